Source: an optimization exercise on an open RTL-to-GDS flow (aim: small area). Production flows keep margins and buffers that such runs may drop. The RTL was checked by simulation tests, not by an equivalence proof against the original design. The runs stand in the order in which they began. Some may have run side by side, so a run need not build on the results above it, and the first need not be the original design. The series may have gaps, and a smaller design here may also do less where the tests do not look. No activity file was given, so power comes from the tool's default toggle rates. The flow treats the clock pin as an ideal source, which a real chip does not have.

File: config.mk
export PLATFORM = sky130hd
export DESIGN_NAME = pulse_timing_top
export DESIGN_NICKNAME = pulse_timing_top
export VERILOG_FILES = /design/flow/design.v
export SDC_FILE = /design/flow/constraint.sdc
export NUM_CORES = 4
export LEC_CHECK = 0
export CAP_MARGIN = 20
export CORE_MARGIN = 2
export CORE_UTILIZATION = 40
export SLEW_MARGIN = 20
File: constraint.sdc
create_clock -name core_clock -period 6.0 [get_ports {clk_pll}]
set_input_delay 1.2000 -clock core_clock [delete_from_list [all_inputs] [get_ports {clk_pll}]]
set_output_delay 1.2000 -clock core_clock [all_outputs]
set_load 0.01 [all_outputs]
File: design.v
package pulse_pkg;
   typedef struct packed {
      logic [31:0] period;
      logic [31:0] sync_up;
      logic [31:0] p1width;
      logic [31:0] p2start;
      logic [31:0] att_down;
      logic [31:0] delay;
      logic [31:0] offres_delay;
      logic [6:0]  pp_pump;
      logic [6:0]  pp_probe;
      logic [6:0]  post_att;
      logic        double_pulse;
      logic        pump_on;
   } pulse_timing_t;
   typedef struct packed {
      logic [3:0]  addr;
      logic [31:0] data;
   } host_wr_t;
   typedef struct packed {
      logic        sync_on;
      logic        pulse_on;
      logic [6:0]  att1;
      logic [6:0]  att3;
      logic        record_start;
      logic        frame_start;
   } pulse_out_t;
endpackage
`timescale 1ns/1ps
module timing_loader
(
   input  logic          clk_pll,
   input  logic          resetn,
   input  logic          host_valid,
   input  pulse_pkg::host_wr_t      host_wr,
   output logic          host_ready,
   output logic          push,
   output pulse_pkg::pulse_timing_t push_data,
   input  logic          credit_return
);
   localparam int CRED_W = $clog2(4 + 1);
   logic              wr_acc;
   logic              commit_acc;
   logic [CRED_W-1:0] credits;
   pulse_pkg::pulse_timing_t     shadow;
   assign host_ready = (credits != '0);
   assign wr_acc     = host_valid && host_ready;
   assign commit_acc = wr_acc && (host_wr.addr == 4'd8);
   always_ff @(posedge clk_pll) begin
      if (resetn) begin
         shadow <= '0;
      end else if (wr_acc) begin
         case (host_wr.addr)
            4'd0:   shadow.period       <= host_wr.data;
            4'd1:  shadow.sync_up      <= host_wr.data;
            4'd2:  shadow.p1width      <= host_wr.data;
            4'd3:  shadow.p2start      <= host_wr.data;
            4'd4: shadow.att_down     <= host_wr.data;
            4'd5:    shadow.delay        <= host_wr.data;
            4'd6:   shadow.offres_delay <= host_wr.data;
            4'd7: begin
               shadow.pp_pump      <=
                  host_wr.data[0 +: $bits(shadow.pp_pump)];
               shadow.pp_probe     <=
                  host_wr.data[7 +: $bits(shadow.pp_probe)];
               shadow.post_att     <=
                  host_wr.data[14 +: $bits(shadow.post_att)];
               shadow.double_pulse <= host_wr.data[21];
               shadow.pump_on      <= host_wr.data[22];
            end
            default: ;
         endcase
      end
   end
   always_ff @(posedge clk_pll) begin
      if (resetn) begin
         push <= 1'b0;
      end else begin
         push <= commit_acc;
      end
   end
   always_ff @(posedge clk_pll) begin
      if (commit_acc) begin
         push_data <= shadow;
      end
   end
   always_ff @(posedge clk_pll) begin
      if (resetn) begin
         credits <= CRED_W'(4);
      end else begin
         credits <= credits - CRED_W'(commit_acc) + CRED_W'(credit_return);
      end
   end
endmodule
`timescale 1ns/1ps
module timing_fifo #(
   parameter int  DEPTH     = 4,
   parameter int  WIDTH     = 1
) (
   input  logic     clk_pll,
   input  logic     resetn,
   input  logic     push,
   input  logic [WIDTH-1:0] push_data,
   output logic     avail,
   output logic [WIDTH-1:0] head,
   input  logic     pop,
   output logic     credit_return
);
   localparam int PTR_W = (DEPTH > 1) ? $clog2(DEPTH) : 1;
   localparam int CNT_W = $clog2(DEPTH + 1);
   logic [WIDTH-1:0] mem [DEPTH];
   logic [PTR_W-1:0] wr_ptr;
   logic [PTR_W-1:0] rd_ptr;
   logic [CNT_W-1:0] count;
   logic             full;
   function automatic logic [PTR_W-1:0] ptr_inc(input logic [PTR_W-1:0] p);
      ptr_inc = (p == PTR_W'(DEPTH - 1)) ? '0 : p + 1'b1;
   endfunction
   assign avail = (count != '0);
   assign full  = (count == CNT_W'(DEPTH));
   assign head  = mem[rd_ptr];
   always_ff @(posedge clk_pll) begin
      if (push) begin
         mem[wr_ptr] <= push_data;
      end
   end
   always_ff @(posedge clk_pll) begin
      if (resetn) begin
         wr_ptr        <= '0;
         rd_ptr        <= '0;
         count         <= '0;
         credit_return <= 1'b0;
      end else begin
         if (push) begin
            wr_ptr <= ptr_inc(wr_ptr);
         end
         if (pop) begin
            rd_ptr <= ptr_inc(rd_ptr);
         end
         count         <= count + CNT_W'(push) - CNT_W'(pop);
         credit_return <= pop;
      end
   end
endmodule
`timescale 1ns/1ps
module pulse_sequencer
(
   input  logic          clk_pll,
   input  logic          resetn,
   input  logic          avail,
   input  pulse_pkg::pulse_timing_t head,
   output logic          pop,
   input  logic          pump,
   output pulse_pkg::pulse_out_t    pulse
);
   pulse_pkg::pulse_timing_t cur;
   logic          armed;
   logic [31:0]   counter;
   logic          frame_end;
   logic [31:0]   att1_end;
   logic [31:0]   att3_end;
   logic [31:0]   offres_end;
   logic [31:0]   rec_begin;
   logic          offres_win;
   pulse_pkg::pulse_out_t    pulse_nxt;
   assign frame_end = armed && (counter == cur.period);
   assign pop       = avail && (!armed || frame_end);
   assign att1_end   = cur.p1width + 32'd1;
   assign att3_end   = cur.sync_up - 32'(30);
   assign offres_end = cur.offres_delay + cur.p1width;
   assign rec_begin  = cur.sync_up + cur.delay;
   assign offres_win = cur.double_pulse &&
                       (counter > cur.offres_delay) &&
                       (counter < offres_end);
   always_comb begin
      pulse_nxt = '0;
      if (armed) begin
         pulse_nxt.sync_on = (counter < cur.sync_up);
         if (counter < cur.p1width) begin
            pulse_nxt.pulse_on = pump;
         end else if (counter < cur.p2start) begin
            pulse_nxt.pulse_on = 1'b0;
         end else if (counter < cur.sync_up) begin
            pulse_nxt.pulse_on = 1'b1;
         end else begin
            pulse_nxt.pulse_on = offres_win && !cur.pump_on;
         end
         if ((counter < att1_end) || (counter > cur.att_down)) begin
            pulse_nxt.att1 = cur.pp_pump;
         end else begin
            pulse_nxt.att1 = cur.pp_probe;
         end
         if ((counter < att3_end) || (counter > cur.att_down)) begin
            pulse_nxt.att3 = cur.post_att;
         end else begin
            pulse_nxt.att3 = '0;
         end
         pulse_nxt.record_start = (counter >= rec_begin) && (counter < cur.att_down);
         pulse_nxt.frame_start  = (counter == 32'd0);
      end
   end
   always_ff @(posedge clk_pll) begin
      if (resetn) begin
         armed   <= 1'b0;
         counter <= '0;
         pulse   <= '0;
      end else begin
         pulse <= pulse_nxt;
         if (pop) begin
            armed <= 1'b1;
         end
         if (!armed || frame_end) begin
            counter <= '0;
         end else begin
            counter <= counter + 32'd1;
         end
      end
   end
   always_ff @(posedge clk_pll) begin
      if (pop) begin
         cur <= head;
      end
   end
endmodule
`timescale 1ns/1ps
module pulse_timing_top
(
   input  logic       clk_pll,
   input  logic       resetn,
   input  logic       host_valid,
   input  logic [35:0] host_wr,
   output logic       host_ready,
   input  logic       pump,
   output logic [17:0] pulse
);
   logic          push;
   pulse_pkg::pulse_timing_t push_data;
   logic          credit_return;
   logic          avail;
   pulse_pkg::pulse_timing_t head;
   logic          pop;
   timing_loader i_loader (
      .clk_pll       (clk_pll),
      .resetn        (resetn),
      .host_valid    (host_valid),
      .host_wr       (host_wr),
      .host_ready    (host_ready),
      .push          (push),
      .push_data     (push_data),
      .credit_return (credit_return)
   );
   timing_fifo #(
      .DEPTH     (4),
      .WIDTH     ($bits(push_data))
   ) i_fifo (
      .clk_pll       (clk_pll),
      .resetn        (resetn),
      .push          (push),
      .push_data     (push_data),
      .avail         (avail),
      .head          (head),
      .pop           (pop),
      .credit_return (credit_return)
   );
   pulse_sequencer i_seq (
      .clk_pll (clk_pll),
      .resetn  (resetn),
      .avail   (avail),
      .head    (head),
      .pop     (pop),
      .pump    (pump),
      .pulse   (pulse)
   );
endmodule
File: run.sh
#!/bin/bash
# synth_recipe.tcl (not shown) runs the flow's synth.tcl, then flattens the netlist and writes it again
# the make line also repeats each setting of config.mk as NAME=value (left out here)
make -C /OpenROAD-flow-scripts/flow DESIGN_CONFIG=/design/flow/config.mk WORK_HOME=/design/flow/orfs CLKGATE_MAP_FILE= SYNTH_SCRIPT=/design/flow/synth_recipe.tcl finish
==> results of run 1 <==
-- layout by cell type, fill, tap and decap left out, types with 23 or more instances in the layout --
master                            count
sky130_fd_sc_hd__mux4_2             247
sky130_fd_sc_hd__dfxtp_2             23
sky130_fd_sc_hd__clkbuf_16          176
sky130_fd_sc_hd__xor2_1              43
sky130_fd_sc_hd__o21ai_0             93
sky130_fd_sc_hd__ha_1               356
sky130_fd_sc_hd__nand2_1            584
sky130_fd_sc_hd__clkdlybuf4s50_1     57
sky130_fd_sc_hd__nor3_1              42
sky130_fd_sc_hd__nand4_1             81
sky130_fd_sc_hd__dfxtp_1            279
sky130_fd_sc_hd__clkbuf_1            46
sky130_fd_sc_hd__inv_1              196
sky130_fd_sc_hd__a21oi_1            372
sky130_fd_sc_hd__nor2b_1             27
sky130_fd_sc_hd__edfxtp_1          1482
sky130_fd_sc_hd__xnor2_1            128
sky130_fd_sc_hd__buf_4               57
sky130_fd_sc_hd__nor2_1             120
sky130_fd_sc_hd__clkinv_2            27
sky130_fd_sc_hd__a21o_1             101
sky130_fd_sc_hd__nand3_1             63
-- per-stage QoR --
| stage | hold WS [ns] | util (%) | power, uW | area, um^2 | setup TNS [ns] |
|---|---|---|---|---|---|
| 4_1_cts | 0.418 | 45.4 | 35700 | 82000 | 0 |
| 3_3_place_gp | 0.411 | 42.2 | 24600 | 76200 | 0 |
| 6_report | 0.423 | 45.4 | 35300 | 82000 | 0 |
| 3_5_place_dp | 0.412 | 42.2 | 24600 | 76200 | 0 |
| 5_1_grt | 0.431 | 45.4 | 37100 | 82000 | 0 |
| 2_1_floorplan | 0.408 | - | 22200 | 72600 | -439.50 |
-- where the power goes --
| part | switching [uW] | leakage, uW | total (uW) | internal [uW] |
|---|---|---|---|---|
| combinational | 4920 | 0.00937 | 8690 | 3770 |
| clock | 4620 | 0.00283 | 11000 | 6400 |
| sequential | 829 | 0.0165 | 15600 | 14800 |
| total | 10400 | 0.0287 | 35300 | 25000 |
-- critical path, delay by kind of cell, from the launching register on --
| family | cells | cell delay (ns) |
|---|---|---|
| compound gates | 3 | 0.51 |
| fa+ha+maj | 1 | 0.31 |
| flops | 1 | 0.45 |
| simple gates | 12 | 2.90 |
| buf+inv | 2 | 0.34 |
| xor+xnor | 1 | 0.08 |
-- how the worst max path moves through the flow --
stage,start,endpoint,slack (ns),cells past startpoint
after floorplan,host_wr[33],i_loader.credits[2],-3.02,11
after global routing,i_seq.cur[184],i_seq.pulse[7],0.90,20
after CTS,i_seq.cur[190],i_seq.pulse[7],1.20,19
after global placement,i_seq.cur[190],i_seq.pulse[8],1.28,19
final,i_seq.cur[190],i_seq.pulse[7],1.26,19
after detailed placement,i_seq.cur[190],i_seq.pulse[4],1.26,19
-- flip-flops by register name, summed over array words and instances, names as in the netlist, 3 cells and up --
register and count:
i_loader.shadow 247, i_loader.credits 3, i_fifo.count 3, i_fifo.mem 988, i_seq.pulse 18, i_seq.cur 247, i_seq.counter 32, i_loader.push_data 247
-- final cells by class --
type / instances / area, um^2 / share of cell area (%)
Timing Repair Buffer: 129 / 1290 / 1.58
Tap cell: 2370 / 2970 / 3.62
Inverter: 198 / 747 / 0.911
Clock buffer: 241 / 4840 / 5.90
Clock inverter: 83 / 971 / 1.18
Multi-Input combinational cell: 2495 / 20400 / 24.9
Sequential cell: 1792 / 50800 / 61.9
-- kinds of logic after synthesis --
| logic type | share of synthesized area [%] |
|---|---|
| AOI/OAI and AO/OA | 5.51 |
| xor gates and xnor gates | 2.07 |
| adders and majority gates | 6.28 |
| buffers and inverters | 2.00 |
| DFF | 70.0 |
| muxes | 7.72 |
| and+or+nand+nor | 6.42 |
-- routing by layer --
metal	part of all wire, %	wire (um)	vias up
met2	48	82800	898
li1	-	-	17900
met5	0	0	-
met4	2.3	4010	0
met1	45	76500	20200
met3	4.9	8370	236
==> results.yml, run 1 <==
critical_path:
  critPathMaxFanout: 7
  ff2ff_setup_slack_ns: 1.26
  most_numerous_cell_on_the_critical_path: "sky130_fd_sc_hd__nor2_1"
  regToRegStartpoint: "i_seq.cur[190]"
  arrival_ns: 5.42
  worst_path_max_delay_cell: "sky130_fd_sc_hd__or4_4"
  capturing_element_type_of_the_critical_path: "flip-flop"
  cells_traversed_along_the_worst_timing_path: "or3_1 > or4_4 > inv_2 > nand2_4 > nor3b_4 > nand2_2 > or4_4 > nor2_1 > xnor2_1 > ha_1 > nand4_1 > nor2_1 > nand4_1 > or2_2 > a31oi_1 > a311oi_1 > a22oi_1 > buf_4 > nor2_1"
  worstPathRequired_ns: 6.68
  worstSetupPathType: "flip-flop to flip-flop"
  startpoint_type: "flip-flop"
  reg2regPathDepth: 19
  r2r-end: "i_seq.pulse[7]"
  critical-path-max-stage-delay_ns: 0.53
clocking:
  ctsResizeCount: 0
  cts.sinks: 1792
  cts_post_setup_buffers_inserted: 0
  clkSlewWorstSetupHoldPaths_ns: 0.06
  cts-buffers-inserted: 173
  tritoncts: "done"
  cts-root-buf: "sky130_fd_sc_hd__clkbuf_16"
  cts_hold_buf: 0
  clockBufferDepth: 3
  cts-htree-levels: 4
  worstSkewPairLatency_ns: 0.81
logic_synthesis:
  synth-seq-cells: 1792
  synth_area_per_cell_um2: 15.5
  synth-edff-count: 1482
  postSynth.asyncResetShare_pct: 0
  synth_most_common_cell: "sky130_fd_sc_hd__edfxtp_1"
  yosys.cell_types.count: 72
  synthesis.yosys.warnings: 3
  ys_seq_area_share_pct: 70.0
  number_of_standard_cells_after_synthesis: 4666
  synth.top_cells.by_area: "sky130_fd_sc_hd__edfxtp_1, sky130_fd_sc_hd__dfxtp_1, sky130_fd_sc_hd__mux4_2"
  postSynth.topFlopCell: "sky130_fd_sc_hd__edfxtp_1"
  synth.cells.most_frequent: "sky130_fd_sc_hd__edfxtp_1, sky130_fd_sc_hd__nand2_1, sky130_fd_sc_hd__a21oi_1"
  post_synth_instance_area_um2: 72400
  synth_largest_area_cell: "sky130_fd_sc_hd__edfxtp_1"
  synth_top_cell_area_share_pct: 61.4
floorplan:
  row_count: 156
  die_area_um2: 185000
  floorplan.core_area_um2: 180000
  io_pins: 59
  die_h_um: 430
  die_w_um: 430
  floorplan.initialDensity_pct: 40.2
timing:
  min_period_over_period_pct: 79.0
  timing.final.ws_setup_ns: 1.26
  finalHoldViolCount: 0
  final.min_clock_period_ns: 4.74
  timing_max_transition_violations_final: 0
  worst_pin_slew_ns: 1.11
  rsz0062_at_grt: "no"
  skew_ns: 0.0343
  setup_violations: 0
  maxSlewHeadroom_pct: 25.9
  max_freq_ghz: 0.211
cells_and_area:
  antenna_cells: 0
  final_layout_size_suffix_gt1_share_pct: 13.2
  filler_cell_count: 15700
  synthToLayoutAreaGrowth_pct: 13.1
  final_nets: 5190
  final_cells: 7308
min_path:
  hold-path-endpoint: "i_loader.push_data[143]"
  class_of_the_tightest_hold_or_removal_check: "flip-flop to flip-flop"
  hold_depth: 0
  hp-start: "i_loader.shadow[143]"
run:
  drv_cap: 0
placement:
  place_congestion: 0.882
  dpl.hpwl_um: 107000
  io_buffers: 58
  placedCellCount: 6984
  post-place-ws_ns: 1.26
global_routing:
  grt_first_pass_wirelength_um: 255000
  grt_antenna_before_repair: 1
  grtUsageMet2_pct: 30.7
  grt_start_max_net_pins: 153
  grt.total_usage_pct: 18.6
  grt.overflow.total: 0
  first_global_vias: 39900
  grt_most_used_layer: "met2"
  use_met1_pct: 25.8
  use_met3_pct: 2.66
detailed_routing:
  drc_errors: 0
  ant_nets: 0
  wirelength_um: 172000
  drtIter0Drc: 2919
  routed_via_density: 5.37
  vias: 39200
  firstDrtPassIters: 5
  drt-wirelength-per-cell_um: 23.5
power_and_ir_drop:
  cellLeakagePower_uw: 0.0287
  power-per-cell-area_nw_per_um2: 431
  power.ir.vdd_worst_uv: 347
run_status:
  run_status: "no timing/DRC/antenna violations"
==> run 2: changes to the inputs <==
==> design.v (replaced) <==
package pulse_pkg;
   typedef struct packed {
      logic [31:0] period;
      logic [31:0] sync_up;
      logic [31:0] p1width;
      logic [31:0] p2start;
      logic [31:0] att_down;
      logic [31:0] delay;
      logic [31:0] offres_delay;
      logic [6:0]  pp_pump;
      logic [6:0]  pp_probe;
      logic [6:0]  post_att;
      logic        double_pulse;
      logic        pump_on;
   } pulse_timing_t;
   typedef struct packed {
      logic [3:0]  addr;
      logic [31:0] data;
   } host_wr_t;
   typedef struct packed {
      logic        sync_on;
      logic        pulse_on;
      logic [6:0]  att1;
      logic [6:0]  att3;
      logic        record_start;
      logic        frame_start;
   } pulse_out_t;
endpackage
`timescale 1ns/1ps
module timing_loader
(
   input  logic          clk_pll,
   input  logic          resetn,
   input  logic          host_valid,
   input  pulse_pkg::host_wr_t      host_wr,
   output logic          host_ready,
   output logic          commit,
   output pulse_pkg::pulse_timing_t shadow,
   input  logic [2:0]    used
);
   logic        wr_acc;
   logic [31:0] wdata;
   logic [7:0]  fld_en;
   assign host_ready = (used != 3'(4));
   assign wr_acc     = host_valid && host_ready;
   assign commit     = wr_acc && (host_wr.addr == 4'd8);
   assign wdata = resetn ? 32'd0 : host_wr.data;
   always_comb begin
      for (int k = 0; k < 8; k++)
         fld_en[k] = resetn || (wr_acc && (host_wr.addr == 4'(k)));
   end
   always_ff @(posedge clk_pll) begin
      if (fld_en[4'd0])   shadow.period       <= wdata;
      if (fld_en[4'd1])  shadow.sync_up      <= wdata;
      if (fld_en[4'd2])  shadow.p1width      <= wdata;
      if (fld_en[4'd3])  shadow.p2start      <= wdata;
      if (fld_en[4'd4]) shadow.att_down     <= wdata;
      if (fld_en[4'd5])    shadow.delay        <= wdata;
      if (fld_en[4'd6])   shadow.offres_delay <= wdata;
      if (fld_en[4'd7]) begin
         shadow.pp_pump      <= wdata[0 +: 7];
         shadow.pp_probe     <= wdata[7 +: 7];
         shadow.post_att     <= wdata[14 +: 7];
         shadow.double_pulse <= wdata[21];
         shadow.pump_on      <= wdata[22];
      end
   end
endmodule
`timescale 1ns/1ps
module timing_fifo #(
   parameter int  WIDTH     = 1
) (
   input  logic     clk_pll,
   input  logic     resetn,
   input  logic     commit,
   input  logic [WIDTH-1:0] wdata,
   output logic     avail,
   output logic [WIDTH-1:0] head,
   input  logic     pop,
   output logic [2:0] used
);
   logic [WIDTH-1:0] mem [4];
   logic [1:0] wr_ptr;
   logic [1:0] rd_ptr;
   logic [2:0] count;
   logic       push;
   logic       credit_return;
   assign avail = (count != 3'd0);
   assign head  = mem[rd_ptr];
   assign used  = count + 3'(push) + 3'(credit_return);
   always_ff @(posedge clk_pll) begin
      if (commit) mem[wr_ptr] <= wdata;
   end
   always_ff @(posedge clk_pll) begin
      if (resetn) begin
         wr_ptr        <= '0;
         rd_ptr        <= '0;
         count         <= '0;
         push          <= 1'b0;
         credit_return <= 1'b0;
      end else begin
         if (commit) wr_ptr <= wr_ptr + 2'd1;
         if (pop)    rd_ptr <= rd_ptr + 2'd1;
         count         <= count + 3'(push) - 3'(pop);
         push          <= commit;
         credit_return <= pop;
      end
   end
endmodule
`timescale 1ns/1ps
module pulse_sequencer
(
   input  logic          clk_pll,
   input  logic          resetn,
   input  logic          avail,
   input  pulse_pkg::pulse_timing_t head,
   output logic          pop,
   input  logic          pump,
   output pulse_pkg::pulse_out_t    pulse
);
   function automatic logic lt32(input logic [31:0] a, input logic [31:0] b,
                                 input logic le);
      logic l;
      l = le;
      for (int i = 0; i < 32; i++)
         l = (~a[i] & b[i]) | (~a[i] & l) | (b[i] & l);
      lt32 = l;
   endfunction
   pulse_pkg::pulse_timing_t cur;
   logic          armed;
   logic [31:0]   counter;
   logic          at_zero;
   logic          frame_end;
   logic          restart;
   logic [31:0]   att3_end;
   logic [31:0]   offres_end;
   logic [31:0]   rec_begin;
   logic          offres_win;
   logic          lt_p1, le_p1, lt_p2, lt_su, gt_ad, lt_ad, lt_a3, gt_od, lt_oe, lt_rb;
   pulse_pkg::pulse_out_t    pulse_nxt;
   assign frame_end = armed && (counter == cur.period);
   assign restart   = !armed || frame_end;
   assign pop       = avail && restart;
   assign att3_end   = cur.sync_up - 32'(30);
   assign offres_end = cur.offres_delay + cur.p1width;
   assign rec_begin  = cur.sync_up + cur.delay;
   assign lt_su = lt32(counter, cur.sync_up, 1'b0);
   assign lt_p1 = lt32(counter, cur.p1width, 1'b0);
   assign le_p1 = lt32(counter, cur.p1width, 1'b1) && !(&cur.p1width);
   assign lt_p2 = lt32(counter, cur.p2start, 1'b0);
   assign gt_ad = lt32(cur.att_down, counter, 1'b0);
   assign lt_ad = lt32(counter, cur.att_down, 1'b0);
   assign lt_a3 = lt32(counter, att3_end, 1'b0);
   assign gt_od = lt32(cur.offres_delay, counter, 1'b0);
   assign lt_oe = lt32(counter, offres_end, 1'b0);
   assign lt_rb = lt32(counter, rec_begin, 1'b0);
   assign offres_win = cur.double_pulse && gt_od && lt_oe;
   always_comb begin
      pulse_nxt = '0;
      if (armed) begin
         pulse_nxt.sync_on = lt_su;
         if (lt_p1)      pulse_nxt.pulse_on = pump;
         else if (lt_p2) pulse_nxt.pulse_on = 1'b0;
         else if (lt_su) pulse_nxt.pulse_on = 1'b1;
         else            pulse_nxt.pulse_on = offres_win && !cur.pump_on;
         pulse_nxt.att1 = (le_p1 || gt_ad) ? cur.pp_pump : cur.pp_probe;
         pulse_nxt.att3 = (lt_a3 || gt_ad) ? cur.post_att : 7'd0;
         pulse_nxt.record_start = !lt_rb && lt_ad;
         pulse_nxt.frame_start  = at_zero;
      end
   end
   always_ff @(posedge clk_pll) begin
      if (resetn) begin
         armed   <= 1'b0;
         counter <= '0;
         at_zero <= 1'b1;
         pulse   <= '0;
      end else begin
         pulse <= pulse_nxt;
         if (pop) armed <= 1'b1;
         at_zero <= restart;
         if (restart) counter <= '0;
         else         counter <= counter + 32'd1;
      end
   end
   always_ff @(posedge clk_pll) begin
      if (pop) cur <= head;
   end
endmodule
`timescale 1ns/1ps
module pulse_timing_top
(
   input  logic       clk_pll,
   input  logic       resetn,
   input  logic       host_valid,
   input  logic [35:0] host_wr,
   output logic       host_ready,
   input  logic       pump,
   output logic [17:0] pulse
);
   logic          commit;
   pulse_pkg::pulse_timing_t shadow;
   logic [2:0]    used;
   logic          avail;
   pulse_pkg::pulse_timing_t head;
   logic          pop;
   timing_loader i_loader (
      .clk_pll    (clk_pll),
      .resetn     (resetn),
      .host_valid (host_valid),
      .host_wr    (host_wr),
      .host_ready (host_ready),
      .commit     (commit),
      .shadow     (shadow),
      .used       (used)
   );
   timing_fifo #(
      .WIDTH ($bits(shadow))
   ) i_fifo (
      .clk_pll (clk_pll),
      .resetn  (resetn),
      .commit  (commit),
      .wdata   (shadow),
      .avail   (avail),
      .head    (head),
      .pop     (pop),
      .used    (used)
   );
   pulse_sequencer i_seq (
      .clk_pll (clk_pll),
      .resetn  (resetn),
      .avail   (avail),
      .head    (head),
      .pop     (pop),
      .pump    (pump),
      .pulse   (pulse)
   );
endmodule
==> run 2 against run 1 <==
Compared with the run above: sequential share of layout area rose by 3.7 points; largest cell class unchanged; core utilization rose by 0.39 points; clock skew barely moved; sequential power fell by 6%; still clean; clock power fell by 16%; setup slack got worse by 0.77 ns.
==> results.yml, run 2 <==
detailed_routing:
  detailroute.wirelength.met2_um: 67800
  met3_length_um: 8220
  firstDrtPassIters: 7
  drt-wirelength-per-cell_um: 24.9
  drc_errors: 0
  drtIter0Drc: 3121
  vias: 31200
  met1_length_um: 61700
  routed_via_density: 5.52
  routed.top_layer: "met4"
  ant_nets: 0
  wirelength_um: 141000
clocking:
  worstSkewPairLatency_ns: 0.77
  cts-root-buf: "sky130_fd_sc_hd__clkbuf_16"
  tritoncts: "done"
  cts-buffers-inserted: 147
  cts_post_setup_buffers_inserted: 0
  cts.sinks: 1543
  clockBufferDepth: 3
  cts-htree-levels: 4
  ctsResizeCount: 0
  clkSlewWorstSetupHoldPaths_ns: 0.06
  cts_hold_buf: 0
power_and_ir_drop:
  power-per-cell-area_nw_per_um2: 457
  power.ir.vdd_worst_uv: 424
  cellLeakagePower_uw: 0.0221
global_routing:
  grt_start_max_net_pins: 152
  grt.total_usage_pct: 18.0
  grt.overflow.total: 0
  grt_antenna_before_repair: 13
  grt_first_pass_wirelength_um: 208000
  first_global_vias: 31300
cells_and_area:
  registers.top_by_ff_count: "i_fifo.mem"
  final_layout_size_suffix_gt1_share_pct: 17.3
  final_nets: 3624
  flip_flop_count_of_the_largest_register_all_copies_and_words_added: 988
  layout.cells.most_common_list: "sky130_fd_sc_hd__edfxtp_1, sky130_fd_sc_hd__mux4_2, sky130_fd_sc_hd__clkbuf_16"
  filler_cell_count: 12800
  finish.utilization_pct: 45.8
  layout_commonest_cell: "sky130_fd_sc_hd__edfxtp_1"
  synthToLayoutAreaGrowth_pct: 13.7
  reg_top3: "i_fifo.mem (988), i_loader.shadow (247), i_seq.cur (247)"
  fin_area_um2: 69600
critical_path:
  startpoint_type: "flip-flop"
  critPathMaxFanout: 7
  worstSetupPathType: "flip-flop to flip-flop"
  capturing_element_type_of_the_critical_path: "flip-flop"
  arrival_ns: 6.16
  worstPathRequired_ns: 6.64
timing:
  finalHoldViolCount: 0
  timing.final.ws_setup_ns: 0.485
  skew_ns: 0.0342
  fin_setup_tns_ns: 0
  max_freq_ghz: 0.181
  rsz0062_at_grt: "no"
  final.min_clock_period_ns: 5.52
  maxSlewHeadroom_pct: 24.8
  worst_pin_slew_ns: 1.12
  min_period_over_period_pct: 91.9
  setup_violations: 0
  timing_max_transition_violations_final: 0
logic_synthesis:
  synth_area_per_cell_um2: 18.3
  postSynth.asyncResetShare_pct: 0
  synth.cells.most_frequent: "sky130_fd_sc_hd__edfxtp_1, sky130_fd_sc_hd__mux4_2, sky130_fd_sc_hd__nor2_1"
  synthesis.yosys.warnings: 3
  ys_seq_area_share_pct: 74.7
  synth-edff-count: 1482
  postSynth.topFlopCell: "sky130_fd_sc_hd__edfxtp_1"
  synth_top_cell_area_share_pct: 72.7
  synth_most_common_cell: "sky130_fd_sc_hd__edfxtp_1"
  synth.top_cells.by_area: "sky130_fd_sc_hd__edfxtp_1, sky130_fd_sc_hd__mux4_2, sky130_fd_sc_hd__dfxtp_1"
  synth_largest_area_cell: "sky130_fd_sc_hd__edfxtp_1"
  yosys.cell_types.count: 91
  synth-seq-cells: 1543
  number_of_standard_cells_after_synthesis: 3337
  post_synth_instance_area_um2: 61200
run_status:
  run_status: "no timing/DRC/antenna violations"
placement:
  post-place-ws_ns: 0.583
  place_congestion: 0.879
  place_area_um2: 64800
  dpl.hpwl_um: 87300
  io_buffers: 58
floorplan:
  floorplan.core_area_um2: 152000
  row_count: 143
  die_h_um: 395
  floorplan.initialDensity_pct: 40.3
  die_area_um2: 156000
  io_pins: 59
  die_w_um: 395
min_path:
  class_of_the_tightest_hold_or_removal_check: "flip-flop to flip-flop"
run:
  drv_cap: 0
-- run 2: cell types whose count changed in the layout (fill, tap and decap cells not counted), moves of 21 or more --
| cell | before | now |
|---|---|---|
| sky130_fd_sc_hd__nand2_1 | 584 | 100 |
| sky130_fd_sc_hd__ha_1 | 356 | 75 |
| sky130_fd_sc_hd__nand2b_1 | 21 | 42 |
| sky130_fd_sc_hd__dfxtp_1 | 279 | 59 |
| sky130_fd_sc_hd__a21o_1 | 101 | 29 |
| sky130_fd_sc_hd__nand4_1 | 81 | 26 |
| sky130_fd_sc_hd__inv_1 | 196 | 90 |
| sky130_fd_sc_hd__nor2b_1 | 27 | 56 |
| sky130_fd_sc_hd__a21oi_1 | 372 | 90 |
| sky130_fd_sc_hd__maj3_1 | 0 | 62 |
| sky130_fd_sc_hd__dfxtp_2 | 23 | 0 |
| sky130_fd_sc_hd__o22ai_1 | 1 | 33 |
| sky130_fd_sc_hd__clkbuf_16 | 176 | 152 |
-- run 2: layout make-up --
type | instances | area, um^2 | share of cell area, %
Clock inverter | 74 | 777 | 1.12
Clock buffer | 193 | 4020 | 5.77
Antenna cell | 2 | 5.00 | 0.00719
Multi-Input combinational cell | 1570 | 14700 | 21.1
Inverter | 101 | 379 | 0.544
Tap cell | 2030 | 2540 | 3.65
Timing Repair Buffer | 145 | 1470 | 2.11
Sequential cell | 1543 | 45700 | 65.7
-- run 2: through the flow --
| step | std cells | hold WS, ns | power [uW] |
|---|---|---|---|
| finish | 5658 | 0.472 | 31800 |
| CTS | 5656 | 0.476 | 32100 |
| detailed placement | 5389 | 0.464 | 22800 |
| global placement | 5389 | 0.456 | 22700 |
| global route | 5656 | 0.503 | 33300 |
| floorplan | 3337 | 0.406 | 20300 |
-- run 2: report_power, final --
part	switching, uW	internal [uW]	total (uW)
logic	4610	3370	7980
registers	1200	13400	14600
clock network	3920	5300	9220
-- run 2: path summary, 6_finish.rpt --
kind / end / start / slack, ns / depth (start not counted)
max reg2reg: i_seq.pulse[7] / i_seq.cur[184] / 0.48 / 18
min reg2reg: i_seq.pulse[3] / i_seq.cur[3] / 0.47 / 2
max: i_seq.pulse[7] / i_seq.cur[184] / 0.48 / 18
min: i_seq.pulse[3] / i_seq.cur[3] / 0.47 / 2
-- run 2: metal layers --
layer / track usage (%) / vias to the layer above
met2: 29.1 / 963
met4: 5.63 / 0
li1: - / 13800
met5: 0 / -
met1: 25.3 / 16300
met3: 2.56 / 183
-- run 2: critical path: stages (launching register included) --
cell	delay [ns]
sky130_fd_sc_hd__edfxtp_1	0.50
sky130_fd_sc_hd__ha_1	0.28
sky130_fd_sc_hd__nand3_1	0.24
sky130_fd_sc_hd__nand3_1	0.28
sky130_fd_sc_hd__or3_1	0.40
sky130_fd_sc_hd__xnor2_1	0.28
sky130_fd_sc_hd__o221ai_1	0.20
sky130_fd_sc_hd__a311oi_1	0.54
sky130_fd_sc_hd__o211ai_1	0.23
sky130_fd_sc_hd__nand4_1	0.15
sky130_fd_sc_hd__nand2_1	0.08
sky130_fd_sc_hd__maj3_2	0.31
sky130_fd_sc_hd__maj3_2	0.35
sky130_fd_sc_hd__a211oi_1	0.22
sky130_fd_sc_hd__a211oi_1	0.09
sky130_fd_sc_hd__a311o_2	0.39
sky130_fd_sc_hd__o31ai_1	0.25
sky130_fd_sc_hd__or2_1	0.53
sky130_fd_sc_hd__nor2_2	0.06
-- run 2: cells by family (layout without fill, tap and decap cells) --
kind of cell | count (synthesis) | after routing | share of synthesized area, %
simple gates | 560 | 560 | 4.65
mux | 249 | 249 | 9.12
xor+xnor | 147 | 147 | 2.12
flops | 1543 | 1543 | 74.7
other cells | 0 | 2 | 0
buf+inv | 224 | 513 | 1.43
compound gates | 459 | 459 | 5.10
fa+ha+maj | 155 | 155 | 2.89
==> run 3: changes to the inputs <==
--- a/config.mk
+++ b/config.mk
@@ -7,5 +7,6 @@
 export LEC_CHECK = 0
 export CAP_MARGIN = 20
 export CORE_MARGIN = 2
-export CORE_UTILIZATION = 40
+export CORE_UTILIZATION = 65
+export CTS_BUF_LIST = sky130_fd_sc_hd__clkbuf_4 sky130_fd_sc_hd__clkbuf_8
 export SLEW_MARGIN = 20
==> run 3 against run 2 <==
Compared with the run above: non-clock buffer count grew 2; wire length is essentially flat; first-iteration DRC count grew 37%; combinational power grew 2.5%; final cell count shrank 11%; area after synthesis is the same; sequential power is essentially flat; fmax shrank 2.0%; die area shrank 38%; critical endpoint is now i_seq.pulse[1]; design area shrank 1.0%; sequential share of layout area grew 0.68 points.
==> results.yml, run 3 <==
critical_path:
  worstPathBufferInverterCount: 1
  critPathMaxFanout: 3
  cpLargestDelayFamily: "compound AO/OA/AOI/OAI gates"
  cells_traversed_along_the_worst_timing_path: "ha_1 > fa_1 > a211oi_2 > o21ai_1 > a2111oi_1 > nor3_1 > a21o_1 > a21oi_1 > o21ai_1 > xor2_1 > nor3_1 > o21ai_0 > a21boi_0 > a41o_1 > o21ai_0 > a211oi_1 > o32ai_1 > buf_4 > maj3_2 > maj3_1 > nand4_1 > a31oi_1"
  startpoint_type: "flip-flop"
  worstPathRequired_ns: 6.77
  ff2ff_setup_slack_ns: 0.37
  capturing_element_type_of_the_critical_path: "flip-flop"
  worstSetupPathType: "flip-flop to flip-flop"
  worst_path_max_delay_cell: "sky130_fd_sc_hd__a2111oi_1"
  critical-path-max-stage-delay_ns: 0.61
  arrival_ns: 6.40
power_and_ir_drop:
  total_power_uw: 31800
  intPower_uw: 21900
  cellLeakagePower_uw: 0.0224
  power.switching_fraction_pct: 31.1
  p_sw_uw: 9880
  power.share.combinational_pct: 25.8
  power-per-cell-area_nw_per_um2: 461
  clk_pwr_share_pct: 28.3
  power.ir.vdd_worst_uv: 309
  share_seq_of_total_power_pct: 46.0
timing:
  timing_max_transition_violations_final: 0
  rsz0062_at_grt: "no"
  finalHoldViolCount: 0
  setup_violations: 0
  worst_pin_slew_ns: 1.10
  whs_ns: 0.481
  final.min_clock_period_ns: 5.63
  skew_ns: 0.0510
  min_period_over_period_pct: 93.8
  max_freq_ghz: 0.178
  maxSlewHeadroom_pct: 26.4
placement:
  place_congestion: 0.971
  place_area_um2: 64000
  dpl.hpwl_um: 88400
  placedCellCount: 4615
  io_buffers: 58
logic_synthesis:
  synth_most_common_cell: "sky130_fd_sc_hd__edfxtp_1"
  synth_largest_area_cell: "sky130_fd_sc_hd__edfxtp_1"
  synth_comb_area_leader: "multiplexers"
  synth.cells.most_frequent: "sky130_fd_sc_hd__edfxtp_1, sky130_fd_sc_hd__mux4_2, sky130_fd_sc_hd__nor2_1"
  number_of_standard_cells_after_synthesis: 3337
  synth_area_per_cell_um2: 18.3
  postSynth.asyncResetShare_pct: 0
  synth.top_cells.by_area: "sky130_fd_sc_hd__edfxtp_1, sky130_fd_sc_hd__mux4_2, sky130_fd_sc_hd__dfxtp_1"
  ys_seq_area_share_pct: 74.7
  synth-edff-count: 1482
  synth_simple_gate_area_share_pct: 4.65
  synthesis.yosys.warnings: 3
  yosys.cell_types.count: 91
  post_synth_fa_ha_maj_area_fraction_pct: 2.89
  post_synth_mux_area_share_pct: 9.12
  xor_xnor_portion_of_the_synthesized_cell_area_pct: 2.12
  synthesized_area_fraction_occupied_by_ao_oa_aoi_and_oai_cells_pct: 5.10
  postSynth.topFlopCell: "sky130_fd_sc_hd__edfxtp_1"
  synth_top_cell_area_share_pct: 72.7
  synth-seq-cells: 1543
  post_synth_instance_area_um2: 61200
floorplan:
  floorplan.core_area_um2: 93300
  floorplan.initialDensity_pct: 65.6
  row_count: 112
  io_pins: 59
  die_w_um: 311
  die_area_um2: 96700
  die_h_um: 311
detailed_routing:
  drc_errors: 0
  wirelength_um: 141000
  ant_nets: 0
  routed_via_density: 6.45
  vias: 32500
  firstDrtPassIters: 6
  drtIter0Drc: 4261
  drt-wirelength-per-cell_um: 28.0
clocking:
  cts-root-buf: "sky130_fd_sc_hd__clkbuf_8"
  cts-htree-levels: 4
  cts.sinks: 1543
  tritoncts: "done"
  clkSlewWorstSetupHoldPaths_ns: 0.07
  cts-buffers-inserted: 226
  clockBufferDepth: 3
  cts_hold_buf: 0
  worstSkewPairLatency_ns: 0.91
global_routing:
  grt_start_max_net_pins: 83
  grt_antenna_before_repair: 7
  grt_first_pass_wirelength_um: 210000
  grt.total_usage_pct: 29.7
  grt.overflow.total: 0
  first_global_vias: 33600
cells_and_area:
  layout.cells.most_common_list: "sky130_fd_sc_hd__edfxtp_1, sky130_fd_sc_hd__clkbuf_8, sky130_fd_sc_hd__mux4_2"
  layout_commonest_cell: "sky130_fd_sc_hd__edfxtp_1"
  final_layout_size_suffix_gt1_share_pct: 21.2
  finish.utilization_pct: 73.8
  fin_area_um2: 68900
  final_cells: 5041
  reg_top3: "i_fifo.mem (988), i_loader.shadow (247), i_seq.cur (247)"
  registers.top_by_ff_count: "i_fifo.mem"
  synthToLayoutAreaGrowth_pct: 12.6
  flip_flop_count_of_the_largest_register_all_copies_and_words_added: 988
  final_nets: 3705
min_path:
  class_of_the_tightest_hold_or_removal_check: "flip-flop to flip-flop"
run_status:
  run_status: "no timing/DRC/antenna violations"
run:
  drv_cap: 0
## run 3: worst paths after layout
kind                                           start                 end  cells after the start
worst max register to register        i_seq.cur[183]      i_seq.pulse[1]                     22
worst max-delay path                  i_seq.cur[183]      i_seq.pulse[1]                     22
worst min register to register  i_loader.shadow[143]  i_fifo.mem[2][143]                      0
worst min-delay path            i_loader.shadow[143]  i_fifo.mem[2][143]                      0
## run 3: cells by family after synthesis
logic type,after synthesis
xor+xnor,147
fa+ha+maj,155
compound gates,459
simple gates,560
flops,1543
buf+inv,224
mux,249
## run 3: power by group through the flow
| stage | sequential [uW] | combinational [uW] | clock, uW |
|---|---|---|---|
| finish | 14600 | 8180 | 8970 |
| global route | 14700 | 8890 | 9550 |
| global placement | 14800 | 7870 | 0 |
| floorplan | 14200 | 6080 | 0 |
| CTS | 14600 | 8130 | 9110 |
| detailed placement | 14800 | 8070 | 0 |
## run 3: per-layer routing
metal | GRT usage, % | part of all wire (%) | vias to the layer above
met4 | 8.74 | 2.3 | 0
met1 | 43.2 | 41 | 16700
li1 | - | - | 14000
met5 | 0 | 0 | -
met3 | 6.22 | 9.5 | 234
met2 | 46.6 | 47 | 1624
## run 3: worst reg2reg max path: stages, from the launching register on
cell	delay [ns]
sky130_fd_sc_hd__edfxtp_1	0.39
sky130_fd_sc_hd__ha_1	0.23
sky130_fd_sc_hd__fa_1	0.49
sky130_fd_sc_hd__a211oi_2	0.25
sky130_fd_sc_hd__o21ai_1	0.19
sky130_fd_sc_hd__a2111oi_1	0.61
sky130_fd_sc_hd__nor3_1	0.20
sky130_fd_sc_hd__a21o_1	0.26
sky130_fd_sc_hd__a21oi_1	0.24
sky130_fd_sc_hd__o21ai_1	0.15
sky130_fd_sc_hd__xor2_1	0.25
sky130_fd_sc_hd__nor3_1	0.07
sky130_fd_sc_hd__o21ai_0	0.28
sky130_fd_sc_hd__a21boi_0	0.22
sky130_fd_sc_hd__a41o_1	0.16
sky130_fd_sc_hd__o21ai_0	0.13
sky130_fd_sc_hd__a211oi_1	0.25
sky130_fd_sc_hd__o32ai_1	0.11
sky130_fd_sc_hd__buf_4	0.17
sky130_fd_sc_hd__maj3_2	0.29
sky130_fd_sc_hd__maj3_1	0.39
sky130_fd_sc_hd__nand4_1	0.11
sky130_fd_sc_hd__a31oi_1	0.08
## run 3: metrics by stage
stage / worst slack (ns) / setup TNS (ns)
2_1_floorplan: -0.341 / -0.789
3_3_place_gp: 0.145 / 0
3_5_place_dp: 0.324 / 0
4_1_cts: 0.251 / 0
5_1_grt: 0.0200 / 0
6_report: 0.370 / 0
## run 3: cell type report
class	instances	area (um^2)
Antenna cell	1	2.50
Clock buffer	335	4070
Clock inverter	90	866
Fill cell	5395	24400
Inverter	101	379
Multi-Input combinational cell	1570	14700
Sequential cell	1543	45700
Tap cell	1254	1570
Timing Repair Buffer	147	1580
## run 3: what timing repair did
item                                    4_1_cts  5_1_grt
endpoints found under the setup margin        0        2
gates resized for setup                       0        2
setup buffers                                 0        0
==> run 4: changes to the inputs <==
--- a/config.mk
+++ b/config.mk
@@ -7,6 +7,7 @@
 export LEC_CHECK = 0
 export CAP_MARGIN = 20
 export CORE_MARGIN = 2
-export CORE_UTILIZATION = 65
-export CTS_BUF_LIST = sky130_fd_sc_hd__clkbuf_4 sky130_fd_sc_hd__clkbuf_8
+export CORE_UTILIZATION = 40
+export CTS_CLUSTER_DIAMETER = 80
+export CTS_CLUSTER_SIZE = 25
 export SLEW_MARGIN = 20
==> run 4 against run 3 <==
Compared with the run above: first-iteration DRC count shrank 26%; synthesized cell count is the same; critical path depth is 4 lower; count of clock-buffer cells in the layout fell by 221; combinational power is 2% lower; worst hold slack is essentially flat; design area fell by 2.6%; sequential cell count unchanged; area after synthesis unchanged; power down 11%; core utilization down 30 points; critical path type unchanged; largest cell class unchanged.
==> results.yml, run 4 <==
logic_synthesis:
  number_of_standard_cells_after_synthesis: 3337
  synth_area_per_cell_um2: 18.3
  yosys.cell_types.count: 91
  synthesis.yosys.warnings: 3
  postSynth.asyncResetShare_pct: 0
  post_synth_instance_area_um2: 61200
  ys_seq_area_share_pct: 74.7
  synth-seq-cells: 1543
  synth.top_cells.by_area: "sky130_fd_sc_hd__edfxtp_1, sky130_fd_sc_hd__mux4_2, sky130_fd_sc_hd__dfxtp_1"
  synth.cells.most_frequent: "sky130_fd_sc_hd__edfxtp_1, sky130_fd_sc_hd__mux4_2, sky130_fd_sc_hd__nor2_1"
  synth_most_common_cell: "sky130_fd_sc_hd__edfxtp_1"
  synth_largest_area_cell: "sky130_fd_sc_hd__edfxtp_1"
  postSynth.topFlopCell: "sky130_fd_sc_hd__edfxtp_1"
  synth-edff-count: 1482
  synth_top_cell_area_share_pct: 72.7
timing:
  skew_ns: 0.0467
  timing.final.ws_setup_ns: 0.449
  timing_max_transition_violations_final: 0
  fin_setup_tns_ns: 0
  worst_pin_slew_ns: 1.14
  max_freq_ghz: 0.180
  finalHoldViolCount: 0
  min_period_over_period_pct: 92.5
  maxSlewHeadroom_pct: 23.4
  rsz0062_at_grt: "no"
  setup_violations: 0
  final.min_clock_period_ns: 5.55
cells_and_area:
  flip_flop_count_of_the_largest_register_all_copies_and_words_added: 988
  finish.utilization_pct: 44.2
  final_layout_size_suffix_gt1_share_pct: 14.6
  registers.top_by_ff_count: "i_fifo.mem"
  final_cells: 5521
  reg_top3: "i_fifo.mem (988), i_loader.shadow (247), i_seq.cur (247)"
  synthToLayoutAreaGrowth_pct: 9.60
  layout_commonest_cell: "sky130_fd_sc_hd__edfxtp_1"
  layout.cells.most_common_list: "sky130_fd_sc_hd__edfxtp_1, sky130_fd_sc_hd__mux4_2, sky130_fd_sc_hd__nor2_1"
  final_nets: 3552
detailed_routing:
  drc_errors: 0
  ant_nets: 0
  drt-wirelength-per-cell_um: 25.2
  met1_length_um: 62000
  drtIter0Drc: 3134
  routed.top_layer: "met4"
  firstDrtPassIters: 6
  vias: 30500
  routed_via_density: 5.53
  detailroute.wirelength.met2_um: 67300
  met3_length_um: 7080
  wirelength_um: 139000
floorplan:
  die_w_um: 395
  row_count: 143
  floorplan.initialDensity_pct: 40.3
  floorplan.core_area_um2: 152000
  io_pins: 59
  die_area_um2: 156000
  die_h_um: 395
clocking:
  cts.sinks: 1543
  worstSkewPairLatency_ns: 0.71
  tritoncts: "done"
  cts-buffers-inserted: 74
  clockBufferDepth: 3
  clkSlewWorstSetupHoldPaths_ns: 0.10
  cts_hold_buf: 0
  cts_post_setup_buffers_inserted: 0
  cts-htree-levels: 3
  cts-root-buf: "sky130_fd_sc_hd__clkbuf_16"
  ctsResizeCount: 0
power_and_ir_drop:
  total_power_uw: 28300
  power.ir.vdd_worst_uv: 405
  cellLeakagePower_uw: 0.0208
  power-per-cell-area_nw_per_um2: 422
placement:
  placedCellCount: 5389
  place_congestion: 0.879
  post-place-ws_ns: 0.583
  dpl.hpwl_um: 87300
  io_buffers: 58
critical_path:
  capturing_element_type_of_the_critical_path: "flip-flop"
  critical-path-max-stage-delay_ns: 0.55
  startpoint_type: "flip-flop"
  cells_traversed_along_the_worst_timing_path: "ha_1 > nand3_1 > nand3_1 > or3_1 > xnor2_1 > o221ai_1 > a311oi_1 > o211ai_1 > nand4_1 > nand2_1 > maj3_2 > maj3_2 > a211oi_1 > a211oi_1 > a311o_2 > o31ai_1 > or2_1 > nor2_2"
  critPathMaxFanout: 7
  worstPathRequired_ns: 6.57
  arrival_ns: 6.13
  worstSetupPathType: "flip-flop to flip-flop"
  worst_path_max_delay_cell: "sky130_fd_sc_hd__a311oi_1"
min_path:
  class_of_the_tightest_hold_or_removal_check: "flip-flop to flip-flop"
run_status:
  run_status: "no timing/DRC/antenna violations"
global_routing:
  grt.total_usage_pct: 17.7
  grt_start_max_net_pins: 152
  grt.overflow.total: 0
  first_global_vias: 30400
  grt_antenna_before_repair: 12
  grt_first_pass_wirelength_um: 204000
run:
  drv_cap: 0
-- run 4: path summary, 6_finish.rpt --
check	start	to	depth (start not counted)	slack [ns]
hold / removal	i_seq.cur[3]	i_seq.pulse[3]	2	0.48
hold reg to reg	i_seq.cur[3]	i_seq.pulse[3]	2	0.48
setup reg to reg	i_seq.cur[184]	i_seq.pulse[6]	18	0.45
setup / recovery	i_seq.cur[184]	i_seq.pulse[6]	18	0.45
-- run 4: stage by stage --
| step | hold WS, ns | area [um^2] |
|---|---|---|
| after CTS | 0.483 | 67100 |
| after global placement | 0.456 | 64800 |
| after floorplan | 0.406 | 61300 |
| final | 0.481 | 67100 |
| after global routing | 0.511 | 67100 |
| after detailed placement | 0.464 | 64800 |
-- run 4: layout make-up --
type | count | area (um^2)
fill | 13100 | 84800
sequential | 1543 | 45700
multi-input combinational | 1570 | 14700
tap | 2030 | 2540
clock buffer | 114 | 2020
timing repair buffer | 146 | 1480
inverter | 101 | 379
clock inverter | 14 | 220
antenna | 3 | 7.51
-- run 4: critical path, delay by kind of cell (launching register included) --
kind	cells	cell delay [ns]
compound gates	7	1.93
simple gates	7	1.78
fa+ha+maj	3	0.94
flops	1	0.51
xor+xnor	1	0.26
-- run 4: cell families after synthesis --
kind of cell | synth area share, %
muxes | 9.12
DFF | 74.7
buffers and inverters | 1.43
and+or+nand+nor | 4.65
adders and majority gates | 2.89
xor gates and xnor gates | 2.12
AOI/OAI and AO/OA | 5.10
-- run 4: metal layers --
metal | vias up | global-route usage (%)
li1 | 13500 | -
met1 | 16100 | 25.3
met2 | 803 | 28.9
met3 | 126 | 1.93
met4 | 0 | 4.53
met5 | - | 0
-- run 4: report_power, final --
part | switching (uW) | internal [uW] | leakage (uW) | total [uW]
combinational | 4620 | 3380 | 0.00546 | 7990
clock | 3260 | 2490 | 0.00107 | 5760
sequential | 1200 | 13400 | 0.0143 | 14600
==> run 5: changes to the inputs <==
--- a/config.mk
+++ b/config.mk
@@ -7,7 +7,7 @@
 export LEC_CHECK = 0
 export CAP_MARGIN = 20
 export CORE_MARGIN = 2
-export CORE_UTILIZATION = 40
-export CTS_CLUSTER_DIAMETER = 80
-export CTS_CLUSTER_SIZE = 25
+export CORE_UTILIZATION = 60
+export CTS_CLUSTER_DIAMETER = 60
+export CTS_CLUSTER_SIZE = 30
 export SLEW_MARGIN = 20
==> run 5 against run 4 <==
Compared with the run above: clock skew fell by 0.0089 ns; critical path depth rose by 6; sequential cell count did not move; area after synthesis did not move; worst hold slack barely moved; die area fell by 33%.
==> results.yml, run 5 <==
logic_synthesis:
  synth-seq-cells: 1543
  postSynth.asyncResetShare_pct: 0
  synth_most_common_cell: "sky130_fd_sc_hd__edfxtp_1"
  synth_largest_area_cell: "sky130_fd_sc_hd__edfxtp_1"
  synth.cells.most_frequent: "sky130_fd_sc_hd__edfxtp_1, sky130_fd_sc_hd__mux4_2, sky130_fd_sc_hd__nor2_1"
  synth_area_per_cell_um2: 18.3
  ys_seq_area_share_pct: 74.7
  synth_top_cell_area_share_pct: 72.7
  synth-edff-count: 1482
  synthesis.yosys.warnings: 3
  synth.top_cells.by_area: "sky130_fd_sc_hd__edfxtp_1, sky130_fd_sc_hd__mux4_2, sky130_fd_sc_hd__dfxtp_1"
  yosys.cell_types.count: 91
  postSynth.topFlopCell: "sky130_fd_sc_hd__edfxtp_1"
  number_of_standard_cells_after_synthesis: 3337
  post_synth_instance_area_um2: 61200
detailed_routing:
  drtIter0Drc: 3329
  drc_errors: 0
  wirelength_um: 138000
  drt-wirelength-per-cell_um: 28.0
  routed_via_density: 6.38
  ant_nets: 0
  vias: 31500
  firstDrtPassIters: 5
timing:
  skew_ns: 0.0378
  final.min_clock_period_ns: 5.52
  finalHoldViolCount: 0
  min_period_over_period_pct: 92.0
  maxSlewHeadroom_pct: 24.9
  rsz0062_at_grt: "no"
  whs_ns: 0.482
  timing_max_transition_violations_final: 0
  timing.final.ws_setup_ns: 0.480
  setup_violations: 0
  worst_pin_slew_ns: 1.12
  max_freq_ghz: 0.181
run:
  drv_cap: 0
critical_path:
  critical-path-max-stage-delay_ns: 0.48
  worstPathBufferInverterCount: 3
  reg2regPathDepth: 24
  ff2ff_setup_slack_ns: 0.48
  cells_traversed_along_the_worst_timing_path: "ha_1 > fa_1 > a211oi_2 > o21ai_1 > a2111oi_1 > buf_4 > nor3_1 > a21o_1 > a21oi_1 > o21ai_1 > xor2_1 > o21ai_0 > o21ai_1 > buf_4 > a21boi_0 > a41o_1 > o21ai_0 > a211oi_1 > o32ai_1 > buf_4 > maj3_2 > maj3_1 > nand4_1 > a31oi_1"
  cpLargestDelayFamily: "compound AO/OA/AOI/OAI gates"
  worstPathRequired_ns: 6.59
  arrival_ns: 6.11
  r2r-end: "i_seq.pulse[1]"
  worst_path_max_delay_cell: "sky130_fd_sc_hd__fa_1"
  regToRegStartpoint: "i_seq.cur[183]"
  capturing_element_type_of_the_critical_path: "flip-flop"
  worstSetupPathType: "flip-flop to flip-flop"
  critPathMaxFanout: 3
  startpoint_type: "flip-flop"
cells_and_area:
  final_nets: 3589
  registers.top_by_ff_count: "i_fifo.mem"
  final_layout_size_suffix_gt1_share_pct: 17.3
  antenna_cells: 0
  final_cells: 4930
  reg_top3: "i_fifo.mem (988), i_loader.shadow (247), i_seq.cur (247)"
  synthToLayoutAreaGrowth_pct: 11.5
  fin_area_um2: 68200
  layout.cells.most_common_list: "sky130_fd_sc_hd__edfxtp_1, sky130_fd_sc_hd__mux4_2, sky130_fd_sc_hd__nor2_1"
  flip_flop_count_of_the_largest_register_all_copies_and_words_added: 988
  layout_commonest_cell: "sky130_fd_sc_hd__edfxtp_1"
floorplan:
  io_pins: 59
  die_w_um: 323
  floorplan.core_area_um2: 101000
  row_count: 117
  die_area_um2: 105000
  die_h_um: 323
  floorplan.initialDensity_pct: 60.3
clocking:
  clockBufferDepth: 3
  worstSkewPairLatency_ns: 0.72
  cts-buffers-inserted: 103
  cts-root-buf: "sky130_fd_sc_hd__clkbuf_16"
  cts_hold_buf: 0
  tritoncts: "done"
  cts-htree-levels: 3
  clkSlewWorstSetupHoldPaths_ns: 0.10
  cts.sinks: 1543
power_and_ir_drop:
  power-per-cell-area_nw_per_um2: 451
  power.ir.vdd_worst_uv: 330
  total_power_uw: 30800
  cellLeakagePower_uw: 0.0218
global_routing:
  grt_first_pass_wirelength_um: 203000
  first_global_vias: 31800
  grt_start_max_net_pins: 109
  grt.overflow.total: 0
  grt_antenna_before_repair: 8
  grt.total_usage_pct: 26.8
run_status:
  run_status: "no timing/DRC/antenna violations"
placement:
  place_congestion: 0.907
  post-place-ws_ns: 0.526
  io_buffers: 58
  place_area_um2: 64100
  dpl.hpwl_um: 88600
  placedCellCount: 4735
min_path:
  hold-path-endpoint: "i_fifo.mem[1][32]"
  hp-start: "i_loader.shadow[32]"
  class_of_the_tightest_hold_or_removal_check: "flip-flop to flip-flop"
  hold_depth: 0
## run 5: cell counts after synthesis
No cell type changed its count.
## run 5: how the worst max path moves through the flow
| stage | end | slack (ns) | depth (start not counted) | start |
|---|---|---|---|---|
| final | i_seq.pulse[1] | 0.48 | 24 | i_seq.cur[183] |
| after global routing | i_seq.pulse[1] | 0.01 | 24 | i_seq.cur[183] |
| after CTS | i_seq.pulse[1] | 0.44 | 23 | i_seq.cur[183] |
| after detailed placement | i_seq.pulse[1] | 0.53 | 23 | i_seq.cur[183] |
| after global placement | i_seq.pulse[1] | 0.47 | 23 | i_seq.cur[183] |
| after floorplan | i_fifo.count[2] | -0.34 | 11 | i_seq.counter[15] |
## run 5: through the flow
stage	TNS, ns	utilization (%)
after floorplan	-0.789	-
after global placement	0	63.2
after detailed placement	0	63.2
after CTS	0	67.3
after global routing	0	67.3
final	0	67.3
## run 5: where the power goes
group	internal, uW	switching (uW)
registers	13400	1210
logic	3440	4670
clock network	3750	4360
total	20600	10200
## run 5: metal layers
| metal | track usage [%] | wire length (um) |
|---|---|---|
| met1 | 40.1 | 60000 |
| met2 | 42.6 | 66200 |
| met3 | 3.24 | 8780 |
| met4 | 7.40 | 3250 |
| met5 | 0 | 0 |
## run 5: final cells by class
type | instances | area (um^2)
clock inverters | 87 | 1490
clock buffers | 107 | 2660
well taps | 1368 | 1710
flip-flops and latches | 1543 | 45700
inverters | 101 | 379
multi-input cells | 1570 | 14700
fillers | 6614 | 33200
repair buffers | 154 | 1550
## run 5: cell families (layout without fill, tap and decap cells)
kind of cell    Yosys count  in the layout  synth area share (%)
simple gates            560            560                  4.65
fa+ha+maj               155            155                  2.89
flops                  1543           1543                  74.7
xor+xnor                147            147                  2.12
mux                     249            249                  9.12
compound gates          459            459                  5.10
buf+inv                 224            449                  1.43
## run 5: repair_timing
| item | in CTS | in global routing |
|---|---|---|
| gates resized for setup | 0 | 2 |
| endpoints found under the setup margin | 0 | 1 |
| hold endpoints to repair | 0 | 0 |
| setup buffers | 0 | 1 |
==> run 6: changes to the inputs <==
--- a/design.v
+++ b/design.v
@@ -75,18 +75,24 @@
    input  logic     commit,
    input  logic [WIDTH-1:0] wdata,
    output logic     avail,
-   output logic [WIDTH-1:0] head,
+   output logic [WIDTH-1:0] mem0,
+   output logic [WIDTH-1:0] mem1,
+   output logic [WIDTH-1:0] mem2,
+   output logic [WIDTH-1:0] mem3,
+   output logic [3:0] rd_oh,
    input  logic     pop,
    output logic [2:0] used
 );
    logic [WIDTH-1:0] mem [4];
    logic [1:0] wr_ptr;
-   logic [1:0] rd_ptr;
    logic [2:0] count;
    logic       push;
    logic       credit_return;
    assign avail = (count != 3'd0);
-   assign head  = mem[rd_ptr];
+   assign mem0  = mem[0];
+   assign mem1  = mem[1];
+   assign mem2  = mem[2];
+   assign mem3  = mem[3];
    assign used  = count + 3'(push) + 3'(credit_return);
    always_ff @(posedge clk_pll) begin
       if (commit) mem[wr_ptr] <= wdata;
@@ -94,13 +100,13 @@
    always_ff @(posedge clk_pll) begin
       if (resetn) begin
          wr_ptr        <= '0;
-         rd_ptr        <= '0;
+         rd_oh         <= 4'b0001;
          count         <= '0;
          push          <= 1'b0;
          credit_return <= 1'b0;
       end else begin
          if (commit) wr_ptr <= wr_ptr + 2'd1;
-         if (pop)    rd_ptr <= rd_ptr + 2'd1;
+         if (pop)    rd_oh  <= {rd_oh[2:0], rd_oh[3]};
          count         <= count + 3'(push) - 3'(pop);
          push          <= commit;
          credit_return <= pop;
@@ -113,7 +119,11 @@
    input  logic          clk_pll,
    input  logic          resetn,
    input  logic          avail,
-   input  pulse_pkg::pulse_timing_t head,
+   input  logic [3:0]    rd_oh,
+   input  pulse_pkg::pulse_timing_t mem0,
+   input  pulse_pkg::pulse_timing_t mem1,
+   input  pulse_pkg::pulse_timing_t mem2,
+   input  pulse_pkg::pulse_timing_t mem3,
    output logic          pop,
    input  logic          pump,
    output pulse_pkg::pulse_out_t    pulse
@@ -136,6 +146,7 @@
    logic [31:0]   offres_end;
    logic [31:0]   rec_begin;
    logic          offres_win;
+   logic          lt_p1_q, lt_ad_q;
    logic          lt_p1, le_p1, lt_p2, lt_su, gt_ad, lt_ad, lt_a3, gt_od, lt_oe, lt_rb;
    pulse_pkg::pulse_out_t    pulse_nxt;
    assign frame_end = armed && (counter == cur.period);
@@ -146,9 +157,9 @@
    assign rec_begin  = cur.sync_up + cur.delay;
    assign lt_su = lt32(counter, cur.sync_up, 1'b0);
    assign lt_p1 = lt32(counter, cur.p1width, 1'b0);
-   assign le_p1 = lt32(counter, cur.p1width, 1'b1) && !(&cur.p1width);
+   assign le_p1 = (at_zero || lt_p1_q) && !(&cur.p1width);
    assign lt_p2 = lt32(counter, cur.p2start, 1'b0);
-   assign gt_ad = lt32(cur.att_down, counter, 1'b0);
+   assign gt_ad = !at_zero && !lt_ad_q;
    assign lt_ad = lt32(counter, cur.att_down, 1'b0);
    assign lt_a3 = lt32(counter, att3_end, 1'b0);
    assign gt_od = lt32(cur.offres_delay, counter, 1'b0);
@@ -174,17 +185,25 @@
          armed   <= 1'b0;
          counter <= '0;
          at_zero <= 1'b1;
+         lt_p1_q <= 1'b0;
+         lt_ad_q <= 1'b0;
          pulse   <= '0;
       end else begin
          pulse <= pulse_nxt;
+         lt_p1_q <= lt_p1;
+         lt_ad_q <= lt_ad;
          if (pop) armed <= 1'b1;
          at_zero <= restart;
          if (restart) counter <= '0;
          else         counter <= counter + 32'd1;
       end
    end
-   always_ff @(posedge clk_pll) begin
-      if (pop) cur <= head;
+   logic [3:0] take;
+   assign take = rd_oh & {4{pop}};
+   always_ff @(posedge clk_pll) begin
+      cur <= (mem0 & {$bits(cur){take[0]}}) | (mem1 & {$bits(cur){take[1]}}) |
+             (mem2 & {$bits(cur){take[2]}}) | (mem3 & {$bits(cur){take[3]}}) |
+             (cur  & {$bits(cur){!pop}});
    end
 endmodule
 `timescale 1ns/1ps
@@ -202,7 +221,8 @@
    pulse_pkg::pulse_timing_t shadow;
    logic [2:0]    used;
    logic          avail;
-   pulse_pkg::pulse_timing_t head;
+   pulse_pkg::pulse_timing_t mem0, mem1, mem2, mem3;
+   logic [3:0]    rd_oh;
    logic          pop;
    timing_loader i_loader (
       .clk_pll    (clk_pll),
@@ -222,7 +242,11 @@
       .commit  (commit),
       .wdata   (shadow),
       .avail   (avail),
-      .head    (head),
+      .mem0    (mem0),
+      .mem1    (mem1),
+      .mem2    (mem2),
+      .mem3    (mem3),
+      .rd_oh   (rd_oh),
       .pop     (pop),
       .used    (used)
    );
@@ -230,7 +254,11 @@
       .clk_pll (clk_pll),
       .resetn  (resetn),
       .avail   (avail),
-      .head    (head),
+      .mem0    (mem0),
+      .mem1    (mem1),
+      .mem2    (mem2),
+      .mem3    (mem3),
+      .rd_oh   (rd_oh),
       .pop     (pop),
       .pump    (pump),
       .pulse   (pulse)
--- a/config.mk
+++ b/config.mk
@@ -7,7 +7,7 @@
 export LEC_CHECK = 0
 export CAP_MARGIN = 20
 export CORE_MARGIN = 2
-export CORE_UTILIZATION = 60
-export CTS_CLUSTER_DIAMETER = 60
-export CTS_CLUSTER_SIZE = 30
+export CORE_UTILIZATION = 40
+export CTS_CLUSTER_DIAMETER = 80
+export CTS_CLUSTER_SIZE = 25
 export SLEW_MARGIN = 20
==> run 6 against run 5 <==
Compared with the run above: still clean on timing, DRC and antenna; worst hold slack worse by 0.030 ns; core utilization down 23 points; global-route usage down 6.8 points; sequential power down 3%; critical path type unchanged; largest power group unchanged.
==> results.yml, run 6 <==
timing:
  worst_pin_slew_ns: 1.22
  maxSlewHeadroom_pct: 18.7
  skew_ns: 0.0463
  setup_violations: 0
  rsz0062_at_grt: "no"
  max_freq_ghz: 0.199
  final.min_clock_period_ns: 5.03
  timing_max_transition_violations_final: 0
  whs_ns: 0.452
  min_period_over_period_pct: 83.9
  fin_setup_tns_ns: 0
  finalHoldViolCount: 0
  timing.final.ws_setup_ns: 0.968
clocking:
  clkSlewWorstSetupHoldPaths_ns: 0.10
  cts_hold_buf: 0
  cts.sinks: 1547
  clockBufferDepth: 3
  ctsResizeCount: 0
  tritoncts: "done"
  cts-htree-levels: 3
  worstSkewPairLatency_ns: 0.72
  cts_post_setup_buffers_inserted: 0
  cts-buffers-inserted: 76
  cts-root-buf: "sky130_fd_sc_hd__clkbuf_16"
critical_path:
  arrival_ns: 5.57
  most_numerous_cell_on_the_critical_path: "sky130_fd_sc_hd__a31oi_1"
  critical-path-max-stage-delay_ns: 0.66
  startpoint_type: "flip-flop"
  capturing_element_type_of_the_critical_path: "flip-flop"
  critPathMaxFanout: 15
  cpLargestDelayFamily: "compound AO/OA/AOI/OAI gates"
  worst_path_max_delay_cell: "sky130_fd_sc_hd__dfxtp_1"
  worstPathRequired_ns: 6.53
  worstPathBufferInverterCount: 1
  cells_traversed_along_the_worst_timing_path: "ha_1 > nand2_1 > a2bb2oi_1 > nor4b_1 > nand2_1 > a31oi_1 > mux2i_1 > maj3_1 > a221oi_1 > o21ai_1 > a2111oi_0 > buf_4 > a211oi_1 > o31ai_1 > a22oi_1 > a31oi_1 > a31oi_1"
  worstSetupPathType: "flip-flop to flip-flop"
placement:
  io_buffers: 58
  dpl.hpwl_um: 97300
  place_congestion: 0.926
  place_area_um2: 63300
  post-place-ws_ns: 1.05
floorplan:
  die_h_um: 392
  row_count: 142
  floorplan.core_area_um2: 150000
  die_w_um: 392
  die_area_um2: 154000
  floorplan.initialDensity_pct: 40.2
  io_pins: 59
detailed_routing:
  routed_via_density: 5.76
  drc_errors: 0
  wirelength_um: 156000
  vias: 35900
  ant_nets: 0
  drtIter0Drc: 3746
  drt-wirelength-per-cell_um: 25.0
  firstDrtPassIters: 6
logic_synthesis:
  synth_top_cell_area_share_pct: 61.6
  synthesized_area_fraction_occupied_by_ao_oa_aoi_and_oai_cells_pct: 14.8
  synth_comb_area_leader: "compound AO/OA/AOI/OAI gates"
  synth_simple_gate_area_share_pct: 6.19
  synth-seq-cells: 1547
  synth_area_per_cell_um2: 14.4
  synth-edff-count: 1235
  xor_xnor_portion_of_the_synthesized_cell_area_pct: 2.11
  synth_largest_area_cell: "sky130_fd_sc_hd__edfxtp_1"
  post_synth_mux_area_share_pct: 0.166
  synth.cells.most_frequent: "sky130_fd_sc_hd__edfxtp_1, sky130_fd_sc_hd__dfxtp_1, sky130_fd_sc_hd__nand2_1"
  postSynth.topFlopCell: "sky130_fd_sc_hd__edfxtp_1"
  postSynth.asyncResetShare_pct: 0
  post_synth_fa_ha_maj_area_fraction_pct: 2.70
  synth.top_cells.by_area: "sky130_fd_sc_hd__edfxtp_1, sky130_fd_sc_hd__dfxtp_1, sky130_fd_sc_hd__a221o_1"
  number_of_standard_cells_after_synthesis: 4176
  synthesis.yosys.warnings: 3
  ys_seq_area_share_pct: 72.0
  yosys.cell_types.count: 87
  synth_most_common_cell: "sky130_fd_sc_hd__edfxtp_1"
  post_synth_instance_area_um2: 60200
run_status:
  run_status: "no timing/DRC/antenna violations"
power_and_ir_drop:
  cellLeakagePower_uw: 0.0216
  power.ir.vdd_worst_uv: 292
  power-per-cell-area_nw_per_um2: 442
cells_and_area:
  filler_cell_count: 13400
  multiInputGateArea_um2: 15700
  flip_flop_count_of_the_largest_register_all_copies_and_words_added: 988
  fin_area_um2: 65700
  layout.cells.most_common_list: "sky130_fd_sc_hd__edfxtp_1, sky130_fd_sc_hd__dfxtp_1, sky130_fd_sc_hd__nand2_1"
  reg_top3: "i_fifo.mem (988), i_loader.shadow (247), i_seq.cur (247)"
  layout_commonest_cell: "sky130_fd_sc_hd__edfxtp_1"
  registers.top_by_ff_count: "i_fifo.mem"
  final_layout_size_suffix_gt1_share_pct: 5.44
  register_area_um2: 43300
  final_nets: 4265
  synthToLayoutAreaGrowth_pct: 9.14
global_routing:
  grt_antenna_before_repair: 7
  grt.total_usage_pct: 20.0
  grt.overflow.total: 0
  grt_first_pass_wirelength_um: 230000
  first_global_vias: 34800
  grt_start_max_net_pins: 133
min_path:
  class_of_the_tightest_hold_or_removal_check: "flip-flop to flip-flop"
run:
  drv_cap: 0
[run 6: changes by cell type after synthesis, moves of 46 or more]
cell                       before   now
sky130_fd_sc_hd__a21oi_1       91   137
sky130_fd_sc_hd__a221o_1        7   251
sky130_fd_sc_hd__a22oi_1       15   220
sky130_fd_sc_hd__clkbuf_1      75   227
sky130_fd_sc_hd__dfxtp_1       61   312
sky130_fd_sc_hd__edfxtp_1    1482  1235
sky130_fd_sc_hd__mux4_2       247     0
sky130_fd_sc_hd__nand2_1      100   303
sky130_fd_sc_hd__o21ai_0       81   280
[run 6: stage by stage]
stage / cells / total power [uW] / utilization (%)
finish: 6230 / 29000 / 43.9
global route: 6228 / 30600 / 43.9
CTS: 6228 / 29100 / 43.9
detailed placement: 6087 / 23200 / 42.3
global placement: 6087 / 23100 / 42.3
floorplan: 4176 / 20400 / -
[run 6: layer usage]
layer | wire [um] | vias up | share of wire [%] | global-route usage, %
met4 | 4440 | 0 | 2.8 | 6.38
li1 | - | 16300 | - | -
met5 | 0 | - | 0 | 0
met3 | 8630 | 197 | 5.5 | 1.90
met1 | 69700 | 18300 | 45 | 28.4
met2 | 73200 | 1119 | 47 | 32.4
[run 6: cells by family after synthesis]
| group | count (synthesis) |
|---|---|
| DFF | 1547 |
| xor gates and xnor gates | 145 |
| muxes | 10 |
| and+or+nand+nor | 782 |
| AOI/OAI and AO/OA | 1217 |
| adders and majority gates | 142 |
| buffers and inverters | 333 |
[run 6: cell type report]
cell class | instances | area share [%]
Antenna cell | 2 | 0.00762
Clock buffer | 128 | 3.26
Clock inverter | 13 | 0.320
Inverter | 91 | 0.520
Multi-Input combinational cell | 2296 | 23.9
Sequential cell | 1547 | 66.0
Tap cell | 2016 | 3.84
Timing Repair Buffer | 137 | 2.20
[run 6: path summary, 6_finish.rpt]
kind | start | endpoint | slack, ns | cells past startpoint
setup / recovery | i_seq.cur[191] | i_seq.pulse[1] | 0.97 | 17
hold reg to reg | i_seq.cur[7] | i_seq.pulse[7] | 0.45 | 2
hold / removal | i_seq.cur[7] | i_seq.pulse[7] | 0.45 | 2
setup reg to reg | i_seq.cur[191] | i_seq.pulse[1] | 0.97 | 17
[run 6: where the power goes]
part	internal (uW)	switching (uW)
sequential	12700	1520
clock	2540	3380
combinational	3770	5120
[run 6: worst min-delay path: stages, from the launching register on]
cell and delay, ns:
sky130_fd_sc_hd__dfxtp_1 0.31, sky130_fd_sc_hd__inv_1 0.06, sky130_fd_sc_hd__a211oi_1 0.04
==> run 7: changes to the inputs <==
--- a/config.mk
+++ b/config.mk
@@ -8,6 +8,6 @@
 export CAP_MARGIN = 20
 export CORE_MARGIN = 2
 export CORE_UTILIZATION = 40
-export CTS_CLUSTER_DIAMETER = 80
-export CTS_CLUSTER_SIZE = 25
+export CTS_CLUSTER_DIAMETER = 100
+export CTS_CLUSTER_SIZE = 30
 export SLEW_MARGIN = 20
==> run 7 against run 6 <==
Compared with the run above: fmax down 0.30%; critical endpoint unchanged; via count down 0.31%; still clean; clock power down 6.6%; sequential power about the same.
==> results.yml, run 7 <==
run_status:
  run_status: "no timing/DRC/antenna violations"
logic_synthesis:
  yosys.cell_types.count: 87
  synth_largest_area_cell: "sky130_fd_sc_hd__edfxtp_1"
  ys_seq_area_share_pct: 72.0
  post_synth_instance_area_um2: 60200
  synth_most_common_cell: "sky130_fd_sc_hd__edfxtp_1"
  synth-edff-count: 1235
  synth_top_cell_area_share_pct: 61.6
  synthesis.yosys.warnings: 3
  synth.cells.most_frequent: "sky130_fd_sc_hd__edfxtp_1, sky130_fd_sc_hd__dfxtp_1, sky130_fd_sc_hd__nand2_1"
  postSynth.asyncResetShare_pct: 0
  synth-seq-cells: 1547
  postSynth.topFlopCell: "sky130_fd_sc_hd__edfxtp_1"
  synth.top_cells.by_area: "sky130_fd_sc_hd__edfxtp_1, sky130_fd_sc_hd__dfxtp_1, sky130_fd_sc_hd__a221o_1"
  synth_area_per_cell_um2: 14.4
  number_of_standard_cells_after_synthesis: 4176
critical_path:
  worstPathRequired_ns: 6.53
  worstSetupPathType: "flip-flop to flip-flop"
  critical-path-max-stage-delay_ns: 0.66
  crit_start: "i_seq.cur[191]"
  reg2regPathDepth: 17
  ff2ff_setup_slack_ns: 0.95
  critPathMaxFanout: 15
  cells_traversed_along_the_worst_timing_path: "ha_1 > nand2_1 > a2bb2oi_1 > nor4b_1 > nand2_1 > a31oi_1 > mux2i_1 > maj3_1 > a221oi_1 > o21ai_1 > a2111oi_0 > buf_4 > a211oi_1 > o31ai_1 > a22oi_1 > a31oi_1 > a31oi_1"
  r2r-end: "i_seq.pulse[1]"
  arrival_ns: 5.58
  cp-endpoint: "i_seq.pulse[1]"
  worst_path_max_delay_cell: "sky130_fd_sc_hd__dfxtp_1"
  most_numerous_cell_on_the_critical_path: "sky130_fd_sc_hd__a31oi_1"
  startpoint_type: "flip-flop"
  regToRegStartpoint: "i_seq.cur[191]"
  capturing_element_type_of_the_critical_path: "flip-flop"
global_routing:
  first_global_vias: 34500
  grt_first_pass_wirelength_um: 229000
  grt.overflow.total: 0
  grt.total_usage_pct: 20.0
  grt_start_max_net_pins: 133
  grt_antenna_before_repair: 5
cells_and_area:
  layout_commonest_cell: "sky130_fd_sc_hd__edfxtp_1"
  final_nets: 4255
  final_cells: 6204
  final_layout_size_suffix_gt1_share_pct: 5.18
  registers.top_by_ff_count: "i_fifo.mem"
  flip_flop_count_of_the_largest_register_all_copies_and_words_added: 988
  synthToLayoutAreaGrowth_pct: 8.65
  layout.cells.most_common_list: "sky130_fd_sc_hd__edfxtp_1, sky130_fd_sc_hd__dfxtp_1, sky130_fd_sc_hd__nand2_1"
  reg_top3: "i_fifo.mem (988), i_loader.shadow (247), i_seq.cur (247)"
floorplan:
  die_w_um: 392
  row_count: 142
  io_pins: 59
  floorplan.initialDensity_pct: 40.2
  die_h_um: 392
  die_area_um2: 154000
  floorplan.core_area_um2: 150000
power_and_ir_drop:
  p_sw_uw: 9950
  power.share.combinational_pct: 31.1
  power.ir.vdd_worst_uv: 285
  intPower_uw: 18700
  share_seq_of_total_power_pct: 49.6
  power-per-cell-area_nw_per_um2: 438
  clk_pwr_share_pct: 19.3
  total_power_uw: 28600
  power.switching_fraction_pct: 34.8
  cellLeakagePower_uw: 0.0215
clocking:
  cts_post_setup_buffers_inserted: 0
  clkSlewWorstSetupHoldPaths_ns: 0.11
  ctsResizeCount: 0
  cts-root-buf: "sky130_fd_sc_hd__clkbuf_16"
  worstSkewPairLatency_ns: 0.72
  tritoncts: "done"
  cts_hold_buf: 0
  cts.sinks: 1547
  cts-htree-levels: 3
  cts-buffers-inserted: 66
  clockBufferDepth: 3
detailed_routing:
  routed_via_density: 5.77
  ant_nets: 0
  wirelength_um: 155000
  drc_errors: 0
  firstDrtPassIters: 5
  drt-wirelength-per-cell_um: 25.1
  vias: 35800
  drtIter0Drc: 3838
timing:
  timing_max_transition_violations_final: 0
  skew_ns: 0.0617
  maxSlewHeadroom_pct: 22.0
  finalHoldViolCount: 0
  min_period_over_period_pct: 84.1
  final.min_clock_period_ns: 5.05
  rsz0062_at_grt: "no"
  max_freq_ghz: 0.198
  worst_pin_slew_ns: 1.17
  setup_violations: 0
  fin_setup_tns_ns: 0
run:
  drv_cap: 0
placement:
  placedCellCount: 6087
  place_congestion: 0.926
  io_buffers: 58
  dpl.hpwl_um: 97300
min_path:
  class_of_the_tightest_hold_or_removal_check: "flip-flop to flip-flop"
-- run 7: critical path, delay by kind of cell, from the launching register on --
kind	cells	cell delay (ns)
adders and majority gates	2	0.77
AOI/OAI and AO/OA	10	2.48
DFF	1	0.66
muxes	1	0.14
buffers and inverters	1	0.20
and+or+nand+nor	3	0.65
-- run 7: cells by family (layout without fill, tap and decap cells) --
family                   after synthesis  in the layout  synth area share, %
other                                  0              2                    0
multiplexers                          10             10                0.166
adder cells (fa/ha/maj)              142            142                 2.70
XOR/XNOR                             145            145                 2.11
buffers and inverters                333            343                 2.10
flip-flops                          1547           1547                 72.0
AO/OA/AOI/OAI                       1217           1217                 14.8
AND/OR/NAND/NOR                      782            782                 6.19
-- run 7: final cells by class --
class	instances	area, um^2
inverters	91	342
flip-flops and latches	1547	43300
fillers	13400	84200
diodes	2	5.00
multi-input cells	2296	15700
well taps	2016	2520
clock buffers	104	1840
repair buffers	137	1440
clock inverters	11	218
-- run 7: stage by stage --
| stage | hold slack (ns) | cell area [um^2] | worst slack [ns] | utilization [%] |
|---|---|---|---|---|
| floorplan | 0.417 | 60200 | 0.531 | - |
| global placement | 0.432 | 63300 | 1.15 | 42.3 |
| detailed placement | 0.437 | 63300 | 1.05 | 42.3 |
| CTS | 0.451 | 65400 | 0.983 | 43.7 |
| global route | 0.480 | 65400 | 0.454 | 43.7 |
| finish | 0.456 | 65400 | 0.953 | 43.7 |
-- run 7: power groups by stage --
stage,clock network (uW),logic [uW],registers [uW]
after floorplan,0,6900,13500
after CTS,5650,8860,14200
after global placement,0,8720,14400
after global routing,6020,9880,14300
final,5520,8890,14200
after detailed placement,0,8820,14400
-- run 7: worst min-delay path by stage --
stage                     cells after the start  slack (ns)         startpoint        endpoint
final                                         2        0.46       i_seq.cur[7]  i_seq.pulse[7]
after global routing                          1        0.48  i_fifo.mem[3][42]   i_seq.cur[42]
after CTS                                     2        0.45       i_seq.cur[7]  i_seq.pulse[7]
after detailed placement                      2        0.44       i_seq.cur[7]  i_seq.pulse[7]
after global placement                        2        0.43       i_seq.cur[7]  i_seq.pulse[7]
after floorplan                               2        0.42       i_seq.cur[2]  i_seq.pulse[2]
-- run 7: layer usage --
| metal | global-route usage, % | vias to the layer above | wire length, um |
|---|---|---|---|
| met1 | 28.5 | 18400 | 70100 |
| met3 | 2.09 | 187 | 7880 |
| met5 | 0 | - | 0 |
| li1 | - | 16200 | - |
| met2 | 32.1 | 976 | 73100 |
| met4 | 6.32 | 0 | 4400 |
==> run 8: changes to the inputs <==
--- a/design.v
+++ b/design.v
@@ -136,36 +136,53 @@
          l = (~a[i] & b[i]) | (~a[i] & l) | (b[i] & l);
       lt32 = l;
    endfunction
+   function automatic logic eq_sum(input logic [31:0] x, input logic [31:0] a,
+                                   input logic [31:0] b);
+      logic [31:0] t;
+      logic ok;
+      t  = a ^ b ^ x;
+      ok = !t[0];
+      for (int i = 1; i < 32; i++)
+         ok = ok & (t[i] == ((a[i-1] & b[i-1]) | (t[i-1] & (a[i-1] ^ b[i-1]))));
+      eq_sum = ok;
+   endfunction
+   function automatic logic carry32(input logic [31:0] a, input logic [31:0] b);
+      logic k;
+      k = 1'b0;
+      for (int i = 0; i < 32; i++)
+         k = (a[i] & b[i]) | (a[i] & k) | (b[i] & k);
+      carry32 = k;
+   endfunction
+   localparam logic [31:0] A3_OFS = 32'd0 - 32'(30);
    pulse_pkg::pulse_timing_t cur;
    logic          armed;
    logic [31:0]   counter;
    logic          at_zero;
    logic          frame_end;
    logic          restart;
-   logic [31:0]   att3_end;
-   logic [31:0]   offres_end;
-   logic [31:0]   rec_begin;
    logic          offres_win;
-   logic          lt_p1_q, lt_ad_q;
-   logic          lt_p1, le_p1, lt_p2, lt_su, gt_ad, lt_ad, lt_a3, gt_od, lt_oe, lt_rb;
+   logic          lt_p1_q, lt_ad_q, lt_a3_q, ge_rb_q, gt_od_q, win_q;
+   logic          lt_p1, le_p1, lt_p2, lt_su, gt_ad, lt_ad, lt_a3, gt_od, ge_rb;
+   logic          win_open;
    pulse_pkg::pulse_out_t    pulse_nxt;
    assign frame_end = armed && (counter == cur.period);
    assign restart   = !armed || frame_end;
    assign pop       = avail && restart;
-   assign att3_end   = cur.sync_up - 32'(30);
-   assign offres_end = cur.offres_delay + cur.p1width;
-   assign rec_begin  = cur.sync_up + cur.delay;
    assign lt_su = lt32(counter, cur.sync_up, 1'b0);
    assign lt_p1 = lt32(counter, cur.p1width, 1'b0);
    assign le_p1 = (at_zero || lt_p1_q) && !(&cur.p1width);
    assign lt_p2 = lt32(counter, cur.p2start, 1'b0);
    assign gt_ad = !at_zero && !lt_ad_q;
    assign lt_ad = lt32(counter, cur.att_down, 1'b0);
-   assign lt_a3 = lt32(counter, att3_end, 1'b0);
    assign gt_od = lt32(cur.offres_delay, counter, 1'b0);
-   assign lt_oe = lt32(counter, offres_end, 1'b0);
-   assign lt_rb = lt32(counter, rec_begin, 1'b0);
-   assign offres_win = cur.double_pulse && gt_od && lt_oe;
+   assign lt_a3 = at_zero ? (cur.sync_up != 32'(30))
+                          : (lt_a3_q && !eq_sum(counter, cur.sync_up, A3_OFS));
+   assign ge_rb = at_zero ? eq_sum(32'd0, cur.sync_up, cur.delay)
+                          : (ge_rb_q || eq_sum(counter, cur.sync_up, cur.delay));
+   assign win_open = cur.double_pulse && (cur.p1width[31:1] != '0) &&
+                     !carry32(cur.offres_delay, cur.p1width);
+   assign offres_win = gt_od && (gt_od_q ? (win_q && !eq_sum(counter, cur.offres_delay, cur.p1width))
+                                         : win_open);
    always_comb begin
       pulse_nxt = '0;
       if (armed) begin
@@ -176,7 +193,7 @@
          else            pulse_nxt.pulse_on = offres_win && !cur.pump_on;
          pulse_nxt.att1 = (le_p1 || gt_ad) ? cur.pp_pump : cur.pp_probe;
          pulse_nxt.att3 = (lt_a3 || gt_ad) ? cur.post_att : 7'd0;
-         pulse_nxt.record_start = !lt_rb && lt_ad;
+         pulse_nxt.record_start = ge_rb && lt_ad;
          pulse_nxt.frame_start  = at_zero;
       end
    end
@@ -187,11 +204,19 @@
          at_zero <= 1'b1;
          lt_p1_q <= 1'b0;
          lt_ad_q <= 1'b0;
+         lt_a3_q <= 1'b0;
+         ge_rb_q <= 1'b0;
+         gt_od_q <= 1'b0;
+         win_q   <= 1'b0;
          pulse   <= '0;
       end else begin
          pulse <= pulse_nxt;
          lt_p1_q <= lt_p1;
          lt_ad_q <= lt_ad;
+         lt_a3_q <= lt_a3;
+         ge_rb_q <= ge_rb;
+         gt_od_q <= gt_od;
+         win_q   <= offres_win;
          if (pop) armed <= 1'b1;
          at_zero <= restart;
          if (restart) counter <= '0;
==> run 8 against run 7 <==
Compared with the run above: still clean on timing, DRC and antenna; area after synthesis shrank 0.58%; count of clock-buffer cells in the layout increased by 1; core utilization is essentially flat; clock skew rose by 0.0016 ns; sequential cell count up 4; sequential share of layout area increased by 0.76 points; combinational power fell by 5.5%; global-route usage is 1.4 points higher; design area decreased by 0.96%; wire length grew 6.4%; critical path type unchanged; largest cell class unchanged.
==> results.yml, run 8 <==
cells_and_area:
  flip_flop_count_of_the_largest_register_all_copies_and_words_added: 988
  final_nets: 4064
  antenna_cells: 0
  registers.top_by_ff_count: "i_fifo.mem"
  synthToLayoutAreaGrowth_pct: 8.24
  reg_top3: "i_fifo.mem (988), i_loader.shadow (247), i_seq.cur (247)"
  final_layout_size_suffix_gt1_share_pct: 5.08
  fin_area_um2: 64800
  layout_commonest_cell: "sky130_fd_sc_hd__edfxtp_1"
  layout.cells.most_common_list: "sky130_fd_sc_hd__edfxtp_1, sky130_fd_sc_hd__dfxtp_1, sky130_fd_sc_hd__a221o_1"
  filler_cell_count: 13100
placement:
  io_buffers: 58
  place_congestion: 1.01
  place_area_um2: 62800
  dpl.hpwl_um: 107000
  post-place-ws_ns: 1.71
logic_synthesis:
  number_of_standard_cells_after_synthesis: 3842
  synthesis.yosys.warnings: 3
  synth.top_cells.by_area: "sky130_fd_sc_hd__edfxtp_1, sky130_fd_sc_hd__dfxtp_1, sky130_fd_sc_hd__a221o_1"
  synth-edff-count: 1235
  synth.cells.most_frequent: "sky130_fd_sc_hd__edfxtp_1, sky130_fd_sc_hd__dfxtp_1, sky130_fd_sc_hd__a221o_1"
  yosys.cell_types.count: 75
  postSynth.asyncResetShare_pct: 0
  post_synth_instance_area_um2: 59800
  synth-seq-cells: 1551
  synth_top_cell_area_share_pct: 62.0
  synth_largest_area_cell: "sky130_fd_sc_hd__edfxtp_1"
  postSynth.topFlopCell: "sky130_fd_sc_hd__edfxtp_1"
  synth_most_common_cell: "sky130_fd_sc_hd__edfxtp_1"
  ys_seq_area_share_pct: 72.5
  synth_area_per_cell_um2: 15.6
power_and_ir_drop:
  power.ir.vdd_worst_uv: 316
  power-per-cell-area_nw_per_um2: 438
  cellLeakagePower_uw: 0.0214
global_routing:
  grt.overflow.total: 0
  grt_antenna_before_repair: 4
  grt_start_max_net_pins: 187
  grt_first_pass_wirelength_um: 238000
  first_global_vias: 32900
  grt.total_usage_pct: 21.3
timing:
  timing_max_transition_violations_final: 0
  final.min_clock_period_ns: 4.45
  rsz0062_at_grt: "no"
  min_period_over_period_pct: 74.1
  setup_violations: 0
  skew_ns: 0.0633
  whs_ns: 0.467
  max_freq_ghz: 0.225
  maxSlewHeadroom_pct: 20.4
  timing.final.ws_setup_ns: 1.55
  finalHoldViolCount: 0
  worst_pin_slew_ns: 1.19
  fin_setup_tns_ns: 0
clocking:
  cts_post_setup_buffers_inserted: 0
  cts_hold_buf: 0
  cts.sinks: 1551
  worstSkewPairLatency_ns: 0.76
  tritoncts: "done"
  cts-buffers-inserted: 61
  ctsResizeCount: 0
  clkSlewWorstSetupHoldPaths_ns: 0.11
  cts-htree-levels: 2
  cts-root-buf: "sky130_fd_sc_hd__clkbuf_16"
  clockBufferDepth: 3
detailed_routing:
  firstDrtPassIters: 7
  wirelength_um: 165000
  ant_nets: 0
  drt-wirelength-per-cell_um: 28.5
  drc_errors: 0
  drtIter0Drc: 3512
  routed_via_density: 5.85
  vias: 34000
floorplan:
  row_count: 141
  die_area_um2: 153000
  floorplan.initialDensity_pct: 40.4
  die_w_um: 391
  die_h_um: 391
  io_pins: 59
  floorplan.core_area_um2: 148000
run:
  drv_cap: 0
critical_path:
  critPathMaxFanout: 11
  worstPathRequired_ns: 6.60
  arrival_ns: 5.05
  startpoint_type: "flip-flop"
  worstSetupPathType: "flip-flop to flip-flop"
  capturing_element_type_of_the_critical_path: "flip-flop"
min_path:
  class_of_the_tightest_hold_or_removal_check: "flip-flop to flip-flop"
run_status:
  run_status: "no timing/DRC/antenna violations"
run 8: cell families after synthesis:
| logic type | share of synthesized area (%) |
|---|---|
| AO/OA/AOI/OAI | 12.1 |
| adder cells (fa/ha/maj) | 5.59 |
| multiplexers | 0.134 |
| buffers and inverters | 2.27 |
| XOR/XNOR | 2.75 |
| flip-flops | 72.5 |
| AND/OR/NAND/NOR | 4.62 |
run 8: power breakdown:
part / switching (uW) / total, uW / internal [uW]
Sequential: 1940 / 14700 / 12700
Combinational: 5070 / 8400 / 3330
Clock: 3300 / 5330 / 2030
run 8: worst paths after layout:
check / slack, ns / end / depth (start not counted) / start
worst max-delay path: 1.55 / i_seq.pulse[1] / 10 / i_seq.counter[9]
worst min-delay path: 0.47 / i_seq.cur[90] / 1 / i_fifo.mem[3][90]
worst max register to register: 1.55 / i_seq.pulse[1] / 10 / i_seq.counter[9]
worst min register to register: 0.47 / i_seq.cur[90] / 1 / i_fifo.mem[3][90]
run 8: critical path: stages, from the launching register on:
cell and delay, ns:
sky130_fd_sc_hd__dfxtp_1 0.54, sky130_fd_sc_hd__clkinv_1 0.48, sky130_fd_sc_hd__a222oi_1 0.77, sky130_fd_sc_hd__nand4_1 0.19, sky130_fd_sc_hd__o21bai_1 0.36, sky130_fd_sc_hd__a221oi_1 0.32, sky130_fd_sc_hd__nor3_1 0.16, sky130_fd_sc_hd__maj3_1 0.38
sky130_fd_sc_hd__maj3_1 0.44, sky130_fd_sc_hd__a221oi_2 0.54, sky130_fd_sc_hd__nor4b_1 0.12
run 8: final cells by class:
type	count	area [um^2]	area share [%]
clock buffer	105	1700	2.63
clock inverter	11	224	0.346
inverter	138	523	0.807
multi-input combinational	1952	15200	23.4
sequential	1551	43400	67.0
tap	1930	2410	3.73
timing repair buffer	121	1320	2.04
run 8: layer usage:
layer	wire, um	up-vias	GRT usage [%]	part of all wire [%]
met4	4340	2	5.48	2.6
met2	77000	1211	34.0	47
li1	-	14900	-	-
met5	19	-	0	0.011
met3	10400	189	2.60	6.3
met1	73600	17700	31.0	45
run 8: stage by stage:
step	total power (uW)	utilization [%]	cells
2_1_floorplan	19300	-	3842
3_3_place_gp	23000	42.4	5692
3_5_place_dp	23100	42.4	5692
4_1_cts	28400	43.7	5808
5_1_grt	29600	43.7	5808
6_report	28400	43.7	5808
==> run 9: changes to the inputs <==
==> flow/run.sh (new file) <==
#!/bin/bash
# The standard layout (standard.sh: the standard flow's synthesis and ORFS steps) with two
# changes: the port buffers are the smallest buffer, and clock tree synthesis
# clusters up to 30 flip-flops per leaf buffer without dummy loads.
# The make output goes to flow_make.log; ORFS keeps each step's log under
# orfs/logs/.
set -euo pipefail
export BUFFER_PORTS_ARGS="-buffer_cell sky130_fd_sc_hd__buf_1"
export CTS_ARGS="-sink_clustering_enable -repair_clock_nets -sink_clustering_size 30 -sink_clustering_max_diameter 100 -dont_use_dummy_load"
bash standard.sh > flow_make.log 2>&1
==> standard.sh (new file) <==
#!/bin/bash
# synth_recipe.tcl (not shown) runs the flow's synth.tcl, then flattens the netlist and writes it again
# the make line also repeats each setting of config.mk as NAME=value (left out here)
make -C /OpenROAD-flow-scripts/flow DESIGN_CONFIG=/design/flow/config.mk WORK_HOME=/design/flow/orfs CLKGATE_MAP_FILE= SYNTH_SCRIPT=/design/flow/synth_recipe.tcl "${@:-finish}"
removed: run.sh
==> run 9 against run 8 <==
Compared with the run above: clock skew grew 0.042 ns; design area shrank 1.0%; via count shrank 1.2%; critical path type unchanged; highest routed layer is now met4.
==> results.yml, run 9 <==
floorplan:
  die_h_um: 391
  die_w_um: 391
  floorplan.initialDensity_pct: 40.4
  die_area_um2: 153000
  row_count: 141
  io_pins: 59
  floorplan.core_area_um2: 148000
critical_path:
  most_numerous_cell_on_the_critical_path: "sky130_fd_sc_hd__maj3_1"
  critical-path-max-stage-delay_ns: 0.78
  arrival_ns: 5.10
  capturing_element_type_of_the_critical_path: "flip-flop"
  startpoint_type: "flip-flop"
  worstSetupPathType: "flip-flop to flip-flop"
  worst_path_max_delay_cell: "sky130_fd_sc_hd__a222oi_1"
  cells_traversed_along_the_worst_timing_path: "clkinv_1 > a222oi_1 > nand4_1 > o21bai_1 > a221oi_1 > nor3_1 > maj3_1 > maj3_1 > a221oi_2 > nor4b_1"
  critPathMaxFanout: 11
  worstPathRequired_ns: 6.54
power_and_ir_drop:
  power-per-cell-area_nw_per_um2: 435
  clk_pwr_share_pct: 17.5
  share_seq_of_total_power_pct: 52.5
  total_power_uw: 27900
  cellLeakagePower_uw: 0.0212
  intPower_uw: 17800
  power.switching_fraction_pct: 36.0
  p_sw_uw: 10000
  power.ir.vdd_worst_uv: 346
  power.share.combinational_pct: 30.0
global_routing:
  grt_first_pass_wirelength_um: 237000
  grt_start_max_net_pins: 137
  grt.total_usage_pct: 21.3
  grt.overflow.total: 0
  grt_antenna_before_repair: 8
  first_global_vias: 32600
logic_synthesis:
  synth-seq-cells: 1551
  synth_area_per_cell_um2: 15.6
  synth_simple_gate_area_share_pct: 4.62
  post_synth_instance_area_um2: 59800
  synth.cells.most_frequent: "sky130_fd_sc_hd__edfxtp_1, sky130_fd_sc_hd__dfxtp_1, sky130_fd_sc_hd__a221o_1"
  xor_xnor_portion_of_the_synthesized_cell_area_pct: 2.75
  synth_comb_area_leader: "compound AO/OA/AOI/OAI gates"
  postSynth.topFlopCell: "sky130_fd_sc_hd__edfxtp_1"
  number_of_standard_cells_after_synthesis: 3842
  post_synth_mux_area_share_pct: 0.134
  synthesized_area_fraction_occupied_by_ao_oa_aoi_and_oai_cells_pct: 12.1
  synth_largest_area_cell: "sky130_fd_sc_hd__edfxtp_1"
  synth-edff-count: 1235
  synth_top_cell_area_share_pct: 62.0
  synth.top_cells.by_area: "sky130_fd_sc_hd__edfxtp_1, sky130_fd_sc_hd__dfxtp_1, sky130_fd_sc_hd__a221o_1"
  yosys.cell_types.count: 75
  ys_seq_area_share_pct: 72.5
  synth_most_common_cell: "sky130_fd_sc_hd__edfxtp_1"
  postSynth.asyncResetShare_pct: 0
  synthesis.yosys.warnings: 3
  post_synth_fa_ha_maj_area_fraction_pct: 5.59
min_path:
  class_of_the_tightest_hold_or_removal_check: "flip-flop to flip-flop"
clocking:
  cts-htree-levels: 2
  cts.sinks: 1551
  cts_post_setup_buffers_inserted: 0
  tritoncts: "done"
  worstSkewPairLatency_ns: 0.75
  cts-buffers-inserted: 61
  cts_hold_buf: 0
  ctsResizeCount: 0
  clockBufferDepth: 3
  cts-root-buf: "sky130_fd_sc_hd__clkbuf_16"
  clkSlewWorstSetupHoldPaths_ns: 0.10
timing:
  maxSlewHeadroom_pct: 24.8
  max_freq_ghz: 0.220
  timing.final.ws_setup_ns: 1.45
  skew_ns: 0.106
  finalHoldViolCount: 0
  min_period_over_period_pct: 75.9
  worst_pin_slew_ns: 1.12
  fin_setup_tns_ns: 0
  rsz0062_at_grt: "no"
  final.min_clock_period_ns: 4.55
  whs_ns: 0.430
  setup_violations: 0
  timing_max_transition_violations_final: 0
detailed_routing:
  firstDrtPassIters: 6
  drc_errors: 0
  wirelength_um: 165000
  vias: 33600
  routed_via_density: 5.83
  ant_nets: 0
  drt-wirelength-per-cell_um: 28.7
  drtIter0Drc: 3846
cells_and_area:
  multiInputGateArea_um2: 15200
  filler_cell_count: 13100
  register_area_um2: 43400
  layout.cells.most_common_list: "sky130_fd_sc_hd__edfxtp_1, sky130_fd_sc_hd__dfxtp_1, sky130_fd_sc_hd__a221o_1"
  layout_commonest_cell: "sky130_fd_sc_hd__edfxtp_1"
  final_nets: 4074
  fin_area_um2: 64100
  synthToLayoutAreaGrowth_pct: 7.13
  reg_top3: "i_fifo.mem (988), i_loader.shadow (247), i_seq.cur (247)"
  flip_flop_count_of_the_largest_register_all_copies_and_words_added: 988
  registers.top_by_ff_count: "i_fifo.mem"
  final_layout_size_suffix_gt1_share_pct: 5.09
placement:
  post-place-ws_ns: 1.70
  dpl.hpwl_um: 108000
  place_area_um2: 62600
  io_buffers: 58
  place_congestion: 0.975
run_status:
  run_status: "no timing/DRC/antenna violations"
run:
  drv_cap: 0
run 9: cell counts after synthesis:
No cell type changed its count.
run 9: final timing paths:
check,end,cells after the start,slack [ns],start
worst max-delay path,i_seq.pulse[1],10,1.45,i_seq.counter[9]
worst min-delay path,i_seq.cur[64],1,0.43,i_fifo.mem[2][64]
worst min register to register,i_seq.cur[64],1,0.43,i_fifo.mem[2][64]
worst max register to register,i_seq.pulse[1],10,1.45,i_seq.counter[9]
run 9: logic make-up (layout without fill, tap and decap cells):
kind of cell               after synthesis  after routing
DFF                                   1551           1551
AOI/OAI and AO/OA                      951            951
and+or+nand+nor                        568            568
buffers and inverters                  339            330
adders and majority gates              237            237
xor gates and xnor gates               188            188
muxes                                    8              8
other                                    0              3
run 9: through the flow:
stage	utilization, %	instances
global placement	42.2	5701
CTS	43.3	5763
detailed placement	42.2	5702
global route	43.3	5763
finish	43.3	5766
floorplan	-	3842
run 9: metal layers:
metal  part of all wire (%)  vias to the layer above  track usage (%)
li1                       -                    14900                -
met1                     43                    17400             30.4
met2                     48                     1121             34.7
met4                    2.9                        0             5.71
met3                    6.1                      185             2.56
met5                      0                        -                0
run 9: critical path, delay by kind of cell, from the launching register on:
family                   cells  cell delay, ns
buffers and inverters        1            0.47
adder cells (fa/ha/maj)      2            0.83
AO/OA/AOI/OAI                4            2.03
flip-flops                   1            0.53
AND/OR/NAND/NOR              3            0.47
run 9: area by class of cell:
cell class	instances	area share [%]
diodes	3	0.0117
flip-flops and latches	1551	67.7
clock buffers	61	2.38
inverters	138	0.816
multi-input cells	1952	23.7
well taps	1930	3.77
repair buffers	131	1.65
run 9: power by group through the flow:
stage	combinational [uW]	sequential, uW	clock (uW)
2_1_floorplan	5620	13700	0
3_3_place_gp	8190	14900	0
3_5_place_dp	8250	14900	0
4_1_cts	8290	14600	5000
5_1_grt	9060	14700	5290
6_report	8360	14600	4880
==> run 10: changes to the inputs <==
--- a/design.v
+++ b/design.v
@@ -128,14 +128,6 @@
    input  logic          pump,
    output pulse_pkg::pulse_out_t    pulse
 );
-   function automatic logic lt32(input logic [31:0] a, input logic [31:0] b,
-                                 input logic le);
-      logic l;
-      l = le;
-      for (int i = 0; i < 32; i++)
-         l = (~a[i] & b[i]) | (~a[i] & l) | (b[i] & l);
-      lt32 = l;
-   endfunction
    function automatic logic eq_sum(input logic [31:0] x, input logic [31:0] a,
                                    input logic [31:0] b);
       logic [31:0] t;
@@ -146,13 +138,6 @@
          ok = ok & (t[i] == ((a[i-1] & b[i-1]) | (t[i-1] & (a[i-1] ^ b[i-1]))));
       eq_sum = ok;
    endfunction
-   function automatic logic carry32(input logic [31:0] a, input logic [31:0] b);
-      logic k;
-      k = 1'b0;
-      for (int i = 0; i < 32; i++)
-         k = (a[i] & b[i]) | (a[i] & k) | (b[i] & k);
-      carry32 = k;
-   endfunction
    localparam logic [31:0] A3_OFS = 32'd0 - 32'(30);
    pulse_pkg::pulse_timing_t cur;
    logic          armed;
@@ -161,28 +146,25 @@
    logic          frame_end;
    logic          restart;
    logic          offres_win;
-   logic          lt_p1_q, lt_ad_q, lt_a3_q, ge_rb_q, gt_od_q, win_q;
-   logic          lt_p1, le_p1, lt_p2, lt_su, gt_ad, lt_ad, lt_a3, gt_od, ge_rb;
-   logic          win_open;
+   logic          lt_su, lt_p1, lt_p2, lt_ad, lt_a3, lt_oe, ge_rb, gt_od;
+   logic          lt_su_q, lt_p1_q, lt_p2_q, lt_ad_q, lt_a3_q, lt_oe_q, ge_rb_q;
+   logic          gt_od_q, eq_od_q;
+   logic          le_p1, gt_ad;
    pulse_pkg::pulse_out_t    pulse_nxt;
    assign frame_end = armed && (counter == cur.period);
    assign restart   = !armed || frame_end;
    assign pop       = avail && restart;
-   assign lt_su = lt32(counter, cur.sync_up, 1'b0);
-   assign lt_p1 = lt32(counter, cur.p1width, 1'b0);
+   assign lt_su = (at_zero || lt_su_q) && (counter != cur.sync_up);
+   assign lt_p1 = (at_zero || lt_p1_q) && (counter != cur.p1width);
+   assign lt_p2 = (at_zero || lt_p2_q) && (counter != cur.p2start);
+   assign lt_ad = (at_zero || lt_ad_q) && (counter != cur.att_down);
+   assign lt_a3 = (at_zero || lt_a3_q) && !eq_sum(counter, cur.sync_up, A3_OFS);
+   assign lt_oe = (at_zero || lt_oe_q) && !eq_sum(counter, cur.offres_delay, cur.p1width);
+   assign ge_rb = (!at_zero && ge_rb_q) || eq_sum(counter, cur.sync_up, cur.delay);
+   assign gt_od = !at_zero && (gt_od_q || eq_od_q);
    assign le_p1 = (at_zero || lt_p1_q) && !(&cur.p1width);
-   assign lt_p2 = lt32(counter, cur.p2start, 1'b0);
    assign gt_ad = !at_zero && !lt_ad_q;
-   assign lt_ad = lt32(counter, cur.att_down, 1'b0);
-   assign gt_od = lt32(cur.offres_delay, counter, 1'b0);
-   assign lt_a3 = at_zero ? (cur.sync_up != 32'(30))
-                          : (lt_a3_q && !eq_sum(counter, cur.sync_up, A3_OFS));
-   assign ge_rb = at_zero ? eq_sum(32'd0, cur.sync_up, cur.delay)
-                          : (ge_rb_q || eq_sum(counter, cur.sync_up, cur.delay));
-   assign win_open = cur.double_pulse && (cur.p1width[31:1] != '0) &&
-                     !carry32(cur.offres_delay, cur.p1width);
-   assign offres_win = gt_od && (gt_od_q ? (win_q && !eq_sum(counter, cur.offres_delay, cur.p1width))
-                                         : win_open);
+   assign offres_win = cur.double_pulse && gt_od && lt_oe;
    always_comb begin
       pulse_nxt = '0;
       if (armed) begin
@@ -198,25 +180,24 @@
       end
    end
    always_ff @(posedge clk_pll) begin
+      lt_su_q <= lt_su;
+      lt_p1_q <= lt_p1;
+      lt_p2_q <= lt_p2;
+      lt_ad_q <= lt_ad;
+      lt_a3_q <= lt_a3;
+      lt_oe_q <= lt_oe;
+      ge_rb_q <= ge_rb;
+      gt_od_q <= gt_od;
+      eq_od_q <= (counter == cur.offres_delay);
+   end
+   always_ff @(posedge clk_pll) begin
       if (resetn) begin
          armed   <= 1'b0;
          counter <= '0;
          at_zero <= 1'b1;
-         lt_p1_q <= 1'b0;
-         lt_ad_q <= 1'b0;
-         lt_a3_q <= 1'b0;
-         ge_rb_q <= 1'b0;
-         gt_od_q <= 1'b0;
-         win_q   <= 1'b0;
          pulse   <= '0;
       end else begin
          pulse <= pulse_nxt;
-         lt_p1_q <= lt_p1;
-         lt_ad_q <= lt_ad;
-         lt_a3_q <= lt_a3;
-         ge_rb_q <= ge_rb;
-         gt_od_q <= gt_od;
-         win_q   <= offres_win;
          if (pop) armed <= 1'b1;
          at_zero <= restart;
          if (restart) counter <= '0;
==> run.sh (new file) <==
#!/bin/bash
# synth_recipe.tcl (not shown) runs the flow's synth.tcl, then flattens the netlist and writes it again
# the make line also repeats each setting of config.mk as NAME=value (left out here)
make -C /OpenROAD-flow-scripts/flow DESIGN_CONFIG=/design/flow/config.mk WORK_HOME=/design/flow/orfs CLKGATE_MAP_FILE= SYNTH_SCRIPT=/design/flow/synth_recipe.tcl finish
removed: flow/run.sh
removed: standard.sh
==> run 10 against run 9 <==
Compared with the run above: global-route usage is 1.5 points lower; highest routed layer unchanged; fmax is 7.5% higher; largest power group unchanged; power fell by 5.8%.
==> results.yml, run 10 <==
placement:
  dpl.hpwl_um: 94500
  place_congestion: 0.969
  io_buffers: 58
global_routing:
  grt_start_max_net_pins: 144
  grt.overflow.total: 0
  grt_antenna_before_repair: 23
  first_global_vias: 28800
  grt.total_usage_pct: 19.8
  grt_first_pass_wirelength_um: 210000
timing:
  rsz0062_at_grt: "no"
  skew_ns: 0.0593
  setup_violations: 0
  min_period_over_period_pct: 70.6
  timing_max_transition_violations_final: 0
  fin_setup_tns_ns: 0
  maxSlewHeadroom_pct: 22.2
  final.min_clock_period_ns: 4.24
  max_freq_ghz: 0.236
  worst_pin_slew_ns: 1.16
  finalHoldViolCount: 0
  whs_ns: 0.472
floorplan:
  row_count: 139
  die_w_um: 385
  die_area_um2: 148000
  floorplan.core_area_um2: 144000
  die_h_um: 385
  floorplan.initialDensity_pct: 40.4
  io_pins: 59
logic_synthesis:
  synth_largest_area_cell: "sky130_fd_sc_hd__edfxtp_1"
  synth_top_cell_area_share_pct: 63.8
  postSynth.topFlopCell: "sky130_fd_sc_hd__edfxtp_1"
  post_synth_instance_area_um2: 58100
  synth_most_common_cell: "sky130_fd_sc_hd__edfxtp_1"
  ys_seq_area_share_pct: 74.8
  synth.cells.most_frequent: "sky130_fd_sc_hd__edfxtp_1, sky130_fd_sc_hd__a22oi_1, sky130_fd_sc_hd__dfxtp_1"
  synth-edff-count: 1235
  postSynth.asyncResetShare_pct: 0
  synthesis.yosys.warnings: 3
  number_of_standard_cells_after_synthesis: 3472
  synth.top_cells.by_area: "sky130_fd_sc_hd__edfxtp_1, sky130_fd_sc_hd__dfxtp_1, sky130_fd_sc_hd__a22oi_1"
  synth_area_per_cell_um2: 16.7
  synth-seq-cells: 1554
  yosys.cell_types.count: 52
critical_path:
  arrival_ns: 4.61
  critPathMaxFanout: 55
  r2r-end: "i_fifo.mem[3][147]"
  ff2ff_setup_slack_ns: 1.76
  reg2regPathDepth: 9
  worstSetupPathType: "flip-flop to flip-flop"
  worstPathRequired_ns: 6.37
  capturing_element_type_of_the_critical_path: "flip-flop"
  startpoint_type: "flip-flop"
  regToRegStartpoint: "i_fifo.count[0]"
clocking:
  cts-htree-levels: 2
  worstSkewPairLatency_ns: 0.75
  clockBufferDepth: 3
  cts.sinks: 1554
  ctsResizeCount: 0
  cts_post_setup_buffers_inserted: 0
  clkSlewWorstSetupHoldPaths_ns: 0.11
  cts-root-buf: "sky130_fd_sc_hd__clkbuf_16"
  cts_hold_buf: 0
  tritoncts: "done"
  cts-buffers-inserted: 58
min_path:
  class_of_the_tightest_hold_or_removal_check: "flip-flop to flip-flop"
  hold_depth: 1
  hp-start: "i_seq.lt_oe_q"
  hold-path-endpoint: "i_seq.lt_oe_q"
detailed_routing:
  wirelength_um: 149000
  drtIter0Drc: 3296
  drc_errors: 0
  ant_nets: 0
  routed_via_density: 5.47
  vias: 29600
  firstDrtPassIters: 5
  drt-wirelength-per-cell_um: 27.5
power_and_ir_drop:
  power-per-cell-area_nw_per_um2: 419
  cellLeakagePower_uw: 0.0206
  power.ir.vdd_worst_uv: 395
  p_sw_uw: 8750
  share_seq_of_total_power_pct: 54.3
  power.share.combinational_pct: 26.3
  clk_pwr_share_pct: 19.4
  power.switching_fraction_pct: 33.3
  intPower_uw: 17500
cells_and_area:
  flip_flop_count_of_the_largest_register_all_copies_and_words_added: 988
  layout.cells.most_common_list: "sky130_fd_sc_hd__edfxtp_1, sky130_fd_sc_hd__a22oi_1, sky130_fd_sc_hd__dfxtp_1"
  registers.top_by_ff_count: "i_fifo.mem"
  final_layout_size_suffix_gt1_share_pct: 4.95
  reg_top3: "i_fifo.mem (988), i_loader.shadow (247), i_seq.cur (247)"
  synthToLayoutAreaGrowth_pct: 7.95
  layout_commonest_cell: "sky130_fd_sc_hd__edfxtp_1"
  final_nets: 3609
run_status:
  run_status: "no timing/DRC/antenna violations"
run:
  drv_cap: 0
-- run 10: changes by cell type after synthesis, sizes merged, moves of 49 or more --
cell and change:
inv -62, a22oi +281, a21oi -119, a221o -250, o21ai -181, mux2 +220, a221oi -75, clkbuf -66
buf +49, xor2 +79, ha -95
-- run 10: critical path: stages (launching register included) --
cell and delay (ns):
sky130_fd_sc_hd__dfxtp_1 0.35, sky130_fd_sc_hd__ha_1 0.30, sky130_fd_sc_hd__ha_1 0.19, sky130_fd_sc_hd__ha_1 0.19, sky130_fd_sc_hd__xnor3_1 0.34, sky130_fd_sc_hd__or3_1 0.16, sky130_fd_sc_hd__nand3b_1 0.27, sky130_fd_sc_hd__nor4b_2 0.75
sky130_fd_sc_hd__and2_4 0.81, sky130_fd_sc_hd__buf_12 0.39
-- run 10: logic make-up after synthesis --
group / Yosys count / synth area share (%)
AO/OA/AOI/OAI: 530 / 6.89
XOR/XNOR: 286 / 4.33
adder cells (fa/ha/maj): 104 / 3.04
buffers and inverters: 249 / 1.94
flip-flops: 1554 / 74.8
multiplexers: 255 / 4.87
AND/OR/NAND/NOR: 494 / 4.14
-- run 10: how the worst max path moves through the flow --
stage | cells after the start | start | to
after floorplan | 8 | i_fifo.count[0] | i_fifo.mem[0][0]
after global placement | 5 | host_wr[32] | i_fifo.mem[3][86]
after detailed placement | 5 | host_wr[32] | i_fifo.mem[3][83]
after CTS | 6 | i_fifo.count[0] | host_ready
after global routing | 9 | i_fifo.count[0] | i_fifo.mem[3][42]
final | 9 | i_fifo.count[0] | i_fifo.mem[3][147]
-- run 10: power groups by stage --
stage          combinational [uW]  sequential [uW]  clock, uW
5_1_grt                      7370            14400       5550
3_5_place_dp                 6840            14500          0
2_1_floorplan                4610            13700          0
4_1_cts                      6880            14300       5210
6_report                     6910            14300       5090
3_3_place_gp                 6800            14500          0
-- run 10: area by class of cell --
cell class	count	area (um^2)
Inverter	65	244
Tap cell	1903	2380
Clock buffer	101	1610
Clock inverter	7	105
Sequential cell	1554	43500
Antenna cell	3	7.51
Multi-Input combinational cell	1669	13700
Fill cell	12600	81300
Timing Repair Buffer	117	1240
-- run 10: routing by layer --
layer / vias up / part of all wire, % / GRT usage (%) / wire length [um]
li1: 13200 / - / - / -
met1: 15500 / 45 / 29.2 / 67600
met2: 902 / 46 / 31.1 / 69300
met3: 119 / 6.4 / 3.01 / 9610
met4: 0 / 1.8 / 4.11 / 2670
met5: - / 0 / 0 / 0
-- run 10: metrics by stage --
step / power [uW] / util [%] / std cells / setup slack, ns / cell area (um^2)
6_report: 26300 / 43.6 / 5419 / 1.76 / 62700
5_1_grt: 27300 / 43.6 / 5417 / 1.61 / 62700
4_1_cts: 26400 / 43.6 / 5416 / 1.76 / 62700
3_5_place_dp: 21400 / 42.4 / 5308 / 1.67 / 61000
3_3_place_gp: 21300 / 42.4 / 5308 / 1.67 / 61000
2_1_floorplan: 18300 / - / 3472 / 0.317 / 58100
==> run 11: changes to the inputs <==
==> flow/run.sh (new file) <==
#!/bin/bash
# The standard layout (standard.sh: the standard flow's synthesis and ORFS steps) with two
# changes: the port buffers are the smallest buffer, and clock tree synthesis
# clusters up to 30 flip-flops per leaf buffer without dummy loads.
# The make output goes to flow_make.log; ORFS keeps each step's log under
# orfs/logs/.
set -euo pipefail
export BUFFER_PORTS_ARGS="-buffer_cell sky130_fd_sc_hd__buf_1"
export CTS_ARGS="-sink_clustering_enable -repair_clock_nets -sink_clustering_size 30 -sink_clustering_max_diameter 100 -dont_use_dummy_load"
bash standard.sh > flow_make.log 2>&1
==> standard.sh (new file) <==
#!/bin/bash
# synth_recipe.tcl (not shown) runs the flow's synth.tcl, then flattens the netlist and writes it again
# the make line also repeats each setting of config.mk as NAME=value (left out here)
make -C /OpenROAD-flow-scripts/flow DESIGN_CONFIG=/design/flow/config.mk WORK_HOME=/design/flow/orfs CLKGATE_MAP_FILE= SYNTH_SCRIPT=/design/flow/synth_recipe.tcl "${@:-finish}"
removed: run.sh
==> run 11 against run 10 <==
Compared with the run above: still clean; synthesized cell count unchanged; design area down 0.97%; non-clock buffer count up 3; final cell count down 0.87%; count of clock-buffer cells in the layout down 42; fmax down 1.4%; register-to-register slack worse by 0.06 ns; largest cell class unchanged.
==> results.yml, run 11 <==
run_status:
  run_status: "no timing/DRC/antenna violations"
cells_and_area:
  layout_commonest_cell: "sky130_fd_sc_hd__edfxtp_1"
  layout.cells.most_common_list: "sky130_fd_sc_hd__edfxtp_1, sky130_fd_sc_hd__a22oi_1, sky130_fd_sc_hd__dfxtp_1"
  registers.top_by_ff_count: "i_fifo.mem"
  final_nets: 3613
  final_layout_size_suffix_gt1_share_pct: 4.82
  finish.utilization_pct: 43.1
  reg_top3: "i_fifo.mem (988), i_loader.shadow (247), i_seq.cur (247)"
  flip_flop_count_of_the_largest_register_all_copies_and_words_added: 988
  synthToLayoutAreaGrowth_pct: 6.90
clocking:
  ctsResizeCount: 0
  cts_post_setup_buffers_inserted: 0
  worstSkewPairLatency_ns: 0.75
  cts-htree-levels: 2
  cts.sinks: 1554
  cts-buffers-inserted: 59
  cts_hold_buf: 0
  cts-root-buf: "sky130_fd_sc_hd__clkbuf_16"
  tritoncts: "done"
  clkSlewWorstSetupHoldPaths_ns: 0.11
  clockBufferDepth: 3
logic_synthesis:
  synth_simple_gate_area_share_pct: 4.14
  synthesized_area_fraction_occupied_by_ao_oa_aoi_and_oai_cells_pct: 6.89
  post_synth_fa_ha_maj_area_fraction_pct: 3.04
  synth_largest_area_cell: "sky130_fd_sc_hd__edfxtp_1"
  yosys.cell_types.count: 52
  synth-seq-cells: 1554
  synth_most_common_cell: "sky130_fd_sc_hd__edfxtp_1"
  synth.cells.most_frequent: "sky130_fd_sc_hd__edfxtp_1, sky130_fd_sc_hd__a22oi_1, sky130_fd_sc_hd__dfxtp_1"
  postSynth.topFlopCell: "sky130_fd_sc_hd__edfxtp_1"
  post_synth_mux_area_share_pct: 4.87
  post_synth_instance_area_um2: 58100
  xor_xnor_portion_of_the_synthesized_cell_area_pct: 4.33
  ys_seq_area_share_pct: 74.8
  synth.top_cells.by_area: "sky130_fd_sc_hd__edfxtp_1, sky130_fd_sc_hd__dfxtp_1, sky130_fd_sc_hd__a22oi_1"
  synth-edff-count: 1235
  number_of_standard_cells_after_synthesis: 3472
  synth_top_cell_area_share_pct: 63.8
  synthesis.yosys.warnings: 3
  synth_area_per_cell_um2: 16.7
  synth_comb_area_leader: "compound AO/OA/AOI/OAI gates"
  postSynth.asyncResetShare_pct: 0
power_and_ir_drop:
  power.ir.vdd_worst_uv: 329
  power-per-cell-area_nw_per_um2: 418
  total_power_uw: 25900
  cellLeakagePower_uw: 0.0204
critical_path:
  worstSetupPathType: "flip-flop to flip-flop"
  worstPathRequired_ns: 6.33
  startpoint_type: "flip-flop"
  crit_start: "i_fifo.count[0]"
  critPathMaxFanout: 50
  worstPathBufferInverterCount: 1
  critical-path-max-stage-delay_ns: 0.86
  cpLargestDelayFamily: "simple AND/OR/NAND/NOR gates"
  cells_traversed_along_the_worst_timing_path: "ha_1 > ha_1 > ha_1 > xnor3_1 > or3_1 > nand3b_1 > nor4b_2 > and2_4 > buf_12"
  capturing_element_type_of_the_critical_path: "flip-flop"
  arrival_ns: 4.63
  most_numerous_cell_on_the_critical_path: "sky130_fd_sc_hd__ha_1"
  regToRegStartpoint: "i_fifo.count[0]"
  worst_path_max_delay_cell: "sky130_fd_sc_hd__and2_4"
min_path:
  hp-start: "i_seq.lt_oe_q"
  class_of_the_tightest_hold_or_removal_check: "flip-flop to flip-flop"
global_routing:
  grt_antenna_before_repair: 17
  grtUsageMet2_pct: 30.8
  use_met3_pct: 3.20
  grt_start_max_net_pins: 161
  grt_most_used_layer: "met2"
  grt.total_usage_pct: 19.6
  grt_first_pass_wirelength_um: 209000
  grt.overflow.total: 0
  use_met1_pct: 28.8
  first_global_vias: 28400
timing:
  final.min_clock_period_ns: 4.30
  worst_pin_slew_ns: 1.19
  whs_ns: 0.459
  finalHoldViolCount: 0
  min_period_over_period_pct: 71.6
  fin_setup_tns_ns: 0
  maxSlewHeadroom_pct: 20.0
  max_freq_ghz: 0.233
  timing.final.ws_setup_ns: 1.70
  skew_ns: 0.105
  timing_max_transition_violations_final: 0
  rsz0062_at_grt: "no"
  setup_violations: 0
floorplan:
  die_area_um2: 148000
  row_count: 139
  floorplan.initialDensity_pct: 40.4
  die_h_um: 385
  floorplan.core_area_um2: 144000
  die_w_um: 385
  io_pins: 59
detailed_routing:
  firstDrtPassIters: 5
  routed_via_density: 5.49
  drtIter0Drc: 3237
  ant_nets: 0
  drc_errors: 0
  drt-wirelength-per-cell_um: 27.5
  wirelength_um: 148000
  vias: 29500
placement:
  dpl.hpwl_um: 93800
  io_buffers: 58
  post-place-ws_ns: 1.76
  place_congestion: 1.01
run:
  drv_cap: 0
==> run 11: path summary, 6_finish.rpt <==
check	to	slack, ns	depth (start not counted)
max	i_fifo.mem[2][179]	1.70	9
min	i_seq.lt_oe_q	0.46	1
max reg2reg	i_fifo.mem[2][179]	1.70	9
min reg2reg	i_seq.lt_oe_q	0.46	1
==> run 11: kinds of logic (layout without fill, tap and decap cells) <==
group | after synthesis | count (layout)
AND/OR/NAND/NOR | 494 | 494
buffers and inverters | 249 | 244
multiplexers | 255 | 255
flip-flops | 1554 | 1554
AO/OA/AOI/OAI | 530 | 530
adder cells (fa/ha/maj) | 104 | 104
XOR/XNOR | 286 | 286
other | 0 | 2
==> run 11: report_power, final <==
group | internal (uW) | switching (uW) | total, uW
clock | 1770 | 3030 | 4800
combinational | 2750 | 4050 | 6790
sequential | 12800 | 1550 | 14400
==> run 11: area by class of cell <==
cell class | instances | area [um^2]
sequential | 1554 | 43500
clock buffer | 59 | 1480
fill | 12800 | 81900
tap | 1903 | 2380
inverter | 65 | 244
timing repair buffer | 120 | 913
multi-input combinational | 1669 | 13600
antenna | 2 | 5.00
==> run 11: worst register-to-register path: stages (launching register included) <==
cell and delay, ns:
sky130_fd_sc_hd__dfxtp_1 0.34, sky130_fd_sc_hd__ha_1 0.31, sky130_fd_sc_hd__ha_1 0.20, sky130_fd_sc_hd__ha_1 0.19, sky130_fd_sc_hd__xnor3_1 0.35, sky130_fd_sc_hd__or3_1 0.15
sky130_fd_sc_hd__nand3b_1 0.26, sky130_fd_sc_hd__nor4b_2 0.78, sky130_fd_sc_hd__and2_4 0.86, sky130_fd_sc_hd__buf_12 0.40
==> run 11: through the flow <==
step / cells / area [um^2]
after detailed placement: 5311 / 60700
after CTS: 5370 / 62100
after global placement: 5310 / 60600
after floorplan: 3472 / 58100
after global routing: 5371 / 62100
final: 5372 / 62100
==> run 11: per-layer routing <==
layer | wire, um | up-vias
met5 | 27 | -
met4 | 3070 | 4
met3 | 10400 | 143
met2 | 68600 | 961
met1 | 65600 | 15300
li1 | - | 13100
==> run 12: changes to the inputs <==
--- a/design.v
+++ b/design.v
@@ -74,40 +74,49 @@
    input  logic     resetn,
    input  logic     commit,
    input  logic [WIDTH-1:0] wdata,
-   output logic     avail,
+   input  logic     wdata_pz,
+   output logic     avail_next,
    output logic [WIDTH-1:0] mem0,
    output logic [WIDTH-1:0] mem1,
    output logic [WIDTH-1:0] mem2,
    output logic [WIDTH-1:0] mem3,
    output logic [3:0] rd_oh,
+   output logic [3:0] rd_oh_next,
+   output logic     head_pz,
    input  logic     pop,
    output logic [2:0] used
 );
    logic [WIDTH-1:0] mem [4];
    logic [1:0] wr_ptr;
    logic [2:0] count;
+   logic [2:0] count_next;
+   logic [3:0] pz;
    logic       push;
    logic       credit_return;
-   assign avail = (count != 3'd0);
+   assign count_next = resetn ? 3'd0 : count + 3'(push) - 3'(pop);
+   assign avail_next = (count_next != 3'd0);
+   assign rd_oh_next = resetn ? 4'b0001 : pop ? {rd_oh[2:0], rd_oh[3]} : rd_oh;
+   assign head_pz    = |(pz & rd_oh);
    assign mem0  = mem[0];
    assign mem1  = mem[1];
    assign mem2  = mem[2];
    assign mem3  = mem[3];
    assign used  = count + 3'(push) + 3'(credit_return);
    always_ff @(posedge clk_pll) begin
-      if (commit) mem[wr_ptr] <= wdata;
-   end
-   always_ff @(posedge clk_pll) begin
+      if (commit) begin
+         mem[wr_ptr] <= wdata;
+         pz[wr_ptr]  <= wdata_pz;
+      end
+   end
+   always_ff @(posedge clk_pll) begin
+      rd_oh <= rd_oh_next;
+      count <= count_next;
       if (resetn) begin
          wr_ptr        <= '0;
-         rd_oh         <= 4'b0001;
-         count         <= '0;
          push          <= 1'b0;
          credit_return <= 1'b0;
       end else begin
          if (commit) wr_ptr <= wr_ptr + 2'd1;
-         if (pop)    rd_oh  <= {rd_oh[2:0], rd_oh[3]};
-         count         <= count + 3'(push) - 3'(pop);
          push          <= commit;
          credit_return <= pop;
       end
@@ -118,8 +127,9 @@
 (
    input  logic          clk_pll,
    input  logic          resetn,
-   input  logic          avail,
-   input  logic [3:0]    rd_oh,
+   input  logic          avail_next,
+   input  logic [3:0]    rd_oh_next,
+   input  logic          head_pz,
    input  pulse_pkg::pulse_timing_t mem0,
    input  pulse_pkg::pulse_timing_t mem1,
    input  pulse_pkg::pulse_timing_t mem2,
@@ -143,17 +153,25 @@
    logic          armed;
    logic [31:0]   counter;
    logic          at_zero;
-   logic          frame_end;
    logic          restart;
+   logic          armed_next;
+   logic          fe_next, fe_q;
+   logic          pop_next;
+   logic [31:0]   counter_inc;
+   logic [3:0]    take;
+   logic          hold;
    logic          offres_win;
    logic          lt_su, lt_p1, lt_p2, lt_ad, lt_a3, lt_oe, ge_rb, gt_od;
    logic          lt_su_q, lt_p1_q, lt_p2_q, lt_ad_q, lt_a3_q, lt_oe_q, ge_rb_q;
    logic          gt_od_q, eq_od_q;
    logic          le_p1, gt_ad;
    pulse_pkg::pulse_out_t    pulse_nxt;
-   assign frame_end = armed && (counter == cur.period);
-   assign restart   = !armed || frame_end;
-   assign pop       = avail && restart;
+   assign restart     = !armed || fe_q;
+   assign counter_inc = counter + 32'd1;
+   assign armed_next  = !resetn && (armed || pop);
+   assign fe_next     = armed_next && (restart ? (pop ? head_pz : (cur.period == 32'd0))
+                                               : (counter_inc == cur.period));
+   assign pop_next    = avail_next && (!armed_next || fe_next);
    assign lt_su = (at_zero || lt_su_q) && (counter != cur.sync_up);
    assign lt_p1 = (at_zero || lt_p1_q) && (counter != cur.p1width);
    assign lt_p2 = (at_zero || lt_p2_q) && (counter != cur.p2start);
@@ -201,15 +219,19 @@
          if (pop) armed <= 1'b1;
          at_zero <= restart;
          if (restart) counter <= '0;
-         else         counter <= counter + 32'd1;
-      end
-   end
-   logic [3:0] take;
-   assign take = rd_oh & {4{pop}};
+         else         counter <= counter_inc;
+      end
+   end
+   always_ff @(posedge clk_pll) begin
+      fe_q <= fe_next;
+      pop  <= pop_next;
+      take <= rd_oh_next & {4{pop_next}};
+      hold <= !pop_next;
+   end
    always_ff @(posedge clk_pll) begin
       cur <= (mem0 & {$bits(cur){take[0]}}) | (mem1 & {$bits(cur){take[1]}}) |
              (mem2 & {$bits(cur){take[2]}}) | (mem3 & {$bits(cur){take[3]}}) |
-             (cur  & {$bits(cur){!pop}});
+             (cur  & {$bits(cur){hold}});
    end
 endmodule
 `timescale 1ns/1ps
@@ -226,7 +248,9 @@
    logic          commit;
    pulse_pkg::pulse_timing_t shadow;
    logic [2:0]    used;
-   logic          avail;
+   logic          avail_next;
+   logic          head_pz;
+   logic [3:0]    rd_oh_next;
    pulse_pkg::pulse_timing_t mem0, mem1, mem2, mem3;
    logic [3:0]    rd_oh;
    logic          pop;
@@ -247,24 +271,28 @@
       .resetn  (resetn),
       .commit  (commit),
       .wdata   (shadow),
-      .avail   (avail),
+      .wdata_pz (shadow.period == 32'd0),
+      .avail_next (avail_next),
       .mem0    (mem0),
       .mem1    (mem1),
       .mem2    (mem2),
       .mem3    (mem3),
       .rd_oh   (rd_oh),
+      .rd_oh_next (rd_oh_next),
+      .head_pz (head_pz),
       .pop     (pop),
       .used    (used)
    );
    pulse_sequencer i_seq (
       .clk_pll (clk_pll),
       .resetn  (resetn),
-      .avail   (avail),
+      .avail_next (avail_next),
+      .rd_oh_next (rd_oh_next),
+      .head_pz (head_pz),
       .mem0    (mem0),
       .mem1    (mem1),
       .mem2    (mem2),
       .mem3    (mem3),
-      .rd_oh   (rd_oh),
       .pop     (pop),
       .pump    (pump),
       .pulse   (pulse)
==> run 12 against run 11 <==
Compared with the run above: synthesized cell count is 1.7% lower; first-iteration DRC count increased by 27%; global-route usage rose by 1.2 points; register-to-register slack gained 0.22 ns.
==> results.yml, run 12 <==
cells_and_area:
  layout.cells.most_common_list: "sky130_fd_sc_hd__edfxtp_1, sky130_fd_sc_hd__dfxtp_1, sky130_fd_sc_hd__nand2_1"
  registers.top_by_ff_count: "i_fifo.mem"
  flip_flop_count_of_the_largest_register_all_copies_and_words_added: 988
  fin_area_um2: 61200
  synthToLayoutAreaGrowth_pct: 7.21
  layout_commonest_cell: "sky130_fd_sc_hd__edfxtp_1"
  final_layout_size_suffix_gt1_share_pct: 5.02
  reg_top3: "i_fifo.mem (988), i_loader.shadow (247), i_seq.cur (247)"
  final_nets: 3555
logic_synthesis:
  synthesis.yosys.warnings: 3
  postSynth.topFlopCell: "sky130_fd_sc_hd__edfxtp_1"
  synth_top_cell_area_share_pct: 65.1
  yosys.cell_types.count: 66
  synth_area_per_cell_um2: 16.7
  synth.cells.most_frequent: "sky130_fd_sc_hd__edfxtp_1, sky130_fd_sc_hd__dfxtp_1, sky130_fd_sc_hd__nand2_1"
  postSynth.asyncResetShare_pct: 0
  synth-edff-count: 1239
  synth_most_common_cell: "sky130_fd_sc_hd__edfxtp_1"
  ys_seq_area_share_pct: 76.6
  synth-seq-cells: 1565
  synth_largest_area_cell: "sky130_fd_sc_hd__edfxtp_1"
  post_synth_instance_area_um2: 57100
  synth.top_cells.by_area: "sky130_fd_sc_hd__edfxtp_1, sky130_fd_sc_hd__dfxtp_1, sky130_fd_sc_hd__a222oi_1"
  number_of_standard_cells_after_synthesis: 3414
detailed_routing:
  drt-wirelength-per-cell_um: 29.2
  drc_errors: 0
  routed_via_density: 5.80
  wirelength_um: 155000
  ant_nets: 0
  drtIter0Drc: 4123
  firstDrtPassIters: 7
  vias: 30800
clocking:
  clockBufferDepth: 3
  tritoncts: "done"
  cts_post_setup_buffers_inserted: 0
  cts-root-buf: "sky130_fd_sc_hd__clkbuf_16"
  cts_hold_buf: 0
  ctsResizeCount: 0
  cts.sinks: 1565
  cts-buffers-inserted: 60
  clkSlewWorstSetupHoldPaths_ns: 0.11
  cts-htree-levels: 2
  worstSkewPairLatency_ns: 0.74
critical_path:
  capturing_element_type_of_the_critical_path: "flip-flop"
  worstPathRequired_ns: 6.30
  worstSetupPathType: "flip-flop to flip-flop"
  regToRegStartpoint: "i_fifo.push"
  reg2regPathDepth: 10
  r2r-end: "i_fifo.mem[0][153]"
  worst_path_max_delay_cell: "sky130_fd_sc_hd__and2_4"
  cp-endpoint: "i_fifo.mem[0][153]"
  critical-path-max-stage-delay_ns: 0.85
  ff2ff_setup_slack_ns: 1.92
  critPathMaxFanout: 45
  cells_traversed_along_the_worst_timing_path: "ha_1 > ha_1 > ha_1 > xnor3_1 > or3_1 > and3b_1 > nor2b_1 > and3b_1 > and2_4 > buf_4"
  startpoint_type: "flip-flop"
  most_numerous_cell_on_the_critical_path: "sky130_fd_sc_hd__ha_1"
  crit_start: "i_fifo.push"
  arrival_ns: 4.39
power_and_ir_drop:
  power.share.combinational_pct: 21.3
  share_seq_of_total_power_pct: 59.3
  power.ir.vdd_worst_uv: 328
  p_sw_uw: 8090
  cellLeakagePower_uw: 0.0199
  power-per-cell-area_nw_per_um2: 406
  total_power_uw: 24800
  clk_pwr_share_pct: 19.4
  intPower_uw: 16800
  power.switching_fraction_pct: 32.6
timing:
  timing_max_transition_violations_final: 0
  finalHoldViolCount: 0
  timing.final.ws_setup_ns: 1.92
  worst_pin_slew_ns: 1.44
  skew_ns: 0.126
  max_freq_ghz: 0.245
  setup_violations: 0
  min_period_over_period_pct: 68.0
  final.min_clock_period_ns: 4.08
  fin_setup_tns_ns: 0
  maxSlewHeadroom_pct: 4.17
  whs_ns: 0.409
  rsz0062_at_grt: "no"
run_status:
  run_status: "no timing/DRC/antenna violations"
global_routing:
  grt_first_pass_wirelength_um: 220000
  grt.total_usage_pct: 20.8
  grt_antenna_before_repair: 11
  grt.overflow.total: 0
  first_global_vias: 29600
  grt_start_max_net_pins: 156
floorplan:
  floorplan.core_area_um2: 142000
  die_h_um: 382
  die_w_um: 382
  floorplan.initialDensity_pct: 40.3
  die_area_um2: 146000
  row_count: 138
  io_pins: 59
placement:
  post-place-ws_ns: 1.97
  io_buffers: 58
  place_congestion: 0.995
  dpl.hpwl_um: 99100
  place_area_um2: 59700
min_path:
  class_of_the_tightest_hold_or_removal_check: "flip-flop to flip-flop"
run:
  drv_cap: 0
[run 12: cell count changes after synthesis, sizes merged, moves of 11 or more]
cell and change:
mux2i -23, a222oi +247, a22o -27, a22oi -191
nand2 +56, a221oi -27, buf -30, nand4 +12
xnor2 -13, clkbuf +30, nor2 +20, nor4 +11
mux2 -219
[run 12: cell type report]
cell class                 count  area, um^2
fill                       12500       80400
tap                         1890        2360
sequential                  1565       43800
antenna                        5        12.5
timing repair buffer         118         907
inverter                      71         267
clock buffer                  60        1500
multi-input combinational   1594       12400
[run 12: through the flow]
step                std cells  util (%)
floorplan                3414         -
global placement         5238      42.2
detailed placement       5238      42.2
CTS                      5298      43.2
global route             5298      43.2
finish                   5303      43.2
[run 12: cells by family after synthesis]
| family | Yosys count | synth area share, % |
|---|---|---|
| DFF | 1565 | 76.6 |
| and+or+nand+nor | 629 | 5.39 |
| AOI/OAI and AO/OA | 565 | 8.47 |
| xor gates and xnor gates | 282 | 4.40 |
| buffers and inverters | 255 | 1.83 |
| adders and majority gates | 105 | 3.12 |
| muxes | 13 | 0.230 |
[run 12: power groups by stage]
stage                     registers, uW  clock network (uW)  logic (uW)
after floorplan                   13800                   0        3580
after global placement            15000                   0        5210
after detailed placement          15000                   0        5250
after CTS                         14700                4940        5270
after global routing              14800                5260        5720
final                             14700                4820        5280
[run 12: critical path, delay by kind of cell (launching register included)]
family,cells,cell delay [ns]
adders and majority gates,3,0.71
and+or+nand+nor,5,1.90
DFF,1,0.32
buffers and inverters,1,0.40
xor gates and xnor gates,1,0.26
[run 12: worst min path at each step]
| stage | start | to | slack, ns | cells past startpoint |
|---|---|---|---|---|
| 4_1_cts | i_fifo.mem[1][93] | i_seq.cur[93] | 0.41 | 2 |
| 3_3_place_gp | i_fifo.mem[3][153] | i_seq.cur[153] | 0.43 | 2 |
| 2_1_floorplan | i_seq.cur[2] | i_seq.cur[2] | 0.43 | 2 |
| 3_5_place_dp | i_fifo.mem[3][164] | i_seq.cur[164] | 0.44 | 2 |
| 6_report | i_fifo.mem[1][93] | i_seq.cur[93] | 0.41 | 2 |
| 5_1_grt | i_loader.shadow[60] | i_fifo.mem[1][60] | 0.46 | 0 |
[run 12: routing by layer]
metal  global-route usage, %  share of wire (%)  up-vias
met1                    29.7                 42    15900
met3                    2.97                7.9      200
met4                    5.99                3.2        0
li1                        -                  -    13300
met2                    33.2                 47     1355
met5                       0                  0        -
==> run 13: changes to the inputs <==
==> run.sh (new file) <==
#!/bin/bash
# synth_recipe.tcl (not shown) runs the flow's synth.tcl, then flattens the netlist and writes it again
# the make line also repeats each setting of config.mk as NAME=value (left out here)
make -C /OpenROAD-flow-scripts/flow DESIGN_CONFIG=/design/flow/config.mk WORK_HOME=/design/flow/orfs CLKGATE_MAP_FILE= SYNTH_SCRIPT=/design/flow/synth_recipe.tcl finish
removed: flow/run.sh
removed: standard.sh
==> run 13 against run 12 <==
Compared with the run above: power is 2.7% higher; synthesized cell count unchanged; still clean on timing, DRC and antenna; design area increased by 1.5%; register-to-register slack improved by 0.04 ns; first-iteration DRC count increased by 0.75%; clock power grew 16%; clock skew fell by 0.069 ns; largest cell class unchanged; setup slack worse by 0.012 ns; critical endpoint is now host_ready.
==> results.yml, run 13 <==
run_status:
  run_status: "no timing/DRC/antenna violations"
power_and_ir_drop:
  clk_pwr_share_pct: 21.9
  p_sw_uw: 8290
  cellLeakagePower_uw: 0.0203
  intPower_uw: 17200
  power.share.combinational_pct: 20.4
  share_seq_of_total_power_pct: 57.7
  power.ir.vdd_worst_uv: 278
  power.switching_fraction_pct: 32.5
  total_power_uw: 25500
  power-per-cell-area_nw_per_um2: 410
critical_path:
  critPathMaxFanout: 3
  reg2regPathDepth: 10
  crit_start: "i_fifo.push"
  cp-endpoint: "host_ready"
  worstPathRequired_ns: 4.80
  ff2ff_setup_slack_ns: 1.96
  most_numerous_cell_on_the_critical_path: "sky130_fd_sc_hd__ha_1"
  startpoint_type: "flip-flop"
  arrival_ns: 2.90
  worstSetupPathType: "flip-flop to primary output"
  regToRegStartpoint: "i_fifo.push"
  capturing_element_type_of_the_critical_path: "primary output"
  cells_traversed_along_the_worst_timing_path: "ha_1 > ha_1 > ha_1 > xnor3_1 > or3_1 > clkdlybuf4s50_1"
  critical-path-max-stage-delay_ns: 0.50
  r2r-end: "i_fifo.mem[0][58]"
  worst_path_max_delay_cell: "sky130_fd_sc_hd__clkdlybuf4s50_1"
min_path:
  hp-start: "i_fifo.mem[2][139]"
  class_of_the_tightest_hold_or_removal_check: "flip-flop to flip-flop"
placement:
  placedCellCount: 5236
  post-place-ws_ns: 1.68
  place_congestion: 0.990
  io_buffers: 58
  dpl.hpwl_um: 96500
timing:
  setup_violations: 0
  timing.final.ws_setup_ns: 1.90
  max_freq_ghz: 0.244
  whs_ns: 0.449
  maxSlewHeadroom_pct: 20.4
  min_period_over_period_pct: 68.3
  timing_max_transition_violations_final: 0
  final.min_clock_period_ns: 4.10
  rsz0062_at_grt: "no"
  fin_setup_tns_ns: 0
  worst_pin_slew_ns: 1.19
  skew_ns: 0.0562
  finalHoldViolCount: 0
clocking:
  ctsResizeCount: 0
  cts.sinks: 1565
  clkSlewWorstSetupHoldPaths_ns: 0.11
  worstSkewPairLatency_ns: 0.70
  cts-htree-levels: 3
  cts_hold_buf: 0
  clockBufferDepth: 3
  cts-root-buf: "sky130_fd_sc_hd__clkbuf_16"
  cts_post_setup_buffers_inserted: 0
  tritoncts: "done"
  cts-buffers-inserted: 66
cells_and_area:
  final_nets: 3559
  layout_commonest_cell: "sky130_fd_sc_hd__edfxtp_1"
  final_layout_size_suffix_gt1_share_pct: 5.51
  synthToLayoutAreaGrowth_pct: 8.86
  final_cells: 5358
  flip_flop_count_of_the_largest_register_all_copies_and_words_added: 988
  registers.top_by_ff_count: "i_fifo.mem"
  filler_cell_count: 12500
  reg_top3: "i_fifo.mem (988), i_loader.shadow (247), i_seq.cur (247)"
  layout.cells.most_common_list: "sky130_fd_sc_hd__edfxtp_1, sky130_fd_sc_hd__dfxtp_1, sky130_fd_sc_hd__nand2_1"
logic_synthesis:
  yosys.cell_types.count: 66
  synth_largest_area_cell: "sky130_fd_sc_hd__edfxtp_1"
  synth_top_cell_area_share_pct: 65.1
  number_of_standard_cells_after_synthesis: 3414
  synthesis.yosys.warnings: 3
  postSynth.asyncResetShare_pct: 0
  synth-seq-cells: 1565
  synth-edff-count: 1239
  synth_most_common_cell: "sky130_fd_sc_hd__edfxtp_1"
  ys_seq_area_share_pct: 76.6
  synth.cells.most_frequent: "sky130_fd_sc_hd__edfxtp_1, sky130_fd_sc_hd__dfxtp_1, sky130_fd_sc_hd__nand2_1"
  postSynth.topFlopCell: "sky130_fd_sc_hd__edfxtp_1"
  synth.top_cells.by_area: "sky130_fd_sc_hd__edfxtp_1, sky130_fd_sc_hd__dfxtp_1, sky130_fd_sc_hd__a222oi_1"
  post_synth_instance_area_um2: 57100
  synth_area_per_cell_um2: 16.7
floorplan:
  die_area_um2: 146000
  floorplan.initialDensity_pct: 40.3
  floorplan.core_area_um2: 142000
  die_w_um: 382
  die_h_um: 382
  io_pins: 59
  row_count: 138
global_routing:
  grt.total_usage_pct: 20.5
  grt.overflow.total: 0
  grt_antenna_before_repair: 13
  grt_start_max_net_pins: 153
  first_global_vias: 30100
  grt_first_pass_wirelength_um: 219000
detailed_routing:
  drtIter0Drc: 4154
  wirelength_um: 153000
  ant_nets: 0
  drc_errors: 0
  drt-wirelength-per-cell_um: 28.6
  vias: 31200
  firstDrtPassIters: 9
  routed_via_density: 5.82
run:
  drv_cap: 0
run 13: cell families after synthesis:
family                     count (synthesis)  share of synthesized area (%)
xor gates and xnor gates                 282                           4.40
adders and majority gates                105                           3.12
DFF                                     1565                           76.6
AOI/OAI and AO/OA                        565                           8.47
and+or+nand+nor                          629                           5.39
buffers and inverters                    255                           1.83
muxes                                     13                          0.230
run 13: through the flow:
step | cell area [um^2] | util, %
3_3_place_gp | 60100 | 42.4
6_report | 62200 | 43.9
3_5_place_dp | 60100 | 42.4
5_1_grt | 62200 | 43.9
2_1_floorplan | 57100 | -
4_1_cts | 62200 | 43.9
run 13: cell type report:
type                       instances  area, um^2  share of cell area (%)
clock buffer                     106        1840                    2.97
inverter                          71         267                   0.429
tap                             1890        2360                    3.80
antenna                            2        5.00                 0.00805
clock inverter                    14         248                   0.398
timing repair buffer             116        1260                    2.03
sequential                      1565       43800                    70.4
multi-input combinational       1594       12400                    20.0
run 13: worst min-delay path by stage:
stage / end / slack (ns) / cells after the start
finish: i_seq.cur[139] / 0.45 / 2
global placement: i_seq.cur[163] / 0.43 / 2
detailed placement: i_seq.cur[221] / 0.44 / 2
CTS: i_seq.cur[216] / 0.45 / 2
global route: i_seq.cur[200] / 0.48 / 2
floorplan: i_seq.cur[2] / 0.43 / 2
run 13: worst max-delay path, delay by kind of cell (launching register included):
| kind | cells | cell delay [ns] |
|---|---|---|
| adders and majority gates | 3 | 0.71 |
| buffers and inverters | 1 | 0.50 |
| and+or+nand+nor | 1 | 0.36 |
| DFF | 1 | 0.32 |
| xor gates and xnor gates | 1 | 0.31 |
run 13: power groups by stage:
stage | combinational (uW) | sequential (uW) | clock [uW]
finish | 5190 | 14700 | 5590
global route | 5630 | 14800 | 6050
CTS | 5170 | 14700 | 5710
detailed placement | 5140 | 15000 | 0
global placement | 5100 | 14900 | 0
floorplan | 3580 | 13800 | 0
run 13: metal layers:
layer	global-route usage, %	part of all wire, %	up-vias
li1	-	-	13400
met5	0	0.037	-
met4	4.67	2.1	8
met3	2.45	7.0	162
met2	33.4	48	1321
met1	29.6	43	16300
==> run 14: changes to the inputs <==
--- a/design.v
+++ b/design.v
@@ -10,8 +10,7 @@
       logic [6:0]  pp_pump;
       logic [6:0]  pp_probe;
       logic [6:0]  post_att;
-      logic        double_pulse;
-      logic        pump_on;
+      logic        offres_on;
    } pulse_timing_t;
    typedef struct packed {
       logic [3:0]  addr;
@@ -61,8 +60,7 @@
          shadow.pp_pump      <= wdata[0 +: 7];
          shadow.pp_probe     <= wdata[7 +: 7];
          shadow.post_att     <= wdata[14 +: 7];
-         shadow.double_pulse <= wdata[21];
-         shadow.pump_on      <= wdata[22];
+         shadow.offres_on    <= wdata[21] && !wdata[22];
       end
    end
 endmodule
@@ -182,7 +180,7 @@
    assign gt_od = !at_zero && (gt_od_q || eq_od_q);
    assign le_p1 = (at_zero || lt_p1_q) && !(&cur.p1width);
    assign gt_ad = !at_zero && !lt_ad_q;
-   assign offres_win = cur.double_pulse && gt_od && lt_oe;
+   assign offres_win = cur.offres_on && gt_od && lt_oe;
    always_comb begin
       pulse_nxt = '0;
       if (armed) begin
@@ -190,7 +188,7 @@
          if (lt_p1)      pulse_nxt.pulse_on = pump;
          else if (lt_p2) pulse_nxt.pulse_on = 1'b0;
          else if (lt_su) pulse_nxt.pulse_on = 1'b1;
-         else            pulse_nxt.pulse_on = offres_win && !cur.pump_on;
+         else            pulse_nxt.pulse_on = offres_win;
          pulse_nxt.att1 = (le_p1 || gt_ad) ? cur.pp_pump : cur.pp_probe;
          pulse_nxt.att3 = (lt_a3 || gt_ad) ? cur.post_att : 7'd0;
          pulse_nxt.record_start = ge_rb && lt_ad;
==> flow/run.sh (new file) <==
#!/bin/bash
# The standard layout (standard.sh: the standard flow's synthesis and ORFS steps) with
# three changes: the port buffers are the smallest buffer; floorplan removes
# synthesis buffers instead of sizing gates up against unbuffered nets; clock
# tree synthesis clusters up to 30 flip-flops per leaf buffer without dummy
# loads. The make output goes to flow_make.log; ORFS keeps each step's log
# under orfs/logs/.
set -euo pipefail
export BUFFER_PORTS_ARGS="-buffer_cell sky130_fd_sc_hd__buf_1"
export REMOVE_ABC_BUFFERS=1
export CTS_ARGS="-sink_clustering_enable -repair_clock_nets -sink_clustering_size 30 -sink_clustering_max_diameter 100 -dont_use_dummy_load"
bash standard.sh > flow_make.log 2>&1
==> standard.sh (new file) <==
#!/bin/bash
# synth_recipe.tcl (not shown) runs the flow's synth.tcl, then flattens the netlist and writes it again
# the make line also repeats each setting of config.mk as NAME=value (left out here)
make -C /OpenROAD-flow-scripts/flow DESIGN_CONFIG=/design/flow/config.mk WORK_HOME=/design/flow/orfs CLKGATE_MAP_FILE= SYNTH_SCRIPT=/design/flow/synth_recipe.tcl "${@:-finish}"
removed: run.sh
==> run 14 against run 13 <==
Compared with the run above: area after synthesis is 0.55% lower; critical path depth up 4; design area down 2.0%; setup slack got worse by 0.0049 ns; count of clock-buffer cells in the layout is 46 lower; core utilization shrank 0.78 points; register-to-register slack worse by 0.06 ns; fmax decreased by 0.12%; largest power group unchanged; highest routed layer is now met4.
==> results.yml, run 14 <==
critical_path:
  cpLargestDelayFamily: "simple AND/OR/NAND/NOR gates"
  startpoint_type: "flip-flop"
  worst_path_max_delay_cell: "sky130_fd_sc_hd__and2_4"
  most_numerous_cell_on_the_critical_path: "sky130_fd_sc_hd__ha_1"
  critical-path-max-stage-delay_ns: 0.84
  worstPathBufferInverterCount: 1
  worstSetupPathType: "flip-flop to flip-flop"
  arrival_ns: 4.43
  critPathMaxFanout: 55
  r2r-end: "i_fifo.mem[2][90]"
  capturing_element_type_of_the_critical_path: "flip-flop"
  reg2regPathDepth: 10
  ff2ff_setup_slack_ns: 1.90
  worstPathRequired_ns: 6.33
  cells_traversed_along_the_worst_timing_path: "ha_1 > ha_1 > ha_1 > xnor2_1 > or3_1 > nand2_1 > nor3_1 > and3b_1 > and2_4 > buf_12"
  regToRegStartpoint: "i_fifo.count[0]"
global_routing:
  grt_first_pass_wirelength_um: 220000
  grt_start_max_net_pins: 150
  first_global_vias: 29700
  grt.overflow.total: 0
  grt_antenna_before_repair: 2
  grt.total_usage_pct: 20.7
placement:
  dpl.hpwl_um: 99100
  io_buffers: 58
  post-place-ws_ns: 1.94
  place_congestion: 0.940
logic_synthesis:
  ys_seq_area_share_pct: 76.7
  number_of_standard_cells_after_synthesis: 3373
  synth_area_per_cell_um2: 16.8
  synth_most_common_cell: "sky130_fd_sc_hd__edfxtp_1"
  synth-edff-count: 1234
  synth.cells.most_frequent: "sky130_fd_sc_hd__edfxtp_1, sky130_fd_sc_hd__dfxtp_1, sky130_fd_sc_hd__nand2_1"
  synth-seq-cells: 1559
  synth_largest_area_cell: "sky130_fd_sc_hd__edfxtp_1"
  postSynth.topFlopCell: "sky130_fd_sc_hd__edfxtp_1"
  post_synth_instance_area_um2: 56800
  postSynth.asyncResetShare_pct: 0
  synthesis.yosys.warnings: 3
  yosys.cell_types.count: 67
  synth.top_cells.by_area: "sky130_fd_sc_hd__edfxtp_1, sky130_fd_sc_hd__dfxtp_1, sky130_fd_sc_hd__a222oi_1"
  synth_top_cell_area_share_pct: 65.2
floorplan:
  die_h_um: 381
  io_pins: 59
  floorplan.core_area_um2: 141000
  row_count: 138
  floorplan.initialDensity_pct: 40.2
  die_w_um: 381
  die_area_um2: 145000
timing:
  timing_max_transition_violations_final: 0
  whs_ns: 0.446
  worst_pin_slew_ns: 1.17
  finalHoldViolCount: 0
  rsz0062_at_grt: "no"
  maxSlewHeadroom_pct: 21.5
  final.min_clock_period_ns: 4.10
  setup_violations: 0
  min_period_over_period_pct: 68.3
  skew_ns: 0.0547
  max_freq_ghz: 0.244
  timing.final.ws_setup_ns: 1.90
cells_and_area:
  final_layout_size_suffix_gt1_share_pct: 4.90
  flip_flop_count_of_the_largest_register_all_copies_and_words_added: 984
  reg_top3: "i_fifo.mem (984), i_loader.shadow (246), i_seq.cur (246)"
  final_nets: 3516
  synthToLayoutAreaGrowth_pct: 7.25
  layout_commonest_cell: "sky130_fd_sc_hd__edfxtp_1"
  registers.top_by_ff_count: "i_fifo.mem"
  layout.cells.most_common_list: "sky130_fd_sc_hd__edfxtp_1, sky130_fd_sc_hd__dfxtp_1, sky130_fd_sc_hd__nand2_1"
clocking:
  cts-buffers-inserted: 60
  ctsResizeCount: 0
  cts-htree-levels: 2
  cts-root-buf: "sky130_fd_sc_hd__clkbuf_16"
  worstSkewPairLatency_ns: 0.72
  cts_hold_buf: 0
  clkSlewWorstSetupHoldPaths_ns: 0.11
  cts.sinks: 1559
  cts_post_setup_buffers_inserted: 0
  tritoncts: "done"
  clockBufferDepth: 3
min_path:
  class_of_the_tightest_hold_or_removal_check: "flip-flop to flip-flop"
  hold-path-endpoint: "i_seq.cur[152]"
  hp-start: "i_fifo.mem[2][152]"
  hold_depth: 2
detailed_routing:
  drtIter0Drc: 3884
  firstDrtPassIters: 8
  ant_nets: 0
  drc_errors: 0
  routed_via_density: 5.77
  wirelength_um: 153000
  drt-wirelength-per-cell_um: 29.1
  vias: 30300
power_and_ir_drop:
  power-per-cell-area_nw_per_um2: 405
  cellLeakagePower_uw: 0.0198
  total_power_uw: 24700
  power.ir.vdd_worst_uv: 301
run_status:
  run_status: "no timing/DRC/antenna violations"
run:
  drv_cap: 0
-- run 14: changes by cell type after synthesis, sizes merged, moves of 4 or more --
| cell | before | now |
|---|---|---|
| xor2 | 133 | 101 |
| xnor2 | 146 | 167 |
| nand2 | 286 | 269 |
| a21oi | 13 | 23 |
| nor2 | 81 | 74 |
| a31oi | 5 | 11 |
| edfxtp | 1239 | 1234 |
| nor3 | 17 | 12 |
| o31ai | 7 | 2 |
| nand3 | 27 | 23 |
| o21ai | 6 | 10 |
| or4 | 2 | 6 |
| xnor3 | 3 | 7 |
-- run 14: logic make-up (layout without fill, tap and decap cells) --
kind of cell | count (synthesis) | after routing | share of synthesized area [%]
flops | 1559 | 1559 | 76.7
xor+xnor | 275 | 275 | 4.41
mux | 12 | 12 | 0.214
other cells | 0 | 2 | 0
simple gates | 594 | 594 | 5.16
compound gates | 572 | 572 | 8.57
buf+inv | 256 | 252 | 1.82
fa+ha+maj | 105 | 105 | 3.13
-- run 14: worst max path at each step --
stage	from	end	slack, ns	depth (start not counted)
floorplan	i_fifo.push	i_fifo.mem[3][0]	-2.23	9
global placement	host_wr[33]	i_fifo.mem[1][158]	1.94	5
detailed placement	host_wr[33]	i_fifo.mem[1][158]	1.94	5
CTS	i_fifo.count[0]	i_fifo.mem[2][90]	1.91	10
global route	i_fifo.count[0]	i_fifo.mem[2][90]	1.65	10
finish	i_fifo.count[0]	i_fifo.mem[2][90]	1.90	10
-- run 14: stage by stage --
stage	instance area [um^2]	TNS [ns]	util, %	cells
2_1_floorplan	56000	-2194.52	-	3189
3_3_place_gp	59400	0	42.1	5199
3_5_place_dp	59400	0	42.1	5199
4_1_cts	60900	0	43.1	5259
5_1_grt	60900	0	43.1	5259
6_report	60900	0	43.1	5261
-- run 14: where the power goes --
part           internal, uW  switching (uW)
logic                  2210            2980
registers             12800            1950
clock network          1790            3000
-- run 14: layer usage --
metal  GRT usage [%]  wire, um
met4            5.87      4650
met5               0         0
met2            33.9     73500
met3            2.24      9250
met1            29.4     65600
-- run 14: layout make-up --
cell class	instances	area [um^2]
multi-input cells	1558	12300
flip-flops and latches	1559	43600
inverters	72	270
clock buffers	60	1500
repair buffers	120	935
diodes	2	5.00
fillers	12600	80300
well taps	1890	2360
-- run 14: tightest hold or removal path, cell delays in order (launching register included) --
cell and delay [ns]:
sky130_fd_sc_hd__edfxtp_1 0.32, sky130_fd_sc_hd__a22oi_1 0.06, sky130_fd_sc_hd__nand2_1 0.06
==> run 15: changes to the inputs <==
--- a/flow/run.sh
+++ b/flow/run.sh
@@ -8,5 +8,5 @@
 set -euo pipefail
 export BUFFER_PORTS_ARGS="-buffer_cell sky130_fd_sc_hd__buf_1"
 export REMOVE_ABC_BUFFERS=1
-export CTS_ARGS="-sink_clustering_enable -repair_clock_nets -sink_clustering_size 30 -sink_clustering_max_diameter 100 -dont_use_dummy_load"
+export CTS_ARGS="-sink_clustering_enable -repair_clock_nets -sink_clustering_size 34 -sink_clustering_max_diameter 80 -dont_use_dummy_load"
 bash standard.sh > flow_make.log 2>&1
--- a/config.mk
+++ b/config.mk
@@ -7,7 +7,5 @@
 export LEC_CHECK = 0
 export CAP_MARGIN = 20
 export CORE_MARGIN = 2
-export CORE_UTILIZATION = 40
-export CTS_CLUSTER_DIAMETER = 100
-export CTS_CLUSTER_SIZE = 30
+export CORE_UTILIZATION = 60
 export SLEW_MARGIN = 20
==> run 15 against run 14 <==
Compared with the run above: sequential power is essentially flat; final cell count is 12% lower; non-clock buffer count is 5 lower; critical endpoint is now i_fifo.mem[2][154]; die area shrank 33%; count of clock-buffer cells in the layout is 3 lower; first-iteration DRC count increased by 31%; still clean on timing, DRC and antenna; worst hold slack lost 0.073 ns; largest power group unchanged.
==> results.yml, run 15 <==
logic_synthesis:
  synth_top_cell_area_share_pct: 65.2
  post_synth_fa_ha_maj_area_fraction_pct: 3.13
  synth.top_cells.by_area: "sky130_fd_sc_hd__edfxtp_1, sky130_fd_sc_hd__dfxtp_1, sky130_fd_sc_hd__a222oi_1"
  number_of_standard_cells_after_synthesis: 3373
  synth_comb_area_leader: "compound AO/OA/AOI/OAI gates"
  synthesized_area_fraction_occupied_by_ao_oa_aoi_and_oai_cells_pct: 8.57
  synth_most_common_cell: "sky130_fd_sc_hd__edfxtp_1"
  synth_area_per_cell_um2: 16.8
  synth-edff-count: 1234
  post_synth_instance_area_um2: 56800
  synth_simple_gate_area_share_pct: 5.16
  yosys.cell_types.count: 67
  ys_seq_area_share_pct: 76.7
  post_synth_mux_area_share_pct: 0.214
  postSynth.topFlopCell: "sky130_fd_sc_hd__edfxtp_1"
  synthesis.yosys.warnings: 3
  synth_largest_area_cell: "sky130_fd_sc_hd__edfxtp_1"
  synth.cells.most_frequent: "sky130_fd_sc_hd__edfxtp_1, sky130_fd_sc_hd__dfxtp_1, sky130_fd_sc_hd__nand2_1"
  xor_xnor_portion_of_the_synthesized_cell_area_pct: 4.41
  synth-seq-cells: 1559
  postSynth.asyncResetShare_pct: 0
timing:
  worst_pin_slew_ns: 1.23
  fin_setup_tns_ns: 0
  max_freq_ghz: 0.242
  whs_ns: 0.373
  timing_max_transition_violations_final: 0
  skew_ns: 0.0896
  setup_violations: 0
  final.min_clock_period_ns: 4.13
  rsz0062_at_grt: "no"
  maxSlewHeadroom_pct: 17.1
  min_period_over_period_pct: 68.8
  finalHoldViolCount: 0
floorplan:
  floorplan.initialDensity_pct: 60.7
  die_h_um: 312
  die_area_um2: 97100
  io_pins: 59
  die_w_um: 312
  floorplan.core_area_um2: 93600
  row_count: 112
power_and_ir_drop:
  power-per-cell-area_nw_per_um2: 412
  power.ir.vdd_worst_uv: 404
  cellLeakagePower_uw: 0.0198
detailed_routing:
  drt-wirelength-per-cell_um: 33.2
  vias: 31000
  drc_errors: 0
  drtIter0Drc: 5098
  wirelength_um: 153000
  ant_nets: 0
  routed_via_density: 6.72
  firstDrtPassIters: 10
min_path:
  hold-path-endpoint: "i_seq.cur[231]"
  hp-start: "i_fifo.mem[3][231]"
  hold_depth: 2
  class_of_the_tightest_hold_or_removal_check: "flip-flop to flip-flop"
critical_path:
  cpLargestDelayFamily: "simple AND/OR/NAND/NOR gates"
  r2r-end: "i_fifo.mem[2][154]"
  most_numerous_cell_on_the_critical_path: "sky130_fd_sc_hd__ha_1"
  ff2ff_setup_slack_ns: 1.87
  worstSetupPathType: "flip-flop to flip-flop"
  reg2regPathDepth: 10
  cells_traversed_along_the_worst_timing_path: "ha_1 > ha_1 > ha_1 > xnor2_1 > or3_1 > nand2_1 > nor3_1 > and3b_1 > and2_4 > buf_12"
  worst_path_max_delay_cell: "sky130_fd_sc_hd__and2_4"
  startpoint_type: "flip-flop"
  critical-path-max-stage-delay_ns: 0.92
  capturing_element_type_of_the_critical_path: "flip-flop"
  arrival_ns: 4.42
  regToRegStartpoint: "i_fifo.push"
  worstPathBufferInverterCount: 1
  critPathMaxFanout: 59
  worstPathRequired_ns: 6.29
cells_and_area:
  final_nets: 3508
  final_cells: 4615
  layout.cells.most_common_list: "sky130_fd_sc_hd__edfxtp_1, sky130_fd_sc_hd__dfxtp_1, sky130_fd_sc_hd__nand2_1"
  registers.top_by_ff_count: "i_fifo.mem"
  final_layout_size_suffix_gt1_share_pct: 4.55
  flip_flop_count_of_the_largest_register_all_copies_and_words_added: 984
  multiInputGateArea_um2: 12300
  layout_commonest_cell: "sky130_fd_sc_hd__edfxtp_1"
  reg_top3: "i_fifo.mem (984), i_loader.shadow (246), i_seq.cur (246)"
  filler_cell_count: 6569
  antenna_cells: 0
  register_area_um2: 43600
  synthToLayoutAreaGrowth_pct: 5.62
run_status:
  run_status: "no timing/DRC/antenna violations"
placement:
  dpl.hpwl_um: 101000
  place_congestion: 1.02
  placedCellCount: 4558
  io_buffers: 58
clocking:
  cts_post_setup_buffers_inserted: 0
  cts-buffers-inserted: 57
  clockBufferDepth: 3
  clkSlewWorstSetupHoldPaths_ns: 0.12
  cts_hold_buf: 0
  cts-root-buf: "sky130_fd_sc_hd__clkbuf_16"
  ctsResizeCount: 0
  worstSkewPairLatency_ns: 0.73
  cts.sinks: 1559
  tritoncts: "done"
  cts-htree-levels: 2
global_routing:
  grt.overflow.total: 0
  grt.total_usage_pct: 31.4
  grt_first_pass_wirelength_um: 219000
  grt_start_max_net_pins: 145
  grt_antenna_before_repair: 4
  first_global_vias: 30200
run:
  drv_cap: 0
## run 15: final cells by class
cell class / count / share of cell area, %
flip-flops and latches: 1559 / 72.6
multi-input cells: 1558 / 20.4
well taps: 1254 / 2.62
clock buffers: 57 / 2.38
repair buffers: 115 / 1.47
inverters: 72 / 0.450
## run 15: worst max path at each step
stage / start / to / depth (start not counted)
6_report: i_fifo.push / i_fifo.mem[2][154] / 10
2_1_floorplan: i_fifo.push / i_fifo.mem[3][0] / 9
3_3_place_gp: i_fifo.push / i_fifo.mem[1][26] / 10
3_5_place_dp: i_fifo.push / i_fifo.mem[1][186] / 10
4_1_cts: i_fifo.push / i_fifo.mem[2][154] / 10
5_1_grt: i_fifo.push / i_fifo.mem[2][154] / 10
## run 15: power breakdown
part,internal (uW),switching [uW]
registers,12800,1940
logic,2230,3140
clock network,1710,2940
## run 15: routing by layer
layer  routed length, um  part of all wire [%]  up-vias  global-route usage (%)
met4                3910                   2.5        2                    7.27
met2               73000                    48     1721                    50.0
met5                  13                0.0085        -                       0
li1                    -                     -    13200                       -
met3               13600                   8.8      182                    4.67
met1               62800                    41    15900                    46.5
## run 15: tightest hold or removal path: cells and delay by family (launching register included)
kind               cells  cell delay [ns]
and+or+nand+nor        1             0.06
AOI/OAI and AO/OA      1             0.06
DFF                    1             0.31
## run 15: kinds of logic (layout without fill, tap and decap cells)
| group | count (synthesis) | in the layout |
|---|---|---|
| xor+xnor | 275 | 275 |
| simple gates | 594 | 594 |
| buf+inv | 256 | 244 |
| compound gates | 572 | 572 |
| fa+ha+maj | 105 | 105 |
| mux | 12 | 12 |
| flops | 1559 | 1559 |
## run 15: metrics by stage
| stage | util, % | total power (uW) | instance area, um^2 | worst slack [ns] |
|---|---|---|---|---|
| 2_1_floorplan | - | 17300 | 56000 | -2.23 |
| 3_3_place_gp | 62.6 | 20100 | 58600 | 1.95 |
| 3_5_place_dp | 62.6 | 20200 | 58600 | 1.98 |
| 4_1_cts | 64.1 | 24800 | 60000 | 1.92 |
| 5_1_grt | 64.1 | 25600 | 60000 | 1.68 |
| 6_report | 64.1 | 24700 | 60000 | 1.87 |
==> run 16: changes to the inputs <==
--- a/design.v
+++ b/design.v
@@ -100,10 +100,18 @@
    assign mem2  = mem[2];
    assign mem3  = mem[3];
    assign used  = count + 3'(push) + 3'(credit_return);
+   logic [3:0] load;
+   logic [3:0] keep;
    always_ff @(posedge clk_pll) begin
-      if (commit) begin
-         mem[wr_ptr] <= wdata;
-         pz[wr_ptr]  <= wdata_pz;
+      for (int k = 0; k < 4; k++) begin
+         load[k] <= !resetn && commit && (wr_ptr == 2'(k));
+         keep[k] <= !(!resetn && commit && (wr_ptr == 2'(k)));
+      end
+   end
+   always_ff @(posedge clk_pll) begin
+      for (int k = 0; k < 4; k++) begin
+         mem[k] <= (wdata & {WIDTH{load[k]}}) | (mem[k] & {WIDTH{keep[k]}});
+         pz[k]  <= (wdata_pz & load[k]) | (pz[k] & keep[k]);
       end
    end
    always_ff @(posedge clk_pll) begin
==> flow/run.sh (replaced) <==
#!/bin/bash
# The standard layout (standard.sh: the standard flow's synthesis and ORFS steps) with
# three changes: the port buffers are the smallest buffer; floorplan removes
# synthesis buffers instead of sizing gates up against unbuffered nets; clock
# tree synthesis clusters up to 28 flip-flops per leaf buffer without dummy
# loads. The make output goes to flow_make.log; ORFS keeps each step's log
# under orfs/logs/.
set -euo pipefail
export BUFFER_PORTS_ARGS="-buffer_cell sky130_fd_sc_hd__buf_1"
export REMOVE_ABC_BUFFERS=1
export CTS_ARGS="-sink_clustering_enable -repair_clock_nets -sink_clustering_size 28 -sink_clustering_max_diameter 80 -dont_use_dummy_load"
bash standard.sh > flow_make.log 2>&1
--- a/config.mk
+++ b/config.mk
@@ -7,5 +7,7 @@
 export LEC_CHECK = 0
 export CAP_MARGIN = 20
 export CORE_MARGIN = 2
-export CORE_UTILIZATION = 60
+export CORE_UTILIZATION = 40
+export CTS_CLUSTER_DIAMETER = 100
+export CTS_CLUSTER_SIZE = 30
 export SLEW_MARGIN = 20
==> run 16 against run 15 <==
Compared with the run above: fmax rose by 16%; wire length rose by 20%; non-clock buffer count fell by 12; largest cell class unchanged.
==> results.yml, run 16 <==
clocking:
  cts_post_setup_buffers_inserted: 0
  cts-htree-levels: 3
  cts-buffers-inserted: 69
  cts.sinks: 1567
  cts_hold_buf: 0
  clockBufferDepth: 3
  ctsResizeCount: 0
  cts-root-buf: "sky130_fd_sc_hd__clkbuf_16"
  clkSlewWorstSetupHoldPaths_ns: 0.11
  tritoncts: "done"
  worstSkewPairLatency_ns: 0.72
placement:
  dpl.hpwl_um: 110000
  io_buffers: 58
  place_area_um2: 58200
  place_congestion: 1.01
cells_and_area:
  layout.cells.most_common_list: "sky130_fd_sc_hd__dfxtp_1, sky130_fd_sc_hd__a22o_1, sky130_fd_sc_hd__nand2_1"
  final_layout_size_suffix_gt1_share_pct: 3.95
  filler_cell_count: 13000
  antenna_cells: 0
  reg_top3: "i_fifo.mem (984), i_loader.shadow (246), i_seq.cur (246)"
  flip_flop_count_of_the_largest_register_all_copies_and_words_added: 984
  final_nets: 4503
  fin_area_um2: 59900
  registers.top_by_ff_count: "i_fifo.mem"
  layout_commonest_cell: "sky130_fd_sc_hd__dfxtp_1"
  synthToLayoutAreaGrowth_pct: 5.93
logic_synthesis:
  synth-edff-count: 246
  postSynth.topFlopCell: "sky130_fd_sc_hd__dfxtp_1"
  synthesis.yosys.warnings: 4
  yosys.cell_types.count: 74
  synth_largest_area_cell: "sky130_fd_sc_hd__dfxtp_1"
  number_of_standard_cells_after_synthesis: 4583
  synth.cells.most_frequent: "sky130_fd_sc_hd__dfxtp_1, sky130_fd_sc_hd__a22o_1, sky130_fd_sc_hd__clkbuf_1"
  synth-seq-cells: 1567
  synth_area_per_cell_um2: 12.3
  synth_most_common_cell: "sky130_fd_sc_hd__dfxtp_1"
  post_synth_instance_area_um2: 56600
  postSynth.asyncResetShare_pct: 0
  synth_top_cell_area_share_pct: 46.7
  synth.top_cells.by_area: "sky130_fd_sc_hd__dfxtp_1, sky130_fd_sc_hd__a22o_1, sky130_fd_sc_hd__edfxtp_1"
  ys_seq_area_share_pct: 59.8
global_routing:
  grt.total_usage_pct: 24.5
  grt_first_pass_wirelength_um: 270000
  grt.overflow.total: 0
  grt_antenna_before_repair: 6
  grt_start_max_net_pins: 154
  first_global_vias: 37300
floorplan:
  row_count: 138
  floorplan.core_area_um2: 141000
  floorplan.initialDensity_pct: 40.1
  die_w_um: 380
  die_area_um2: 145000
  die_h_um: 380
  io_pins: 59
detailed_routing:
  vias: 39500
  ant_nets: 0
  drc_errors: 0
  wirelength_um: 184000
  drt-wirelength-per-cell_um: 29.5
  drtIter0Drc: 5670
  routed_via_density: 6.32
  firstDrtPassIters: 10
critical_path:
  critPathMaxFanout: 11
  worstPathRequired_ns: 6.62
  capturing_element_type_of_the_critical_path: "flip-flop"
  arrival_ns: 4.19
  worstSetupPathType: "flip-flop to flip-flop"
  reg2regPathDepth: 8
  startpoint_type: "flip-flop"
timing:
  maxSlewHeadroom_pct: 16.8
  final.min_clock_period_ns: 3.57
  skew_ns: 0.0645
  rsz0062_at_grt: "no"
  finalHoldViolCount: 0
  setup_violations: 0
  min_period_over_period_pct: 59.4
  timing_max_transition_violations_final: 0
  worst_pin_slew_ns: 1.25
  max_freq_ghz: 0.280
  fin_setup_tns_ns: 0
power_and_ir_drop:
  power.ir.vdd_worst_uv: 235
  power-per-cell-area_nw_per_um2: 438
  cellLeakagePower_uw: 0.0223
run_status:
  run_status: "no timing/DRC/antenna violations"
run:
  drv_cap: 0
min_path:
  class_of_the_tightest_hold_or_removal_check: "flip-flop to flip-flop"
  hold_depth: 2
==> run 16: cell types whose count changed after synthesis, sizes merged, moves of 9 or more <==
cell	before	now
a21oi	23	14
nand2	269	280
dfxtp	325	1321
clkbuf	145	330
buf	39	68
edfxtp	1234	246
a22o	0	990
==> run 16: cells by family after synthesis <==
| group | count (synthesis) | synth area share (%) |
|---|---|---|
| buffers and inverters | 465 | 3.31 |
| flip-flops | 1567 | 59.8 |
| multiplexers | 12 | 0.212 |
| AO/OA/AOI/OAI | 1555 | 23.9 |
| adder cells (fa/ha/maj) | 104 | 3.12 |
| XOR/XNOR | 273 | 4.27 |
| AND/OR/NAND/NOR | 607 | 5.35 |
==> run 16: power by group <==
group	internal, uW	total (uW)	switching [uW]
sequential	12200	14500	2330
combinational	2640	6410	3770
clock	2080	5310	3230
==> run 16: cell type report <==
type	count	area [um^2]	area share (%)
Tap cell	1890	2360	3.94
Sequential cell	1567	33900	56.5
Clock buffer	69	1730	2.88
Multi-Input combinational cell	2551	21000	35.0
Inverter	67	251	0.420
Timing Repair Buffer	103	769	1.28
==> run 16: worst paths after layout <==
kind                                         start              to  slack [ns]
worst max-delay path             i_seq.counter[16]      i_seq.hold        2.43
worst min-delay path            i_fifo.mem[2][112]  i_seq.cur[112]        0.41
worst max register to register   i_seq.counter[16]      i_seq.hold        2.43
worst min register to register  i_fifo.mem[2][112]  i_seq.cur[112]        0.41
==> run 16: critical path: stages (launching register included) <==
cell and delay (ns):
sky130_fd_sc_hd__dfxtp_1 0.72, sky130_fd_sc_hd__nand4_1 0.36, sky130_fd_sc_hd__nor2_1 0.59, sky130_fd_sc_hd__nand4_2 0.24, sky130_fd_sc_hd__a221oi_1 0.50, sky130_fd_sc_hd__nand4_1 0.23, sky130_fd_sc_hd__a2111oi_4 0.41, sky130_fd_sc_hd__nand4_4 0.22
sky130_fd_sc_hd__o21a_1 0.22
==> run 16: metal layers <==
| metal | part of all wire (%) | global-route usage (%) | vias to the layer above |
|---|---|---|---|
| li1 | - | - | 17200 |
| met1 | 47 | 37.7 | 20300 |
| met2 | 43 | 36.4 | 1818 |
| met3 | 7.9 | 3.34 | 177 |
| met4 | 2.2 | 5.33 | 4 |
| met5 | 0.015 | 0 | - |
==> run 16: per-stage QoR <==
step | worst slack (ns) | instances | total power, uW | hold slack (ns) | utilization, %
2_1_floorplan | 0.903 | 4185 | 17500 | 0.430 | -
3_3_place_gp | 2.40 | 6178 | 20900 | 0.442 | 41.3
3_5_place_dp | 2.34 | 6178 | 20900 | 0.448 | 41.3
4_1_cts | 2.40 | 6247 | 26200 | 0.414 | 42.5
5_1_grt | 2.19 | 6247 | 27100 | 0.466 | 42.5
6_report | 2.43 | 6247 | 26200 | 0.411 | 42.5
==> run 17: changes to the inputs <==
==> flow/run.sh (replaced) <==
#!/bin/bash
# The standard layout (standard.sh: the standard flow's synthesis and ORFS steps) with
# three changes: the port buffers are the smallest buffer; floorplan removes
# synthesis buffers instead of sizing gates up against unbuffered nets; clock
# tree synthesis clusters up to 26 flip-flops per leaf buffer without dummy
# loads. The make output goes to flow_make.log; ORFS keeps each step's log
# under orfs/logs/.
set -euo pipefail
export BUFFER_PORTS_ARGS="-buffer_cell sky130_fd_sc_hd__buf_1"
export REMOVE_ABC_BUFFERS=1
export CTS_ARGS="-sink_clustering_enable -repair_clock_nets -sink_clustering_size 26 -sink_clustering_max_diameter 100 -dont_use_dummy_load"
bash standard.sh > flow_make.log 2>&1
==> run 17 against run 16 <==
Compared with the run above: via count grew 0.17%; clock skew fell by 0.0036 ns; fmax down 0.45%; setup slack got worse by 0.016 ns; core utilization about the same; critical path depth did not move; global-route usage up 0.068 points; sequential share of layout area barely moved; wire length grew 0.14%; non-clock buffer count stayed put; final cell count about the same; largest cell class unchanged.
==> results.yml, run 17 <==
run_status:
  run_status: "no timing/DRC/antenna violations"
timing:
  fin_setup_tns_ns: 0
  skew_ns: 0.0608
  timing_max_transition_violations_final: 0
  timing.final.ws_setup_ns: 2.42
  worst_pin_slew_ns: 1.13
  finalHoldViolCount: 0
  setup_violations: 0
  rsz0062_at_grt: "no"
  max_freq_ghz: 0.279
  final.min_clock_period_ns: 3.58
  min_period_over_period_pct: 59.7
  maxSlewHeadroom_pct: 24.9
cells_and_area:
  final_layout_size_suffix_gt1_share_pct: 3.99
  flip_flop_count_of_the_largest_register_all_copies_and_words_added: 984
  final_nets: 4505
  filler_cell_count: 13000
  synthToLayoutAreaGrowth_pct: 6.02
  layout.cells.most_common_list: "sky130_fd_sc_hd__dfxtp_1, sky130_fd_sc_hd__a22o_1, sky130_fd_sc_hd__nand2_1"
  registers.top_by_ff_count: "i_fifo.mem"
  reg_top3: "i_fifo.mem (984), i_loader.shadow (246), i_seq.cur (246)"
  layout_commonest_cell: "sky130_fd_sc_hd__dfxtp_1"
  finish.utilization_pct: 42.5
  antenna_cells: 0
power_and_ir_drop:
  power.ir.vdd_worst_uv: 239
  power.switching_fraction_pct: 35.5
  p_sw_uw: 9350
  power-per-cell-area_nw_per_um2: 439
  intPower_uw: 17000
  power.share.combinational_pct: 24.4
  clk_pwr_share_pct: 20.5
  share_seq_of_total_power_pct: 55.1
  cellLeakagePower_uw: 0.0223
logic_synthesis:
  synth_area_per_cell_um2: 12.3
  synth.top_cells.by_area: "sky130_fd_sc_hd__dfxtp_1, sky130_fd_sc_hd__a22o_1, sky130_fd_sc_hd__edfxtp_1"
  yosys.cell_types.count: 74
  number_of_standard_cells_after_synthesis: 4583
  ys_seq_area_share_pct: 59.8
  post_synth_instance_area_um2: 56600
  postSynth.topFlopCell: "sky130_fd_sc_hd__dfxtp_1"
  synth_top_cell_area_share_pct: 46.7
  synth-edff-count: 246
  synthesis.yosys.warnings: 4
  synth_largest_area_cell: "sky130_fd_sc_hd__dfxtp_1"
  synth.cells.most_frequent: "sky130_fd_sc_hd__dfxtp_1, sky130_fd_sc_hd__a22o_1, sky130_fd_sc_hd__clkbuf_1"
  synth-seq-cells: 1567
  synth_most_common_cell: "sky130_fd_sc_hd__dfxtp_1"
  postSynth.asyncResetShare_pct: 0
global_routing:
  first_global_vias: 37300
  grt_first_pass_wirelength_um: 270000
  grt.total_usage_pct: 24.6
  grt.overflow.total: 0
  grt_antenna_before_repair: 5
  grt_start_max_net_pins: 154
floorplan:
  row_count: 138
  die_area_um2: 145000
  floorplan.initialDensity_pct: 40.1
  io_pins: 59
  die_w_um: 380
  die_h_um: 380
  floorplan.core_area_um2: 141000
detailed_routing:
  drc_errors: 0
  firstDrtPassIters: 8
  drtIter0Drc: 5348
  routed_via_density: 6.33
  vias: 39500
  ant_nets: 0
  drt-wirelength-per-cell_um: 29.5
  wirelength_um: 185000
clocking:
  clkSlewWorstSetupHoldPaths_ns: 0.10
  cts_post_setup_buffers_inserted: 0
  cts-root-buf: "sky130_fd_sc_hd__clkbuf_16"
  worstSkewPairLatency_ns: 0.73
  tritoncts: "done"
  cts_hold_buf: 0
  ctsResizeCount: 0
  cts-buffers-inserted: 71
  cts.sinks: 1567
  clockBufferDepth: 3
  cts-htree-levels: 3
critical_path:
  worstPathRequired_ns: 6.61
  arrival_ns: 4.19
  critPathMaxFanout: 11
  capturing_element_type_of_the_critical_path: "flip-flop"
  startpoint_type: "flip-flop"
  worstSetupPathType: "flip-flop to flip-flop"
placement:
  place_congestion: 1.01
  io_buffers: 58
  post-place-ws_ns: 2.34
  dpl.hpwl_um: 110000
run:
  drv_cap: 0
min_path:
  class_of_the_tightest_hold_or_removal_check: "flip-flop to flip-flop"
run 17: final cells by class:
| class | instances | area, um^2 | area share, % |
|---|---|---|---|
| flip-flops and latches | 1567 | 33900 | 56.5 |
| multi-input cells | 2551 | 21000 | 34.9 |
| well taps | 1890 | 2360 | 3.94 |
| clock buffers | 71 | 1780 | 2.96 |
| repair buffers | 103 | 769 | 1.28 |
| inverters | 67 | 251 | 0.419 |
run 17: power by group through the flow:
stage,Sequential [uW],Clock (uW),Combinational [uW]
detailed placement,14600,0,6300
global placement,14600,0,6280
global route,14600,5830,6800
floorplan,13600,0,3870
finish,14500,5390,6420
CTS,14400,5490,6320
run 17: per-stage QoR:
| step | cell area (um^2) | instances | power (uW) | hold slack [ns] |
|---|---|---|---|---|
| 5_1_grt | 60000 | 6249 | 27200 | 0.474 |
| 2_1_floorplan | 55000 | 4185 | 17500 | 0.430 |
| 6_report | 60000 | 6249 | 26300 | 0.449 |
| 3_5_place_dp | 58200 | 6178 | 20900 | 0.448 |
| 4_1_cts | 60000 | 6249 | 26200 | 0.450 |
| 3_3_place_gp | 58200 | 6178 | 20900 | 0.442 |
run 17: routing by layer:
layer	GRT usage, %	wire length, um
met4	5.98	4540
met5	0	20
met1	37.6	84700
met2	36.1	80000
met3	3.86	15300
run 17: logic make-up after synthesis:
kind of cell	Yosys count	synth area share (%)
adder cells (fa/ha/maj)	104	3.12
AO/OA/AOI/OAI	1555	23.9
multiplexers	12	0.212
AND/OR/NAND/NOR	607	5.35
XOR/XNOR	273	4.27
buffers and inverters	465	3.31
flip-flops	1567	59.8
run 17: final timing paths:
kind,start,endpoint,slack [ns],cells past startpoint
setup reg to reg,i_seq.counter[16],i_seq.hold,2.42,8
setup / recovery,i_seq.counter[16],i_seq.hold,2.42,8
hold / removal,i_fifo.mem[3][230],i_seq.cur[230],0.45,2
hold reg to reg,i_fifo.mem[3][230],i_seq.cur[230],0.45,2
run 17: worst max-delay path, stage by stage, from the launching register on:
cell,delay [ns]
sky130_fd_sc_hd__dfxtp_1,0.71
sky130_fd_sc_hd__nand4_1,0.36
sky130_fd_sc_hd__nor2_1,0.61
sky130_fd_sc_hd__nand4_2,0.24
sky130_fd_sc_hd__a221oi_1,0.51
sky130_fd_sc_hd__nand4_1,0.23
sky130_fd_sc_hd__a2111oi_4,0.41
sky130_fd_sc_hd__nand4_4,0.22
sky130_fd_sc_hd__o21a_1,0.22

static timing again, ports no longer ideal:
How much do the figures lean on ideal ports? The routed layouts below were timed once more, with nothing changed but the port constraints. Step 1: set_driving_cell puts a clkbuf_16 on clk_pll and a buf_2 on each other input, an assumption about the parent block. Step 2 times the ports against the registers' clock, not the clock port: input delays grow and output delays shrink by t, the midpoint of the rising clock arrivals with the driver on. Three values: ideal ports, drivers, drivers and shift; two values: the first two.
run	t (ns)	setup WS [ns]	hold WS [ns]	latest minus earliest clock arrival (ns)	pins driven straight from the clock port
run 1	0.883	1.259 / 1.259 / 1.259	0.423 / 0.423 / 0.423	0.037 / 0.037	1
run 2	0.829	0.485 / 0.485 / 0.485	0.472 / 0.472 / 0.472	0.040 / 0.039	1
run 3	0.956	0.370 / 0.370 / 0.370	0.481 / 0.481 / 0.481	0.066 / 0.066	1
run 4	0.756	0.449 / 0.449 / 0.449	0.481 / 0.481 / 0.481	0.049 / 0.049	1
run 5	0.766	0.480 / 0.480 / 0.480	0.482 / 0.482 / 0.482	0.051 / 0.051	1
run 6	0.772	0.968 / 0.968 / 0.968	0.452 / 0.452 / 0.452	0.048 / 0.047	1
run 7	0.764	0.953 / 0.953 / 0.953	0.456 / 0.456 / 0.456	0.065 / 0.065	1
run 8	0.807	1.552 / 1.552 / 1.552	0.467 / 0.467 / 0.467	0.063 / 0.064	1
run 9	0.778	1.446 / 1.446 / 1.446	0.430 / 0.430 / 0.430	0.106 / 0.107	1
run 10	0.800	1.764 / 1.731 / 1.601	0.472 / 0.472 / 0.472	0.059 / 0.059	1
run 11	0.774	1.702 / 1.702 / 1.702	0.459 / 0.459 / 0.459	0.107 / 0.107	1
run 12	0.752	1.917 / 1.917 / 1.917	0.409 / 0.409 / 0.409	0.126 / 0.126	1
run 13	0.752	1.905 / 1.831 / 1.701	0.449 / 0.449 / 0.449	0.062 / 0.062	1
run 14	0.772	1.900 / 1.900 / 1.900	0.446 / 0.446 / 0.446	0.066 / 0.067	1
run 15	0.760	1.872 / 1.872 / 1.872	0.373 / 0.373 / 0.373	0.091 / 0.091	1
run 16	0.758	2.434 / 2.406 / 2.294	0.411 / 0.411 / 0.411	0.067 / 0.067	1
run 17	0.783	2.418 / 2.368 / 2.283	0.449 / 0.449 / 0.449	0.070 / 0.070	1
After both steps every run listed still meets setup and hold. For run 13, which loses most, drivers alone change the setup slack by -0.074 ns; drivers and shift together by -0.204 ns.
